What follows belongs to an exercise in optimizing a design on an open flow for small area; a production flow would make more cautious choices. Where RTL was checked, it was by simulation tests only, not by an equivalence proof against the original. Runs are listed by start time; runs that overlapped did not see each other's results, and the first one shown may already differ from the original design. Some runs may be left out. An edit can pass the tests and still lose a function that they never use. For runs 3, 4, 8, 9 and 15, only the layout was checked, not whether the RTL still works. No activity file was given, so power comes from the tool's default toggle rates.

==> design.v <==
`default_nettype none
package fifo_net_pkg;
    localparam int DATA_W = 32;                      
    localparam int CTX_W  = 2;                       
    localparam logic [7:0] HOST_MAGIC = 8'h77;       
    localparam logic [1:0] TYPE_TLP  = 2'd0;         
    localparam logic [1:0] TYPE_CFG  = 2'd1;         
    localparam logic [1:0] TYPE_LOOP = 2'd2;
    localparam logic [1:0] TYPE_CMD  = 2'd3;
    localparam int CHAN_LOOP = 0;
    localparam int CHAN_CMD  = 1;
    localparam int NUM_CHAN  = 2;
    localparam logic [2*NUM_CHAN-1:0] CHAN_TAG = {2'b11, 2'b10};
    localparam int ADDR_RW_BIT       = 15;           
    localparam int ADDR_SHADOW_BIT   = 14;           
    localparam int RO_BITS           = 128;
    localparam int RW_BITS           = 128;
    localparam logic [15:0] RO_MAGIC = 16'hab89;
    localparam logic [15:0] RW_MAGIC = 16'hefcd;
    localparam int RW_POS_SENDCNT_EN = 17;           
    localparam int RW_POS_SENDCNT    = 32;           
    localparam logic [15:0] RESP_ADDR_SENDCNT = 16'hfffe;
endpackage
`default_nettype wire
`timescale 1ns/10ps
`default_nettype none
module ctl_regs #(
    parameter int VERSION_MAJOR = 0,
    parameter int VERSION_MINOR = 0,
    parameter int DEVICE_ID     = 0
) (
    input  wire                                 clk,
    input  wire                                 rst,
    input  wire                                 i_cmd_valid,
    input  wire [63:0]                          i_cmd,
    input  wire                                 i_resp_ready,
    output logic                                o_resp_valid,
    output logic [fifo_net_pkg::DATA_W-1:0]     o_resp
);
    localparam int BANK_BITS = (fifo_net_pkg::RO_BITS > fifo_net_pkg::RW_BITS) ?
                               fifo_net_pkg::RO_BITS : fifo_net_pkg::RW_BITS;
    localparam int IDX_W     = $clog2(BANK_BITS);
    localparam logic [fifo_net_pkg::RW_BITS-1:0] RW_INIT =
        {{(fifo_net_pkg::RW_BITS-16){1'b0}}, fifo_net_pkg::RW_MAGIC};
    logic [fifo_net_pkg::RO_BITS-1:0]    ro;
    logic [fifo_net_pkg::RW_BITS-1:0]    rw;
    logic [fifo_net_pkg::RO_BITS+15:0]   ro_ext;      
    logic [fifo_net_pkg::RW_BITS+15:0]   rw_ext;
    logic [15:0]                         cmd_addr;
    logic [17:0]                         bit_pos;     
    logic [IDX_W-1:0]                    bit_idx;
    logic                                f_rw;
    logic                                f_shadow;
    logic                                in_range;
    logic [15:0]                         rd_data;
    logic                                rd_cmd;
    logic                                wr_cmd;
    logic [15:0]                         send_cnt;
    logic                                cnt_fire;
    always_comb begin
        ro          = '0;
        ro[15:0]    = fifo_net_pkg::RO_MAGIC;                
        ro[63:32]   = 32'(fifo_net_pkg::RO_BITS / 8);        
        ro[71:64]   = 8'(VERSION_MAJOR);                     
        ro[79:72]   = 8'(VERSION_MINOR);                     
        ro[87:80]   = 8'(DEVICE_ID);                         
    end
    assign ro_ext = {16'h0000, ro};
    assign rw_ext = {16'h0000, rw};
    assign cmd_addr = i_cmd[31:16];
    assign bit_pos  = {cmd_addr[14:0], 3'b000};
    assign bit_idx  = bit_pos[IDX_W-1:0];
    assign f_rw     = cmd_addr[fifo_net_pkg::ADDR_RW_BIT];
    assign f_shadow = cmd_addr[fifo_net_pkg::ADDR_SHADOW_BIT];
    assign in_range = f_rw ? (bit_pos < fifo_net_pkg::RW_BITS)
                           : (bit_pos < fifo_net_pkg::RO_BITS);
    always_comb begin
        rd_data = 16'h0000;                                  
        if (in_range) begin
            if (f_rw) begin
                rd_data = rw_ext[bit_idx +: 16];
            end else begin
                rd_data = ro_ext[bit_idx +: 16];
            end
        end
    end
    assign rd_cmd = i_cmd_valid & i_cmd[12] & ~f_shadow;
    assign wr_cmd = i_cmd_valid & i_cmd[13] & ~f_shadow & f_rw;   
    assign send_cnt = rw[fifo_net_pkg::RW_POS_SENDCNT +: 16];
    assign cnt_fire = ~i_cmd_valid & i_resp_ready
                    & rw[fifo_net_pkg::RW_POS_SENDCNT_EN] & (send_cnt != 16'h0000);
    always_ff @(posedge clk) begin
        if (rst) begin
            rw           <= RW_INIT;
            o_resp_valid <= 1'b0;
        end else begin
            if (rd_cmd | cnt_fire) begin
                o_resp_valid <= 1'b1;
            end else if (i_resp_ready) begin
                o_resp_valid <= 1'b0;                        
            end
            if (cnt_fire) begin
                rw[fifo_net_pkg::RW_POS_SENDCNT +: 16] <= send_cnt - 16'd1;
            end else if (wr_cmd) begin
                for (int i = 0; i < 16; i++) begin
                    if (i_cmd[32 + i] && (int'(bit_pos) + i < fifo_net_pkg::RW_BITS)) begin
                        rw[int'(bit_idx) + i] <= i_cmd[48 + i];
                    end
                end
            end
        end
    end
    always_ff @(posedge clk) begin
        if (rd_cmd) begin
            o_resp <= {cmd_addr, rd_data};
        end else if (cnt_fire) begin
            o_resp <= {fifo_net_pkg::RESP_ADDR_SENDCNT, send_cnt};
        end
    end
endmodule
`default_nettype wire
`timescale 1ns/10ps
`default_nettype none
module rx_dispatch #(
    parameter int VERSION_MAJOR = 0,
    parameter int VERSION_MINOR = 0,
    parameter int DEVICE_ID     = 0
) (
    input  wire                                 clk,
    input  wire                                 rst,
    input  wire                                 i_rx_valid,
    input  wire [63:0]                          i_rx_data,
    output logic                                o_rx_ready,
    output logic                                o_loop_valid,
    output logic [fifo_net_pkg::DATA_W-1:0]     o_loop_data,
    output logic [fifo_net_pkg::CTX_W-1:0]      o_loop_ctx,
    input  wire                                 i_loop_ready,
    output logic                                o_cmd_valid,
    output logic [fifo_net_pkg::DATA_W-1:0]     o_cmd_data,
    output logic [fifo_net_pkg::CTX_W-1:0]      o_cmd_ctx,
    input  wire                                 i_cmd_ready
);
    logic                            loop_ready;
    logic                            cmd_ready;
    logic                            magic_ok;
    logic                            is_loop;
    logic                            is_cmd;
    logic                            cmd_valid;
    logic                            resp_valid;
    logic [fifo_net_pkg::DATA_W-1:0] resp;
    logic [1:0]                      rx_typ;
    assign loop_ready = i_loop_ready;
    assign cmd_ready  = i_cmd_ready;
    assign magic_ok   = (i_rx_data[7:0] == fifo_net_pkg::HOST_MAGIC);
    assign rx_typ     = i_rx_data[9:8];
    always_comb begin
        is_loop = 1'b0;
        is_cmd  = 1'b0;
        if (magic_ok) begin
            case (rx_typ)
                fifo_net_pkg::TYPE_LOOP: is_loop = 1'b1;
                fifo_net_pkg::TYPE_CMD:  is_cmd  = 1'b1;
                default: ;                                   
            endcase
        end
    end
    assign o_rx_ready = is_loop ? loop_ready : (is_cmd ? cmd_ready : 1'b1);
    assign cmd_valid = i_rx_valid & is_cmd & cmd_ready;
    assign o_loop_valid = i_rx_valid & is_loop;
    assign o_loop_data  = i_rx_data[63:32];
    assign o_loop_ctx   = i_rx_data[11:10];
    ctl_regs #(
        .VERSION_MAJOR (VERSION_MAJOR),
        .VERSION_MINOR (VERSION_MINOR),
        .DEVICE_ID     (DEVICE_ID)
    ) u_ctl_regs (
        .clk          (clk),
        .rst          (rst),
        .i_cmd_valid  (cmd_valid),
        .i_cmd        (i_rx_data),
        .i_resp_ready (cmd_ready),
        .o_resp_valid (resp_valid),
        .o_resp       (resp)
    );
    assign o_cmd_valid = resp_valid;
    assign o_cmd_data  = resp;
    assign o_cmd_ctx   = '0;
endmodule
`default_nettype wire
`timescale 1ns/10ps
`default_nettype none
module chan_fifo #(
    parameter int DEPTH = 4
) (
    input  wire                                 clk,
    input  wire                                 rst,
    input  wire                                 i_wr_valid,
    input  wire [fifo_net_pkg::DATA_W-1:0]      i_wr_data,
    input  wire [fifo_net_pkg::CTX_W-1:0]       i_wr_ctx,
    output logic                                o_wr_ready,
    output logic                                o_rd_valid,
    output logic [fifo_net_pkg::DATA_W-1:0]     o_rd_data,
    output logic [fifo_net_pkg::CTX_W-1:0]      o_rd_ctx,
    input  wire                                 i_rd_ready
);
    localparam int PTR_W = (DEPTH > 1) ? $clog2(DEPTH) : 1;
    localparam int CNT_W = $clog2(DEPTH + 1);
    logic [fifo_net_pkg::DATA_W-1:0] data_mem [DEPTH];
    logic [fifo_net_pkg::CTX_W-1:0]  ctx_mem  [DEPTH];
    logic [PTR_W-1:0]                wr_ptr;
    logic [PTR_W-1:0]                rd_ptr;
    logic [CNT_W-1:0]                count;
    logic                            push;
    logic                            pop;
    assign o_wr_ready = (count != CNT_W'(DEPTH));        
    assign o_rd_valid = (count != '0);                   
    assign o_rd_data  = data_mem[rd_ptr];
    assign o_rd_ctx   = ctx_mem[rd_ptr];
    assign push = i_wr_valid & o_wr_ready;
    assign pop  = o_rd_valid & i_rd_ready;
    always_ff @(posedge clk) begin
        if (push) begin
            data_mem[wr_ptr] <= i_wr_data;
            ctx_mem[wr_ptr]  <= i_wr_ctx;
        end
    end
    always_ff @(posedge clk) begin
        if (rst) begin
            wr_ptr <= '0;
            rd_ptr <= '0;
            count  <= '0;
        end else begin
            if (push) begin
                wr_ptr <= (wr_ptr == PTR_W'(DEPTH - 1)) ? '0 : wr_ptr + 1'b1;
            end
            if (pop) begin
                rd_ptr <= (rd_ptr == PTR_W'(DEPTH - 1)) ? '0 : rd_ptr + 1'b1;
            end
            if (push && !pop) begin
                count <= count + 1'b1;
            end else if (pop && !push) begin
                count <= count - 1'b1;
            end
        end
    end
endmodule
`default_nettype wire
`timescale 1ns/10ps
`default_nettype none
module tx_arbiter (
    input  wire                                                 clk,
    input  wire                                                 rst,
    input  wire  [fifo_net_pkg::NUM_CHAN-1:0]                   i_chan_valid,
    input  wire  [fifo_net_pkg::NUM_CHAN*fifo_net_pkg::DATA_W-1:0] i_chan_data,
    input  wire  [fifo_net_pkg::NUM_CHAN*fifo_net_pkg::CTX_W-1:0]  i_chan_ctx,
    output logic [fifo_net_pkg::NUM_CHAN-1:0]                   o_chan_ready,
    output logic                                                o_tx_valid,
    input  wire                                                 i_tx_ready,
    output logic [fifo_net_pkg::DATA_W-1:0]                     o_tx_data,
    output logic [1:0]                                          o_tx_tag,
    output logic [fifo_net_pkg::CTX_W-1:0]                      o_tx_ctx
);
    localparam int SEL_W = (fifo_net_pkg::NUM_CHAN > 1) ? $clog2(fifo_net_pkg::NUM_CHAN) : 1;
    logic [fifo_net_pkg::NUM_CHAN-1:0]  valid_v;
    logic [SEL_W-1:0]                   pick;
    logic [SEL_W-1:0]                   grant;
    logic [SEL_W-1:0]                   grant_q;
    logic                               stall_q;
    assign valid_v = i_chan_valid;
    for (genvar g = 0; g < fifo_net_pkg::NUM_CHAN; g++) begin : g_tap
        assign o_chan_ready[g] = i_tx_ready & (grant == SEL_W'(g));
    end
    always_comb begin
        pick = '0;
        for (int i = fifo_net_pkg::NUM_CHAN - 1; i >= 0; i--) begin
            if (valid_v[i]) begin
                pick = SEL_W'(i);
            end
        end
    end
    assign grant = stall_q ? grant_q : pick;             
    assign o_tx_valid = valid_v[grant];
    assign o_tx_data  = i_chan_data[grant*fifo_net_pkg::DATA_W +: fifo_net_pkg::DATA_W];
    assign o_tx_ctx   = i_chan_ctx[grant*fifo_net_pkg::CTX_W +: fifo_net_pkg::CTX_W];
    assign o_tx_tag   = fifo_net_pkg::CHAN_TAG[grant*2 +: 2];
    always_ff @(posedge clk) begin
        if (rst) begin
            stall_q <= 1'b0;
            grant_q <= '0;
        end else begin
            stall_q <= o_tx_valid & ~i_tx_ready;
            grant_q <= grant;
        end
    end
endmodule
`default_nettype wire
`timescale 1ns/10ps
`default_nettype none
module fifo_net_top #(
    parameter int FIFO_DEPTH    = 4,
    parameter int VERSION_MAJOR = 4,
    parameter int VERSION_MINOR = 14,
    parameter int DEVICE_ID     = 3
) (
    input  wire                                 clk,
    input  wire                                 rst,
    input  wire                                 i_rx_valid,
    output logic                                o_rx_ready,
    input  wire [63:0]                          i_rx_data,
    output logic                                o_tx_valid,
    input  wire                                 i_tx_ready,
    output logic [fifo_net_pkg::DATA_W-1:0]     o_tx_data,
    output logic [1:0]                          o_tx_tag,
    output logic [fifo_net_pkg::CTX_W-1:0]      o_tx_ctx
);
    localparam int NC = fifo_net_pkg::NUM_CHAN;
    localparam int DW = fifo_net_pkg::DATA_W;
    localparam int CW = fifo_net_pkg::CTX_W;
    logic [NC-1:0]      rx_valid;
    logic [NC*DW-1:0]   rx_data;
    logic [NC*CW-1:0]   rx_ctx;
    logic [NC-1:0]      rx_ready;
    logic [NC-1:0]      tx_valid;
    logic [NC*DW-1:0]   tx_data;
    logic [NC*CW-1:0]   tx_ctx;
    logic [NC-1:0]      tx_ready;
    rx_dispatch #(
        .VERSION_MAJOR (VERSION_MAJOR),
        .VERSION_MINOR (VERSION_MINOR),
        .DEVICE_ID     (DEVICE_ID)
    ) u_rx_dispatch (
        .clk          (clk),
        .rst          (rst),
        .i_rx_valid   (i_rx_valid),
        .i_rx_data    (i_rx_data),
        .o_rx_ready   (o_rx_ready),
        .o_loop_valid (rx_valid[fifo_net_pkg::CHAN_LOOP]),
        .o_loop_data  (rx_data[fifo_net_pkg::CHAN_LOOP*DW +: DW]),
        .o_loop_ctx   (rx_ctx[fifo_net_pkg::CHAN_LOOP*CW +: CW]),
        .i_loop_ready (rx_ready[fifo_net_pkg::CHAN_LOOP]),
        .o_cmd_valid  (rx_valid[fifo_net_pkg::CHAN_CMD]),
        .o_cmd_data   (rx_data[fifo_net_pkg::CHAN_CMD*DW +: DW]),
        .o_cmd_ctx    (rx_ctx[fifo_net_pkg::CHAN_CMD*CW +: CW]),
        .i_cmd_ready  (rx_ready[fifo_net_pkg::CHAN_CMD])
    );
    for (genvar g = 0; g < NC; g++) begin : g_chan
        chan_fifo #(
            .DEPTH (FIFO_DEPTH)
        ) u_chan_fifo (
            .clk        (clk),
            .rst        (rst),
            .i_wr_valid (rx_valid[g]),
            .i_wr_data  (rx_data[g*DW +: DW]),
            .i_wr_ctx   (rx_ctx[g*CW +: CW]),
            .o_wr_ready (rx_ready[g]),
            .o_rd_valid (tx_valid[g]),
            .o_rd_data  (tx_data[g*DW +: DW]),
            .o_rd_ctx   (tx_ctx[g*CW +: CW]),
            .i_rd_ready (tx_ready[g])
        );
    end
    tx_arbiter u_tx_arbiter (
        .clk          (clk),
        .rst          (rst),
        .i_chan_valid (tx_valid),
        .i_chan_data  (tx_data),
        .i_chan_ctx   (tx_ctx),
        .o_chan_ready (tx_ready),
        .o_tx_valid   (o_tx_valid),
        .i_tx_ready   (i_tx_ready),
        .o_tx_data    (o_tx_data),
        .o_tx_tag     (o_tx_tag),
        .o_tx_ctx     (o_tx_ctx)
    );
endmodule
`default_nettype wire
==> run.sh <==
#!/bin/bash
# synth_recipe.tcl (not shown) runs the flow's synth.tcl, then flattens the netlist and writes it again
# the make line also repeats each setting of config.mk as NAME=value (left out here)
make -C /OpenROAD-flow-scripts/flow DESIGN_CONFIG=/design/flow/config.mk WORK_HOME=/design/flow/orfs CLKGATE_MAP_FILE= SYNTH_SCRIPT=/design/flow/synth_recipe.tcl finish
==> config.mk <==
export PLATFORM = sky130hd
export DESIGN_NAME = fifo_net_top
export DESIGN_NICKNAME = fifo_net_top
export VERILOG_FILES = /design/flow/design.v
export SDC_FILE = /design/flow/constraint.sdc
export NUM_CORES = 4
export LEC_CHECK = 0
export CAP_MARGIN = 20
export CORE_MARGIN = 2
export CORE_UTILIZATION = 40
export SLEW_MARGIN = 20
==> constraint.sdc <==
create_clock -name core_clock -period 6.0 [get_ports {clk}]
set_input_delay 1.2000 -clock core_clock [delete_from_list [all_inputs] [get_ports {clk}]]
set_output_delay 1.2000 -clock core_clock [all_outputs]
set_load 0.01 [all_outputs]
==> results of run 1 <==
cell usage in the layout, fill, tap and decap left out, drive strengths merged, types with 36 or more instances in the layout:
cell type	count
dfxtp	149
a32oi	57
edfxtp	296
mux2	43
a211o	43
nor2	127
a31oi	38
clkbuf	64
mux4	76
o21ai	138
mux2i	65
clkdlybuf4s50	97
nor3	43
nand3	58
o211ai	77
nand2	237
a21oi	93
a211oi	36
buf	90
area by class of cell:
cell class	instances	area, sq um
fillers	5369	31560
flip-flops and latches	445	11880
multi-input cells	1526	11170
repair buffers	187	1689
clock buffers	64	1363
well taps	773	967.2
clock inverters	25	264.0
inverters	33	123.9
diodes	3	7.507
per-layer routing:
metal	wire [um]	global-route usage	up-vias
met5	13	0	-
li1	-	-	8728
met3	9699	0.06927	312
met2	40390	0.4476	1307
met4	5307	0.1509	2
met1	37520	0.4053	10120
state kept, by name, indices dropped and copies added, names as in the netlist, named ones only:
signal	count
g_chan.u_chan_fifo.count	6
g_chan.u_chan_fifo.ctx_mem	8
g_chan.u_chan_fifo.data_mem	256
g_chan.u_chan_fifo.rd_ptr	4
g_chan.u_chan_fifo.wr_ptr	4
u_rx_dispatch.u_ctl_regs.o_resp	32
u_rx_dispatch.u_ctl_regs.o_resp_valid	1
u_rx_dispatch.u_ctl_regs.rw	127
u_tx_arbiter.grant_q	1
u_tx_arbiter.stall_q	1
how the worst max path moves through the flow:
stage	from	to	slack (ns)	depth (start not counted)
6_report	flop	o_tx_data[18]	1.53	4
4_1_cts	g_chan[1].u_chan_fifo.count[0]	o_tx_data[3]	1.38	4
3_3_place_gp	i_rx_data[22]	u_rx_dispatch.u_ctl_regs.rw[108]	1.33	9
5_1_grt	flop	o_tx_data[25]	1.27	4
2_1_floorplan	i_rx_data[17]	u_rx_dispatch.u_ctl_regs.rw[64]	2.10	11
3_5_place_dp	i_rx_data[20]	u_rx_dispatch.u_ctl_regs.rw[111]	1.25	9
critical path, cell delays in order (launching register included):
cell             delay [ns]
dfxtp_2                0.92
buf_4                  0.41
mux4_2                 0.52
mux2_2                 0.29
clkdlybuf4s50_1        0.48
cell families after synthesis:
kind of cell               after synthesis  share of synthesized area
other                                    1                  0.0001572
xor gates and xnor gates                 8                   0.002937
DFF                                    445                     0.4976
muxes                                  184                     0.1193
buffers and inverters                  211                    0.03629
and+or+nand+nor                        643                     0.1341
AOI/OAI and AO/OA                      664                     0.1953
adders and majority gates               26                    0.01427
power by group:
group	internal (mW)	switching [mW]	total [mW]	leakage, nW
registers	3.26	0.0701	3.33	3.90
logic	0.444	0.520	0.964	3.89
clock network	1.77	1.29	3.06	0.800
total	5.48	1.88	7.36	8.59
==> flow_summary.ini, run 1 <==
[sta]
rsz0062_at_grt = no
setup_slack_ns = 1.534
slew_headroom = 0.2302
hold_viol = 0
finalSetupViolations = 0
tightest_slew_ns = 1.146
min_period_ns = 4.466
fmax_mhz = 223.9
maxSlewViolCount = 0
tns_ns = 0
clock_skew_ns = 0.02741
hold_ws_ns = 0.4890
fin_crit_sh = 0.7444

[yosys]
yosys_warnings = 4
synth.cells.most_frequent = edfxtp_1, nand2_1, dfxtp_1
post-synth-top-area-fraction = 0.3726
synthesis.instances = 2182
ys.flop_type = edfxtp_1
synth_top_cell_by_area = edfxtp_1
synth_area_per_cell_sq_um = 10.93
synthMostInstantiatedCell = edfxtp_1
synth_edf_count = 296
syn-cell-area_sq_um = 23860
synth-async-reset-ratio = 0
synth_area_leaders = edfxtp_1, dfxtp_1, mux4_2
synth_nets = 2276
yosysUniqueCellTypes = 93
seq_area_frac_synth = 0.4976
synth_seq_cells = 445

[die]
die_w_um = 248.2
die-area_sq_um = 61610
io_pins = 106
row_count = 89
core_area_sq_um = 59020
start_util = 0.4042
die-height_um = 248.2

[critical_path]
crit_arrival_ns = 3.27
path_class = reg -> out
reg2reg_slack_ns = 2.81
rr_startpoint = g_chan[1].u_chan_fifo.count[0]
required_ns = 4.80
crit_path_max_fanout = 23
r2r_end = g_chan[1].u_chan_fifo.count[2]
end_kind = primary output
r2r_cells = 10
start_kind = flop

[hold_path]
worstHoldStart = u_rx_dispatch.u_ctl_regs.o_resp[11]
holdCritPathClass = reg -> reg
whs_path_depth = 0
holdPathEnd = g_chan[1].u_chan_fifo.data_mem[2][11]

[route]
routedWlPerCell_um = 30.41
via_count = 20470
drt_pre_antenna_iters = 8
routed_via_density = 6.699
drt_iter0_drc = 2549
drt_wl_total_um = 92920
drc = 0
detail-route-antenna-nets = 0

[layout]
postLayoutCoreUtil = 0.4653
finalInstanceArea_sq_um = 27460
area_growth_pct = 15.12
nets = 2335
drive_gt1_frac = 0.1561
fin_cells = 3056

[pwr]
power_density_nw_per_um2 = 268.1
p_total_mw = 7.362
p_leak_nw = 8.587
ir_drop_mv = 0.2684

[cts]
cts_root_buf = clkbuf_16
cts.htree.levels = 2
hold_buffers = 0
post-cts-setup-buffers = 0
tritoncts = done
clk_latency_ns = 0.62
clk_pin_slew_worst_paths_ns = 0.06
cts_buffer_depth = 3
cts_inserted_buffers = 48
cts_resized = 0
cts_sinks = 445

[outcome]
status = no timing/DRC/antenna violations

[grt]
grt_pass1_vias = 19660
gr-total-overflow = 0
grt_pass1_wl_um = 134300
grt_util_all_layers = 0.2988
antenna_found_initial = 4
grt_max_degree = 96

[place]
gp_congestion = 0.9952
dp.cells = 2963
port_buffers = 102
dp_hpwl_um = 62260
preCtsSetupSlack_ns = 1.251
placed_area_sq_um = 25800

[job]
cap_viol_max_count = 0
==> run 2: changes to the inputs <==
==> design.v (replaced) <==
`default_nettype none
package fifo_net_pkg;
    localparam int DATA_W = 32;                      
    localparam int CTX_W  = 2;                       
    localparam int RESP_W = 22;                      
    localparam logic [7:0] HOST_MAGIC = 8'h77;       
    localparam logic [1:0] TYPE_LOOP  = 2'd2;
    localparam logic [1:0] TYPE_CMD   = 2'd3;
endpackage
`default_nettype wire
`timescale 1ns/10ps
`default_nettype none
module ctl_regs #(
    parameter int VERSION_MAJOR = 0,
    parameter int VERSION_MINOR = 0,
    parameter int DEVICE_ID     = 0
) (
    input  wire                                 clk,
    input  wire                                 rst,
    input  wire                                 i_cmd_valid,     
    input  wire [63:0]                          i_cmd,
    input  wire                                 i_resp_ready,    
    output logic                                o_resp_valid,
    output logic [fifo_net_pkg::RESP_W-1:0]     o_resp
);
    localparam logic [127:0] RW_INIT = 128'hefcd;
    logic [127:0] ro;
    logic [143:0] ro_ext;
    logic [127:0] rw;
    logic [15:0]  addr;
    logic [3:0]   o;
    logic         in_range;
    logic         rd_cmd;
    logic         wr_cmd;
    logic [15:0]  send_cnt;
    logic         cnt_fire;
    logic [15:0]  cnt_dec;
    logic [15:0]  ro_rd;
    logic [15:0]  rw_rd;
    logic [15:0]  rd_data;
    logic [3:0]   ei;
    logic [7:0]   e_val;
    logic [7:0]   o_val;
    logic [15:0]  lane_en;
    logic [7:0]   v_par [2];
    logic [7:0]   m_par [2];
    logic [127:0] de;
    logic [127:0] dv;
    always_comb begin
        ro        = '0;
        ro[15:0]  = 16'hab89;
        ro[63:32] = 32'd16;
        ro[71:64] = 8'(VERSION_MAJOR);
        ro[79:72] = 8'(VERSION_MINOR);
        ro[87:80] = 8'(DEVICE_ID);
    end
    assign ro_ext = {16'h0000, ro};
    assign addr     = i_cmd[31:16];
    assign o        = addr[3:0];
    assign in_range = (addr[13:4] == 10'd0);
    assign rd_cmd   = i_cmd_valid & i_cmd[12] & ~addr[14];
    assign wr_cmd   = i_cmd_valid & i_cmd[13] & ~addr[14] & addr[15] & in_range;
    assign send_cnt = rw[47:32];
    assign cnt_fire = ~i_cmd_valid & i_resp_ready & rw[17] & (send_cnt != 16'h0000);
    assign cnt_dec  = send_cnt - 16'd1;
    assign ei    = {1'b0, o[3:1]} + {3'b000, o[0]};
    assign e_val = ei[3] ? 8'h00 : rw[ei[2:0]*16 +: 8];
    assign o_val = rw[o[3:1]*16 + 8 +: 8];
    assign rw_rd = o[0] ? {e_val, o_val} : {o_val, e_val};
    assign ro_rd = ro_ext[o*8 +: 16];
    assign rd_data = addr[15] ? rw_rd : ro_rd;
    always_comb begin
        for (int b = 0; b < 16; b++) begin
            lane_en[b] = wr_cmd & ((o == 4'(b)) | ((b > 0) && (o == 4'(b - 1))));
        end
    end
    assign v_par[0] = o[0] ? i_cmd[63:56] : i_cmd[55:48];
    assign v_par[1] = o[0] ? i_cmd[55:48] : i_cmd[63:56];
    assign m_par[0] = o[0] ? i_cmd[47:40] : i_cmd[39:32];
    assign m_par[1] = o[0] ? i_cmd[39:32] : i_cmd[47:40];
    always_comb begin
        for (int j = 0; j < 128; j++) begin
            de[j] = rst | (lane_en[j / 8] & m_par[(j / 8) % 2][j % 8]);
            dv[j] = rst ? RW_INIT[j] : v_par[(j / 8) % 2][j % 8];
            if (j >= 32 && j < 48) begin
                de[j] = de[j] | cnt_fire;
                if (!rst && cnt_fire) dv[j] = cnt_dec[j - 32];
            end
        end
    end
    always_ff @(posedge clk) begin
        for (int j = 0; j < 128; j++) begin
            if (de[j]) rw[j] <= dv[j];
        end
    end
    always_ff @(posedge clk) begin
        if (rst) begin
            o_resp_valid <= 1'b0;
        end else begin
            o_resp_valid <= rd_cmd | cnt_fire | (o_resp_valid & ~i_resp_ready);
        end
    end
    always_ff @(posedge clk) begin
        if (i_resp_ready) begin
            if (i_cmd_valid) begin
                if (in_range) o_resp <= {1'b0, addr[15], o, rd_data};
                else          o_resp <= {1'b1, 1'b0, o, rd_data[15:11], addr[15], addr[13:4]};
            end else begin
                o_resp <= {1'b1, 1'b1, 4'he, send_cnt};
            end
        end
    end
endmodule
`default_nettype wire
`timescale 1ns/10ps
`default_nettype none
module rx_dispatch #(
    parameter int VERSION_MAJOR = 0,
    parameter int VERSION_MINOR = 0,
    parameter int DEVICE_ID     = 0
) (
    input  wire                                 clk,
    input  wire                                 rst,
    input  wire                                 i_rx_valid,
    input  wire [63:0]                          i_rx_data,
    output logic                                o_rx_ready,
    output logic                                o_loop_valid,
    input  wire                                 i_loop_ready,
    output logic                                o_cmd_valid,
    output logic [fifo_net_pkg::RESP_W-1:0]     o_cmd_data,
    input  wire                                 i_cmd_ready
);
    logic magic_ok;
    logic is_loop;
    logic is_cmd;
    assign magic_ok = (i_rx_data[7:0] == fifo_net_pkg::HOST_MAGIC);
    assign is_loop  = magic_ok & (i_rx_data[9:8] == fifo_net_pkg::TYPE_LOOP);
    assign is_cmd   = magic_ok & (i_rx_data[9:8] == fifo_net_pkg::TYPE_CMD);
    assign o_rx_ready   = is_loop ? i_loop_ready : (is_cmd ? i_cmd_ready : 1'b1);
    assign o_loop_valid = i_rx_valid & is_loop;
    ctl_regs #(
        .VERSION_MAJOR (VERSION_MAJOR),
        .VERSION_MINOR (VERSION_MINOR),
        .DEVICE_ID     (DEVICE_ID)
    ) u_ctl_regs (
        .clk          (clk),
        .rst          (rst),
        .i_cmd_valid  (i_rx_valid & is_cmd & i_cmd_ready),
        .i_cmd        (i_rx_data),
        .i_resp_ready (i_cmd_ready),
        .o_resp_valid (o_cmd_valid),
        .o_resp       (o_cmd_data)
    );
endmodule
`default_nettype wire
`timescale 1ns/10ps
`default_nettype none
module chan_fifo #(
    parameter int W = 34
) (
    input  wire          clk,
    input  wire          rst,
    input  wire          i_wr_valid,
    input  wire [W-1:0]  i_wr_data,
    output logic         o_wr_ready,
    output logic         o_rd_valid,
    output logic [W-1:0] o_rd_data,
    input  wire          i_rd_ready
);
    logic [2:0]   s;
    logic [W-1:0] mem [4];
    logic         push;
    logic         pop;
    assign o_wr_ready = (s != 3'b011);
    assign o_rd_valid = ~s[2];
    assign o_rd_data  = mem[s[1:0]];
    assign push = i_wr_valid & o_wr_ready;
    assign pop  = o_rd_valid & i_rd_ready;
    always_ff @(posedge clk) begin
        if (push) begin
            mem[0] <= i_wr_data;
            mem[1] <= mem[0];
            mem[2] <= mem[1];
            mem[3] <= mem[2];
        end
    end
    always_ff @(posedge clk) begin
        if (rst) begin
            s <= 3'b111;
        end else if (push & ~pop) begin
            s <= s + 3'd1;
        end else if (pop & ~push) begin
            s <= s - 3'd1;
        end
    end
endmodule
`default_nettype wire
`timescale 1ns/10ps
`default_nettype none
module tx_arbiter (
    input  wire                             clk,
    input  wire                             rst,
    input  wire                             i_loop_valid,
    input  wire [33:0]                      i_loop,          
    output logic                            o_loop_ready,
    input  wire                             i_cmd_valid,
    input  wire [fifo_net_pkg::RESP_W-1:0]  i_cmd,           
    output logic                            o_cmd_ready,
    output logic                            o_tx_valid,
    input  wire                             i_tx_ready,
    output logic [31:0]                     o_tx_data,
    output logic [1:0]                      o_tx_tag,
    output logic [1:0]                      o_tx_ctx
);
    logic        grant;                                  
    logic        grant_q;
    logic        stall_q;
    logic        f;
    logic        a15s;
    logic [3:0]  a30;
    logic [15:0] d;
    logic [31:0] resp;
    assign grant = stall_q ? grant_q : ~i_loop_valid;
    assign o_loop_ready = i_tx_ready & ~grant;
    assign o_cmd_ready  = i_tx_ready & grant;
    assign o_tx_valid   = grant ? i_cmd_valid : i_loop_valid;
    assign {f, a15s, a30, d} = i_cmd;
    always_comb begin
        resp[15:0]  = d & {16{~f | a15s}};
        resp[19:16] = a30;
        for (int i = 0; i < 10; i++) begin
            resp[20 + i] = f & (a15s | d[i]);
        end
        resp[30]    = f & a15s;
        resp[31]    = a15s | (f & d[10]);
    end
    assign o_tx_data = grant ? resp : i_loop[31:0];
    assign o_tx_ctx  = grant ? 2'b00 : i_loop[33:32];
    assign o_tx_tag  = {1'b1, grant};
    always_ff @(posedge clk) begin
        if (rst) begin
            stall_q <= 1'b0;
            grant_q <= 1'b0;
        end else begin
            stall_q <= o_tx_valid & ~i_tx_ready;
            grant_q <= grant;
        end
    end
endmodule
`default_nettype wire
`timescale 1ns/10ps
`default_nettype none
module fifo_net_top #(
    parameter int FIFO_DEPTH    = 4,
    parameter int VERSION_MAJOR = 4,
    parameter int VERSION_MINOR = 14,
    parameter int DEVICE_ID     = 3
) (
    input  wire                                 clk,
    input  wire                                 rst,
    input  wire                                 i_rx_valid,
    output logic                                o_rx_ready,
    input  wire [63:0]                          i_rx_data,
    output logic                                o_tx_valid,
    input  wire                                 i_tx_ready,
    output logic [fifo_net_pkg::DATA_W-1:0]     o_tx_data,
    output logic [1:0]                          o_tx_tag,
    output logic [fifo_net_pkg::CTX_W-1:0]      o_tx_ctx
);
    localparam int RW = fifo_net_pkg::RESP_W;
    logic          loop_in_valid, loop_in_ready;
    logic          cmd_in_valid,  cmd_in_ready;
    logic [RW-1:0] cmd_in;
    logic          loop_valid, loop_ready;
    logic [33:0]   loop_head;
    logic          cmd_valid,  cmd_ready;
    logic [RW-1:0] cmd_head;
    rx_dispatch #(
        .VERSION_MAJOR (VERSION_MAJOR),
        .VERSION_MINOR (VERSION_MINOR),
        .DEVICE_ID     (DEVICE_ID)
    ) u_rx_dispatch (
        .clk          (clk),
        .rst          (rst),
        .i_rx_valid   (i_rx_valid),
        .i_rx_data    (i_rx_data),
        .o_rx_ready   (o_rx_ready),
        .o_loop_valid (loop_in_valid),
        .i_loop_ready (loop_in_ready),
        .o_cmd_valid  (cmd_in_valid),
        .o_cmd_data   (cmd_in),
        .i_cmd_ready  (cmd_in_ready)
    );
    chan_fifo #(.W(34)) u_loop_fifo (
        .clk        (clk),
        .rst        (rst),
        .i_wr_valid (loop_in_valid),
        .i_wr_data  ({i_rx_data[11:10], i_rx_data[63:32]}),
        .o_wr_ready (loop_in_ready),
        .o_rd_valid (loop_valid),
        .o_rd_data  (loop_head),
        .i_rd_ready (loop_ready)
    );
    chan_fifo #(.W(RW)) u_cmd_fifo (
        .clk        (clk),
        .rst        (rst),
        .i_wr_valid (cmd_in_valid),
        .i_wr_data  (cmd_in),
        .o_wr_ready (cmd_in_ready),
        .o_rd_valid (cmd_valid),
        .o_rd_data  (cmd_head),
        .i_rd_ready (cmd_ready)
    );
    tx_arbiter u_tx_arbiter (
        .clk          (clk),
        .rst          (rst),
        .i_loop_valid (loop_valid),
        .i_loop       (loop_head),
        .o_loop_ready (loop_ready),
        .i_cmd_valid  (cmd_valid),
        .i_cmd        (cmd_head),
        .o_cmd_ready  (cmd_ready),
        .o_tx_valid   (o_tx_valid),
        .i_tx_ready   (i_tx_ready),
        .o_tx_data    (o_tx_data),
        .o_tx_tag     (o_tx_tag),
        .o_tx_ctx     (o_tx_ctx)
    );
endmodule
`default_nettype wire
==> run 2 against run 1 <==
  * Register-to-register slack worse by 0.44 ns
  * Synthesized cell count down 49%
  * Worst setup slack worse by 0.023 ns
  * Fmax down 0.51%
  * Critical endpoint is now o_tx_data[4]
  * Clock-buffer cell count down 9
  * Routed wire length down 51%
  * Sequential share of layout area up 12 points
  * Still clean
  * Non-clock buffer count down 63
  * Synthesized area down 26%
  * Die area down 26%
==> flow_summary.ini, run 2 <==
[layout]
regMostFlops = u_loop_fifo.mem
antenna_cells = 0
multiInputGateArea_sq_um = 5888
layout_commonest_cell = edfxtp_1
fin_cells = 1832
finalInstanceArea_sq_um = 20750
nets = 1286
final_cell_mix = edfxtp_1, clkdlybuf4s50_1, o21bai_1
seq_area_sq_um = 11410
largest_reg_flops = 136
reg_top3 = u_loop_fifo.mem (136), u_rx_dispatch.u_ctl_regs.rw (128), u_cmd_fifo.mem (88)
drive_gt1_frac = 0.1774
area_growth_pct = 17.43
fillers = 3840

[critical_path]
rr_startpoint = u_cmd_fifo.s[0]
critPathLaunch = u_cmd_fifo.s[0]
slowest_delay_ns = 0.55
end_kind = primary output
path_class = reg -> out
reg2reg_slack_ns = 2.37
r2r_cells = 7
start_kind = flop
path_cells = buf_4 > mux4_2 > inv_1 > a21oi_1 > buf_4 > a22o_1 > clkdlybuf4s50_1
crit_family = buffers and inverters
required_ns = 4.80
critPathBufInv = 4
crit_arrival_ns = 3.29
r2r_end = u_rx_dispatch.u_ctl_regs.rw[122]
crit_path_frequent_cell = buf_4
crit_slowest_cell = clkdlybuf4s50_1
crit_path_max_fanout = 24

[yosys]
post-synth-top-area-fraction = 0.6356
synth.cells.most_frequent = edfxtp_1, o21bai_1, mux4_2
synth_seq_cells = 383
synth_area_per_cell_sq_um = 15.83
synth_top_cell_by_area = edfxtp_1
seq_area_frac_synth = 0.6458
yosys_warnings = 8
synth_nets = 1195
syn-cell-area_sq_um = 17670
synth-async-reset-ratio = 0
synth_area_leaders = edfxtp_1, mux4_2, o21bai_1
ys.flop_type = edfxtp_1
synthesis.instances = 1116
synthMostInstantiatedCell = edfxtp_1
synth_edf_count = 374
yosysUniqueCellTypes = 72

[cts]
cts_resized = 0
cts_inserted_buffers = 43
tritoncts = done
cts_root_buf = clkbuf_16
cts_buffer_depth = 3
hold_buffers = 0
post-cts-setup-buffers = 0
clk_pin_slew_worst_paths_ns = 0.06
cts_sinks = 383
cts.htree.levels = 2
clk_latency_ns = 0.57

[die]
die-height_um = 214.2
start_util = 0.4022
core_area_sq_um = 43930
row_count = 77
die_w_um = 214.2
io_pins = 106
die-area_sq_um = 45870

[job]
cap_viol_max_count = 0

[route]
drc = 0
routed_via_density = 5.688
via_count = 10420
detail-route-antenna-nets = 0
routedWlPerCell_um = 24.82
drt_pre_antenna_iters = 5
drt_wl_total_um = 45470
drt_iter0_drc = 1028

[hold_path]
whs_path_depth = 0
holdPathEnd = u_cmd_fifo.mem[0][1]
worstHoldStart = u_rx_dispatch.u_ctl_regs.o_resp[1]
holdCritPathClass = reg -> reg

[grt]
grt_pass1_wl_um = 67070
grt_util_all_layers = 0.1958
gr-total-overflow = 0
antenna_found_initial = 1
grt_max_degree = 89
grt_pass1_vias = 10300

[sta]
slew_headroom = 0.2636
fin_crit_sh = 0.7482
tns_ns = 0
hold_ws_ns = 0.4167
finalSetupViolations = 0
rsz0062_at_grt = no
min_period_ns = 4.489
clock_skew_ns = 0.02096
fmax_mhz = 222.7
maxSlewViolCount = 0
hold_viol = 0
tightest_slew_ns = 1.074

[place]
port_buffers = 102
dp.cells = 1753
placed_area_sq_um = 19260
dp_hpwl_um = 31320
gp_congestion = 0.9392

[pwr]
p_total_mw = 6.892
ir_drop_mv = 0.2006
power_density_nw_per_um2 = 332.2
p_leak_nw = 6.891

[outcome]
status = no timing/DRC/antenna violations
-- run 2: changes by cell type after synthesis, moves of 78 or more --
cell	change
nand2_1	-181
clkbuf_1	-80
o21bai_1	+95
edfxtp_1	+78
o21ai_0	-80
dfxtp_1	-140
-- run 2: area by class of cell --
type | instances | share of cell area
clock inverters | 23 | 0.01345
clock buffers | 55 | 0.05705
multi-input cells | 641 | 0.2838
inverters | 14 | 0.002533
repair buffers | 124 | 0.05741
flip-flops and latches | 383 | 0.5501
well taps | 592 | 0.03570
-- run 2: worst max path at each step --
stage                                    endpoint  slack, ns  cells after the start
5_1_grt                              o_tx_data[2]       1.28                      7
6_report                             o_tx_data[4]       1.51                      7
2_1_floorplan                     u_cmd_fifo.s[2]       0.76                     11
3_5_place_dp     u_rx_dispatch.u_ctl_regs.rw[122]       1.31                      7
4_1_cts                              o_tx_data[4]       1.43                      7
3_3_place_gp   u_rx_dispatch.u_ctl_regs.o_resp[2]       1.36                      9
-- run 2: report_power, final --
group | switching, mW | internal (mW) | total, mW
Clock | 1.05 | 1.66 | 2.71
Sequential | 0.0928 | 3.14 | 3.23
Combinational | 0.511 | 0.442 | 0.954
-- run 2: logic make-up after synthesis --
logic type,after synthesis,share of synthesized area
AO/OA/AOI/OAI,257,0.1015
XOR/XNOR,17,0.008427
adder cells (fa/ha/maj),11,0.008639
buffers and inverters,92,0.02266
flip-flops,383,0.6458
multiplexers,154,0.1484
other,1,0.0002122
AND/OR/NAND/NOR,201,0.06444
-- run 2: layer usage --
layer | vias to the layer above | share of wire | global-route usage | wire [um]
met5 | - | 0 | 0 | 0
met4 | 0 | 0.023 | 0.05532 | 1031
met3 | 60 | 0.060 | 0.03972 | 2735
met2 | 359 | 0.48 | 0.3167 | 21800
met1 | 5371 | 0.44 | 0.2700 | 19910
li1 | 4630 | - | - | -
-- run 2: worst reg2reg max path, cell delays in order, from the launching register on --
cell and delay, ns:
dfxtp_1 0.32, buf_4 0.27, and3b_1 0.37, or3_4 0.46, nor4_4 0.72, buf_4 0.29
nand4_1 0.52, o21bai_1 0.38
-- run 2: through the flow --
| step | utilization | setup slack [ns] |
|---|---|---|
| 2_1_floorplan | - | 0.7645 |
| 3_3_place_gp | 0.4385 | 1.364 |
| 3_5_place_dp | 0.4385 | 1.307 |
| 4_1_cts | 0.4717 | 1.429 |
| 5_1_grt | 0.4723 | 1.280 |
| 6_report | 0.4723 | 1.511 |
==> run 3: changes to the inputs <==
--- a/design.v
+++ b/design.v
@@ -160,12 +160,13 @@
 ) (
-    input  wire          clk,
-    input  wire          rst,
-    input  wire          i_wr_valid,
-    input  wire [W-1:0]  i_wr_data,
-    output logic         o_wr_ready,
-    output logic         o_rd_valid,
-    output logic [W-1:0] o_rd_data,
-    input  wire          i_rd_ready
+    input  wire            clk,
+    input  wire            rst,
+    input  wire            i_wr_valid,
+    input  wire  [W-1:0]   i_wr_data,
+    output logic           o_wr_ready,
+    output logic           o_rd_valid,
+    output logic [4*W-1:0] o_mem,            
+    output logic [3:0]     o_head,           
+    input  wire            i_rd_ready
 );
-    logic [2:0]   s;
+    logic [3:0]   t;
     logic [W-1:0] mem [4];
@@ -173,5 +174,8 @@
     logic         pop;
-    assign o_wr_ready = (s != 3'b011);
-    assign o_rd_valid = ~s[2];
-    assign o_rd_data  = mem[s[1:0]];
+    assign o_wr_ready = ~t[3];
+    assign o_rd_valid = t[0];
+    assign o_head     = t & ~{1'b0, t[3:1]};
+    for (genvar k = 0; k < 4; k++) begin : g_mem
+        assign o_mem[k*W +: W] = mem[k];
+    end
     assign push = i_wr_valid & o_wr_ready;
@@ -188,7 +192,7 @@
         if (rst) begin
-            s <= 3'b111;
+            t <= 4'b0000;
         end else if (push & ~pop) begin
-            s <= s + 3'd1;
+            t <= {t[2:0], 1'b1};
         end else if (pop & ~push) begin
-            s <= s - 3'd1;
+            t <= {1'b0, t[3:1]};
         end
@@ -200,16 +204,19 @@
 module tx_arbiter (
-    input  wire                             clk,
-    input  wire                             rst,
-    input  wire                             i_loop_valid,
-    input  wire [33:0]                      i_loop,          
-    output logic                            o_loop_ready,
-    input  wire                             i_cmd_valid,
-    input  wire [fifo_net_pkg::RESP_W-1:0]  i_cmd,           
-    output logic                            o_cmd_ready,
-    output logic                            o_tx_valid,
-    input  wire                             i_tx_ready,
-    output logic [31:0]                     o_tx_data,
-    output logic [1:0]                      o_tx_tag,
-    output logic [1:0]                      o_tx_ctx
+    input  wire                               clk,
+    input  wire                               rst,
+    input  wire                               i_loop_valid,
+    input  wire [4*34-1:0]                    i_loop,          
+    input  wire [3:0]                         i_loop_head,
+    output logic                              o_loop_ready,
+    input  wire                               i_cmd_valid,
+    input  wire [4*fifo_net_pkg::RESP_W-1:0]  i_cmd,           
+    input  wire [3:0]                         i_cmd_head,
+    output logic                              o_cmd_ready,
+    output logic                              o_tx_valid,
+    input  wire                               i_tx_ready,
+    output logic [31:0]                       o_tx_data,
+    output logic [1:0]                        o_tx_tag,
+    output logic [1:0]                        o_tx_ctx
 );
+    localparam int RW = fifo_net_pkg::RESP_W;
     logic        grant;                                  
@@ -217,7 +224,9 @@
     logic        stall_q;
-    logic        f;
-    logic        a15s;
-    logic [3:0]  a30;
-    logic [15:0] d;
-    logic [31:0] resp;
+    logic [3:0]  ls;                                     
+    logic [3:0]  cs;                                     
+    logic [3:0]  sd;                                     
+    logic [3:0]  sa;                                     
+    logic        cnt_sel;
+    logic [33:0] lv;
+    logic [31:0] cv;
     assign grant = stall_q ? grant_q : ~i_loop_valid;
@@ -226,14 +235,25 @@
     assign o_tx_valid   = grant ? i_cmd_valid : i_loop_valid;
-    assign {f, a15s, a30, d} = i_cmd;
     always_comb begin
-        resp[15:0]  = d & {16{~f | a15s}};
-        resp[19:16] = a30;
-        for (int i = 0; i < 10; i++) begin
-            resp[20 + i] = f & (a15s | d[i]);
+        ls      = i_loop_head & {4{~grant}};
+        cs      = i_cmd_head & {4{grant}};
+        cnt_sel = 1'b0;
+        for (int k = 0; k < 4; k++) begin
+            sd[k]   = cs[k] & ~(i_cmd[k*RW + 21] & ~i_cmd[k*RW + 20]);
+            sa[k]   = cs[k] & i_cmd[k*RW + 21];
+            cnt_sel = cnt_sel | (cs[k] & i_cmd[k*RW + 21] & i_cmd[k*RW + 20]);
+        end
+        lv = '0;
+        cv = '0;
+        for (int k = 0; k < 4; k++) begin
+            lv = lv | (i_loop[k*34 +: 34] & {34{ls[k]}});
+            cv[15:0]  = cv[15:0]  | (i_cmd[k*RW +: 16] & {16{sd[k]}});
+            cv[19:16] = cv[19:16] | (i_cmd[k*RW + 16 +: 4] & {4{cs[k]}});
+            cv[29:20] = cv[29:20] | (i_cmd[k*RW +: 10] & {10{sa[k]}});
+            cv[31]    = cv[31] | (i_cmd[k*RW + 20] & cs[k]) | (i_cmd[k*RW + 10] & sa[k]);
         end
-        resp[30]    = f & a15s;
-        resp[31]    = a15s | (f & d[10]);
+        cv[29:20] = cv[29:20] | {10{cnt_sel}};
+        cv[30]    = cnt_sel;
     end
-    assign o_tx_data = grant ? resp : i_loop[31:0];
-    assign o_tx_ctx  = grant ? 2'b00 : i_loop[33:32];
+    assign o_tx_data = lv[31:0] | cv;
+    assign o_tx_ctx  = lv[33:32];
     assign o_tx_tag  = {1'b1, grant};
@@ -274,5 +294,7 @@
     logic          loop_valid, loop_ready;
-    logic [33:0]   loop_head;
+    logic [4*34-1:0] loop_mem;
+    logic [3:0]    loop_head;
     logic          cmd_valid,  cmd_ready;
-    logic [RW-1:0] cmd_head;
+    logic [4*RW-1:0] cmd_mem;
+    logic [3:0]    cmd_head;
     rx_dispatch #(
@@ -300,3 +322,4 @@
         .o_rd_valid (loop_valid),
-        .o_rd_data  (loop_head),
+        .o_mem      (loop_mem),
+        .o_head     (loop_head),
         .i_rd_ready (loop_ready)
@@ -310,3 +333,4 @@
         .o_rd_valid (cmd_valid),
-        .o_rd_data  (cmd_head),
+        .o_mem      (cmd_mem),
+        .o_head     (cmd_head),
         .i_rd_ready (cmd_ready)
@@ -317,6 +341,8 @@
         .i_loop_valid (loop_valid),
-        .i_loop       (loop_head),
+        .i_loop       (loop_mem),
+        .i_loop_head  (loop_head),
         .o_loop_ready (loop_ready),
         .i_cmd_valid  (cmd_valid),
-        .i_cmd        (cmd_head),
+        .i_cmd        (cmd_mem),
+        .i_cmd_head   (cmd_head),
         .o_cmd_ready  (cmd_ready),
--- a/config.mk
+++ b/config.mk
@@ -9,3 +9,5 @@
 export CORE_MARGIN = 2
-export CORE_UTILIZATION = 40
+export CORE_UTILIZATION = 70
+export CTS_BUF_LIST = sky130_fd_sc_hd__clkbuf_2 sky130_fd_sc_hd__clkbuf_4
+export CTS_CLUSTER_SIZE = 30
 export SLEW_MARGIN = 20
==> run 3 against run 2 <==
  * Largest power group unchanged
  * Worst setup slack got worse by 0.80 ns
  * Clock power decreased by 19%
  * Still clean on timing, DRC and antenna
  * Synthesized area decreased by 1.1%
  * Flip-flop and latch count increased by 2
  * Hold slack got worse by 0.017 ns
  * Sequential power decreased by 2%
  * Global-route usage increased by 17 points
  * Routed wire length increased by 4.7%
  * First-iteration DRC count increased by 100%
  * Final cell count decreased by 2.2%
  * Utilization increased by 35 points
==> flow_summary.ini, run 3 <==
[yosys]
synth.cells.most_frequent = edfxtp_1, o21ai_0, a22oi_1
seq_area_frac_synth = 0.6555
synthMuxAreaShare = 0.07929
synth_seq_cells = 385
synth_fa_ha_area_frac = 0.006447
synth_xor_area_frac = 0.007951
synth_edf_count = 374
synth-compound-area-share = 0.1448
synth_comb_area_leader = compound AO/OA/AOI/OAI gates
post-synth-top-area-fraction = 0.6429
synth_area_per_cell_sq_um = 13.90
ys.flop_type = edfxtp_1
syn-cell-area_sq_um = 17470
yosys_warnings = 8
synth_nets = 1334
synthMostInstantiatedCell = edfxtp_1
synth_area_leaders = edfxtp_1, mux4_2, a22oi_1
synth_top_cell_by_area = edfxtp_1
synth-async-reset-ratio = 0
yosysUniqueCellTypes = 76
synth_simple_gate_area_frac = 0.08001
synthesis.instances = 1257

[route]
routed_via_density = 6.910
via_count = 12380
drc = 0
drt_pre_antenna_iters = 8
detail-route-antenna-nets = 0
routedWlPerCell_um = 26.57
drt_iter0_drc = 2083
drt_wl_total_um = 47610

[grt]
grt_pass1_wl_um = 71300
grt_pass1_vias = 12180
grt_util_all_layers = 0.3679
antenna_found_initial = 1
grt_max_degree = 138
gr-total-overflow = 0

[critical_path]
slowest_delay_ns = 0.72
required_ns = 4.80
rr_startpoint = u_cmd_fifo.t[3]
end_kind = primary output
reg2reg_slack_ns = 2.60
path_cells = buf_4 > inv_1 > a211oi_1 > buf_4 > a222oi_1 > nand2_1 > or3_1 > clkdlybuf4s50_1
r2r_cells = 6
crit_arrival_ns = 4.09
start_kind = flop
r2r_end = u_rx_dispatch.u_ctl_regs.rw[114]
path_class = reg -> out
crit_path_max_fanout = 25
crit_family = buffers and inverters
crit_path_frequent_cell = buf_4
critPathBufInv = 4
crit_slowest_cell = inv_1

[place]
placed_area_sq_um = 18750
gp_congestion = 0.9823
port_buffers = 102
dp.cells = 1622
dp_hpwl_um = 31250

[sta]
tns_ns = 0
fin_crit_sh = 0.8811
maxSlewViolCount = 0
fmax_mhz = 189.2
clock_skew_ns = 0.06180
min_period_ns = 5.287
finalSetupViolations = 0
slew_headroom = 0.2430
hold_viol = 0
hold_ws_ns = 0.4000
rsz0062_at_grt = no
tightest_slew_ns = 1.135

[layout]
seq_area_sq_um = 11450
finalInstanceArea_sq_um = 19980
multiInputGateArea_sq_um = 5608
regMostFlops = u_loop_fifo.mem
reg_top3 = u_loop_fifo.mem (136), u_rx_dispatch.u_ctl_regs.rw (128), u_cmd_fifo.mem (88)
nets = 1472
fillers = 1343
drive_gt1_frac = 0.1731
largest_reg_flops = 136
final_cell_mix = edfxtp_1, clkbuf_4, o21ai_0
layout_commonest_cell = edfxtp_1
area_growth_pct = 14.40
fin_cells = 1792

[cts]
cts_buffer_depth = 3
cts_inserted_buffers = 95
clk_pin_slew_worst_paths_ns = 0.07
cts_root_buf = clkbuf_4
hold_buffers = 0
tritoncts = done
cts_resized = 0
cts.htree.levels = 3
post-cts-setup-buffers = 0
clk_latency_ns = 0.76
cts_sinks = 385

[die]
core_area_sq_um = 24390
die_w_um = 162.0
die-height_um = 162.0
row_count = 57
die-area_sq_um = 26230
start_util = 0.7162
io_pins = 106

[pwr]
p_leak_nw = 7.083
ir_drop_mv = 0.2203
power_density_nw_per_um2 = 300.4
p_total_mw = 6.003

[hold_path]
holdCritPathClass = reg -> reg
whs_path_depth = 0
worstHoldStart = u_rx_dispatch.u_ctl_regs.o_resp[19]
holdPathEnd = u_cmd_fifo.mem[0][19]

[outcome]
status = no timing/DRC/antenna violations

[job]
cap_viol_max_count = 0
## run 3: cell types whose count changed in the layout (fill, tap and decap cells not counted), moves of 15 or more
cell / delta
o31ai_1: -15
mux4_2: -60
o21ai_0: +55
a21o_1: +24
clkbuf_4: +145
o21bai_1: -95
nor2_1: +16
a22oi_1: +73
a21oi_1: +16
clkbuf_16: -45
nand3_1: +29
## run 3: metal layers
metal | track usage | wire length [um] | up-vias | share of wire
met1 | 0.4847 | 16860 | 6024 | 0.35
li1 | - | - | 5322 | -
met5 | 0 | 0 | - | 0
met2 | 0.6002 | 23390 | 891 | 0.49
met3 | 0.06614 | 5150 | 145 | 0.11
met4 | 0.1822 | 2209 | 0 | 0.046
## run 3: area by class of cell
type | count | share of cell area
flip-flops and latches | 385 | 0.5730
multi-input cells | 766 | 0.2806
repair buffers | 128 | 0.06099
clock buffers | 145 | 0.05447
well taps | 324 | 0.02029
clock inverters | 24 | 0.006887
inverters | 19 | 0.003569
diodes | 1 | 0.0001252
## run 3: cells by family (layout without fill, tap and decap cells)
logic type / count (synthesis) / count (layout)
muxes: 99 / 99
and+or+nand+nor: 277 / 277
adders and majority gates: 9 / 9
AOI/OAI and AO/OA: 365 / 365
DFF: 385 / 385
other: 1 / 2
buffers and inverters: 106 / 316
xor gates and xnor gates: 15 / 15
## run 3: through the flow
stage                     setup slack [ns]  utilization
after global placement               1.035       0.7689
after CTS                           0.6624       0.8192
after floorplan                   -0.08354            -
after global routing                0.4580       0.8193
after detailed placement             1.052       0.7689
final                               0.7133       0.8193
## run 3: how the worst max path moves through the flow
stage	slack, ns	to	cells after the start	start
floorplan	-0.08	u_loop_fifo.t[1]	8	i_rx_data[7]
global placement	1.04	u_rx_dispatch.u_ctl_regs.o_resp[1]	8	i_rx_data[17]
global route	0.46	o_tx_data[29]	8	u_cmd_fifo.t[3]
CTS	0.66	o_tx_data[29]	8	u_cmd_fifo.t[3]
finish	0.71	o_tx_data[29]	8	u_cmd_fifo.t[3]
detailed placement	1.05	u_rx_dispatch.u_ctl_regs.o_resp[1]	8	i_rx_data[17]
## run 3: power by group
part | internal [mW] | total, mW | switching [mW] | leakage [nW]
Combinational | 0.274 | 0.635 | 0.361 | 2.79
Sequential | 3.09 | 3.18 | 0.0833 | 3.57
Clock | 1.15 | 2.19 | 1.05 | 0.730
Total | 4.51 | 6.00 | 1.49 | 7.08
==> run 4: changes to the inputs <==
--- a/config.mk
+++ b/config.mk
@@ -9,5 +9,4 @@
 export CORE_MARGIN = 2
-export CORE_UTILIZATION = 70
-export CTS_BUF_LIST = sky130_fd_sc_hd__clkbuf_2 sky130_fd_sc_hd__clkbuf_4
-export CTS_CLUSTER_SIZE = 30
+export CORE_UTILIZATION = 60
+export CTS_BUF_LIST = sky130_fd_sc_hd__clkbuf_4
 export SLEW_MARGIN = 20
==> run 4 against run 3 <==
  * Still clean on timing, DRC and antenna
  * Worst setup slack better by 0.071 ns
  * Routed wire length is 1.5% lower
  * Global-route usage is 5.8 points lower
  * Clock-buffer cell count is 2 higher
  * Critical path type unchanged
  * Critical endpoint is now o_tx_data[25]
==> flow_summary.ini, run 4 <==
[sta]
clock_skew_ns = 0.07469
finalSetupViolations = 0
hold_ws_ns = 0.3711
fin_crit_sh = 0.8693
fmax_mhz = 191.7
setup_slack_ns = 0.7843
slew_headroom = 0.2223
maxSlewViolCount = 0
tightest_slew_ns = 1.134
rsz0062_at_grt = no
min_period_ns = 5.216
hold_viol = 0

[route]
detail-route-antenna-nets = 0
drc = 0
drt_wl_total_um = 46880
via_count = 11950
drt_pre_antenna_iters = 7
routed_via_density = 6.450
drt_iter0_drc = 1324
routedWlPerCell_um = 25.31

[hold_path]
worstHoldStart = u_rx_dispatch.u_ctl_regs.o_resp[0]
holdCritPathClass = reg -> reg
whs_path_depth = 0
holdPathEnd = u_cmd_fifo.mem[0][0]

[critical_path]
slowest_delay_ns = 0.70
r2r_end = u_rx_dispatch.u_ctl_regs.rw[114]
path_class = reg -> out
crit_path_frequent_cell = buf_4
critPathLaunch = u_cmd_fifo.t[3]
end_kind = primary output
crit_slowest_cell = inv_1
path_cells = buf_4 > inv_1 > a211oi_1 > buf_4 > a222oi_1 > nand2_1 > or3_1 > clkdlybuf4s50_1
rr_startpoint = u_cmd_fifo.t[3]
start_kind = flop
r2r_cells = 6
required_ns = 4.80
crit_arrival_ns = 4.02
reg2reg_slack_ns = 2.59
crit_path_max_fanout = 25

[cts]
post-cts-setup-buffers = 0
cts_sinks = 385
clk_pin_slew_worst_paths_ns = 0.08
cts_inserted_buffers = 96
cts_root_buf = clkbuf_4
cts_resized = 0
hold_buffers = 0
cts.htree.levels = 3
cts_buffer_depth = 3
clk_latency_ns = 0.77
tritoncts = done

[place]
port_buffers = 102
placed_area_sq_um = 18860
dp_hpwl_um = 31250
preCtsSetupSlack_ns = 1.250
gp_congestion = 0.9676

[yosys]
syn-cell-area_sq_um = 17470
synth_area_leaders = edfxtp_1, mux4_2, a22oi_1
yosys_warnings = 8
synthesis.instances = 1257
synth_seq_cells = 385
synth_edf_count = 374
synth_top_cell_by_area = edfxtp_1
synthMostInstantiatedCell = edfxtp_1
synth_area_per_cell_sq_um = 13.90
synth.cells.most_frequent = edfxtp_1, o21ai_0, a22oi_1
synth-async-reset-ratio = 0
seq_area_frac_synth = 0.6555
yosysUniqueCellTypes = 76
post-synth-top-area-fraction = 0.6429
ys.flop_type = edfxtp_1
synth_nets = 1334

[die]
row_count = 62
die-area_sq_um = 30490
die-height_um = 174.6
core_area_sq_um = 28700
io_pins = 106
die_w_um = 174.6
start_util = 0.6086

[layout]
reg_top3 = u_loop_fifo.mem (136), u_rx_dispatch.u_ctl_regs.rw (128), u_cmd_fifo.mem (88)
multiInputGateArea_sq_um = 5604
fillers = 2064
regMostFlops = u_loop_fifo.mem
final_cell_mix = edfxtp_1, clkbuf_4, o21ai_0
nets = 1476
largest_reg_flops = 136
seq_area_sq_um = 11450
area_growth_pct = 14.91
finalInstanceArea_sq_um = 20070
drive_gt1_frac = 0.1772
layout_commonest_cell = edfxtp_1

[grt]
grt_pass1_wl_um = 70310
grt_util_all_layers = 0.3098
antenna_found_initial = 1
gr-total-overflow = 0
grt_pass1_vias = 11880
grt_max_degree = 123

[pwr]
power_density_nw_per_um2 = 297.8
ir_drop_mv = 0.2180
p_leak_nw = 7.090

[job]
cap_viol_max_count = 0

[outcome]
status = no timing/DRC/antenna violations
-- run 4: cell counts after synthesis --
No cell type changed its count.
-- run 4: cell type report --
cell class | instances | share of cell area
repair buffers | 131 | 0.06246
multi-input cells | 766 | 0.2792
well taps | 384 | 0.02394
flip-flops and latches | 385 | 0.5705
diodes | 1 | 0.0001247
inverters | 19 | 0.003553
clock buffers | 147 | 0.05498
clock inverters | 19 | 0.005298
-- run 4: cells by family (layout without fill, tap and decap cells) --
kind of cell | Yosys count | in the layout | synth area share
AO/OA/AOI/OAI | 365 | 365 | 0.1448
AND/OR/NAND/NOR | 277 | 277 | 0.08001
multiplexers | 99 | 99 | 0.07929
XOR/XNOR | 15 | 15 | 0.007951
flip-flops | 385 | 385 | 0.6555
buffers and inverters | 106 | 316 | 0.02572
adder cells (fa/ha/maj) | 9 | 9 | 0.006447
other | 1 | 2 | 0.0002147
-- run 4: worst max path at each step --
stage / endpoint / slack, ns / depth (start not counted)
after floorplan: u_loop_fifo.t[1] / -0.08 / 8
after global placement: u_rx_dispatch.u_ctl_regs.o_resp[10] / 1.29 / 9
after detailed placement: u_rx_dispatch.u_ctl_regs.o_resp[10] / 1.25 / 9
after CTS: o_tx_data[25] / 0.73 / 8
after global routing: o_tx_data[29] / 0.37 / 8
final: o_tx_data[25] / 0.78 / 8
-- run 4: per-stage QoR --
step / utilization / setup TNS (ns) / power, mW / std cells
floorplan: - / -0.1723 / 3.571 / 1257
global placement: 0.6571 / 0 / 3.841 / 1685
detailed placement: 0.6571 / 0 / 3.855 / 1685
CTS: 0.6993 / 0 / 6.005 / 1851
global route: 0.6993 / 0 / 6.197 / 1852
finish: 0.6993 / 0 / 5.978 / 1852
-- run 4: worst max-delay path: cells and delay by family, from the launching register on --
family                 cells  cell delay, ns
AND/OR/NAND/NOR            2            0.83
AO/OA/AOI/OAI              2            0.48
flip-flops                 1            0.30
buffers and inverters      4            1.62
-- run 4: routing by layer --
metal / wire length (um) / GRT usage
met1: 18210 / 0.4079
met2: 23040 / 0.5026
met3: 3752 / 0.06375
met4: 1882 / 0.1410
met5: 0 / 0
-- run 4: power by group --
part           internal, mW  switching (mW)
registers              3.09          0.0810
logic                 0.276           0.358
clock network          1.12            1.05
==> run 5: changes to the inputs <==
--- a/design.v
+++ b/design.v
@@ -37,11 +37,16 @@
     logic [15:0]  cnt_dec;
-    logic [15:0]  ro_rd;
-    logic [15:0]  rw_rd;
-    logic [15:0]  rd_data;
+    logic [3:0]   os;                                    
+    logic         bs;                                    
     logic [3:0]   ei;
+    logic [7:0]   se;                                    
+    logic [7:0]   so;                                    
     logic [7:0]   e_val;
     logic [7:0]   o_val;
+    logic [15:0]  ro_rd;
+    logic [15:0]  rd_data;
     logic [15:0]  lane_en;
+    logic [15:0]  lane_de;
     logic [7:0]   v_par [2];
     logic [7:0]   m_par [2];
+    logic [7:0]   m_de  [2];
     logic [127:0] de;
@@ -65,8 +70,17 @@
     assign cnt_dec  = send_cnt - 16'd1;
-    assign ei    = {1'b0, o[3:1]} + {3'b000, o[0]};
-    assign e_val = ei[3] ? 8'h00 : rw[ei[2:0]*16 +: 8];
-    assign o_val = rw[o[3:1]*16 + 8 +: 8];
-    assign rw_rd = o[0] ? {e_val, o_val} : {o_val, e_val};
-    assign ro_rd = ro_ext[o*8 +: 16];
-    assign rd_data = addr[15] ? rw_rd : ro_rd;
+    assign os = i_cmd_valid ? o : 4'd4;
+    assign bs = i_cmd_valid ? addr[15] : 1'b1;
+    assign ei = {1'b0, os[3:1]} + {3'b000, os[0]};
+    always_comb begin
+        e_val = '0;
+        o_val = '0;
+        for (int i = 0; i < 8; i++) begin
+            se[i] = bs & (ei == 4'(i));
+            so[i] = bs & (os[3:1] == 3'(i));
+            e_val = e_val | (rw[16*i +: 8] & {8{se[i]}});
+            o_val = o_val | (rw[16*i + 8 +: 8] & {8{so[i]}});
+        end
+    end
+    assign ro_rd   = bs ? 16'h0000 : ro_ext[os*8 +: 16];
+    assign rd_data = (os[0] ? {e_val, o_val} : {o_val, e_val}) | ro_rd;
     always_comb begin
@@ -74,2 +88,3 @@
             lane_en[b] = wr_cmd & ((o == 4'(b)) | ((b > 0) && (o == 4'(b - 1))));
+            lane_de[b] = lane_en[b] | rst | ((b == 4 || b == 5) && cnt_fire);
         end
@@ -80,8 +95,9 @@
     assign m_par[1] = o[0] ? i_cmd[39:32] : i_cmd[47:40];
+    assign m_de[0]  = m_par[0] | {8{rst | cnt_fire}};
+    assign m_de[1]  = m_par[1] | {8{rst | cnt_fire}};
     always_comb begin
         for (int j = 0; j < 128; j++) begin
-            de[j] = rst | (lane_en[j / 8] & m_par[(j / 8) % 2][j % 8]);
+            de[j] = lane_de[j / 8] & m_de[(j / 8) % 2][j % 8];
             dv[j] = rst ? RW_INIT[j] : v_par[(j / 8) % 2][j % 8];
             if (j >= 32 && j < 48) begin
-                de[j] = de[j] | cnt_fire;
                 if (!rst && cnt_fire) dv[j] = cnt_dec[j - 32];
@@ -104,8 +120,5 @@
         if (i_resp_ready) begin
-            if (i_cmd_valid) begin
-                if (in_range) o_resp <= {1'b0, addr[15], o, rd_data};
-                else          o_resp <= {1'b1, 1'b0, o, rd_data[15:11], addr[15], addr[13:4]};
-            end else begin
-                o_resp <= {1'b1, 1'b1, 4'he, send_cnt};
-            end
+            if (!i_cmd_valid)   o_resp <= {1'b1, 1'b1, 4'he, rd_data};
+            else if (in_range)  o_resp <= {1'b0, addr[15], o, rd_data};
+            else                o_resp <= {1'b1, 1'b0, o, rd_data[15:11], addr[15], addr[13:4]};
         end
--- a/config.mk
+++ b/config.mk
@@ -10,3 +10,5 @@
 export CORE_UTILIZATION = 60
-export CTS_BUF_LIST = sky130_fd_sc_hd__clkbuf_4
+export CTS_BUF_LIST = sky130_fd_sc_hd__clkbuf_16
+export CTS_CLUSTER_DIAMETER = 100
+export CTS_CLUSTER_SIZE = 30
 export SLEW_MARGIN = 20
==> run 5 against run 4 <==
  * Non-clock buffer count up 5
  * Die area shrank 0.91%
  * Clock skew shrank 0.052 ns
  * Fmax increased by 8.5%
  * Synthesized cell count up 6.4%
  * Global-route usage grew 0.45 points
  * Highest routed layer unchanged
  * Critical path depth is 1 lower
  * Final cell count fell by 3.8%
  * Largest power group unchanged
  * Worst setup slack gained 0.41 ns
  * Still clean on timing, DRC and antenna
  * Total power decreased by 17%
==> flow_summary.ini, run 5 <==
[grt]
grt_pass1_wl_um = 71500
antenna_found_initial = 0
grt_util_all_layers = 0.3143
grt_max_degree = 105
grt_pass1_vias = 11440
gr-total-overflow = 0

[critical_path]
rr_startpoint = u_rx_dispatch.u_ctl_regs.rw[36]
reg2reg_slack_ns = 2.65
crit_path_max_fanout = 12
r2r_cells = 6
start_kind = flop
required_ns = 4.80
crit_arrival_ns = 3.61
end_kind = primary output
r2r_end = u_rx_dispatch.u_ctl_regs.rw[124]
path_class = reg -> out

[die]
die-height_um = 173.8
die_w_um = 173.8
start_util = 0.6062
core_area_sq_um = 28550
die-area_sq_um = 30220
row_count = 62
io_pins = 106

[sta]
maxSlewViolCount = 0
min_period_ns = 4.808
fmax_mhz = 208.0
slew_headroom = 0.2571
fin_crit_sh = 0.8013
finalSetupViolations = 0
clock_skew_ns = 0.02293
tightest_slew_ns = 1.105
rsz0062_at_grt = no
hold_viol = 0

[pwr]
p_total_mw = 4.938
power_density_nw_per_um2 = 257.2
p_leak_nw = 6.378
ir_drop_mv = 0.2948

[job]
cap_viol_max_count = 0

[yosys]
synth_area_per_cell_sq_um = 12.94
syn-cell-area_sq_um = 17300
synth_top_cell_by_area = edfxtp_1
synth_seq_cells = 385
synthesis.instances = 1337
synth_edf_count = 374
synth_nets = 1408
synthMostInstantiatedCell = edfxtp_1
post-synth-top-area-fraction = 0.6490
yosys_warnings = 9
synth.cells.most_frequent = edfxtp_1, nor2_1, nand2_1
ys.flop_type = edfxtp_1
yosysUniqueCellTypes = 71
synth-async-reset-ratio = 0
synth_area_leaders = edfxtp_1, nor2_1, mux2i_1
seq_area_frac_synth = 0.6617

[place]
dp_hpwl_um = 33090
gp_congestion = 0.9823
placed_area_sq_um = 18690
port_buffers = 102

[layout]
drive_gt1_frac = 0.06867
nets = 1461
fillers = 2173
antenna_cells = 0
final_cell_mix = edfxtp_1, nor2_1, clkdlybuf4s50_1
layout_commonest_cell = edfxtp_1
finalInstanceArea_sq_um = 19200
regMostFlops = u_loop_fifo.mem
area_growth_pct = 10.95
largest_reg_flops = 136
reg_top3 = u_loop_fifo.mem (136), u_rx_dispatch.u_ctl_regs.rw (128), u_cmd_fifo.mem (88)

[cts]
cts_inserted_buffers = 17
cts.htree.levels = 1
hold_buffers = 0
post-cts-setup-buffers = 0
clk_pin_slew_worst_paths_ns = 0.11
cts_buffer_depth = 3
cts_root_buf = clkbuf_16
tritoncts = done
cts_resized = 0
clk_latency_ns = 0.54
cts_sinks = 385

[hold_path]
holdPathEnd = u_cmd_fifo.mem[0][18]
worstHoldStart = u_rx_dispatch.u_ctl_regs.o_resp[18]
whs_path_depth = 0
holdCritPathClass = reg -> reg

[route]
via_count = 12200
drc = 0
drt_wl_total_um = 48300
detail-route-antenna-nets = 0
drt_pre_antenna_iters = 10
routedWlPerCell_um = 27.10
drt_iter0_drc = 1910
routed_via_density = 6.848

[outcome]
status = no timing/DRC/antenna violations
[run 5: through the flow]
stage / std cells / utilization / setup WS (ns) / setup TNS, ns / hold slack [ns]
after floorplan: 1337 / - / -0.1099 / -0.3072 / 0.4003
after global placement: 1755 / 0.6546 / 1.522 / 0 / 0.4041
after detailed placement: 1755 / 0.6546 / 1.492 / 0 / 0.4045
after CTS: 1782 / 0.6722 / 1.216 / 0 / 0.4105
after global routing: 1782 / 0.6726 / 1.022 / 0 / 0.4138
final: 1782 / 0.6726 / 1.192 / 0 / 0.4128
[run 5: where the power goes]
group | leakage (nW) | internal [mW] | switching, mW
clock network | 0.266 | 0.540 | 0.828
registers | 3.63 | 3.07 | 0.0633
logic | 2.48 | 0.162 | 0.280
[run 5: worst max-delay path, stage by stage, from the launching register on]
cell and delay [ns]:
dfxtp_1 0.40, o21a_1 0.35, nor3b_1 0.24, buf_4 0.20, and2_1 0.54, a221o_1 0.56, nand3b_1 0.23, clkdlybuf4s50_1 0.56
[run 5: area by class of cell]
cell class / instances / area (sq um) / share of cell area
clock buffers: 17 / 425.4 / 0.02216
repair buffers: 136 / 1274 / 0.06634
multi-input cells: 838 / 5449 / 0.2838
flip-flops and latches: 385 / 11450 / 0.5964
well taps: 384 / 480.5 / 0.02502
clock inverters: 10 / 75.07 / 0.003910
inverters: 12 / 45.04 / 0.002346
[run 5: per-layer routing]
layer	vias to the layer above	track usage	routed length [um]
li1	5311	-	-
met1	6030	0.4461	19250
met2	764	0.5093	22770
met3	98	0.03991	4383
met4	0	0.1064	1893
met5	-	0	0
[run 5: how the worst max path moves through the flow]
stage / from / endpoint / slack (ns) / cells past startpoint
global placement: i_rx_data[8] / u_rx_dispatch.u_ctl_regs.o_resp[15] / 1.52 / 7
floorplan: i_rx_data[7] / u_loop_fifo.t[2] / -0.11 / 10
CTS: u_loop_fifo.t[0] / o_tx_data[24] / 1.22 / 7
global route: u_tx_arbiter.stall_q / o_tx_data[26] / 1.02 / 8
finish: u_loop_fifo.t[0] / o_tx_data[24] / 1.19 / 7
detailed placement: i_rx_data[8] / u_rx_dispatch.u_ctl_regs.o_resp[1] / 1.49 / 7
[run 5: kinds of logic (layout without fill, tap and decap cells)]
family,count (synthesis),in the layout,share of synthesized area
AO/OA/AOI/OAI,278,278,0.1255
XOR/XNOR,15,15,0.007592
adder cells (fa/ha/maj),3,3,0.002169
buffers and inverters,114,175,0.02740
flip-flops,385,385,0.6617
multiplexers,73,73,0.04295
other,1,1,0.0002167
AND/OR/NAND/NOR,468,468,0.1325
==> run 6: changes to the inputs <==
==> flow/run.sh (new file) <==
#!/bin/bash
# Standard ORFS layout with two changes: port buffers use the smallest buffer,
# and clock tree synthesis builds larger sink clusters without dummy loads.
set -euo pipefail
export BUFFER_PORTS_ARGS="-buffer_cell sky130_fd_sc_hd__buf_1"
export CTS_ARGS="-sink_clustering_enable -repair_clock_nets -dont_use_dummy_load -sink_clustering_size 30 -sink_clustering_max_diameter 100 -buf_list sky130_fd_sc_hd__clkbuf_16"
bash standard.sh > standard.log 2>&1
==> standard.sh (new file) <==
#!/bin/bash
# synth_recipe.tcl (not shown) runs the flow's synth.tcl, then flattens the netlist and writes it again
# the make line also repeats each setting of config.mk as NAME=value (left out here)
make -C /OpenROAD-flow-scripts/flow DESIGN_CONFIG=/design/flow/config.mk WORK_HOME=/design/flow/orfs CLKGATE_MAP_FILE= SYNTH_SCRIPT=/design/flow/synth_recipe.tcl "${@:-finish}"
--- a/config.mk
+++ b/config.mk
@@ -10,5 +10,2 @@
 export CORE_UTILIZATION = 60
-export CTS_BUF_LIST = sky130_fd_sc_hd__clkbuf_16
-export CTS_CLUSTER_DIAMETER = 100
-export CTS_CLUSTER_SIZE = 30
 export SLEW_MARGIN = 20
removed: run.sh
==> run 6 against run 5 <==
  * Via count shrank 0.49%
  * Flip-flop and latch count is the same
  * Total power shrank 2.3%
  * Synthesized area is the same
  * First-iteration DRC count grew 4.8%
  * Design area shrank 3.6%
  * Critical path type unchanged
  * Combinational power shrank 7.5%
  * Routed wire length shrank 0.25%
  * Die area is the same
  * Fmax grew 2.6%
==> flow_summary.ini, run 6 <==
[layout]
drive_gt1_frac = 0.06700
largest_reg_flops = 136
nets = 1461
reg_top3 = u_loop_fifo.mem (136), u_rx_dispatch.u_ctl_regs.rw (128), u_cmd_fifo.mem (88)
layout_commonest_cell = edfxtp_1
final_cell_mix = edfxtp_1, nor2_1, buf_1
antenna_cells = 0
regMostFlops = u_loop_fifo.mem
area_growth_pct = 6.905
postLayoutCoreUtil = 0.6480

[pwr]
p_leak_nw = 6.067
ir_drop_mv = 0.2165
power_density_nw_per_um2 = 260.8

[yosys]
post-synth-top-area-fraction = 0.6490
synthMostInstantiatedCell = edfxtp_1
seq_area_frac_synth = 0.6617
synth_simple_gate_area_frac = 0.1325
synth-async-reset-ratio = 0
synth_fa_ha_area_frac = 0.002169
synthMuxAreaShare = 0.04295
yosys_warnings = 9
synthesis.instances = 1337
synth_xor_area_frac = 0.007592
yosysUniqueCellTypes = 71
synth_edf_count = 374
synth_seq_cells = 385
synth_top_cell_by_area = edfxtp_1
synth_comb_area_leader = simple AND/OR/NAND/NOR gates
syn-cell-area_sq_um = 17300
synth_area_leaders = edfxtp_1, nor2_1, mux2i_1
synth_area_per_cell_sq_um = 12.94
synth_nets = 1408
synth-compound-area-share = 0.1255
synth.cells.most_frequent = edfxtp_1, nor2_1, nand2_1
ys.flop_type = edfxtp_1

[critical_path]
start_kind = flop
required_ns = 4.80
crit_path_max_fanout = 28
path_class = reg -> out
crit_arrival_ns = 3.49
end_kind = primary output

[route]
drt_pre_antenna_iters = 7
detail-route-antenna-nets = 0
drt_wl_total_um = 48180
routed_via_density = 6.853
drc = 0
routedWlPerCell_um = 27.19
drt_iter0_drc = 2001
via_count = 12140

[sta]
hold_viol = 0
slew_headroom = 0.2840
fin_crit_sh = 0.7809
clock_skew_ns = 0.05816
maxSlewViolCount = 0
setup_slack_ns = 1.315
tightest_slew_ns = 1.074
finalSetupViolations = 0
rsz0062_at_grt = no
min_period_ns = 4.685
fmax_mhz = 213.4

[place]
preCtsSetupSlack_ns = 1.849
dp_hpwl_um = 32920
gp_congestion = 0.9601
port_buffers = 102

[grt]
grt_use_met2 = 0.5088
gr-total-overflow = 0
grt_pass1_vias = 11640
grt_max_degree = 116
met3_usage = 0.03816
gr-usage-met1 = 0.4526
grt_util_all_layers = 0.3174
antenna_found_initial = 0
grt_pass1_wl_um = 72420
busiest_layer = met2

[die]
start_util = 0.6062
die-height_um = 173.8
die-area_sq_um = 30220
io_pins = 106
die_w_um = 173.8
core_area_sq_um = 28550
row_count = 62

[cts]
cts_root_buf = clkbuf_16
cts.htree.levels = 1
hold_buffers = 0
cts_buffer_depth = 3
tritoncts = done
post-cts-setup-buffers = 0
clk_pin_slew_worst_paths_ns = 0.11
cts_inserted_buffers = 17
cts_resized = 0
cts_sinks = 385
clk_latency_ns = 0.53

[outcome]
status = no timing/DRC/antenna violations

[job]
cap_viol_max_count = 0

[hold_path]
holdCritPathClass = reg -> reg
==> run 6: path summary, 6_finish.rpt <==
| path | slack (ns) | to | depth (start not counted) | start |
|---|---|---|---|---|
| min | 0.40 | u_cmd_fifo.mem[0][18] | 0 | u_rx_dispatch.u_ctl_regs.o_resp[18] |
| min reg2reg | 0.40 | u_cmd_fifo.mem[0][18] | 0 | u_rx_dispatch.u_ctl_regs.o_resp[18] |
| max | 1.31 | o_tx_data[26] | 9 | u_loop_fifo.t[0] |
| max reg2reg | 2.38 | u_rx_dispatch.u_ctl_regs.rw[116] | 6 | u_rx_dispatch.u_ctl_regs.rw[36] |
==> run 6: final cells by class <==
type	count	area, sq um
Clock buffer	17	425.4
Sequential cell	385	11450
Tap cell	384	480.5
Fill cell	2265	10050
Multi-Input combinational cell	838	5443
Inverter	12	45.04
Timing Repair Buffer	136	654.4
==> run 6: power breakdown <==
group	internal, mW	switching, mW	total [mW]	leakage, nW
combinational	0.128	0.280	0.408	2.22
clock	0.514	0.774	1.29	0.209
sequential	3.07	0.0628	3.13	3.63
total	3.71	1.12	4.82	6.07
==> run 6: per-stage QoR <==
stage | setup TNS [ns] | hold slack [ns] | total power, mW | instance area (sq um) | std cells
floorplan | -0.3072 | 0.4003 | 3.422 | 17350 | 1337
global placement | 0 | 0.4040 | 3.574 | 18070 | 1755
detailed placement | 0 | 0.4045 | 3.587 | 18070 | 1755
CTS | 0 | 0.3959 | 4.834 | 18500 | 1772
global route | 0 | 0.4005 | 4.965 | 18500 | 1772
finish | 0 | 0.4001 | 4.824 | 18500 | 1772
==> run 6: cell families after synthesis <==
group,after synthesis
buffers and inverters,114
adder cells (fa/ha/maj),3
other,1
AND/OR/NAND/NOR,468
flip-flops,385
XOR/XNOR,15
multiplexers,73
AO/OA/AOI/OAI,278
==> run 6: metal layers <==
| metal | vias up | share of wire |
|---|---|---|
| met5 | - | 0 |
| met4 | 0 | 0.040 |
| met3 | 96 | 0.085 |
| met2 | 714 | 0.47 |
| met1 | 6036 | 0.41 |
| li1 | 5297 | - |
==> run 6: critical path, stage by stage, from the launching register on <==
cell	delay [ns]
dfxtp_1	0.46
o21a_1	0.16
buf_4	0.33
inv_1	0.07
buf_4	0.25
and3_1	0.41
a22o_1	0.32
a221o_1	0.46
nand3b_1	0.31
buf_1	0.17
==> run 7: changes to the inputs <==
==> flow/run.sh (replaced) <==
#!/bin/bash
# Standard ORFS layout with two changes: port buffers use the smallest buffer,
# and clock tree synthesis builds larger sink clusters without dummy loads.
set -euo pipefail
export BUFFER_PORTS_ARGS="-buffer_cell sky130_fd_sc_hd__buf_1"
export CTS_ARGS="-sink_clustering_enable -repair_clock_nets -dont_use_dummy_load -sink_clustering_size 16 -sink_clustering_max_diameter 80 -buf_list sky130_fd_sc_hd__clkbuf_8"
bash standard.sh > standard.log 2>&1
==> run 7 against run 6 <==
  * Largest cell class unchanged
  * Synthesized cell count is the same
  * Still clean
  * Fmax decreased by 1.8%
  * Largest power group unchanged
  * Total power fell by 1.5%
  * Combinational power about the same
  * Synthesized area did not move
  * Design area is 0.22% lower
  * Sequential share of layout area increased by 0.13 points
  * Global-route usage rose by 0.31 points
==> flow_summary.ini, run 7 <==
[yosys]
yosys_warnings = 9
synth_area_per_cell_sq_um = 12.94
synthesis.instances = 1337
synth_edf_count = 374
yosysUniqueCellTypes = 71
post-synth-top-area-fraction = 0.6490
syn-cell-area_sq_um = 17300
synth-async-reset-ratio = 0
synthMostInstantiatedCell = edfxtp_1
synth.cells.most_frequent = edfxtp_1, nor2_1, nand2_1
synth_top_cell_by_area = edfxtp_1
synth_area_leaders = edfxtp_1, nor2_1, mux2i_1
ys.flop_type = edfxtp_1
seq_area_frac_synth = 0.6617
synth_nets = 1408
synth_seq_cells = 385

[route]
detail-route-antenna-nets = 0
via_count = 12140
drc = 0
routedWlPerCell_um = 27.26
drt_iter0_drc = 1831
drt_wl_total_um = 48600
routed_via_density = 6.811
drt_pre_antenna_iters = 8

[place]
preCtsSetupSlack_ns = 1.849
port_buffers = 102
dp.cells = 1755
dp_hpwl_um = 32920
gp_congestion = 0.9601

[grt]
antenna_found_initial = 0
gr-total-overflow = 0
grt_util_all_layers = 0.3205
grt_pass1_wl_um = 73230
grt_max_degree = 116
met3_usage = 0.04364
grt_pass1_vias = 11680
gr-usage-met1 = 0.4530
grt_use_met2 = 0.5103
busiest_layer = met2

[pwr]
p_total_mw = 4.753
power_density_nw_per_um2 = 257.5
p_leak_nw = 6.059
ir_drop_mv = 0.1953

[sta]
slew_headroom = 0.2812
maxSlewViolCount = 0
min_period_ns = 4.769
fmax_mhz = 209.7
tns_ns = 0
clock_skew_ns = 0.06841
tightest_slew_ns = 1.078
setup_slack_ns = 1.231
finalSetupViolations = 0
rsz0062_at_grt = no
hold_viol = 0
fin_crit_sh = 0.7949

[critical_path]
required_ns = 4.80
reg2reg_slack_ns = 2.38
end_kind = primary output
path_class = reg -> out
crit_path_max_fanout = 28
critPathBufInv = 4
crit_family = compound AO/OA/AOI/OAI gates
r2r_cells = 6
crit_path_frequent_cell = buf_4
rr_startpoint = u_rx_dispatch.u_ctl_regs.rw[36]
start_kind = flop
slowest_delay_ns = 0.47
r2r_end = u_rx_dispatch.u_ctl_regs.rw[116]
crit_slowest_cell = dfxtp_1
crit_arrival_ns = 3.57
path_cells = o21a_1 > buf_4 > inv_1 > buf_4 > and3_1 > a22o_1 > a221o_1 > nand3b_1 > buf_1

[hold_path]
worstHoldStart = u_rx_dispatch.u_ctl_regs.o_resp[3]
holdCritPathClass = reg -> reg
whs_path_depth = 0
holdPathEnd = u_cmd_fifo.mem[0][3]

[cts]
cts_sinks = 385
clk_pin_slew_worst_paths_ns = 0.11
hold_buffers = 0
cts_resized = 0
cts_buffer_depth = 3
cts_inserted_buffers = 28
clk_latency_ns = 0.62
cts_root_buf = clkbuf_8
tritoncts = done
cts.htree.levels = 1
post-cts-setup-buffers = 0

[layout]
largest_reg_flops = 136
nets = 1472
area_growth_pct = 6.674
fin_cells = 1783
layout_commonest_cell = edfxtp_1
postLayoutCoreUtil = 0.6466
drive_gt1_frac = 0.07434
reg_top3 = u_loop_fifo.mem (136), u_rx_dispatch.u_ctl_regs.rw (128), u_cmd_fifo.mem (88)
regMostFlops = u_loop_fifo.mem
final_cell_mix = edfxtp_1, nor2_1, buf_1
antenna_cells = 0

[die]
die-height_um = 173.8
die-area_sq_um = 30220
row_count = 62
io_pins = 106
start_util = 0.6062
core_area_sq_um = 28550
die_w_um = 173.8

[job]
cap_viol_max_count = 0

[outcome]
status = no timing/DRC/antenna violations
==> run 7: cell counts after synthesis <==
Identical to the previous run, type by type.
==> run 7: metal layers <==
metal	wire (um)	up-vias
met5	0	-
met4	2078	0
met3	4397	115
met2	22590	751
met1	19540	5949
li1	-	5329
==> run 7: logic make-up after synthesis <==
logic type,synth area share
flops,0.6617
buf+inv,0.02740
mux,0.04295
xor+xnor,0.007592
compound gates,0.1255
other cells,0.0002167
simple gates,0.1325
fa+ha+maj,0.002169
==> run 7: final cells by class <==
class                           count  area (sq um)
Inverter                           12         45.04
Clock buffer                       28         385.4
Fill cell                        2278         10090
Multi-Input combinational cell    838          5443
Sequential cell                   385         11450
Tap cell                          384         480.5
Timing Repair Buffer              136         654.4
==> run 7: worst max path at each step <==
stage / from / end / slack (ns) / depth (start not counted)
finish: u_loop_fifo.t[0] / o_tx_data[26] / 1.23 / 9
global route: u_loop_fifo.t[0] / o_tx_data[30] / 1.12 / 9
CTS: u_loop_fifo.t[0] / o_tx_data[30] / 1.25 / 9
detailed placement: i_rx_data[2] / u_rx_dispatch.u_ctl_regs.o_resp[7] / 1.85 / 9
global placement: i_rx_data[4] / u_rx_dispatch.u_ctl_regs.o_resp[7] / 1.81 / 9
floorplan: i_rx_data[7] / u_loop_fifo.t[2] / -0.11 / 10
==> run 7: where the power goes <==
group / switching (mW) / internal (mW) / total (mW) / leakage, nW
registers: 0.0630 / 3.07 / 3.13 / 3.63
logic: 0.279 / 0.128 / 0.407 / 2.22
clock network: 0.800 / 0.417 / 1.22 / 0.201
==> run 7: metrics by stage <==
step           area [sq um]  hold WS, ns
3_3_place_gp          18070       0.4040
4_1_cts               18460       0.4266
3_5_place_dp          18070       0.4045
6_report              18460       0.4249
5_1_grt               18460       0.4362
2_1_floorplan         17350       0.4003
==> run 8: changes to the inputs <==
--- a/design.v
+++ b/design.v
@@ -26,4 +26,4 @@
     localparam logic [127:0] RW_INIT = 128'hefcd;
-    logic [127:0] ro;
-    logic [143:0] ro_ext;
+    localparam logic [127:0] RO      = {40'd0, 8'(DEVICE_ID), 8'(VERSION_MINOR), 8'(VERSION_MAJOR),
+                                        32'd16, 16'h0000, 16'hab89};
     logic [127:0] rw;
@@ -40,7 +40,8 @@
     logic [3:0]   ei;
-    logic [7:0]   se;                                    
-    logic [7:0]   so;                                    
     logic [7:0]   e_val;
     logic [7:0]   o_val;
-    logic [15:0]  ro_rd;
+    logic [7:0]   ed;                                    
+    logic [7:0]   od;                                    
+    logic [7:0]   e_ro;
+    logic [7:0]   o_ro;
     logic [15:0]  rd_data;
@@ -53,11 +54,2 @@
     logic [127:0] dv;
-    always_comb begin
-        ro        = '0;
-        ro[15:0]  = 16'hab89;
-        ro[63:32] = 32'd16;
-        ro[71:64] = 8'(VERSION_MAJOR);
-        ro[79:72] = 8'(VERSION_MINOR);
-        ro[87:80] = 8'(DEVICE_ID);
-    end
-    assign ro_ext = {16'h0000, ro};
     assign addr     = i_cmd[31:16];
@@ -77,10 +69,15 @@
         for (int i = 0; i < 8; i++) begin
-            se[i] = bs & (ei == 4'(i));
-            so[i] = bs & (os[3:1] == 3'(i));
-            e_val = e_val | (rw[16*i +: 8] & {8{se[i]}});
-            o_val = o_val | (rw[16*i + 8 +: 8] & {8{so[i]}});
+            ed[i] = (ei == 4'(i));
+            od[i] = (os[3:1] == 3'(i));
+            e_val = e_val | (rw[16*i +: 8] & {8{bs & ed[i]}});
+            o_val = o_val | (rw[16*i + 8 +: 8] & {8{bs & od[i]}});
+        end
+        e_ro = '0;
+        o_ro = '0;
+        for (int i = 0; i < 8; i++) begin
+            e_ro = e_ro | (RO[16*i +: 8] & {8{~bs & ed[i]}});
+            o_ro = o_ro | (RO[16*i + 8 +: 8] & {8{~bs & od[i]}});
         end
     end
-    assign ro_rd   = bs ? 16'h0000 : ro_ext[os*8 +: 16];
-    assign rd_data = (os[0] ? {e_val, o_val} : {o_val, e_val}) | ro_rd;
+    assign rd_data = os[0] ? {e_val | e_ro, o_val | o_ro} : {o_val | o_ro, e_val | e_ro};
     always_comb begin
==> run 8 against run 7 <==
  * Flip-flop and latch count unchanged
  * Via count fell by 4.5%
  * Total power decreased by 1.0%
  * Sequential share of layout area up 0.48 points
  * Combinational power down 6.6%
  * Worst setup slack got worse by 0.12 ns
  * Global-route usage is 2.4 points lower
  * Critical path depth stayed put
  * First-iteration DRC count fell by 12%
==> flow_summary.ini, run 8 <==
[outcome]
status = no timing/DRC/antenna violations

[sta]
fin_crit_sh = 0.8150
finalSetupViolations = 0
fmax_mhz = 204.5
tightest_slew_ns = 1.141
maxSlewViolCount = 0
clock_skew_ns = 0.09976
slew_headroom = 0.2357
rsz0062_at_grt = no
setup_slack_ns = 1.110
hold_viol = 0
min_period_ns = 4.890

[critical_path]
r2r_end = u_rx_dispatch.u_ctl_regs.rw[73]
reg2reg_slack_ns = 1.87
end_kind = primary output
crit_path_max_fanout = 25
r2r_cells = 9
path_class = reg -> out
rr_startpoint = u_rx_dispatch.u_ctl_regs.rw[40]
critPathLaunch = u_cmd_fifo.t[3]
crit_end = o_tx_data[29]
required_ns = 4.80
crit_arrival_ns = 3.69
start_kind = flop

[yosys]
synthMostInstantiatedCell = edfxtp_1
synth_seq_cells = 385
synthesis.instances = 1299
synth_top_cell_by_area = edfxtp_1
post-synth-top-area-fraction = 0.6585
syn-cell-area_sq_um = 17060
synth.cells.most_frequent = edfxtp_1, nor2_1, nand2_1
ys.flop_type = edfxtp_1
synth_area_per_cell_sq_um = 13.13
synth-async-reset-ratio = 0
synth_nets = 1372
yosys_warnings = 9
synth_edf_count = 374
synth_area_leaders = edfxtp_1, nor2_1, mux2i_1
yosysUniqueCellTypes = 75
seq_area_frac_synth = 0.6714

[layout]
regMostFlops = u_loop_fifo.mem
final_cell_mix = edfxtp_1, nor2_1, buf_1
drive_gt1_frac = 0.08081
reg_top3 = u_loop_fifo.mem (136), u_rx_dispatch.u_ctl_regs.rw (128), u_cmd_fifo.mem (88)
area_growth_pct = 7.395
antenna_cells = 0
layout_commonest_cell = edfxtp_1
postLayoutCoreUtil = 0.6575
fillers = 2111
nets = 1461
largest_reg_flops = 136

[grt]
grt_max_degree = 138
gr-total-overflow = 0
grt_pass1_vias = 10880
grt_util_all_layers = 0.2961
antenna_found_initial = 0
grt_pass1_wl_um = 67340

[cts]
post-cts-setup-buffers = 0
clk_pin_slew_worst_paths_ns = 0.10
cts_buffer_depth = 3
cts_inserted_buffers = 28
cts_sinks = 385
clk_latency_ns = 0.62
tritoncts = done
cts_root_buf = clkbuf_8
hold_buffers = 0
cts.htree.levels = 1
cts_resized = 0

[place]
preCtsSetupSlack_ns = 1.041
gp_congestion = 0.9361
port_buffers = 102
dp_hpwl_um = 30830

[die]
die-area_sq_um = 29790
die_w_um = 172.6
core_area_sq_um = 27860
io_pins = 106
die-height_um = 172.6
start_util = 0.6123
row_count = 61

[hold_path]
worstHoldStart = u_rx_dispatch.u_ctl_regs.o_resp[10]
holdCritPathClass = reg -> reg

[pwr]
power_density_nw_per_um2 = 256.8
ir_drop_mv = 0.1579
p_total_mw = 4.705
p_leak_nw = 5.934

[route]
drt_wl_total_um = 44670
drc = 0
routed_via_density = 6.576
drt_pre_antenna_iters = 8
routedWlPerCell_um = 25.32
drt_iter0_drc = 1619
via_count = 11600
detail-route-antenna-nets = 0

[job]
cap_viol_max_count = 0
[run 8: cell count changes after synthesis, moves of 8 or more]
cell	previous run	this run
a222oi_1	56	26
buf_2	29	2
a22oi_1	18	44
mux2i_1	63	37
and2_1	28	6
a221oi_1	12	30
nand2_1	69	85
nor2b_1	14	29
nor2_1	199	210
nand3b_1	12	2
a211oi_2	0	8
a211oi_4	0	8
buf_1	12	4
[run 8: worst max-delay path: stages (launching register included)]
cell and delay (ns):
dfxtp_1 0.31, buf_4 0.17, inv_1 0.75, and3_1 0.48, and2_1 0.54, a22o_1 0.24, a221oi_1 0.05, buf_4 0.23
nand4_1 0.12, buf_1 0.17
[run 8: layer usage]
layer | global-route usage | part of all wire
met2 | 0.4724 | 0.47
met5 | 0 | 0
met3 | 0.03826 | 0.082
met1 | 0.4285 | 0.41
met4 | 0.09580 | 0.036
[run 8: metrics by stage]
step,instance area [sq um],instances,hold WS (ns),setup TNS [ns]
after floorplan,17090,1299,0.4003,-0.05820
after global placement,17930,1736,0.4048,0
after detailed placement,17930,1736,0.4045,0
after CTS,18310,1764,0.3769,0
after global routing,18320,1764,0.3791,0
final,18320,1764,0.3959,0
[run 8: how the worst min path moves through the flow]
stage / endpoint / slack (ns) / cells past startpoint
floorplan: u_cmd_fifo.mem[0][0] / 0.40 / 0
global placement: u_cmd_fifo.mem[0][8] / 0.40 / 0
detailed placement: u_cmd_fifo.mem[0][7] / 0.40 / 0
CTS: u_cmd_fifo.mem[0][2] / 0.38 / 0
global route: u_cmd_fifo.mem[0][10] / 0.38 / 0
finish: u_cmd_fifo.mem[0][10] / 0.40 / 0
[run 8: cell type report]
cell class	count	area [sq um]	area share
Sequential cell	385	11450	0.6251
Multi-Input combinational cell	824	5318	0.2903
Timing Repair Buffer	133	630.6	0.03443
Tap cell	378	473.0	0.02582
Clock buffer	28	385.4	0.02104
Inverter	16	60.06	0.003279
[run 8: kinds of logic (layout without fill, tap and decap cells)]
| group | after synthesis | count (layout) | synth area share |
|---|---|---|---|
| mux | 49 | 49 | 0.03162 |
| other cells | 1 | 1 | 0.0002199 |
| simple gates | 467 | 467 | 0.1279 |
| buf+inv | 90 | 177 | 0.02127 |
| fa+ha+maj | 5 | 5 | 0.003668 |
| xor+xnor | 17 | 17 | 0.009830 |
| flops | 385 | 385 | 0.6714 |
| compound gates | 285 | 285 | 0.1342 |
[run 8: where the power goes]
part	internal, mW	total (mW)	switching [mW]
clock	0.417	1.21	0.790
combinational	0.120	0.380	0.261
sequential	3.06	3.12	0.0556
==> run 9: changes to the inputs <==
--- a/config.mk
+++ b/config.mk
@@ -7,5 +7,5 @@
 export LEC_CHECK = 0
-export CAP_MARGIN = 20
+export CAP_MARGIN = 0
 export CORE_MARGIN = 2
-export CORE_UTILIZATION = 60
-export SLEW_MARGIN = 20
+export CORE_UTILIZATION = 75
+export SLEW_MARGIN = 0
==> run 9 against run 8 <==
  * Still clean
  * Combinational power hardly changed
  * Final cell count is 5.6% lower
  * First-iteration DRC count is 23% higher
  * Hold slack better by 0.024 ns
  * Sequential share of layout area is 0.57 points higher
  * Global-route usage is 6.6 points higher
  * Design area is 0.90% lower
  * Clock skew is 0.028 ns lower
  * Worst setup slack worse by 0.084 ns
  * Fmax is 1.7% lower
  * Critical path type unchanged
==> flow_summary.ini, run 9 <==
[place]
port_buffers = 102
placed_area_sq_um = 17770
gp_congestion = 1.004
dp_hpwl_um = 30350
dp.cells = 1638

[yosys]
synth_edf_count = 374
syn-cell-area_sq_um = 17060
synth-async-reset-ratio = 0
seq_area_frac_synth = 0.6714
synth_area_per_cell_sq_um = 13.13
synth.cells.most_frequent = edfxtp_1, nor2_1, nand2_1
synth_nets = 1372
yosys_warnings = 9
synth_top_cell_by_area = edfxtp_1
ys.flop_type = edfxtp_1
synth_seq_cells = 385
yosysUniqueCellTypes = 75
synth_area_leaders = edfxtp_1, nor2_1, mux2i_1
post-synth-top-area-fraction = 0.6585
synthMostInstantiatedCell = edfxtp_1
synthesis.instances = 1299

[cts]
cts_sinks = 385
cts_buffer_depth = 3
cts_resized = 0
post-cts-setup-buffers = 0
hold_buffers = 0
cts.htree.levels = 1
tritoncts = done
clk_pin_slew_worst_paths_ns = 0.09
cts_root_buf = clkbuf_8
cts_inserted_buffers = 28
clk_latency_ns = 0.60

[sta]
fmax_mhz = 201.0
hold_viol = 0
clock_skew_ns = 0.07220
fin_crit_sh = 0.8290
slew_headroom = 0.1658
tightest_slew_ns = 1.251
finalSetupViolations = 0
rsz0062_at_grt = no
maxSlewViolCount = 0
min_period_ns = 4.974
hold_ws_ns = 0.4203

[die]
io_pins = 106
start_util = 0.7580
core_area_sq_um = 22500
die-area_sq_um = 23960
row_count = 55
die-height_um = 154.8
die_w_um = 154.8

[layout]
seq_area_sq_um = 11450
fillers = 1269
reg_top3 = u_loop_fifo.mem (136), u_rx_dispatch.u_ctl_regs.rw (128), u_cmd_fifo.mem (88)
layout_commonest_cell = edfxtp_1
final_cell_mix = edfxtp_1, nor2_1, buf_1
finalInstanceArea_sq_um = 18150
multiInputGateArea_sq_um = 5306
fin_cells = 1666
regMostFlops = u_loop_fifo.mem
postLayoutCoreUtil = 0.8067
area_growth_pct = 6.426
antenna_cells = 0
drive_gt1_frac = 0.07603
largest_reg_flops = 136
nets = 1456

[critical_path]
path_cells = inv_1 > and3_1 > and2_1 > a22o_1 > a221oi_1 > buf_4 > nand4_1 > buf_1
crit_slowest_cell = dfxtp_1
required_ns = 4.80
slowest_delay_ns = 0.65
critPathBufInv = 3
end_kind = primary output
path_class = reg -> out
start_kind = flop
crit_family = simple AND/OR/NAND/NOR gates
crit_path_max_fanout = 25
crit_arrival_ns = 3.77

[grt]
gr-total-overflow = 0
grt_util_all_layers = 0.3624
grt_max_degree = 129
grt_pass1_vias = 11240
grt_pass1_wl_um = 65000
antenna_found_initial = 0

[route]
drt_pre_antenna_iters = 9
drt_wl_total_um = 43180
drt_iter0_drc = 1996
routedWlPerCell_um = 25.92
drc = 0
detail-route-antenna-nets = 0
routed_via_density = 7.097
via_count = 11820

[hold_path]
holdCritPathClass = reg -> reg

[pwr]
p_leak_nw = 5.907
power_density_nw_per_um2 = 257.3
ir_drop_mv = 0.2196

[outcome]
status = no timing/DRC/antenna violations

[job]
cap_viol_max_count = 0
## run 9: cell counts after synthesis
No cell type changed its count.
## run 9: worst paths after layout
path	startpoint	endpoint	slack, ns	cells past startpoint
worst max-delay path	u_cmd_fifo.t[3]	o_tx_data[29]	1.03	8
worst min-delay path	u_rx_dispatch.u_ctl_regs.o_resp[12]	u_cmd_fifo.mem[0][12]	0.42	0
worst max register to register	u_cmd_fifo.t[3]	u_rx_dispatch.u_ctl_regs.o_resp[0]	1.71	11
worst min register to register	u_rx_dispatch.u_ctl_regs.o_resp[12]	u_cmd_fifo.mem[0][12]	0.42	0
## run 9: where the power goes
group	switching, mW	total [mW]	internal, mW
Combinational	0.262	0.381	0.119
Clock	0.753	1.17	0.416
Sequential	0.0578	3.12	3.06
Total	1.07	4.67	3.60
## run 9: logic make-up (layout without fill, tap and decap cells)
| kind of cell | after synthesis | in the layout | share of synthesized area |
|---|---|---|---|
| buf+inv | 90 | 172 | 0.02127 |
| mux | 49 | 49 | 0.03162 |
| other cells | 1 | 1 | 0.0002199 |
| compound gates | 285 | 285 | 0.1342 |
| fa+ha+maj | 5 | 5 | 0.003668 |
| flops | 385 | 385 | 0.6714 |
| xor+xnor | 17 | 17 | 0.009830 |
| simple gates | 467 | 467 | 0.1279 |
## run 9: layer usage
metal  up-vias  wire, um  track usage
met5         -         0            0
met4         0      2207       0.1548
met3       144      4799      0.05604
met2       879     20270       0.5767
met1      5631     15900       0.5100
li1       5169         -            -
## run 9: area by class of cell
class | instances | area share
Clock buffer | 28 | 0.02123
Inverter | 16 | 0.003309
Timing Repair Buffer | 128 | 0.03267
Multi-Input combinational cell | 824 | 0.2923
Sequential cell | 385 | 0.6308
Tap cell | 285 | 0.01964
## run 9: stage by stage
step / power [mW] / TNS [ns] / setup WS [ns]
after floorplan: 3.397 / -0.05820 / -0.02927
after global placement: 3.531 / 0 / 0.8805
after detailed placement: 3.547 / 0 / 0.8106
after CTS: 4.664 / 0 / 1.035
after global routing: 4.777 / 0 / 0.7873
final: 4.670 / 0 / 1.026
==> run 10: changes to the inputs <==
--- a/design.v
+++ b/design.v
@@ -84,3 +84,3 @@
         for (int b = 0; b < 16; b++) begin
-            lane_en[b] = wr_cmd & ((o == 4'(b)) | ((b > 0) && (o == 4'(b - 1))));
+            lane_en[b] = wr_cmd & ((b % 2 == 0) ? ed[b / 2] : od[b / 2]);
             lane_de[b] = lane_en[b] | rst | ((b == 4 || b == 5) && cnt_fire);
==> flow/run.sh (replaced) <==
#!/bin/bash
# The standard ORFS layout with three changes:
#  - the liberty mapping step of synthesis uses an area-oriented ABC script (flow/area.abc);
#    everything else in synthesis is the standard flow's own script, so the registers are the same
#  - port buffers use the smallest buffer
#  - clock tree synthesis builds larger sink clusters without dummy loads
# Every tool's output goes to logs under orfs/logs; make's own output to standard.log.
set -euo pipefail
here=$(pwd)
{
  cat <<EOF
proc abc {args} {
  set i [lsearch \$args -script]
  if {\$i >= 0} { lset args [expr {\$i + 1}] $here/flow/area.abc }
  yosys abc {*}\$args
}
EOF
  cat synth_recipe.tcl
} > area_synth.tcl
sed "s#SYNTH_SCRIPT=[^ ]*synth_recipe.tcl#SYNTH_SCRIPT=$here/area_synth.tcl#" standard.sh > area_standard.sh
grep -q "SYNTH_SCRIPT=$here/area_synth.tcl" area_standard.sh
export BUFFER_PORTS_ARGS="-buffer_cell sky130_fd_sc_hd__buf_1"
export CTS_ARGS="-sink_clustering_enable -repair_clock_nets -dont_use_dummy_load -sink_clustering_size 16 -sink_clustering_max_diameter 80 -buf_list sky130_fd_sc_hd__clkbuf_8"
bash area_standard.sh > standard.log 2>&1
==> flow/area.abc (new file) <==
strash
dch -f
amap -F 4 -A 10
--- a/config.mk
+++ b/config.mk
@@ -7,5 +7,5 @@
 export LEC_CHECK = 0
-export CAP_MARGIN = 0
+export CAP_MARGIN = 20
 export CORE_MARGIN = 2
-export CORE_UTILIZATION = 75
-export SLEW_MARGIN = 0
+export CORE_UTILIZATION = 70
+export SLEW_MARGIN = 20
==> run 10 against run 9 <==
  * Synthesized cell count is 11% lower
  * Utilization decreased by 2.6 points
  * Sequential share of layout area increased by 3.7 points
==> flow_summary.ini, run 10 <==
[cts]
cts_buffer_depth = 3
post-cts-setup-buffers = 0
clk_pin_slew_worst_paths_ns = 0.09
clk_latency_ns = 0.61
cts_inserted_buffers = 28
cts_root_buf = clkbuf_8
cts_sinks = 385
tritoncts = done
hold_buffers = 0
cts_resized = 0
cts.htree.levels = 1

[route]
routedWlPerCell_um = 25.70
drt_iter0_drc = 1997
detail-route-antenna-nets = 0
via_count = 11330
drc = 0
drt_wl_total_um = 40820
drt_pre_antenna_iters = 7
routed_via_density = 7.134

[layout]
final_cell_mix = edfxtp_1, nor2_1, nand2_1
antenna_cells = 0
area_growth_pct = 8.700
reg_top3 = u_loop_fifo.mem (136), u_rx_dispatch.u_ctl_regs.rw (128), u_cmd_fifo.mem (88)
regMostFlops = u_loop_fifo.mem
fillers = 1372
fin_cells = 1588
largest_reg_flops = 136
layout_commonest_cell = edfxtp_1
nets = 1383
drive_gt1_frac = 0.05122

[critical_path]
crit_arrival_ns = 5.46
start_kind = input pin
end_kind = flop
path_class = in -> reg
crit_path_max_fanout = 8
required_ns = 6.46

[sta]
fmax_mhz = 200.1
tns_ns = 0
finalSetupViolations = 0
tightest_slew_ns = 1.094
hold_viol = 0
maxSlewViolCount = 0
clock_skew_ns = 0.07665
fin_crit_sh = 0.8327
rsz0062_at_grt = no
slew_headroom = 0.2612
hold_ws_ns = 0.4288
min_period_ns = 4.996

[pwr]
combPwrFrac = 0.099
p_leak_nw = 5.491
p_int_mw = 3.647
seqPwrFrac = 0.656
p_sw_mw = 1.151
p_sw_frac = 0.2399
clkPwrFrac = 0.245
power_density_nw_per_um2 = 280.1
ir_drop_mv = 0.2440

[yosys]
synth_seq_cells = 385
synth-async-reset-ratio = 0
yosysUniqueCellTypes = 41
syn-cell-area_sq_um = 15760
synth.cells.most_frequent = edfxtp_1, nor2_1, nand2_1
synthMostInstantiatedCell = edfxtp_1
ys.flop_type = edfxtp_1
synth_area_leaders = edfxtp_1, a222oi_1, nor2_1
synth_top_cell_by_area = edfxtp_1
synthesis.instances = 1151
synth_nets = 1224
synth_area_per_cell_sq_um = 13.69
seq_area_frac_synth = 0.7265
yosys_warnings = 9
post-synth-top-area-fraction = 0.7125
synth_edf_count = 374

[die]
row_count = 54
start_util = 0.7178
die-height_um = 154.1
io_pins = 106
core_area_sq_um = 21960
die-area_sq_um = 23730
die_w_um = 154.1

[place]
dp_hpwl_um = 27940
dp.cells = 1560
port_buffers = 102
gp_congestion = 1.008

[hold_path]
holdCritPathClass = reg -> reg

[grt]
gr-total-overflow = 0
grt_pass1_wl_um = 61080
grt_max_degree = 74
grt_pass1_vias = 10730
antenna_found_initial = 0
grt_util_all_layers = 0.3425

[job]
cap_viol_max_count = 0

[outcome]
status = no timing/DRC/antenna violations
[run 10: cell count changes in the layout (fill, tap and decap cells not counted), sizes merged, moves of 21 or more]
cell	change
a22oi	-25
nor2b	-22
a222oi	+68
nand3	-21
a211oi	-21
a22o	-30
mux2i	-37
a221oi	-21
clkinv	+94
[run 10: path summary, 6_finish.rpt]
| path | from | to | slack, ns | depth (start not counted) |
|---|---|---|---|---|
| worst max-delay path | i_rx_data[7] | u_rx_dispatch.u_ctl_regs.o_resp[2] | 1.00 | 17 |
| worst min-delay path | u_rx_dispatch.u_ctl_regs.o_resp[2] | u_cmd_fifo.mem[0][2] | 0.43 | 0 |
| worst max register to register | u_cmd_fifo.t[3] | u_rx_dispatch.u_ctl_regs.o_resp[2] | 1.91 | 12 |
| worst min register to register | u_rx_dispatch.u_ctl_regs.o_resp[2] | u_cmd_fifo.mem[0][2] | 0.43 | 0 |
[run 10: per-stage QoR]
| step | setup WS [ns] | area, sq um | power (mW) | util |
|---|---|---|---|---|
| floorplan | 0.5327 | 15770 | 3.460 | - |
| global placement | 0.5626 | 16750 | 3.649 | 0.7627 |
| detailed placement | 0.4892 | 16750 | 3.668 | 0.7627 |
| CTS | 1.115 | 17130 | 4.787 | 0.7803 |
| global route | 0.7958 | 17130 | 4.928 | 0.7803 |
| finish | 1.004 | 17130 | 4.799 | 0.7803 |
[run 10: kinds of logic (layout without fill, tap and decap cells)]
family          count (synthesis)  in the layout  share of synthesized area
fa+ha+maj                       5              5                   0.003969
flops                         385            385                     0.7265
other cells                     1              1                  0.0002379
buf+inv                        99            256                    0.02405
simple gates                  406            406                     0.1108
compound gates                255            255                     0.1345
[run 10: area by class of cell]
type	count	area, sq um	area share
inverters	95	356.6	0.02081
clock buffers	28	385.4	0.02249
flip-flops and latches	385	11450	0.6683
repair buffers	133	615.6	0.03593
multi-input cells	667	3975	0.2320
well taps	280	350.3	0.02045
[run 10: metal layers]
layer / track usage / up-vias / part of all wire
li1: - / 4909 / -
met1: 0.4744 / 5378 / 0.36
met2: 0.5379 / 916 / 0.46
met3: 0.06877 / 126 / 0.13
met4: 0.1531 / 0 / 0.047
met5: 0 / - / 0
[run 10: power by group through the flow]
| stage | sequential, mW | combinational, mW | clock, mW |
|---|---|---|---|
| 3_3_place_gp | 3.20 | 0.451 | 0 |
| 3_5_place_dp | 3.20 | 0.464 | 0 |
| 6_report | 3.15 | 0.477 | 1.18 |
| 2_1_floorplan | 3.18 | 0.279 | 0 |
| 4_1_cts | 3.14 | 0.466 | 1.18 |
| 5_1_grt | 3.16 | 0.510 | 1.26 |
[run 10: worst max-delay path: stages]
cell and delay, ns:
buf_1 0.06, nand4b_1 0.14, or4b_1 0.58, nor4_1 0.25
buf_4 0.19, clkinv_1 0.23, nor2_1 0.22, ha_1 0.21
ha_1 0.17, o21ai_0 0.11, o21bai_1 0.22, or3_1 0.38
nor2_1 0.57, a222oi_1 0.24, and3_1 0.32, o221ai_1 0.20
o21a_1 0.17
==> run 11: changes to the inputs <==
--- a/flow/run.sh
+++ b/flow/run.sh
@@ -22,3 +22,3 @@
 export BUFFER_PORTS_ARGS="-buffer_cell sky130_fd_sc_hd__buf_1"
-export CTS_ARGS="-sink_clustering_enable -repair_clock_nets -dont_use_dummy_load -sink_clustering_size 16 -sink_clustering_max_diameter 80 -buf_list sky130_fd_sc_hd__clkbuf_8"
+export CTS_ARGS="-sink_clustering_enable -repair_clock_nets -dont_use_dummy_load -sink_clustering_size 30 -sink_clustering_max_diameter 60 -buf_list sky130_fd_sc_hd__clkbuf_16"
 bash area_standard.sh > standard.log 2>&1
==> flow/area.abc (replaced) <==
strash
&get -n
&deepsyn -T 30
&put
dc2
dch -f
amap -F 8 -A 20
==> run 11 against run 10 <==
  * Largest power group unchanged
  * Critical path type is now reg -> out
  * Critical path depth shrank 4
  * Non-clock buffer count fell by 6
  * Total power grew 17%
  * Synthesized cell count fell by 2.7%
  * Final cell count fell by 2.3%
  * Register-to-register slack lost 1.2 ns
  * Clock skew decreased by 0.027 ns
==> flow_summary.ini, run 11 <==
[outcome]
status = no timing/DRC/antenna violations

[route]
drt_wl_total_um = 41780
routedWlPerCell_um = 26.94
via_count = 11150
routed_via_density = 7.188
drt_iter0_drc = 1946
drc = 0
drt_pre_antenna_iters = 9
detail-route-antenna-nets = 0

[place]
dp_hpwl_um = 28040
placed_area_sq_um = 16500
gp_congestion = 0.9699
port_buffers = 102

[die]
start_util = 0.7120
core_area_sq_um = 21820
io_pins = 106
die-area_sq_um = 23410
row_count = 54
die_w_um = 153.0
die-height_um = 153.0

[layout]
postLayoutCoreUtil = 0.7874
seq_area_sq_um = 11450
reg_top3 = u_loop_fifo.mem (136), u_rx_dispatch.u_ctl_regs.rw (128), u_cmd_fifo.mem (88)
multiInputGateArea_sq_um = 3810
fillers = 1283
regMostFlops = u_loop_fifo.mem
nets = 1345
largest_reg_flops = 136
layout_commonest_cell = edfxtp_1
area_growth_pct = 10.58
finalInstanceArea_sq_um = 17180
drive_gt1_frac = 0.04961
final_cell_mix = edfxtp_1, nor2_1, buf_1

[cts]
cts_inserted_buffers = 27
hold_buffers = 0
clk_latency_ns = 0.55
cts.htree.levels = 1
cts_root_buf = clkbuf_16
cts_buffer_depth = 3
cts_resized = 0
clk_pin_slew_worst_paths_ns = 0.08
cts_sinks = 385
tritoncts = done
post-cts-setup-buffers = 0

[sta]
finalSetupViolations = 0
fmax_mhz = 186.6
fin_crit_sh = 0.8932
rsz0062_at_grt = no
tightest_slew_ns = 1.073
hold_viol = 0
min_period_ns = 5.359
slew_headroom = 0.2811
clock_skew_ns = 0.04976
maxSlewViolCount = 0

[job]
cap_viol_max_count = 0

[yosys]
synth_comb_area_leader = compound AO/OA/AOI/OAI gates
synth_edf_count = 374
synthesis.instances = 1120
post-synth-top-area-fraction = 0.7228
syn-cell-area_sq_um = 15540
yosys_warnings = 9
synth-async-reset-ratio = 0
ys.flop_type = edfxtp_1
synth_area_leaders = edfxtp_1, a222oi_1, nor2_1
synth_area_per_cell_sq_um = 13.87
synth_nets = 1193
synth-compound-area-share = 0.1308
synthMostInstantiatedCell = edfxtp_1
synth.cells.most_frequent = edfxtp_1, nor2_1, nand2_1
synth_fa_ha_area_frac = 0.004026
synthMuxAreaShare = 0
seq_area_frac_synth = 0.7369
yosysUniqueCellTypes = 37
synth_simple_gate_area_frac = 0.1067
synth_seq_cells = 385
synth_xor_area_frac = 0
synth_top_cell_by_area = edfxtp_1

[grt]
antenna_found_initial = 1
grt_use_met2 = 0.5584
grt_pass1_wl_um = 62480
met3_usage = 0.07995
gr-total-overflow = 0
gr-usage-met1 = 0.4751
grt_util_all_layers = 0.3543
grt_max_degree = 137
grt_pass1_vias = 10780
busiest_layer = met2

[pwr]
power_density_nw_per_um2 = 325.9
p_total_mw = 5.600
ir_drop_mv = 0.2537
p_leak_nw = 5.538

[critical_path]
crit_end = o_tx_data[26]
required_ns = 4.80
crit_arrival_ns = 4.16
crit_path_max_fanout = 12
r2r_end = u_rx_dispatch.u_ctl_regs.rw[93]
rr_startpoint = u_rx_dispatch.u_ctl_regs.rw[32]
reg2reg_slack_ns = 0.72
critPathLaunch = u_tx_arbiter.grant_q
r2r_cells = 16
path_class = reg -> out
end_kind = primary output
start_kind = flop

[hold_path]
holdCritPathClass = reg -> reg
run 11: cell count changes after synthesis, moves of 11 or more:
cell	previous run	this run
clkinv_1	95	82
o221ai_1	20	1
o22ai_1	19	37
o221a_1	16	0
or2_0	2	14
o21a_1	13	2
o21ai_0	20	33
nand2_1	103	92
nand4_1	34	23
run 11: how the worst min path moves through the flow:
stage	cells after the start	to	from
3_5_place_dp	0	u_cmd_fifo.mem[0][21]	u_rx_dispatch.u_ctl_regs.o_resp[21]
3_3_place_gp	0	u_cmd_fifo.mem[0][4]	u_rx_dispatch.u_ctl_regs.o_resp[4]
2_1_floorplan	0	u_cmd_fifo.mem[0][0]	u_rx_dispatch.u_ctl_regs.o_resp[0]
6_report	0	u_cmd_fifo.mem[0][10]	u_rx_dispatch.u_ctl_regs.o_resp[10]
4_1_cts	0	u_cmd_fifo.mem[0][10]	u_rx_dispatch.u_ctl_regs.o_resp[10]
5_1_grt	0	u_cmd_fifo.mem[0][19]	u_rx_dispatch.u_ctl_regs.o_resp[19]
run 11: layout make-up:
class	count	share of cell area
Antenna cell	1	0.0001456
Clock buffer	27	0.03932
Sequential cell	385	0.6664
Inverter	82	0.01806
Multi-Input combinational cell	649	0.2217
Tap cell	280	0.02039
Timing Repair Buffer	127	0.03393
run 11: per-layer routing:
metal,up-vias,part of all wire
li1,4790,-
met3,154,0.13
met4,0,0.055
met1,5309,0.34
met2,895,0.47
met5,-,0
run 11: kinds of logic (layout without fill, tap and decap cells):
| logic type | count (synthesis) | in the layout |
|---|---|---|
| other | 1 | 2 |
| adder cells (fa/ha/maj) | 5 | 5 |
| AO/OA/AOI/OAI | 259 | 259 |
| flip-flops | 385 | 385 |
| AND/OR/NAND/NOR | 384 | 384 |
| buffers and inverters | 86 | 236 |
run 11: stage by stage:
| step | TNS [ns] | setup WS [ns] | hold WS, ns | std cells |
|---|---|---|---|---|
| 2_1_floorplan | -0.09764 | -0.03779 | 0.4003 | 1120 |
| 3_3_place_gp | 0 | 0.6849 | 0.4029 | 1523 |
| 3_5_place_dp | 0 | 0.5589 | 0.4057 | 1523 |
| 4_1_cts | 0 | 0.7180 | 0.4223 | 1550 |
| 5_1_grt | 0 | 0.4045 | 0.4327 | 1551 |
| 6_report | 0 | 0.6409 | 0.4204 | 1551 |
run 11: critical path, stage by stage, from the launching register on:
cell and delay, ns:
dfxtp_1 0.34, clkinv_1 0.08, o22ai_1 0.54, clkinv_1 0.38
nor2_1 0.54, clkinv_1 0.22, nor2_1 0.15, buf_4 0.26
nor2_1 0.06, o21ai_0 0.17, buf_4 0.18, clkinv_1 0.28
nand4b_1 0.25, buf_1 0.17
run 11: where the power goes:
group / switching (mW) / internal [mW]
clock: 0.809 / 0.792
sequential: 0.0934 / 3.16
combinational: 0.511 / 0.232
total: 1.41 / 4.19
==> run 12: changes to the inputs <==
--- a/flow/run.sh
+++ b/flow/run.sh
@@ -22,3 +22,3 @@
 export BUFFER_PORTS_ARGS="-buffer_cell sky130_fd_sc_hd__buf_1"
-export CTS_ARGS="-sink_clustering_enable -repair_clock_nets -dont_use_dummy_load -sink_clustering_size 30 -sink_clustering_max_diameter 60 -buf_list sky130_fd_sc_hd__clkbuf_16"
+export CTS_ARGS="-sink_clustering_enable -repair_clock_nets -dont_use_dummy_load -sink_clustering_size 30 -sink_clustering_max_diameter 100 -buf_list sky130_fd_sc_hd__clkbuf_16"
 bash area_standard.sh > standard.log 2>&1
==> run 12 against run 11 <==
  * Sequential power is essentially flat
  * Via count is essentially flat
  * Hold slack gained 0.011 ns
  * Routed wire length grew 0.11%
  * First-iteration DRC count grew 4.7%
  * Combinational power is essentially flat
  * Critical endpoint unchanged
  * Largest cell class unchanged
  * Largest power group unchanged
==> flow_summary.ini, run 12 <==
[die]
start_util = 0.7120
die_w_um = 153.0
die-area_sq_um = 23410
die-height_um = 153.0
row_count = 54
core_area_sq_um = 21820
io_pins = 106

[sta]
rsz0062_at_grt = no
tightest_slew_ns = 1.072
fmax_mhz = 187.0
min_period_ns = 5.347
hold_ws_ns = 0.4317
hold_viol = 0
finalSetupViolations = 0
slew_headroom = 0.2817
fin_crit_sh = 0.8912
maxSlewViolCount = 0
setup_slack_ns = 0.6529
clock_skew_ns = 0.02193

[cts]
tritoncts = done
clk_latency_ns = 0.51
cts.htree.levels = 1
cts_inserted_buffers = 16
clk_pin_slew_worst_paths_ns = 0.11
post-cts-setup-buffers = 0
cts_sinks = 385
cts_root_buf = clkbuf_16
cts_buffer_depth = 3
hold_buffers = 0
cts_resized = 0

[pwr]
p_sw_mw = 1.350
power_density_nw_per_um2 = 309.2
p_int_mw = 3.878
seqPwrFrac = 0.622
combPwrFrac = 0.142
p_leak_nw = 5.403
p_sw_frac = 0.2583
ir_drop_mv = 0.3136
clkPwrFrac = 0.235

[route]
via_count = 11150
routed_via_density = 7.241
routedWlPerCell_um = 27.16
drt_pre_antenna_iters = 10
detail-route-antenna-nets = 0
drc = 0
drt_wl_total_um = 41830
drt_iter0_drc = 2038

[critical_path]
crit_path_frequent_cell = clkinv_1
rr_startpoint = u_rx_dispatch.u_ctl_regs.rw[32]
critPathLaunch = u_tx_arbiter.grant_q
path_cells = clkinv_1 > o22ai_1 > clkinv_1 > nor2_1 > clkinv_1 > nor2_1 > buf_4 > nor2_1 > o21ai_0 > buf_4 > clkinv_1 > nand4b_1 > buf_1
end_kind = primary output
path_class = reg -> out
crit_slowest_cell = o22ai_1
crit_path_max_fanout = 12
crit_arrival_ns = 4.15
required_ns = 4.80
start_kind = flop
slowest_delay_ns = 0.54

[yosys]
synthMostInstantiatedCell = edfxtp_1
synth.cells.most_frequent = edfxtp_1, nor2_1, nand2_1
synth_area_per_cell_sq_um = 13.87
post-synth-top-area-fraction = 0.7228
synth_nets = 1193
synth_top_cell_by_area = edfxtp_1
synth_edf_count = 374
ys.flop_type = edfxtp_1
synth_area_leaders = edfxtp_1, a222oi_1, nor2_1
seq_area_frac_synth = 0.7369
synth_seq_cells = 385
synthesis.instances = 1120
synth-async-reset-ratio = 0
syn-cell-area_sq_um = 15540
yosys_warnings = 9
yosysUniqueCellTypes = 37

[layout]
fillers = 1323
drive_gt1_frac = 0.04130
nets = 1334
largest_reg_flops = 136
postLayoutCoreUtil = 0.7747
regMostFlops = u_loop_fifo.mem
fin_cells = 1540
area_growth_pct = 8.809
finalInstanceArea_sq_um = 16910
final_cell_mix = edfxtp_1, nor2_1, buf_1
layout_commonest_cell = edfxtp_1
reg_top3 = u_loop_fifo.mem (136), u_rx_dispatch.u_ctl_regs.rw (128), u_cmd_fifo.mem (88)

[place]
dp_hpwl_um = 28040
port_buffers = 102
gp_congestion = 0.9699
preCtsSetupSlack_ns = 0.5589
dp.cells = 1523
placed_area_sq_um = 16500

[grt]
gr-total-overflow = 0
antenna_found_initial = 1
grt_util_all_layers = 0.3531
grt_pass1_wl_um = 62090
grt_max_degree = 137
grt_pass1_vias = 10670

[hold_path]
worstHoldStart = u_rx_dispatch.u_ctl_regs.o_resp[19]
holdCritPathClass = reg -> reg

[outcome]
status = no timing/DRC/antenna violations

[job]
cap_viol_max_count = 0
run 12: critical path: cells and delay by family, from the launching register on:
kind | cells | cell delay (ns)
compound gates | 2 | 0.70
buf+inv | 7 | 1.56
flops | 1 | 0.35
simple gates | 4 | 1.02
run 12: routing by layer:
layer / vias to the layer above / global-route usage / share of wire
met4: 0 / 0.1759 / 0.053
met3: 149 / 0.07400 / 0.13
met5: - / 0 / 0
met1: 5311 / 0.4712 / 0.34
met2: 937 / 0.5633 / 0.48
li1: 4754 / - / -
run 12: worst paths after layout:
| path | end | slack (ns) | cells past startpoint |
|---|---|---|---|
| setup / recovery | o_tx_data[26] | 0.65 | 13 |
| hold / removal | u_cmd_fifo.mem[0][19] | 0.43 | 0 |
| setup reg to reg | u_rx_dispatch.u_ctl_regs.rw[120] | 0.80 | 16 |
| hold reg to reg | u_cmd_fifo.mem[0][19] | 0.43 | 0 |
run 12: area by class of cell:
cell class	count	area (sq um)	share of cell area
clock buffer	16	400.4	0.02368
antenna	1	2.502	0.0001480
inverter	82	310.3	0.01835
tap	280	350.3	0.02072
timing repair buffer	127	583.1	0.03449
multi-input combinational	649	3810	0.2253
sequential	385	11450	0.6773
run 12: cells by family after synthesis:
kind of cell               synth area share
DFF                                  0.7369
and+or+nand+nor                      0.1067
AOI/OAI and AO/OA                    0.1308
buffers and inverters               0.02126
adders and majority gates          0.004026
other                             0.0002413
run 12: power by group through the flow:
stage | clock network, mW | registers [mW] | logic (mW)
after global placement | 0 | 3.30 | 0.703
after floorplan | 0 | 3.28 | 0.434
after detailed placement | 0 | 3.31 | 0.726
after global routing | 1.30 | 3.27 | 0.796
after CTS | 1.23 | 3.25 | 0.728
final | 1.23 | 3.25 | 0.744
run 12: metrics by stage:
stage                     setup TNS [ns]  total power, mW
after floorplan                 -0.09764            3.711
after global placement                 0            4.004
after detailed placement               0            4.037
after CTS                              0            5.205
after global routing                   0            5.371
final                                  0            5.229
==> run 13: changes to the inputs <==
--- a/flow/run.sh
+++ b/flow/run.sh
@@ -22,3 +22,3 @@
 export BUFFER_PORTS_ARGS="-buffer_cell sky130_fd_sc_hd__buf_1"
-export CTS_ARGS="-sink_clustering_enable -repair_clock_nets -dont_use_dummy_load -sink_clustering_size 30 -sink_clustering_max_diameter 100 -buf_list sky130_fd_sc_hd__clkbuf_16"
+export CTS_ARGS="-sink_clustering_enable -repair_clock_nets -dont_use_dummy_load -sink_clustering_size 14 -sink_clustering_max_diameter 60 -buf_list sky130_fd_sc_hd__clkbuf_8"
 bash area_standard.sh > standard.log 2>&1
==> run 13 against run 12 <==
  * Combinational power down 0.5%
  * Synthesized cell count unchanged
  * Critical path depth unchanged
  * Largest cell class unchanged
  * Highest routed layer unchanged
  * Non-clock buffer count unchanged
  * Synthesized area unchanged
==> flow_summary.ini, run 13 <==
[route]
via_count = 11200
drt_pre_antenna_iters = 7
drt_iter0_drc = 1986
routed_via_density = 7.187
drc = 0
detail-route-antenna-nets = 0
routedWlPerCell_um = 26.97
drt_wl_total_um = 42040

[yosys]
yosysUniqueCellTypes = 37
synth_seq_cells = 385
post-synth-top-area-fraction = 0.7228
yosys_warnings = 9
ys.flop_type = edfxtp_1
synthesis.instances = 1120
synth.cells.most_frequent = edfxtp_1, nor2_1, nand2_1
synth_top_cell_by_area = edfxtp_1
synthMostInstantiatedCell = edfxtp_1
synth_nets = 1193
synth_area_per_cell_sq_um = 13.87
synth_edf_count = 374
seq_area_frac_synth = 0.7369
synth_area_leaders = edfxtp_1, a222oi_1, nor2_1
syn-cell-area_sq_um = 15540
synth-async-reset-ratio = 0

[layout]
area_growth_pct = 9.260
seq_area_sq_um = 11450
multiInputGateArea_sq_um = 3810
fin_cells = 1559
fillers = 1337
regMostFlops = u_loop_fifo.mem
final_cell_mix = edfxtp_1, nor2_1, buf_1
nets = 1352
reg_top3 = u_loop_fifo.mem (136), u_rx_dispatch.u_ctl_regs.rw (128), u_cmd_fifo.mem (88)
layout_commonest_cell = edfxtp_1
largest_reg_flops = 136
drive_gt1_frac = 0.05482

[critical_path]
start_kind = flop
end_kind = primary output
path_class = reg -> out
crit_arrival_ns = 4.14
required_ns = 4.80
rr_startpoint = u_rx_dispatch.u_ctl_regs.rw[32]
crit_path_max_fanout = 12
critPathLaunch = u_tx_arbiter.grant_q
r2r_cells = 16

[cts]
cts.htree.levels = 2
post-cts-setup-buffers = 0
tritoncts = done
hold_buffers = 0
cts_buffer_depth = 3
cts_sinks = 385
clk_pin_slew_worst_paths_ns = 0.09
cts_root_buf = clkbuf_8
clk_latency_ns = 0.56
cts_inserted_buffers = 34
cts_resized = 0

[sta]
fin_crit_sh = 0.8897
tns_ns = 0
clock_skew_ns = 0.04596
maxSlewViolCount = 0
min_period_ns = 5.338
hold_viol = 0
hold_ws_ns = 0.4101
slew_headroom = 0.3042
fmax_mhz = 187.3
tightest_slew_ns = 1.039
rsz0062_at_grt = no
finalSetupViolations = 0
setup_slack_ns = 0.6617

[grt]
grt_pass1_vias = 10820
gr-total-overflow = 0
grt_pass1_wl_um = 62260
grt_max_degree = 137
grt_util_all_layers = 0.3556
antenna_found_initial = 1

[die]
row_count = 54
die-area_sq_um = 23410
core_area_sq_um = 21820
start_util = 0.7120
die_w_um = 153.0
die-height_um = 153.0
io_pins = 106

[pwr]
p_sw_frac = 0.2641
seqPwrFrac = 0.613
p_total_mw = 5.304
p_sw_mw = 1.401
ir_drop_mv = 0.2088
clkPwrFrac = 0.247
combPwrFrac = 0.140
power_density_nw_per_um2 = 312.4
p_int_mw = 3.903
p_leak_nw = 5.450

[job]
cap_viol_max_count = 0

[hold_path]
holdCritPathClass = reg -> reg
whs_path_depth = 0
worstHoldStart = u_rx_dispatch.u_ctl_regs.o_resp[17]

[place]
preCtsSetupSlack_ns = 0.5589
gp_congestion = 0.9699
dp.cells = 1523
port_buffers = 102
dp_hpwl_um = 28040

[outcome]
status = no timing/DRC/antenna violations
==> run 13: final timing paths <==
path | endpoint | slack (ns)
worst min register to register | u_cmd_fifo.mem[0][17] | 0.41
worst min-delay path | u_cmd_fifo.mem[0][17] | 0.41
worst max register to register | u_rx_dispatch.u_ctl_regs.rw[124] | 0.78
worst max-delay path | o_tx_data[26] | 0.66
==> run 13: power by group through the flow <==
stage          sequential, mW  clock, mW  combinational, mW
5_1_grt                  3.27       1.39              0.795
3_3_place_gp             3.30          0              0.703
6_report                 3.25       1.31              0.740
3_5_place_dp             3.31          0              0.726
2_1_floorplan            3.28          0              0.434
4_1_cts                  3.25       1.31              0.728
==> run 13: metal layers <==
metal,GRT usage,routed length (um),up-vias,share of wire
li1,-,-,4783,-
met1,0.4824,14480,5358,0.34
met3,0.07258,5465,147,0.13
met2,0.5503,19710,916,0.47
met5,0,0,-,0
met4,0.1984,2385,0,0.057
==> run 13: critical path, cell delays in order, from the launching register on <==
cell and delay, ns:
dfxtp_1 0.34, clkinv_1 0.08, o22ai_1 0.55, clkinv_1 0.39, nor2_1 0.52, clkinv_1 0.21
nor2_1 0.14, buf_4 0.25, nor2_1 0.06, o21ai_0 0.16, buf_4 0.17, clkinv_1 0.27
nand4b_1 0.25, buf_1 0.17
==> run 13: final cells by class <==
type | instances | share of cell area
diodes | 2 | 0.0002948
clock buffers | 34 | 0.02756
inverters | 82 | 0.01828
multi-input cells | 649 | 0.2244
flip-flops and latches | 385 | 0.6745
well taps | 280 | 0.02064
repair buffers | 127 | 0.03434
==> run 13: cell families (layout without fill, tap and decap cells) <==
| group | after synthesis | in the layout | synth area share |
|---|---|---|---|
| AOI/OAI and AO/OA | 259 | 259 | 0.1308 |
| adders and majority gates | 5 | 5 | 0.004026 |
| buffers and inverters | 86 | 243 | 0.02126 |
| DFF | 385 | 385 | 0.7369 |
| other | 1 | 3 | 0.0002413 |
| and+or+nand+nor | 384 | 384 | 0.1067 |
==> run 13: per-stage QoR <==
| step | util | cell area [sq um] |
|---|---|---|
| finish | 0.7780 | 16980 |
| global route | 0.7778 | 16980 |
| CTS | 0.7777 | 16970 |
| detailed placement | 0.7563 | 16500 |
| global placement | 0.7563 | 16500 |
| floorplan | - | 15560 |
==> run 14: changes to the inputs <==
--- a/flow/run.sh
+++ b/flow/run.sh
@@ -22,3 +22,3 @@
 export BUFFER_PORTS_ARGS="-buffer_cell sky130_fd_sc_hd__buf_1"
-export CTS_ARGS="-sink_clustering_enable -repair_clock_nets -dont_use_dummy_load -sink_clustering_size 14 -sink_clustering_max_diameter 60 -buf_list sky130_fd_sc_hd__clkbuf_8"
+export CTS_ARGS="-sink_clustering_enable -repair_clock_nets -dont_use_dummy_load -sink_clustering_size 30 -sink_clustering_max_diameter 100 -buf_list sky130_fd_sc_hd__clkbuf_16"
 bash area_standard.sh > standard.log 2>&1
==> flow/area.abc (replaced) <==
strash
&get -n
&deepsyn -J 20 -T 100
&put
dc2
dch -f
amap -F 8 -A 20
==> run 14 against run 13 <==
  * First-iteration DRC count rose by 2.6%
  * Sequential power barely moved
  * Non-clock buffer count did not move
  * Critical path type unchanged
  * Routed wire length fell by 0.50%
  * Fmax fell by 0.16%
  * Largest cell class unchanged
  * Critical endpoint unchanged
==> flow_summary.ini, run 14 <==
[cts]
cts_resized = 0
cts_sinks = 385
cts_root_buf = clkbuf_16
clk_latency_ns = 0.51
clk_pin_slew_worst_paths_ns = 0.11
tritoncts = done
post-cts-setup-buffers = 0
cts_buffer_depth = 3
cts.htree.levels = 1
cts_inserted_buffers = 16
hold_buffers = 0

[route]
drt_iter0_drc = 2038
routed_via_density = 7.241
detail-route-antenna-nets = 0
routedWlPerCell_um = 27.16
drt_pre_antenna_iters = 10
drt_wl_total_um = 41830
drc = 0
via_count = 11150

[layout]
drive_gt1_frac = 0.04130
area_growth_pct = 8.809
regMostFlops = u_loop_fifo.mem
largest_reg_flops = 136
reg_top3 = u_loop_fifo.mem (136), u_rx_dispatch.u_ctl_regs.rw (128), u_cmd_fifo.mem (88)
final_cell_mix = edfxtp_1, nor2_1, buf_1
nets = 1334
postLayoutCoreUtil = 0.7747
layout_commonest_cell = edfxtp_1

[critical_path]
crit_path_frequent_cell = clkinv_1
start_kind = flop
crit_family = buffers and inverters
end_kind = primary output
path_cells = clkinv_1 > o22ai_1 > clkinv_1 > nor2_1 > clkinv_1 > nor2_1 > buf_4 > nor2_1 > o21ai_0 > buf_4 > clkinv_1 > nand4b_1 > buf_1
critPathBufInv = 7
crit_slowest_cell = o22ai_1
required_ns = 4.80
slowest_delay_ns = 0.54
crit_path_max_fanout = 12
crit_arrival_ns = 4.15
path_class = reg -> out

[yosys]
yosys_warnings = 9
ys.flop_type = edfxtp_1
synth_edf_count = 374
synth.cells.most_frequent = edfxtp_1, nor2_1, nand2_1
synthMostInstantiatedCell = edfxtp_1
synth_area_leaders = edfxtp_1, a222oi_1, nor2_1
post-synth-top-area-fraction = 0.7228
yosysUniqueCellTypes = 37
seq_area_frac_synth = 0.7369
synthesis.instances = 1120
syn-cell-area_sq_um = 15540
synth_nets = 1193
synth-async-reset-ratio = 0
synth_seq_cells = 385
synth_area_per_cell_sq_um = 13.87
synth_top_cell_by_area = edfxtp_1

[sta]
finalSetupViolations = 0
fin_crit_sh = 0.8912
setup_slack_ns = 0.6529
hold_viol = 0
tightest_slew_ns = 1.072
rsz0062_at_grt = no
slew_headroom = 0.2817
fmax_mhz = 187.0
clock_skew_ns = 0.02193
maxSlewViolCount = 0
min_period_ns = 5.347

[die]
io_pins = 106
start_util = 0.7120
core_area_sq_um = 21820
die-height_um = 153.0
row_count = 54
die_w_um = 153.0
die-area_sq_um = 23410

[outcome]
status = no timing/DRC/antenna violations

[grt]
antenna_found_initial = 1
gr-total-overflow = 0
grt_pass1_vias = 10670
grt_util_all_layers = 0.3531
grt_pass1_wl_um = 62090
grt_max_degree = 137

[pwr]
p_total_mw = 5.229
seqPwrFrac = 0.622
p_int_mw = 3.878
p_sw_frac = 0.2583
power_density_nw_per_um2 = 309.2
p_leak_nw = 5.403
combPwrFrac = 0.142
ir_drop_mv = 0.3136
p_sw_mw = 1.350
clkPwrFrac = 0.235

[place]
gp_congestion = 0.9699
dp_hpwl_um = 28040
port_buffers = 102
preCtsSetupSlack_ns = 0.5589

[job]
cap_viol_max_count = 0

[hold_path]
holdCritPathClass = reg -> reg
-- run 14: changes by cell type in the layout (fill, tap and decap cells not counted) --
cell	before	now
clkbuf_8	34	0
clkbuf_16	0	16
diode_2	2	1
-- run 14: cell type report --
class | count | area [sq um]
diodes | 1 | 2.502
flip-flops and latches | 385 | 11450
fillers | 1323 | 4916
multi-input cells | 649 | 3810
well taps | 280 | 350.3
inverters | 82 | 310.3
repair buffers | 127 | 583.1
clock buffers | 16 | 400.4
-- run 14: per-layer routing --
metal	track usage	part of all wire	wire [um]
met1	0.4712	0.34	14210
met2	0.5633	0.48	20090
met3	0.07400	0.13	5288
met4	0.1759	0.053	2237
met5	0	0	0
-- run 14: cell families (layout without fill, tap and decap cells) --
group                    Yosys count  in the layout  synth area share
buffers and inverters             86            225           0.02126
other                              1              2         0.0002413
AND/OR/NAND/NOR                  384            384            0.1067
adder cells (fa/ha/maj)            5              5          0.004026
flip-flops                       385            385            0.7369
AO/OA/AOI/OAI                    259            259            0.1308
-- run 14: worst reg2reg max path: cells and delay by family (launching register included) --
| family | cells | cell delay, ns |
|---|---|---|
| flops | 1 | 0.47 |
| compound gates | 2 | 1.15 |
| simple gates | 11 | 3.04 |
| buf+inv | 2 | 0.18 |
| fa+ha+maj | 1 | 0.14 |
-- run 14: final timing paths --
kind / from / to / slack (ns) / cells past startpoint
worst max-delay path: u_tx_arbiter.grant_q / o_tx_data[26] / 0.65 / 13
worst min-delay path: u_rx_dispatch.u_ctl_regs.o_resp[19] / u_cmd_fifo.mem[0][19] / 0.43 / 0
worst max register to register: u_rx_dispatch.u_ctl_regs.rw[32] / u_rx_dispatch.u_ctl_regs.rw[120] / 0.80 / 16
worst min register to register: u_rx_dispatch.u_ctl_regs.o_resp[19] / u_cmd_fifo.mem[0][19] / 0.43 / 0
-- run 14: power groups by stage --
stage | combinational (mW) | sequential [mW] | clock (mW)
2_1_floorplan | 0.434 | 3.28 | 0
3_3_place_gp | 0.703 | 3.30 | 0
3_5_place_dp | 0.726 | 3.31 | 0
4_1_cts | 0.728 | 3.25 | 1.23
5_1_grt | 0.796 | 3.27 | 1.30
6_report | 0.744 | 3.25 | 1.23
-- run 14: metrics by stage --
step	instances	hold WS, ns	TNS (ns)	instance area (sq um)
3_3_place_gp	1523	0.4029	0	16500
6_report	1540	0.4317	0	16910
5_1_grt	1540	0.4340	0	16910
3_5_place_dp	1523	0.4057	0	16500
2_1_floorplan	1120	0.4003	-0.09764	15560
4_1_cts	1539	0.4314	0	16910
==> run 15: changes to the inputs <==
--- a/design.v
+++ b/design.v
@@ -168,3 +168,4 @@
 module chan_fifo #(
-    parameter int W = 34
+    parameter int W     = 34,
+    parameter int DEPTH = 4
 ) (
@@ -176,14 +177,14 @@
     output logic           o_rd_valid,
-    output logic [4*W-1:0] o_mem,            
-    output logic [3:0]     o_head,           
+    output logic [DEPTH*W-1:0] o_mem,            
+    output logic [DEPTH-1:0] o_head,           
     input  wire            i_rd_ready
 );
-    logic [3:0]   t;
-    logic [W-1:0] mem [4];
+    logic [DEPTH-1:0] t;
+    logic [W-1:0]     mem [DEPTH];
     logic         push;
     logic         pop;
-    assign o_wr_ready = ~t[3];
+    assign o_wr_ready = ~t[DEPTH-1];
     assign o_rd_valid = t[0];
-    assign o_head     = t & ~{1'b0, t[3:1]};
-    for (genvar k = 0; k < 4; k++) begin : g_mem
+    assign o_head     = t & ~(t >> 1);
+    for (genvar k = 0; k < DEPTH; k++) begin : g_mem
         assign o_mem[k*W +: W] = mem[k];
@@ -195,5 +196,5 @@
             mem[0] <= i_wr_data;
-            mem[1] <= mem[0];
-            mem[2] <= mem[1];
-            mem[3] <= mem[2];
+            for (int k = 1; k < DEPTH; k++) begin
+                mem[k] <= mem[k-1];
+            end
         end
@@ -202,7 +203,7 @@
         if (rst) begin
-            t <= 4'b0000;
+            t <= '0;
         end else if (push & ~pop) begin
-            t <= {t[2:0], 1'b1};
+            t <= {t[DEPTH-2:0], 1'b1};
         end else if (pop & ~push) begin
-            t <= {1'b0, t[3:1]};
+            t <= t >> 1;
         end
@@ -213,3 +214,5 @@
 `default_nettype none
-module tx_arbiter (
+module tx_arbiter #(
+    parameter int DEPTH = 4
+) (
     input  wire                               clk,
@@ -217,8 +220,8 @@
     input  wire                               i_loop_valid,
-    input  wire [4*34-1:0]                    i_loop,          
-    input  wire [3:0]                         i_loop_head,
+    input  wire [DEPTH*34-1:0]                i_loop,          
+    input  wire [DEPTH-1:0]                   i_loop_head,
     output logic                              o_loop_ready,
     input  wire                               i_cmd_valid,
-    input  wire [4*fifo_net_pkg::RESP_W-1:0]  i_cmd,           
-    input  wire [3:0]                         i_cmd_head,
+    input  wire [DEPTH*fifo_net_pkg::RESP_W-1:0] i_cmd,          
+    input  wire [DEPTH-1:0]                   i_cmd_head,
     output logic                              o_cmd_ready,
@@ -234,6 +237,6 @@
     logic        stall_q;
-    logic [3:0]  ls;                                     
-    logic [3:0]  cs;                                     
-    logic [3:0]  sd;                                     
-    logic [3:0]  sa;                                     
+    logic [DEPTH-1:0] ls;                                
+    logic [DEPTH-1:0] cs;                                
+    logic [DEPTH-1:0] sd;                                
+    logic [DEPTH-1:0] sa;                                
     logic        cnt_sel;
@@ -246,6 +249,6 @@
     always_comb begin
-        ls      = i_loop_head & {4{~grant}};
-        cs      = i_cmd_head & {4{grant}};
+        ls      = i_loop_head & {DEPTH{~grant}};
+        cs      = i_cmd_head & {DEPTH{grant}};
         cnt_sel = 1'b0;
-        for (int k = 0; k < 4; k++) begin
+        for (int k = 0; k < DEPTH; k++) begin
             sd[k]   = cs[k] & ~(i_cmd[k*RW + 21] & ~i_cmd[k*RW + 20]);
@@ -256,3 +259,3 @@
         cv = '0;
-        for (int k = 0; k < 4; k++) begin
+        for (int k = 0; k < DEPTH; k++) begin
             lv = lv | (i_loop[k*34 +: 34] & {34{ls[k]}});
@@ -304,7 +307,7 @@
     logic          loop_valid, loop_ready;
-    logic [4*34-1:0] loop_mem;
-    logic [3:0]    loop_head;
+    logic [FIFO_DEPTH*34-1:0] loop_mem;
+    logic [FIFO_DEPTH-1:0] loop_head;
     logic          cmd_valid,  cmd_ready;
-    logic [4*RW-1:0] cmd_mem;
-    logic [3:0]    cmd_head;
+    logic [FIFO_DEPTH*RW-1:0] cmd_mem;
+    logic [FIFO_DEPTH-1:0] cmd_head;
     rx_dispatch #(
@@ -325,3 +328,3 @@
     );
-    chan_fifo #(.W(34)) u_loop_fifo (
+    chan_fifo #(.W(34), .DEPTH(FIFO_DEPTH)) u_loop_fifo (
         .clk        (clk),
@@ -336,3 +339,3 @@
     );
-    chan_fifo #(.W(RW)) u_cmd_fifo (
+    chan_fifo #(.W(RW), .DEPTH(FIFO_DEPTH)) u_cmd_fifo (
         .clk        (clk),
@@ -347,3 +350,3 @@
     );
-    tx_arbiter u_tx_arbiter (
+    tx_arbiter #(.DEPTH(FIFO_DEPTH)) u_tx_arbiter (
         .clk          (clk),
--- a/config.mk
+++ b/config.mk
@@ -9,3 +9,3 @@
 export CORE_MARGIN = 2
-export CORE_UTILIZATION = 70
+export CORE_UTILIZATION = 80
 export SLEW_MARGIN = 20
==> run 15 against run 14 <==
  * Largest cell class unchanged
  * Clock skew rose by 0.0031 ns
  * Clock power barely moved
  * Hold slack got worse by 0.0023 ns
  * Synthesized cell count did not move
  * Critical path type unchanged
  * Critical endpoint unchanged
  * Routed wire length rose by 5.1%
  * Sequential power barely moved
  * Highest routed layer unchanged
  * Global-route usage rose by 7.6 points
  * Non-clock buffer count fell by 2
==> flow_summary.ini, run 15 <==
[cts]
post-cts-setup-buffers = 0
cts_resized = 0
hold_buffers = 0
cts_sinks = 385
clk_pin_slew_worst_paths_ns = 0.11
cts_inserted_buffers = 16
clk_latency_ns = 0.52
cts_root_buf = clkbuf_16
cts.htree.levels = 1
tritoncts = done
cts_buffer_depth = 3

[die]
row_count = 50
core_area_sq_um = 18890
start_util = 0.8225
die-area_sq_um = 20550
io_pins = 106
die-height_um = 143.4
die_w_um = 143.4

[sta]
min_period_ns = 5.586
slew_headroom = 0.2528
hold_ws_ns = 0.4294
fmax_mhz = 179.0
clock_skew_ns = 0.02505
tightest_slew_ns = 1.116
tns_ns = 0
rsz0062_at_grt = no
maxSlewViolCount = 0
finalSetupViolations = 0
fin_crit_sh = 0.9310
hold_viol = 0

[grt]
grt_pass1_vias = 11060
gr-total-overflow = 0
grt_max_degree = 137
grt_pass1_wl_um = 64290
grt_util_all_layers = 0.4287
antenna_found_initial = 1

[yosys]
synth_area_per_cell_sq_um = 13.87
synth_nets = 1193
yosysUniqueCellTypes = 37
yosys_warnings = 9
synth.cells.most_frequent = edfxtp_1, nor2_1, nand2_1
synth_area_leaders = edfxtp_1, a222oi_1, nor2_1
synth_seq_cells = 385
synth_top_cell_by_area = edfxtp_1
synth-async-reset-ratio = 0
synthesis.instances = 1120
post-synth-top-area-fraction = 0.7228
synth_edf_count = 374
syn-cell-area_sq_um = 15540
seq_area_frac_synth = 0.7369
ys.flop_type = edfxtp_1
synthMostInstantiatedCell = edfxtp_1

[layout]
layout_commonest_cell = edfxtp_1
reg_top3 = u_loop_fifo.mem (136), u_rx_dispatch.u_ctl_regs.rw (128), u_cmd_fifo.mem (88)
final_cell_mix = edfxtp_1, nor2_1, buf_1
fillers = 771
area_growth_pct = 8.608
largest_reg_flops = 136
nets = 1332
regMostFlops = u_loop_fifo.mem
drive_gt1_frac = 0.03978
postLayoutCoreUtil = 0.8932

[critical_path]
end_kind = primary output
path_class = reg -> out
crit_path_frequent_cell = clkinv_1
start_kind = flop
path_cells = clkinv_1 > o22ai_1 > clkinv_1 > nor2_1 > clkinv_1 > nor2_1 > buf_4 > nor2_1 > o21ai_0 > buf_4 > clkinv_1 > nand4b_1 > buf_1
required_ns = 4.80
slowest_delay_ns = 0.54
crit_slowest_cell = nor2_1
crit_path_max_fanout = 12
crit_arrival_ns = 4.39

[route]
drt_iter0_drc = 2498
drt-met1-wl_um = 13460
detail-route-antenna-nets = 0
wl_met2_um = 20950
routedWlPerCell_um = 28.96
drt_wl_total_um = 43960
drt_pre_antenna_iters = 12
routed_via_density = 7.698
via_count = 11690
drc = 0
dr_wl_met3_um = 6839
topRoutingLayerUsed = met4

[outcome]
status = no timing/DRC/antenna violations

[place]
port_buffers = 102
dp_hpwl_um = 28290
gp_congestion = 1.000

[job]
cap_viol_max_count = 0

[pwr]
power_density_nw_per_um2 = 312.0
ir_drop_mv = 0.2660
p_leak_nw = 5.393

[hold_path]
holdCritPathClass = reg -> reg
[run 15: cell types whose count changed in the layout (fill, tap and decap cells not counted)]
cell	before	now
buf_4	24	21
buf_6	0	1
nor2_2	1	0
nor2_4	0	1
[run 15: power breakdown]
part	switching, mW	internal [mW]
Sequential	0.102	3.16
Combinational	0.537	0.232
Clock	0.748	0.486
[run 15: final timing paths]
path / endpoint / slack (ns) / depth (start not counted) / start
max reg2reg: u_rx_dispatch.u_ctl_regs.rw[82] / 0.80 / 16 / u_rx_dispatch.u_ctl_regs.rw[32]
max: o_tx_data[26] / 0.41 / 13 / u_tx_arbiter.stall_q
min: u_cmd_fifo.mem[0][2] / 0.43 / 0 / u_rx_dispatch.u_ctl_regs.o_resp[2]
min reg2reg: u_cmd_fifo.mem[0][2] / 0.43 / 0 / u_rx_dispatch.u_ctl_regs.o_resp[2]
[run 15: metrics by stage]
step                setup WS [ns]  cells  total power, mW  area, sq um
finish                     0.4140   1518            5.265        16880
global route               0.2657   1518            5.371        16880
CTS                        0.5616   1517            5.203        16860
detailed placement         0.6324   1501            4.035        16460
global placement           0.7025   1501            3.988        16460
floorplan                -0.03779   1120            3.711        15560
[run 15: critical path, delay by kind of cell (launching register included)]
| kind | cells | cell delay (ns) |
|---|---|---|
| AOI/OAI and AO/OA | 2 | 0.71 |
| and+or+nand+nor | 4 | 1.06 |
| DFF | 1 | 0.37 |
| buffers and inverters | 7 | 1.71 |
[run 15: cells by family (layout without fill, tap and decap cells)]
| family | Yosys count | after routing | share of synthesized area |
|---|---|---|---|
| flip-flops | 385 | 385 | 0.7369 |
| AND/OR/NAND/NOR | 384 | 384 | 0.1067 |
| AO/OA/AOI/OAI | 259 | 259 | 0.1308 |
| buffers and inverters | 86 | 223 | 0.02126 |
| adder cells (fa/ha/maj) | 5 | 5 | 0.004026 |
| other | 1 | 2 | 0.0002413 |
[run 15: layer usage]
layer | vias to the layer above | global-route usage
met5 | - | 0
met4 | 0 | 0.2110
met3 | 243 | 0.1010
met2 | 1313 | 0.7040
met1 | 5383 | 0.5470
li1 | 4746 | -
[run 15: area by class of cell]
class	instances	area, sq um	share of cell area
flip-flops and latches	385	11450	0.6785
repair buffers	125	571.8	0.03388
clock buffers	16	400.4	0.02372
inverters	82	310.3	0.01839
multi-input cells	649	3815	0.2261
diodes	1	2.502	0.0001483
well taps	260	325.3	0.01928
==> run 16: changes to the inputs <==
--- a/design.v
+++ b/design.v
@@ -247,3 +247,3 @@
     assign o_cmd_ready  = i_tx_ready & grant;
-    assign o_tx_valid   = grant ? i_cmd_valid : i_loop_valid;
+    assign o_tx_valid   = i_cmd_valid | i_loop_valid;
     always_comb begin
--- a/config.mk
+++ b/config.mk
@@ -9,3 +9,3 @@
 export CORE_MARGIN = 2
-export CORE_UTILIZATION = 80
+export CORE_UTILIZATION = 70
 export SLEW_MARGIN = 20
==> run 16 against run 15 <==
  * Still clean
  * Clock power about the same
  * Critical path depth unchanged
  * Design area decreased by 0.20%
  * Routed wire length decreased by 8.4%
  * Non-clock buffer count increased by 1
  * Die area increased by 14%
  * Total power decreased by 1.1%
  * Register-to-register slack improved by 0.09 ns
  * Via count decreased by 7.2%
  * Global-route usage decreased by 8.8 points
  * Worst setup slack improved by 0.33 ns
  * Critical path type unchanged
  * Highest routed layer unchanged
==> flow_summary.ini, run 16 <==
[yosys]
post-synth-top-area-fraction = 0.7245
yosysUniqueCellTypes = 37
synthMostInstantiatedCell = edfxtp_1
synth_area_leaders = edfxtp_1, a222oi_1, nor2_1
synth_edf_count = 374
synth.cells.most_frequent = edfxtp_1, nor2_1, a222oi_1
syn-cell-area_sq_um = 15500
seq_area_frac_synth = 0.7387
synth_seq_cells = 385
synthesis.instances = 1098
synth_area_per_cell_sq_um = 14.12
synth_nets = 1171
ys.flop_type = edfxtp_1
synth_top_cell_by_area = edfxtp_1
yosys_warnings = 9
synth-async-reset-ratio = 0

[cts]
cts_resized = 0
cts_buffer_depth = 3
cts_sinks = 385
cts_root_buf = clkbuf_16
cts.htree.levels = 1
post-cts-setup-buffers = 0
cts_inserted_buffers = 16
tritoncts = done
hold_buffers = 0
clk_pin_slew_worst_paths_ns = 0.11
clk_latency_ns = 0.52

[place]
gp_congestion = 0.9548
placed_area_sq_um = 16440
port_buffers = 102
preCtsSetupSlack_ns = 0.5628
dp.cells = 1500
dp_hpwl_um = 27590

[layout]
antenna_cells = 0
drive_gt1_frac = 0.03883
layout_commonest_cell = edfxtp_1
seq_area_sq_um = 11450
fin_cells = 1516
final_cell_mix = edfxtp_1, nor2_1, buf_1
area_growth_pct = 8.653
finalInstanceArea_sq_um = 16840
reg_top3 = u_loop_fifo.mem (136), u_rx_dispatch.u_ctl_regs.rw (128), u_cmd_fifo.mem (88)
largest_reg_flops = 136
regMostFlops = u_loop_fifo.mem
multiInputGateArea_sq_um = 3787
nets = 1311
fillers = 1370

[sta]
tns_ns = 0
min_period_ns = 5.251
fmax_mhz = 190.4
hold_viol = 0
clock_skew_ns = 0.02818
slew_headroom = 0.2916
tightest_slew_ns = 1.063
finalSetupViolations = 0
maxSlewViolCount = 0
fin_crit_sh = 0.8752
rsz0062_at_grt = no
hold_ws_ns = 0.4257
setup_slack_ns = 0.7486

[grt]
grt_pass1_vias = 10340
grt_max_degree = 98
gr-total-overflow = 0
antenna_found_initial = 0
grt_util_all_layers = 0.3405
grt_pass1_wl_um = 60660

[critical_path]
crit_family = buffers and inverters
slowest_delay_ns = 0.71
end_kind = primary output
r2r_cells = 15
critPathBufInv = 7
crit_path_frequent_cell = clkinv_1
crit_end = o_tx_data[21]
rr_startpoint = u_rx_dispatch.u_ctl_regs.rw[32]
reg2reg_slack_ns = 0.89
start_kind = flop
critPathLaunch = u_tx_arbiter.stall_q
crit_cells = 13
crit_arrival_ns = 4.05
crit_slowest_cell = nor3_1
path_cells = clkinv_1 > o22ai_1 > clkinv_1 > nor3_1 > clkinv_1 > nor2b_1 > buf_4 > a221oi_1 > buf_4 > clkinv_1 > a221oi_1 > nand3_1 > buf_1
path_class = reg -> out
r2r_end = u_rx_dispatch.u_ctl_regs.rw[105]
crit_path_max_fanout = 12
required_ns = 4.80

[die]
die-area_sq_um = 23350
die_w_um = 152.8
core_area_sq_um = 21760
start_util = 0.7125
die-height_um = 152.8
io_pins = 106
row_count = 54

[route]
drt_iter0_drc = 2064
routed_via_density = 7.152
routedWlPerCell_um = 26.56
drt_wl_total_um = 40270
via_count = 10840
detail-route-antenna-nets = 0
drt_pre_antenna_iters = 10
drc = 0

[pwr]
p_leak_nw = 5.385
ir_drop_mv = 0.3299
power_density_nw_per_um2 = 309.1

[job]
cap_viol_max_count = 0

[hold_path]
holdCritPathClass = reg -> reg

[outcome]
status = no timing/DRC/antenna violations
[run 16: changes by cell type in the layout (fill, tap and decap cells not counted), moves of 3 or more]
cell       change
nor3_1         +3
nand2_1       -27
o2111ai_1      -5
a22oi_1       +16
nand3_1        +6
a31oi_1        -4
nor2_1         -9
a21oi_1        +5
clkinv_1       -8
nor2b_1        +5
nand3b_1       +3
o21ai_0        -4
[run 16: per-layer routing]
| metal | routed length (um) | GRT usage |
|---|---|---|
| met1 | 14320 | 0.4824 |
| met2 | 19550 | 0.5499 |
| met3 | 4945 | 0.05671 |
| met4 | 1455 | 0.1195 |
| met5 | 0 | 0 |
[run 16: layout make-up]
cell class / count / area share
repair buffers: 126 / 0.03402
well taps: 280 / 0.02080
multi-input cells: 635 / 0.2249
flip-flops and latches: 385 / 0.6799
inverters: 74 / 0.01664
clock buffers: 16 / 0.02377
[run 16: kinds of logic after synthesis]
logic type / after synthesis / share of synthesized area
compound gates: 265 / 0.1333
flops: 385 / 0.7387
buf+inv: 78 / 0.01937
simple gates: 364 / 0.1044
fa+ha+maj: 5 / 0.004036
other cells: 1 / 0.0002419
[run 16: power by group]
group	switching [mW]	internal (mW)
clock	0.739	0.485
sequential	0.0937	3.16
combinational	0.498	0.230
[run 16: how the worst min path moves through the flow]
stage | start | end | slack [ns] | depth (start not counted)
floorplan | u_rx_dispatch.u_ctl_regs.o_resp[0] | u_cmd_fifo.mem[0][0] | 0.40 | 0
global placement | u_rx_dispatch.u_ctl_regs.o_resp[6] | u_cmd_fifo.mem[0][6] | 0.41 | 0
detailed placement | u_rx_dispatch.u_ctl_regs.o_resp[21] | u_cmd_fifo.mem[0][21] | 0.40 | 0
CTS | u_rx_dispatch.u_ctl_regs.o_resp[1] | u_cmd_fifo.mem[0][1] | 0.43 | 0
global route | u_rx_dispatch.u_ctl_regs.o_resp[21] | u_cmd_fifo.mem[0][21] | 0.44 | 0
finish | u_rx_dispatch.u_ctl_regs.o_resp[1] | u_cmd_fifo.mem[0][1] | 0.43 | 0
[run 16: per-stage QoR]
| step | util | total power [mW] |
|---|---|---|
| 4_1_cts | 0.7742 | 5.197 |
| 3_5_place_dp | 0.7558 | 4.026 |
| 3_3_place_gp | 0.7555 | 4.001 |
| 2_1_floorplan | - | 3.711 |
| 5_1_grt | 0.7742 | 5.358 |
| 6_report | 0.7742 | 5.206 |
==> run 17: changes to the inputs <==
--- a/config.mk
+++ b/config.mk
@@ -7,5 +7,5 @@
 export LEC_CHECK = 0
-export CAP_MARGIN = 20
+export CAP_MARGIN = 0
 export CORE_MARGIN = 2
 export CORE_UTILIZATION = 70
-export SLEW_MARGIN = 20
+export SLEW_MARGIN = 0
==> run 17 against run 16 <==
  * Critical endpoint is now o_tx_data[28]
  * Synthesized area is the same
  * Non-clock buffer count shrank 1
  * Largest power group unchanged
  * Combinational power is essentially flat
  * Highest routed layer unchanged
  * Utilization is essentially flat
==> flow_summary.ini, run 17 <==
[place]
preCtsSetupSlack_ns = 0.5485
placed_area_sq_um = 16440
port_buffers = 102
gp_congestion = 0.9548
dp_hpwl_um = 27440

[route]
routed_via_density = 7.125
via_count = 10800
drt_pre_antenna_iters = 10
drc = 0
routedWlPerCell_um = 26.45
drt_wl_total_um = 40100
drt_iter0_drc = 2044
detail-route-antenna-nets = 0

[pwr]
power_density_nw_per_um2 = 309.4
ir_drop_mv = 0.3069
p_total_mw = 5.210
p_leak_nw = 5.380

[cts]
cts.htree.levels = 1
tritoncts = done
clk_latency_ns = 0.52
cts_root_buf = clkbuf_16
clk_pin_slew_worst_paths_ns = 0.11
cts_resized = 0
cts_inserted_buffers = 16
cts_sinks = 385
hold_buffers = 0
post-cts-setup-buffers = 0
cts_buffer_depth = 3

[yosys]
ys.flop_type = edfxtp_1
synthMostInstantiatedCell = edfxtp_1
synthesis.instances = 1098
synth_edf_count = 374
synth-async-reset-ratio = 0
post-synth-top-area-fraction = 0.7245
synth_nets = 1171
synth_top_cell_by_area = edfxtp_1
synth_area_per_cell_sq_um = 14.12
synth_seq_cells = 385
syn-cell-area_sq_um = 15500
synth.cells.most_frequent = edfxtp_1, nor2_1, a222oi_1
yosysUniqueCellTypes = 37
yosys_warnings = 9
synth_area_leaders = edfxtp_1, a222oi_1, nor2_1
seq_area_frac_synth = 0.7387

[sta]
finalSetupViolations = 0
maxSlewViolCount = 0
tightest_slew_ns = 1.351
fin_crit_sh = 0.8755
rsz0062_at_grt = no
setup_slack_ns = 0.7469
clock_skew_ns = 0.02584
slew_headroom = 0.09221
fmax_mhz = 190.4
min_period_ns = 5.253
hold_viol = 0

[grt]
antenna_found_initial = 0
gr-total-overflow = 0
grt_pass1_vias = 10250
grt_pass1_wl_um = 60370
grt_max_degree = 98
grt_util_all_layers = 0.3380

[layout]
finalInstanceArea_sq_um = 16840
regMostFlops = u_loop_fifo.mem
postLayoutCoreUtil = 0.7740
fillers = 1394
reg_top3 = u_loop_fifo.mem (136), u_rx_dispatch.u_ctl_regs.rw (128), u_cmd_fifo.mem (88)
nets = 1310
final_cell_mix = edfxtp_1, nor2_1, buf_1
largest_reg_flops = 136
layout_commonest_cell = edfxtp_1
drive_gt1_frac = 0.03806
area_growth_pct = 8.637

[die]
io_pins = 106
start_util = 0.7125
die-area_sq_um = 23350
core_area_sq_um = 21760
die-height_um = 152.8
die_w_um = 152.8
row_count = 54

[job]
cap_viol_max_count = 0

[critical_path]
crit_slowest_cell = nor3_1
crit_path_max_fanout = 12
slowest_delay_ns = 0.72
crit_path_frequent_cell = clkinv_1
required_ns = 4.80
path_class = reg -> out
end_kind = primary output
crit_arrival_ns = 4.05
path_cells = clkinv_1 > o22ai_1 > clkinv_1 > nor3_1 > clkinv_1 > nor2b_1 > buf_4 > a221oi_1 > buf_4 > clkinv_1 > a221oi_1 > nand3_1 > buf_1
start_kind = flop

[hold_path]
holdCritPathClass = reg -> reg

[outcome]
status = no timing/DRC/antenna violations
[run 17: changes by cell type in the layout (fill, tap and decap cells not counted), sizes merged]
cell	delta
buf	-1
diode	+1
[run 17: final cells by class]
type	count	area [sq um]	area share
Clock buffer	16	400.4	0.02378
Tap cell	280	350.3	0.02080
Antenna cell	1	2.502	0.0001486
Sequential cell	385	11450	0.6800
Timing Repair Buffer	125	568.0	0.03373
Inverter	74	280.3	0.01664
Multi-Input combinational cell	635	3787	0.2249
[run 17: power by group]
group,internal (mW),switching [mW]
combinational,0.230,0.497
sequential,3.16,0.0930
clock,0.485,0.744
total,3.88,1.33
[run 17: through the flow]
| step | cells | setup TNS (ns) | hold WS [ns] |
|---|---|---|---|
| floorplan | 1098 | -0.05164 | 0.4003 |
| detailed placement | 1499 | 0 | 0.4045 |
| global route | 1515 | 0 | 0.4310 |
| global placement | 1499 | 0 | 0.4053 |
| finish | 1516 | 0 | 0.4293 |
| CTS | 1515 | 0 | 0.4274 |
[run 17: cells by family (layout without fill, tap and decap cells)]
| group | count (synthesis) | in the layout | share of synthesized area |
|---|---|---|---|
| buffers and inverters | 78 | 215 | 0.01937 |
| AND/OR/NAND/NOR | 364 | 364 | 0.1044 |
| adder cells (fa/ha/maj) | 5 | 5 | 0.004036 |
| AO/OA/AOI/OAI | 265 | 265 | 0.1333 |
| other | 1 | 2 | 0.0002419 |
| flip-flops | 385 | 385 | 0.7387 |
[run 17: critical path: cells and delay by family (launching register included)]
family          cells  cell delay (ns)
flops               1             0.36
simple gates        3             0.99
compound gates      3             0.77
buf+inv             7             1.42
[run 17: final timing paths]
path                                            from                               to  slack, ns  depth (start not counted)
hold reg to reg   u_rx_dispatch.u_ctl_regs.o_resp[4]             u_cmd_fifo.mem[0][4]       0.43                          0
hold / removal    u_rx_dispatch.u_ctl_regs.o_resp[4]             u_cmd_fifo.mem[0][4]       0.43                          0
setup reg to reg     u_rx_dispatch.u_ctl_regs.rw[32]  u_rx_dispatch.u_ctl_regs.rw[50]       0.96                         15
setup / recovery                u_tx_arbiter.stall_q                    o_tx_data[28]       0.75                         13
[run 17: routing by layer]
metal,track usage,vias up,wire (um)
met1,0.4842,5187,14470
met5,0,-,0
met3,0.05897,99,4883
li1,-,4703,-
met2,0.5437,813,19390
met4,0.1071,0,1361
==> run 18: changes to the inputs <==
--- a/config.mk
+++ b/config.mk
@@ -7,5 +7,5 @@
 export LEC_CHECK = 0
-export CAP_MARGIN = 0
+export CAP_MARGIN = 20
 export CORE_MARGIN = 2
-export CORE_UTILIZATION = 70
-export SLEW_MARGIN = 0
+export CORE_UTILIZATION = 80
+export SLEW_MARGIN = 20
==> run 18 against run 17 <==
  * Clock skew increased by 0.0062 ns
  * Total power increased by 1.2%
  * Final cell count decreased by 1.6%
  * Sequential share of layout area increased by 0.18 points
  * Still clean
  * Largest power group unchanged
  * Combinational power increased by 5.0%
  * Highest routed layer unchanged
==> flow_summary.ini, run 18 <==
[sta]
setup_slack_ns = 0.3241
clock_skew_ns = 0.03199
fmax_mhz = 176.2
tightest_slew_ns = 1.131
fin_crit_sh = 0.9460
maxSlewViolCount = 0
slew_headroom = 0.2402
finalSetupViolations = 0
min_period_ns = 5.676
rsz0062_at_grt = no
tns_ns = 0
hold_viol = 0

[hold_path]
whs_path_depth = 0
holdPathEnd = u_cmd_fifo.mem[0][5]
worstHoldStart = u_rx_dispatch.u_ctl_regs.o_resp[5]
holdCritPathClass = reg -> reg

[yosys]
synth_nets = 1171
synth.cells.most_frequent = edfxtp_1, nor2_1, a222oi_1
synth_area_leaders = edfxtp_1, a222oi_1, nor2_1
synth_area_per_cell_sq_um = 14.12
yosysUniqueCellTypes = 37
synthesis.instances = 1098
synth_top_cell_by_area = edfxtp_1
synthMostInstantiatedCell = edfxtp_1
synth_edf_count = 374
yosys_warnings = 9
seq_area_frac_synth = 0.7387
post-synth-top-area-fraction = 0.7245
synth_seq_cells = 385
syn-cell-area_sq_um = 15500
ys.flop_type = edfxtp_1
synth-async-reset-ratio = 0

[grt]
grt_max_degree = 138
grt_util_all_layers = 0.4298
grt_pass1_vias = 11170
gr-total-overflow = 0
antenna_found_initial = 0
grt_pass1_wl_um = 64470

[layout]
drive_gt1_frac = 0.03653
nets = 1307
area_growth_pct = 8.346
reg_top3 = u_loop_fifo.mem (136), u_rx_dispatch.u_ctl_regs.rw (128), u_cmd_fifo.mem (88)
antenna_cells = 0
final_cell_mix = edfxtp_1, nor2_1, buf_1
seq_area_sq_um = 11450
multiInputGateArea_sq_um = 3792
largest_reg_flops = 136
fillers = 770
regMostFlops = u_loop_fifo.mem
finalInstanceArea_sq_um = 16790
layout_commonest_cell = edfxtp_1

[pwr]
p_leak_nw = 5.365
ir_drop_mv = 0.2791
power_density_nw_per_um2 = 314.0

[die]
core_area_sq_um = 18830
row_count = 50
die-area_sq_um = 20510
die_w_um = 143.2
io_pins = 106
die-height_um = 143.2
start_util = 0.8232

[place]
port_buffers = 102
dp_hpwl_um = 27870
gp_congestion = 1.009
placed_area_sq_um = 16390
preCtsSetupSlack_ns = 0.4153

[route]
detail-route-antenna-nets = 0
routed_via_density = 7.883
drt_pre_antenna_iters = 11
via_count = 11760
drt_wl_total_um = 43620
routedWlPerCell_um = 29.24
drc = 0
drt_iter0_drc = 2776

[cts]
cts_buffer_depth = 3
cts_root_buf = clkbuf_16
tritoncts = done
cts_inserted_buffers = 16
cts.htree.levels = 1
clk_pin_slew_worst_paths_ns = 0.12
clk_latency_ns = 0.52
cts_sinks = 385
cts_resized = 0
post-cts-setup-buffers = 0
hold_buffers = 0

[critical_path]
critPathBufInv = 4
r2r_end = u_rx_dispatch.u_ctl_regs.rw[23]
slowest_delay_ns = 1.09
crit_arrival_ns = 5.90
r2r_cells = 16
rr_startpoint = u_rx_dispatch.u_ctl_regs.rw[32]
start_kind = flop
end_kind = flop
path_cells = clkinv_1 > ha_1 > clkinv_1 > nor3_1 > nand3b_1 > or3_1 > or3_1 > nor3_1 > clkinv_1 > nor3_1 > nand3b_1 > o2111ai_1 > buf_4 > nand3_1 > o22ai_1 > nor2_1
path_class = reg -> reg
crit_slowest_cell = o22ai_1
required_ns = 6.23
crit_path_max_fanout = 21
crit_family = simple AND/OR/NAND/NOR gates
reg2reg_slack_ns = 0.32

[job]
cap_viol_max_count = 0

[outcome]
status = no timing/DRC/antenna violations
[run 18: cell counts after synthesis]
No cell type changed its count.
[run 18: routing by layer]
layer  vias to the layer above  global-route usage  wire length (um)
li1                       4698                   -                 -
met1                      5463              0.5665             13330
met2                      1348              0.6945             20820
met3                       253             0.09524              6873
met4                         0              0.2048              2597
met5                         -                   0                 0
[run 18: final cells by class]
type,count,area share
Clock buffer,16,0.02384
Multi-Input combinational cell,635,0.2258
Inverter,74,0.01669
Timing Repair Buffer,122,0.03248
Sequential cell,385,0.6818
Tap cell,260,0.01937
[run 18: worst max path at each step]
stage                                               start                                 end  slack [ns]  cells after the start
after floorplan                              i_rx_data[3]                    u_loop_fifo.t[3]       -0.03                      8
after global placement                       i_rx_data[3]  u_rx_dispatch.u_ctl_regs.o_resp[4]        0.65                     17
after detailed placement                     i_rx_data[3]  u_rx_dispatch.u_ctl_regs.o_resp[3]        0.42                     19
after CTS                 u_rx_dispatch.u_ctl_regs.rw[32]     u_rx_dispatch.u_ctl_regs.rw[23]        0.59                     16
after global routing      u_rx_dispatch.u_ctl_regs.rw[32]     u_rx_dispatch.u_ctl_regs.rw[23]        0.14                     16
final                     u_rx_dispatch.u_ctl_regs.rw[32]     u_rx_dispatch.u_ctl_regs.rw[23]        0.32                     16
[run 18: where the power goes]
| group | internal, mW | switching [mW] |
|---|---|---|
| Clock | 0.486 | 0.755 |
| Combinational | 0.228 | 0.535 |
| Sequential | 3.16 | 0.107 |
| Total | 3.88 | 1.40 |
[run 18: logic make-up after synthesis]
group / count (synthesis) / synth area share
flops: 385 / 0.7387
simple gates: 364 / 0.1044
compound gates: 265 / 0.1333
buf+inv: 78 / 0.01937
fa+ha+maj: 5 / 0.004036
other cells: 1 / 0.0002419
[run 18: stage by stage]
step | util | total power [mW] | hold slack, ns | std cells
6_report | 0.8919 | 5.273 | 0.4328 | 1492
5_1_grt | 0.8919 | 5.364 | 0.4480 | 1492
4_1_cts | 0.8916 | 5.210 | 0.4278 | 1492
3_5_place_dp | 0.8704 | 4.030 | 0.4045 | 1476
3_3_place_gp | 0.8704 | 3.985 | 0.4060 | 1476
2_1_floorplan | - | 3.711 | 0.4003 | 1098
==> run 19: changes to the inputs <==
--- a/flow/run.sh
+++ b/flow/run.sh
@@ -22,3 +22,3 @@
 export BUFFER_PORTS_ARGS="-buffer_cell sky130_fd_sc_hd__buf_1"
-export CTS_ARGS="-sink_clustering_enable -repair_clock_nets -dont_use_dummy_load -sink_clustering_size 30 -sink_clustering_max_diameter 100 -buf_list sky130_fd_sc_hd__clkbuf_16"
+export CTS_ARGS="-sink_clustering_enable -repair_clock_nets -dont_use_dummy_load -sink_clustering_size 30 -sink_clustering_max_diameter 100 -buf_list sky130_fd_sc_hd__clkbuf_16 -root_buf sky130_fd_sc_hd__clkbuf_8"
 bash area_standard.sh > standard.log 2>&1
--- a/config.mk
+++ b/config.mk
@@ -9,3 +9,3 @@
 export CORE_MARGIN = 2
-export CORE_UTILIZATION = 80
+export CORE_UTILIZATION = 70
 export SLEW_MARGIN = 20
==> run 19 against run 18 <==
  * Flip-flop and latch count unchanged
  * Hold slack got worse by 0.016 ns
  * Still clean
  * Clock-buffer cell count is the same
  * Fmax increased by 8.1%
  * Utilization is 12 points lower
  * Combinational power shrank 4.7%
  * Largest power group unchanged
==> flow_summary.ini, run 19 <==
[layout]
nets = 1311
final_cell_mix = edfxtp_1, nor2_1, buf_1
largest_reg_flops = 136
layout_commonest_cell = edfxtp_1
finalInstanceArea_sq_um = 16810
seq_area_sq_um = 11450
antenna_cells = 0
drive_gt1_frac = 0.03883
multiInputGateArea_sq_um = 3787
area_growth_pct = 8.435
fillers = 1380
reg_top3 = u_loop_fifo.mem (136), u_rx_dispatch.u_ctl_regs.rw (128), u_cmd_fifo.mem (88)
regMostFlops = u_loop_fifo.mem

[critical_path]
path_class = reg -> out
reg2reg_slack_ns = 0.91
crit_path_max_fanout = 12
crit_end = o_tx_data[21]
r2r_cells = 15
rr_startpoint = u_rx_dispatch.u_ctl_regs.rw[32]
start_kind = flop
crit_arrival_ns = 4.05
critPathLaunch = u_tx_arbiter.stall_q
r2r_end = u_rx_dispatch.u_ctl_regs.rw[105]
end_kind = primary output
required_ns = 4.80

[route]
routed_via_density = 7.152
detail-route-antenna-nets = 0
routedWlPerCell_um = 26.49
drt_iter0_drc = 2113
drt_wl_total_um = 40160
drc = 0
drt_pre_antenna_iters = 10
via_count = 10840

[cts]
clk_pin_slew_worst_paths_ns = 0.11
tritoncts = done
cts_resized = 0
clk_latency_ns = 0.57
cts_buffer_depth = 3
hold_buffers = 0
cts_root_buf = clkbuf_8
cts.htree.levels = 1
post-cts-setup-buffers = 0
cts_inserted_buffers = 16
cts_sinks = 385

[pwr]
ir_drop_mv = 0.3269
p_total_mw = 5.150
p_sw_mw = 1.323
p_int_mw = 3.828
p_leak_nw = 5.370
combPwrFrac = 0.141
seqPwrFrac = 0.632
power_density_nw_per_um2 = 306.4
p_sw_frac = 0.2568
clkPwrFrac = 0.227

[sta]
maxSlewViolCount = 0
fmax_mhz = 190.4
rsz0062_at_grt = no
fin_crit_sh = 0.8753
clock_skew_ns = 0.02992
hold_viol = 0
finalSetupViolations = 0
tightest_slew_ns = 1.005
min_period_ns = 5.252
slew_headroom = 0.3299
setup_slack_ns = 0.7480

[place]
placed_area_sq_um = 16440
preCtsSetupSlack_ns = 0.5628
port_buffers = 102
dp_hpwl_um = 27590
gp_congestion = 0.9548

[die]
start_util = 0.7125
row_count = 54
io_pins = 106
die-area_sq_um = 23350
die-height_um = 152.8
die_w_um = 152.8
core_area_sq_um = 21760

[yosys]
synthMostInstantiatedCell = edfxtp_1
synth_top_cell_by_area = edfxtp_1
synth_edf_count = 374
syn-cell-area_sq_um = 15500
seq_area_frac_synth = 0.7387
synthesis.instances = 1098
post-synth-top-area-fraction = 0.7245
synth_nets = 1171
synth_seq_cells = 385
synth.cells.most_frequent = edfxtp_1, nor2_1, a222oi_1
synth_area_leaders = edfxtp_1, a222oi_1, nor2_1
ys.flop_type = edfxtp_1
yosysUniqueCellTypes = 37
yosys_warnings = 9
synth_area_per_cell_sq_um = 14.12
synth-async-reset-ratio = 0

[grt]
grt_max_degree = 98
gr-total-overflow = 0
grt_pass1_vias = 10320
grt_util_all_layers = 0.3399
grt_pass1_wl_um = 60630
antenna_found_initial = 0

[hold_path]
holdCritPathClass = reg -> reg

[job]
cap_viol_max_count = 0

[outcome]
status = no timing/DRC/antenna violations
## run 19: layout make-up
class                   count  area share
clock buffers              16     0.02181
inverters                  74     0.01667
multi-input cells         635      0.2253
flip-flops and latches    385      0.6813
well taps                 280     0.02084
repair buffers            126     0.03409
## run 19: cell families (layout without fill, tap and decap cells)
kind of cell             Yosys count  after routing  synth area share
adder cells (fa/ha/maj)            5              5          0.004036
flip-flops                       385            385            0.7387
other                              1              1         0.0002419
AND/OR/NAND/NOR                  364            364            0.1044
AO/OA/AOI/OAI                    265            265            0.1333
buffers and inverters             78            216           0.01937
## run 19: critical path: stages, from the launching register on
cell and delay (ns):
dfxtp_1 0.37, clkinv_1 0.08, o22ai_1 0.45, clkinv_1 0.34
nor3_1 0.67, clkinv_1 0.26, nor2b_1 0.16, buf_4 0.26
a221oi_1 0.25, buf_4 0.25, clkinv_1 0.09, a221oi_1 0.05
nand3_1 0.10, buf_1 0.15
## run 19: through the flow
stage                     instances  hold WS (ns)    util  setup TNS [ns]
final                          1516        0.4167  0.7726               0
after global routing           1516        0.4418  0.7726               0
after CTS                      1516        0.4204  0.7726               0
after detailed placement       1500        0.4045  0.7558               0
after global placement         1499        0.4053  0.7555               0
after floorplan                1098        0.4003       -        -0.05164
## run 19: how the worst min path moves through the flow
| stage | start | to | slack (ns) | cells after the start |
|---|---|---|---|---|
| 2_1_floorplan | u_rx_dispatch.u_ctl_regs.o_resp[0] | u_cmd_fifo.mem[0][0] | 0.40 | 0 |
| 3_3_place_gp | u_rx_dispatch.u_ctl_regs.o_resp[6] | u_cmd_fifo.mem[0][6] | 0.41 | 0 |
| 3_5_place_dp | u_rx_dispatch.u_ctl_regs.o_resp[21] | u_cmd_fifo.mem[0][21] | 0.40 | 0 |
| 4_1_cts | u_rx_dispatch.u_ctl_regs.o_resp[1] | u_cmd_fifo.mem[0][1] | 0.42 | 0 |
| 5_1_grt | u_rx_dispatch.u_ctl_regs.o_resp[21] | u_cmd_fifo.mem[0][21] | 0.44 | 0 |
| 6_report | u_rx_dispatch.u_ctl_regs.o_resp[1] | u_cmd_fifo.mem[0][1] | 0.42 | 0 |
## run 19: per-layer routing
metal / track usage / wire (um) / vias to the layer above
met3: 0.05132 / 4730 / 115
met5: 0 / 0 / -
li1: - / - / 4710
met1: 0.4878 / 14480 / 5222
met2: 0.5479 / 19280 / 795
met4: 0.1160 / 1665 / 0
## run 19: power groups by stage
stage,sequential [mW],combinational (mW),clock (mW)
after floorplan,3.28,0.432,0
final,3.25,0.727,1.17
after global placement,3.30,0.697,0
after detailed placement,3.31,0.714,0
after CTS,3.25,0.716,1.17
after global routing,3.27,0.785,1.25
==> run 20: changes to the inputs <==
--- a/flow/run.sh
+++ b/flow/run.sh
@@ -22,3 +22,3 @@
 export BUFFER_PORTS_ARGS="-buffer_cell sky130_fd_sc_hd__buf_1"
-export CTS_ARGS="-sink_clustering_enable -repair_clock_nets -dont_use_dummy_load -sink_clustering_size 30 -sink_clustering_max_diameter 100 -buf_list sky130_fd_sc_hd__clkbuf_16 -root_buf sky130_fd_sc_hd__clkbuf_8"
+export CTS_ARGS="-sink_clustering_enable -repair_clock_nets -dont_use_dummy_load -sink_clustering_size 24 -sink_clustering_max_diameter 100 -buf_list sky130_fd_sc_hd__clkbuf_16"
 bash area_standard.sh > standard.log 2>&1
==> run 20 against run 19 <==
  * Still clean on timing, DRC and antenna
  * Synthesized area unchanged
  * Routed wire length increased by 1.2%
  * Global-route usage increased by 0.41 points
  * Die area unchanged
  * Sequential share of layout area decreased by 0.54 points
  * Combinational power about the same
  * Worst setup slack got worse by 0.049 ns
  * Via count increased by 0.65%
==> flow_summary.ini, run 20 <==
[cts]
clk_latency_ns = 0.53
cts_buffer_depth = 3
cts_sinks = 385
tritoncts = done
cts_resized = 0
clk_pin_slew_worst_paths_ns = 0.10
hold_buffers = 0
cts_root_buf = clkbuf_16
cts_inserted_buffers = 20
cts.htree.levels = 1
post-cts-setup-buffers = 0

[layout]
antenna_cells = 0
drive_gt1_frac = 0.04194
regMostFlops = u_loop_fifo.mem
area_growth_pct = 9.299
final_cell_mix = edfxtp_1, nor2_1, buf_1
reg_top3 = u_loop_fifo.mem (136), u_rx_dispatch.u_ctl_regs.rw (128), u_cmd_fifo.mem (88)
largest_reg_flops = 136
layout_commonest_cell = edfxtp_1
nets = 1315

[place]
dp_hpwl_um = 27590
preCtsSetupSlack_ns = 0.5628
port_buffers = 102
gp_congestion = 0.9548

[yosys]
synth_comb_area_leader = compound AO/OA/AOI/OAI gates
synth_nets = 1171
synth-async-reset-ratio = 0
synth_top_cell_by_area = edfxtp_1
seq_area_frac_synth = 0.7387
synthMuxAreaShare = 0
synth_fa_ha_area_frac = 0.004036
synth-compound-area-share = 0.1333
yosysUniqueCellTypes = 37
synth.cells.most_frequent = edfxtp_1, nor2_1, a222oi_1
syn-cell-area_sq_um = 15500
post-synth-top-area-fraction = 0.7245
synthMostInstantiatedCell = edfxtp_1
ys.flop_type = edfxtp_1
synth_area_per_cell_sq_um = 14.12
synth_seq_cells = 385
synth_xor_area_frac = 0
synthesis.instances = 1098
synth_simple_gate_area_frac = 0.1044
yosys_warnings = 9
synth_area_leaders = edfxtp_1, a222oi_1, nor2_1
synth_edf_count = 374

[die]
io_pins = 106
start_util = 0.7125
core_area_sq_um = 21760
die_w_um = 152.8
row_count = 54
die-area_sq_um = 23350
die-height_um = 152.8

[critical_path]
end_kind = primary output
path_cells = clkinv_1 > o22ai_1 > clkinv_1 > nor3_1 > clkinv_1 > nor2b_1 > buf_4 > a221oi_1 > buf_4 > clkinv_1 > a221oi_1 > nand3_1 > buf_1
path_class = reg -> out
r2r_end = u_rx_dispatch.u_ctl_regs.rw[98]
crit_path_frequent_cell = clkinv_1
crit_arrival_ns = 4.10
crit_slowest_cell = nor3_1
rr_startpoint = u_rx_dispatch.u_ctl_regs.rw[32]
required_ns = 4.80
r2r_cells = 15
critPathBufInv = 7
reg2reg_slack_ns = 0.94
slowest_delay_ns = 0.74
crit_path_max_fanout = 12
start_kind = flop
crit_family = buffers and inverters

[grt]
grt_pass1_vias = 10460
grt_pass1_wl_um = 61410
grt_max_degree = 98
antenna_found_initial = 0
gr-total-overflow = 0
grt_util_all_layers = 0.3440

[pwr]
power_density_nw_per_um2 = 315.7
ir_drop_mv = 0.2603
p_leak_nw = 5.435
p_total_mw = 5.349

[sta]
setup_slack_ns = 0.6987
tns_ns = 0
fmax_mhz = 188.6
slew_headroom = 0.2973
clock_skew_ns = 0.05929
min_period_ns = 5.301
hold_viol = 0
tightest_slew_ns = 1.054
fin_crit_sh = 0.8836
rsz0062_at_grt = no
hold_ws_ns = 0.4112
maxSlewViolCount = 0
finalSetupViolations = 0

[route]
routedWlPerCell_um = 26.74
routed_via_density = 7.179
drt_wl_total_um = 40650
drt_iter0_drc = 2073
drc = 0
drt_pre_antenna_iters = 8
detail-route-antenna-nets = 0
via_count = 10910

[hold_path]
worstHoldStart = u_rx_dispatch.u_ctl_regs.o_resp[1]
holdCritPathClass = reg -> reg
whs_path_depth = 0
holdPathEnd = u_cmd_fifo.mem[0][1]

[job]
cap_viol_max_count = 0

[outcome]
status = no timing/DRC/antenna violations
[run 20: area by class of cell]
class                   instances  area, sq um
flip-flops and latches        385        11450
fillers                      1355         4813
multi-input cells             635         3787
repair buffers                126        573.1
clock buffers                  20        500.5
well taps                     280        350.3
inverters                      74        280.3
[run 20: metal layers]
layer	wire length, um	vias to the layer above	part of all wire	track usage
met3	4774	125	0.12	0.06379
met1	14540	5226	0.36	0.4792
met5	0	-	0	0
li1	-	4718	-	-
met2	19600	843	0.48	0.5537
met4	1725	0	0.042	0.1318
[run 20: worst max-delay path by stage]
stage	slack [ns]	end	cells past startpoint	from
floorplan	-0.03	u_loop_fifo.t[3]	8	i_rx_data[3]
global placement	0.66	u_rx_dispatch.u_ctl_regs.o_resp[4]	17	i_rx_data[3]
detailed placement	0.56	u_rx_dispatch.u_ctl_regs.o_resp[3]	19	i_rx_data[3]
CTS	0.79	o_tx_data[21]	13	u_tx_arbiter.stall_q
global route	0.51	o_tx_data[21]	13	u_tx_arbiter.stall_q
finish	0.70	o_tx_data[21]	13	u_tx_arbiter.stall_q
[run 20: report_power, final]
group / internal (mW) / total, mW / switching, mW
registers: 3.16 / 3.26 / 0.0942
clock network: 0.597 / 1.36 / 0.767
logic: 0.230 / 0.730 / 0.500
total: 3.99 / 5.35 / 1.36
[run 20: stage by stage]
| step | instance area (sq um) | cells | utilization |
|---|---|---|---|
| global route | 16940 | 1520 | 0.7788 |
| global placement | 16440 | 1499 | 0.7555 |
| floorplan | 15520 | 1098 | - |
| CTS | 16940 | 1520 | 0.7788 |
| detailed placement | 16440 | 1500 | 0.7558 |
| finish | 16940 | 1520 | 0.7788 |
[run 20: logic make-up (layout without fill, tap and decap cells)]
family,after synthesis,count (layout)
other,1,1
adder cells (fa/ha/maj),5,5
AO/OA/AOI/OAI,265,265
AND/OR/NAND/NOR,364,364
flip-flops,385,385
buffers and inverters,78,220

==> afterwards: timing with drivers on the ports <==
How much do the figures lean on ideal ports? The routed layouts below were timed once more, with nothing changed but the port constraints. Step 1 assumes that a clkbuf_16 drives the clock port and a buf_2 every other input. Step 2, shift: input delay + t, output delay - t, t = (earliest + latest rising clock arrival at the registers) / 2. This alone moves slack from input paths to output paths. a / b / c = no drivers / after step 1 / after step 2; a / b = the first two.
run | shift t [ns] | setup slack, ns | worst setup path after step 2 | worst register clock-pin slew, ns | cell pins on the clock port's net
run 1 | 0.666 | 1.534 / 1.476 / 1.023 | input to register | 0.07 / 0.07 | 1
run 2 | 0.615 | 1.511 / 1.452 / 1.187 | input to register | 0.06 / 0.06 | 1
run 3 | 0.774 | 0.713 / 0.668 / 0.981 | input to register | 0.08 / 0.08 | 1
run 4 | 0.783 | 0.784 / 0.731 / 1.217 | input to register | 0.08 / 0.08 | 1
run 5 | 0.576 | 1.192 / 1.142 / 1.347 | input to register | 0.12 / 0.12 | 1
run 6 | 0.556 | 1.315 / 1.264 / 1.687 | input to register | 0.12 / 0.12 | 1
run 7 | 0.631 | 1.231 / 1.184 / 1.630 | input to register | 0.11 / 0.11 | 1
run 8 | 0.620 | 1.110 / 1.062 / 0.990 | input to register | 0.12 / 0.12 | 1
run 9 | 0.607 | 1.026 / 0.981 / 0.783 | input to register | 0.12 / 0.12 | 1
run 10 | 0.617 | 1.004 / 1.023 / 0.405 | input to register | 0.12 / 0.12 | 1
run 11 | 0.579 | 0.641 / 0.593 / 0.327 | input to register | 0.10 / 0.10 | 1
run 12 | 0.549 | 0.653 / 0.607 / 0.344 | input to register | 0.12 / 0.12 | 1
run 13 | 0.583 | 0.662 / 0.613 / 0.388 | input to register | 0.10 / 0.10 | 1
run 14 | 0.549 | 0.653 / 0.607 / 0.344 | input to register | 0.12 / 0.12 | 1
run 15 | 0.556 | 0.414 / 0.364 / 0.419 | input to register | 0.12 / 0.12 | 1
run 16 | 0.558 | 0.749 / 0.696 / 0.411 | input to register | 0.12 / 0.12 | 1
run 17 | 0.554 | 0.747 / 0.701 / 0.366 | input to register | 0.12 / 0.12 | 1
run 18 | 0.556 | 0.324 / 0.324 / 0.187 | input to register | 0.12 / 0.12 | 1
run 19 | 0.603 | 0.748 / 0.703 / 0.428 | input to register | 0.12 / 0.12 | 1
run 20 | 0.546 | 0.699 / 0.651 / 0.434 | input to register | 0.10 / 0.10 | 1
After both steps setup and hold are still met in every run listed. For run 10, which loses most, drivers alone change the setup slack by +0.019 ns; drivers and shift together by -0.599 ns.
